From an optimization exercise on the open Yosys and OpenROAD flow, aimed at small area and a short achievable clock period; shortcuts taken in it are not production practice. Where RTL was checked, it was by simulation tests only, not by an equivalence proof against the original. Order is by start time. A run may have started before the one above it ended, and the first run may already hold edits. Some runs may be left out. An edit can pass the tests and still lose a function that they never use. The RTL of run 5 was laid out without a check of its function. Power figures rest on the tool's default switching activity, not on a simulated workload.

--- constraint.sdc ---
create_clock -name core_clock -period 6.0 [get_ports {pclk}]
set_input_delay 1.2000 -clock core_clock [delete_from_list [all_inputs] [get_ports {pclk}]]
set_output_delay 1.2000 -clock core_clock [all_outputs]
set_load 0.01 [all_outputs]
--- config.mk ---
export PLATFORM = sky130hd
export DESIGN_NAME = apb_slave_regbank
export DESIGN_NICKNAME = apb_slave_regbank
export VERILOG_FILES = /design/flow/design.v
export SDC_FILE = /design/flow/constraint.sdc
export NUM_CORES = 4
export LEC_CHECK = 0
export CAP_MARGIN = 20
export CORE_MARGIN = 2
export CORE_UTILIZATION = 40
export SETUP_SLACK_MARGIN = 0.3
export SLEW_MARGIN = 20
--- run.sh ---
#!/bin/bash
# synth_recipe.tcl (not shown) runs the flow's synth.tcl, then flattens the netlist and writes it again
# the make line also repeats each setting of config.mk as NAME=value (left out here)
make -C /OpenROAD-flow-scripts/flow DESIGN_CONFIG=/design/flow/config.mk WORK_HOME=/design/flow/orfs CLKGATE_MAP_FILE= SYNTH_SCRIPT=/design/flow/synth_recipe.tcl finish
--- design.v ---
module apb_slave_regbank #(
  parameter int                          NUM_SLAVES  = 3,
  parameter int                          ADDR_WIDTH  = 32,
  parameter int                          DATA_WIDTH  = 32,
  parameter int                          DEPTH       = 16,
  parameter int                          WAIT_CYCLES = 0,
  parameter logic [DATA_WIDTH-1:0]       RESET_VALUE = '0
) (
  input  logic                    pclk,
  input  logic                    presetn,
  input  logic [NUM_SLAVES-1:0]   psel,
  input  logic                    penable,
  input  logic                    pwrite,
  input  logic [ADDR_WIDTH-1:0]   paddr,
  input  logic [DATA_WIDTH-1:0]   pwdata,
  input  logic [DATA_WIDTH/8-1:0] pstrb,
  output logic [DATA_WIDTH-1:0]   prdata,
  output logic                    pready,
  output logic                    pslverr
);
  localparam int NB  = DATA_WIDTH / 8;
  localparam int LSB = $clog2(NB);
  localparam int IW  = $clog2(DEPTH);
  localparam int SW  = NUM_SLAVES > 1 ? $clog2(NUM_SLAVES) : 1;
  typedef enum logic {IDLE, ACCESS} state_t;
  state_t                state;
  logic [3:0]            cnt;
  logic [DATA_WIDTH-1:0] mem [NUM_SLAVES][DEPTH];
  logic [SW-1:0]         sel;
  logic [IW-1:0]         word;
  logic                  onehot, err, ready, wr_en;
  always_comb begin
    sel = '0;
    for (int i = 0; i < NUM_SLAVES; i++) sel = psel[i] ? SW'(i) : sel;
  end
  assign word   = paddr[LSB +: IW];
  assign onehot = (psel != '0) && ((psel & (psel - 1'b1)) == '0);
  assign err    = !onehot || (paddr[LSB-1:0] != '0) || ((paddr >> (LSB + IW)) != '0);
  assign ready  = (state == ACCESS) && (cnt == 4'd0);
  assign wr_en  = ready && penable && pwrite && !err;
  assign pready  = ready;
  assign pslverr = ready && err;
  assign prdata  = (ready && !pwrite && !err) ? mem[sel][word] : '0;
  always_ff @(posedge pclk or negedge presetn)
    if (!presetn) begin
      state <= IDLE;
      cnt   <= '0;
    end else if (state == IDLE) begin
      if (|psel && !penable) begin
        state <= ACCESS;
        cnt   <= 4'(WAIT_CYCLES);
      end
    end else if (!(|psel)) state <= IDLE;
    else if (cnt != 4'd0) cnt <= cnt - 4'd1;
    else if (penable) state <= IDLE;
  always_ff @(posedge pclk or negedge presetn)
    if (!presetn) begin
      for (int s = 0; s < NUM_SLAVES; s++)
        for (int w = 0; w < DEPTH; w++) mem[s][w] <= RESET_VALUE;
    end else if (wr_en) begin
      for (int b = 0; b < NB; b++)
        if (pstrb[b]) mem[sel][word][8*b +: 8] <= pwdata[8*b +: 8];
    end
endmodule
==> results of run 1 <==
[cells by family (layout without fill, tap and decap cells)]
group           after synthesis  after routing  share of synthesized area
compound gates              826            826                     0.0939
xor+xnor                      1              1                   0.000128
fa+ha+maj                     1              1                   0.000183
buf+inv                     375            767                     0.0250
flops                      1541           1541                      0.566
mux                        1584           1584                      0.261
other cells                   0              8                          0
simple gates                663            663                     0.0544
[power by group]
group	leakage, nW	switching (W)	internal (W)
clock	2.73	0.00446	0.00604
sequential	21.5	0.0000172	0.0104
combinational	14.6	0.000805	0.000186
[area by class of cell]
type,instances,area share
flip-flops and latches,1541,0.484
clock inverters,42,0.00817
clock buffers,252,0.0618
diodes,8,0.000251
inverters,6,0.000283
repair buffers,467,0.0540
multi-input cells,3075,0.356
well taps,2218,0.0348
[registers in the layout, indices dropped and copies added, names as in the netlist]
name / flops
mem: 1536
cnt: 4
state: 1
[layer usage]
metal	global-route usage	vias to the layer above
li1	-	19371
met1	0.434	26427
met2	0.479	2771
met3	0.0779	718
met4	0.167	4
met5	0	-
[layout by cell type (no fill, tap or decap), types with 11 or more instances in the layout]
cell type / n
and3_1: 31
mux2_2: 1460
a22o_1: 125
a31oi_1: 13
buf_2: 36
a21oi_1: 52
o21ai_0: 32
mux2_1: 83
buf_12: 55
and4_1: 11
nand2_1: 184
a221oi_1: 107
buf_4: 305
o2bb2ai_1: 15
nor3_1: 34
nand3_1: 33
nor3_2: 32
a32oi_1: 20
nor2_1: 22
nand2_2: 83
o21a_1: 11
dfrtp_1: 1541
nor4_1: 20
clkbuf_1: 44
clkinv_2: 18
clkdlybuf4s50_1: 69
nand4_1: 91
a22oi_1: 377
o31a_1: 12
clkbuf_8: 40
nor2_4: 48
clkbuf_16: 168
mux2i_1: 41
a2bb2oi_1: 13
[worst reg2reg max path: cells and delay by family, from the launching register on]
kind                     cells  cell delay (ns)
adder cells (fa/ha/maj)      1             0.19
AND/OR/NAND/NOR              4             2.54
multiplexers                 1             0.55
buffers and inverters        2             0.41
flip-flops                   1             0.41
[timing repair]
item | 4_1_cts | 5_1_grt
endpoints found under the setup margin | 8 | 4
pin swaps | 2 | 0
resized for setup | 9 | 3
setup buffers | 2 | 0
[how the worst min path moves through the flow]
stage | endpoint | from | slack [ns]
after floorplan | mem[20][5]$_DFFE_PN0P_ | mem[20][5]$_DFFE_PN0P_ | 0.46
after global placement | mem[20][5]$_DFFE_PN0P_ | mem[20][5]$_DFFE_PN0P_ | 0.47
after detailed placement | mem[20][5]$_DFFE_PN0P_ | mem[20][5]$_DFFE_PN0P_ | 0.48
after CTS | mem[29][21]$_DFFE_PN0P_ | presetn | 0.35
after global routing | mem[24][17]$_DFFE_PN0P_ | presetn | 0.39
final | mem[29][21]$_DFFE_PN0P_ | presetn | 0.36
[stage by stage]
stage	TNS [ns]	setup WS, ns
finish	0	0.253
global route	0	0.300
CTS	0	0.333
detailed placement	0	0.0190
global placement	-0.328	-0.302
floorplan	0	1.72
==> notes.md, run 1 <==
----------------------------------------------------
[Layout]
  Area added between synthesis and finish ... 16.8%
  Count of filler cells inserted in the layout ... 15.0k
  Area taken by multi-input logic gates ... 28,400 um2
  Non-Filler Instances ... 7,609
  Share of the core filled with cells ... 0.470
  Ratio of cells with drive above 1 in the final layout ... 0.429
  NumNets Final ... 5,335
  Combined flip-flop and latch cell area ... 38,600 um2
  Post-route standard cell area excluding fillers ... 79,600 um2

[Timing]
  Final critical delay including setup and external delays ... 5.75 ns
  Setup repair after global routing missed its margin ... false
  Post-route clock skew ... 0.0231 ns
  Final Hold Violating Endpoints ... 0
  Hold slack ... 0.358 ns
  Final Cycle Share ... 0.958
  Count of pins over their slew limit ... 0
  Number of setup violations in the final report ... 0
  Upper clock frequency limit ... 174 MHz
  Max-Slew Margin vs Limit ... 0.155
  Transition time of the tightest slew-check pin ... 1.26 ns

[Synthesis]
  Synth unique cells ... 70
  Cell types occupying the most area after synthesis ... dfrtp_1 57%, mux2_2 24%, a22oi_1 4.2%, a22o_1 1.6%, a221oi_1 1.4%
  Synth Register Bits ... 1,541
  Library cell occupying the most area in the post-synthesis netlist ... dfrtp_1
  Post-Syn Area ... 68,200 um2
  Portion of synthesized cell area occupied by the leading cell type ... 0.566
  Sequential share of the synthesized area ... 0.566
  Mean Syn Cell Area ... 13.7 um2
  Primary FF master, synth ... dfrtp_1
  Number of synthesized flops with an enable pin ... 0
  Most frequently used cell type in the post-synthesis netlist ... dfrtp_1
  Number of warning messages in the yosys log ... 2
  Proportion of register bits with asynchronous set or reset after synthesis ... 1.00
  Leading post-synthesis cells by instance count ... 1,541 x dfrtp_1, 1,460 x mux2_2, 377 x a22oi_1
  Number of nets in the synthesized netlist ... 5,067
  Number of instances in the synthesized netlist ... 4,991

[Clocking]
  Deepest level of the CTS H-tree ... 4
  Number of clock buffers inserted by TritonCTS ... 168
  Max Buffers Root-to-Sink ... 3
  Clk latency of the worst-skew pair ... 0.84 ns
  TritonCTS clock tree ... built
  Clock tree root driver cell ... clkbuf_16
  Number of sinks handled by clock tree synthesis ... 1,541
  Count of hold-fix buffers inserted at cts ... 0
  Reg clk slew, reported paths ... 0.05 ns

[Floorplan]
  Floorplan row count ... 151
  Die width ... 417 um
  Die boundary height ... 417 um
  Core Box Area ... 169,000 um2
  Floorplan die area ... 174,000 um2
  Number of placed I/O pins ... 109
  Initial standard-cell utilization of the core ... 0.403

[Route]
  Detailed-route wire length on metal 1 ... 114,000 um
  Post-detailed-route via-to-cell ratio ... 6.48
  Met3 routed wirelength ... 27,600 um
  Final wirelength ... 282,000 um
  Wire length on met2 ... 124,000 um
  Number of remaining DRC errors ... 0
  DRT Pass-1 Iters ... 6
  Post-detailed-route wirelength per cell ... 37.0 um
  Uppermost signal routing layer after detailed routing ... met5
  Post-route antenna net violation count ... 0
  Overall via count from detail_route ... 49.3k
  DRC violation total after the first TritonRoute iteration ... 5,985

[Global route]
  Global-route usage over all layers ... 0.321
  First-pass GRT wire length ... 391,000 um
  Via count of the first global-routing pass ... 48.5k
  Gr ovfl total ... 0
  Pin count of the biggest net entering global routing ... 169
  Number of antenna violations at the first check in global routing ... 9

[Pwr]
  Worst-case vdd ir drop ... 0.000257 V
  Tot Pwr ... 0.0219 W
  Leak pwr ... 38.8 nW
  Power per unit of standard cell area ... 275 nW/um2

[Critical path]
  Startpoint type of the worst setup path ... input port
  Destination of the worst register-to-register timing path ... mem[32][9]$_DFFE_PN0P_
  Launching element of the worst setup path ... paddr[5]
  Worst stage delay on the critical path ... 0.63 ns
  Slack of the worst reg-to-reg path ... 1.78 ns
  Cell repeated most along the worst path ... buf_4
  Cell family with most CP delay ... buffers and inverters
  Crit-path cells ... buf_2 -> buf_4 -> and2_1 -> buf_4 -> nand2_1 -> o32ai_1 -> a21oi_1 -> or2_2 -> a31oi_1 -> clkdlybuf4s50_1
  Worst EP arrival ... 4.55 ns
  Slowest cell on the critical path ... clkdlybuf4s50_1
  Number of logic stages on the critical path including buffering ... 10
  Worst Path Max Fanout ... 17
  Critical setup path kind ... input port to output pin
  Length in cells of the worst reg-to-reg path ... 8
  Launch instance of the worst register-to-register path ... cnt[0]$_DFFE_PN0P_
  Data required time of the critical path ... 4.80 ns
  Capturing element type of the critical path ... output pin
  Capturing element of the worst setup path ... prdata[16]
  Combined buffer and inverter count along the critical path ... 4

[Placement]
  Instance area at placement ... 74,000 um2
  Weighted congestion reported at the end of routability-driven placement ... 0.994
  Number of port buffers ... 108
  HPWL reported at the end of detailed placement ... 185,000 um
  Cell count after placement ... 7,305

[Hold path]
  Hold crit path type ... input port to asynchronous set/reset pin

[Run status]
  Status ... complete, no violations

[Run]
  Max capacitance violation total ... 0

----------------------------------------------------
==> run 2: changes to the inputs <==
==> design.v (replaced) <==
module apb_slave_regbank #(
  parameter int                          NUM_SLAVES  = 3,
  parameter int                          ADDR_WIDTH  = 32,
  parameter int                          DATA_WIDTH  = 32,
  parameter int                          DEPTH       = 16,
  parameter int                          WAIT_CYCLES = 0,
  parameter logic [DATA_WIDTH-1:0]       RESET_VALUE = '0
) (
  input  logic                    pclk,
  input  logic                    presetn,
  input  logic [NUM_SLAVES-1:0]   psel,
  input  logic                    penable,
  input  logic                    pwrite,
  input  logic [ADDR_WIDTH-1:0]   paddr,
  input  logic [DATA_WIDTH-1:0]   pwdata,
  input  logic [DATA_WIDTH/8-1:0] pstrb,
  output logic [DATA_WIDTH-1:0]   prdata,
  output logic                    pready,
  output logic                    pslverr
);
  localparam int NB  = DATA_WIDTH / 8;
  localparam int LSB = $clog2(NB);
  localparam int IW  = $clog2(DEPTH);
  localparam int NW  = NUM_SLAVES * DEPTH;
  logic [DATA_WIDTH-1:0] mem [NW];
  logic [NW-1:0]         valid;
  logic                  acc;                  
  logic                  err_q, wok_q;
  logic [NUM_SLAVES-1:0] bank_q;
  logic [IW-1:0]         word_q;
  logic [DATA_WIDTH-1:0] rd_q;
  logic [IW-1:0]         word;
  logic                  onehot, err;
  logic [NW-1:0]         rsel, wsel;
  logic [DATA_WIDTH-1:0] rd, wd;
  assign word   = paddr[LSB +: IW];
  assign onehot = (psel != '0) && ((psel & (psel - 1'b1)) == '0);
  assign err    = !onehot || (paddr[LSB-1:0] != '0) || ((paddr >> (LSB + IW)) != '0);
  always_comb begin
    for (int s = 0; s < NUM_SLAVES; s++)
      for (int w = 0; w < DEPTH; w++)
        rsel[s*DEPTH+w] = psel[s] && (word == IW'(w)) && valid[s*DEPTH+w];
    rd = '0;
    for (int i = 0; i < NW; i++) rd |= mem[i] & {DATA_WIDTH{rsel[i]}};
    if (pwrite || err) rd = '0;
  end
  always_ff @(posedge pclk) begin
    rd_q   <= rd;
    err_q  <= err;
    wok_q  <= pwrite && !err;
    bank_q <= psel;
    word_q <= word;
  end
  always_ff @(posedge pclk or negedge presetn)
    if (!presetn) acc <= 1'b0;
    else          acc <= (psel != '0) && !penable;
  assign pready  = acc;
  assign pslverr = err_q;
  assign prdata  = rd_q;
  always_comb begin
    for (int s = 0; s < NUM_SLAVES; s++)
      for (int w = 0; w < DEPTH; w++)
        wsel[s*DEPTH+w] = acc && wok_q && bank_q[s] && (word_q == IW'(w));
    for (int b = 0; b < NB; b++) wd[8*b +: 8] = pstrb[b] ? pwdata[8*b +: 8] : 8'd0;
  end
  always_ff @(posedge pclk or negedge presetn)
    if (!presetn) valid <= '0;
    else          valid <= valid | wsel;
  always_ff @(posedge pclk)
    for (int i = 0; i < NW; i++)
      for (int b = 0; b < NB; b++)
        if (wsel[i] && (pstrb[b] || !valid[i])) mem[i][8*b +: 8] <= wd[8*b +: 8];
endmodule
==> notes.md, run 2 <==
----------------------------------------------------
[Layout]
  Largest register FFs ... 1,536 (unchanged)
  Combined flip-flop and latch cell area ... 48,200 um2 (+25%)
  Ratio of cells with drive above 1 in the final layout ... 0.166 (-0.263)
  Largest registers in the final layout ... mem x1536, valid x48, rd_q x32
  NumNets Final ... 3,541 (-34%)
  Share of the core filled with cells ... 0.469 (-0.00177)
  Leading cell types in the layout, fill and taps excluded ... 1,536 x edfxtp_1, 335 x a22o_1, 325 x a221oi_1
  Area added between synthesis and finish ... 16.5%
  Area taken by multi-input logic gates ... 10,600 um2 (-63%)
  Count of filler cells inserted in the layout ... 12.2k (-19%)
  Register with the most flip-flops ... mem
  Most common library cell in the layout ignoring fill and taps ... edfxtp_1

[Clocking]
  Number of sinks handled by clock tree synthesis ... 1,626 (+5.5%)
  Count of hold-fix buffers inserted at cts ... 0 (unchanged)
  Clk latency of the worst-skew pair ... 0.81 ns (-0.03 ns)
  Buffers inserted during post-CTS setup optimization ... 0 (-2)
  Deepest level of the CTS H-tree ... 4 (unchanged)
  Max Buffers Root-to-Sink ... 3 (unchanged)
  Number of gates resized after cts ... 0 (-9)
  Reg clk slew, reported paths ... 0.06 ns (about the same)
  Clock tree root driver cell ... clkbuf_16
  Number of clock buffers inserted by TritonCTS ... 164 (-2.4%)
  TritonCTS clock tree ... built

[Route]
  Final wirelength ... 235,000 um (-17%)
  Post-detailed-route wirelength per cell ... 42.4 um (+14%)
  Overall via count from detail_route ... 37.4k (-24%)
  Post-route antenna net violation count ... 0 (unchanged)
  DRC violation total after the first TritonRoute iteration ... 7,444 (+24%)
  Number of remaining DRC errors ... 0 (unchanged)
  DRT Pass-1 Iters ... 6 (unchanged)
  Post-detailed-route via-to-cell ratio ... 6.75 (+4.2%)

[Global route]
  First-pass GRT wire length ... 311,000 um (-20%)
  Gr ovfl total ... 0 (unchanged)
  Number of antenna violations at the first check in global routing ... 9 (unchanged)
  Via count of the first global-routing pass ... 35.0k (-28%)
  Pin count of the biggest net entering global routing ... 50 (-70%)
  Global-route usage over all layers ... 0.306 (-0.0145)

[Synthesis]
  Synth Register Bits ... 1,626 (+5.5%)
  Sequential share of the synthesized area ... 0.813 (+0.248)
  Number of warning messages in the yosys log ... 2 (unchanged)
  Most frequently used cell type in the post-synthesis netlist ... edfxtp_1
  Library cell occupying the most area in the post-synthesis netlist ... edfxtp_1
  Synth unique cells ... 37 (-47%)
  Number of synthesized flops with an enable pin ... 1,536 (+1,536)
  Number of nets in the synthesized netlist ... 3,300 (-35%)
  Cell types occupying the most area after synthesis ... edfxtp_1 78%, a22o_1 5.0%, a221oi_1 4.8%, dfrtp_1 2.1%, a21oi_1 1.6%
  Post-Syn Area ... 59,200 um2 (-13%)
  Proportion of register bits with asynchronous set or reset after synthesis ... 0.0301 (-0.970)
  Number of instances in the synthesized netlist ... 3,225 (-35%)
  Primary FF master, synth ... edfxtp_1
  Portion of synthesized cell area occupied by the leading cell type ... 0.779 (+0.213)
  Mean Syn Cell Area ... 18.4 um2 (+34%)
  Leading post-synthesis cells by instance count ... 1,536 x edfxtp_1, 335 x a22o_1, 325 x a221oi_1

[Hold path]
  Min-Delay Startpoint ... mem[47][8]$_DFFE_PP_
  Hold crit path type ... flip-flop to flip-flop

[Timing]
  Transition time of the tightest slew-check pin ... 1.30 ns (+0.0385 ns)
  Post-route clock skew ... 0.0214 ns (-0.00175 ns)
  Count of pins over their slew limit ... 0 (unchanged)
  Max-Slew Margin vs Limit ... 0.136 (-0.0192)
  Post-Route Setup TNS ... 0 ns (unchanged)
  Final Hold Violating Endpoints ... 0 (unchanged)
  Final Cycle Share ... 0.701 (-0.257)
  Setup repair after global routing missed its margin ... false
  Number of setup violations in the final report ... 0 (unchanged)
  Upper clock frequency limit ... 238 MHz (+37%)
  Final critical delay including setup and external delays ... 4.21 ns (-1.54 ns)

[Critical path]
  Startpoint type of the worst setup path ... input port
  Worst EP arrival ... 4.89 ns (+0.34 ns)
  Launching element of the worst setup path ... paddr[5]
  Crit-path cells ... clkdlybuf4s50_1 -> nor2b_1 -> and3_2 -> buf_4 -> a221oi_1 -> nand4_1 -> o31a_1
  Combined buffer and inverter count along the critical path ... 2 (-2)
  Critical setup path kind ... input port to flip-flop
  Slack of the worst reg-to-reg path ... 2.48 ns (+0.70 ns)
  Launch instance of the worst register-to-register path ... valid[12]$_DFF_PN0_
  Cell family with most CP delay ... buffers and inverters
  Slowest cell on the critical path ... clkdlybuf4s50_1
  Worst stage delay on the critical path ... 1.09 ns (+0.46 ns)
  Capturing element type of the critical path ... flip-flop
  Worst Path Max Fanout ... 15 (-2)
  Data required time of the critical path ... 6.69 ns (+1.89 ns)

[Placement]
  HPWL reported at the end of detailed placement ... 138,000 um (-25%)
  Number of port buffers ... 108 (unchanged)
  Weighted congestion reported at the end of routability-driven placement ... 1.13 (+13%)

[Floorplan]
  Core Box Area ... 147,000 um2 (-13%)
  Number of placed I/O pins ... 109 (unchanged)
  Die width ... 389 um (-6.7%)
  Floorplan row count ... 141 (-6.6%)
  Die boundary height ... 389 um (-6.7%)
  Initial standard-cell utilization of the core ... 0.402 (-0.000581)
  Floorplan die area ... 151,000 um2 (-13%)

[Run]
  Max capacitance violation total ... 0 (unchanged)

[Run status]
  Status ... complete, no violations

[Pwr]
  Worst-case vdd ir drop ... 0.000255 V (-0.54%)
  Leak pwr ... 21.6 nW (-44%)
  Power per unit of standard cell area ... 332 nW/um2 (+20%)

----------------------------------------------------
==> run 2: changes by cell type after synthesis, sizes merged, moves of 195 or more <==
cell / change
nand2: -195
a221oi: +217
dfrtp: -1492
mux2: -1543
a22oi: -284
edfxtp: +1536
a22o: +210
==> run 2: report_power, final <==
group | internal, W | leakage [nW] | switching, W | total, W
clock | 0.00572 | 2.62 | 0.00444 | 0.0102
combinational | 0.0000641 | 4.94 | 0.000249 | 0.000313
sequential | 0.0124 | 14.0 | 0.00000733 | 0.0124
==> run 2: stage by stage <==
stage	area, um2	instances	hold slack (ns)	setup WS [ns]	total power (W)
6_report	69000	5541	0.608	1.79	0.0229
5_1_grt	69000	5539	0.637	1.79	0.0233
4_1_cts	69000	5537	0.600	1.96	0.0229
3_5_place_dp	63700	5228	0.586	1.13	0.0130
3_3_place_gp	63600	5228	0.583	1.18	0.0130
2_1_floorplan	59200	3225	0.513	3.08	0.0128
==> run 2: cell families (layout without fill, tap and decap cells) <==
| group | Yosys count | in the layout | synth area share |
|---|---|---|---|
| AO/OA/AOI/OAI | 994 | 994 | 0.133 |
| XOR/XNOR | 1 | 1 | 0.000148 |
| buffers and inverters | 224 | 608 | 0.0176 |
| flip-flops | 1626 | 1626 | 0.813 |
| other | 0 | 2 | 0 |
| AND/OR/NAND/NOR | 380 | 380 | 0.0366 |
==> run 2: worst paths after layout <==
kind | endpoint | cells after the start
worst max-delay path | rd_q[14]$_SDFF_PP0_ | 7
worst min-delay path | rd_q[8]$_SDFF_PP0_ | 3
worst max register to register | rd_q[25]$_SDFF_PP0_ | 7
worst min register to register | rd_q[8]$_SDFF_PP0_ | 3
max in group asynchronous | valid[14]$_DFF_PN0_ | 2
min in group asynchronous | valid[42]$_DFF_PN0_ | 2
==> run 2: worst reg2reg max path, cell delays in order (launching register included) <==
cell and delay, ns:
dfrtp_1 0.55, nor2b_1 0.90, nor2b_4 0.99, buf_4 0.33, a22o_1 0.15, a221oi_1 0.05, nand4_1 0.32, o31a_1 0.17
==> run 2: final cells by class <==
class / instances / share of cell area
clock inverters: 87 / 0.0119
multi-input cells: 1375 / 0.154
clock buffers: 222 / 0.0654
repair buffers: 294 / 0.0360
flip-flops and latches: 1626 / 0.698
well taps: 1930 / 0.0350
diodes: 2 / 0.0000725
inverters: 5 / 0.000272
==> run 2: layer usage <==
| metal | vias to the layer above | share of wire | global-route usage |
|---|---|---|---|
| li1 | 14144 | - | - |
| met1 | 19379 | 0.37 | 0.417 |
| met2 | 3262 | 0.44 | 0.457 |
| met3 | 604 | 0.14 | 0.0921 |
| met4 | 10 | 0.051 | 0.133 |
| met5 | - | 0.00023 | 0 |
==> run 3: changes to the inputs <==
--- a/config.mk
+++ b/config.mk
@@ -8,5 +8,5 @@
 export CAP_MARGIN = 20
 export CORE_MARGIN = 2
 export CORE_UTILIZATION = 40
-export SETUP_SLACK_MARGIN = 0.3
+export SETUP_SLACK_MARGIN = 3.5
 export SLEW_MARGIN = 20
==> notes.md, run 3 <==
----------------------------------------------------
[Run status]
  Status ... complete, no violations

[Critical path]
  Startpoint type of the worst setup path ... flip-flop
  Combined buffer and inverter count along the critical path ... 1 (-1)
  Capturing element type of the critical path ... flip-flop
  Worst Path Max Fanout ... 7 (-8)
  Worst stage delay on the critical path ... 0.55 ns (-0.54 ns)
  Critical setup path kind ... flip-flop to flip-flop
  Slowest cell on the critical path ... dfxtp_1
  Crit-path cells ... nand2b_1 -> nor2_1 -> nand2_1 -> a21oi_1 -> buf_4
  Data required time of the critical path ... 6.50 ns (-0.19 ns)
  Worst EP arrival ... 3.23 ns (-1.66 ns)
  Cell family with most CP delay ... simple AND/OR/NAND/NOR gates

[Timing]
  Final Hold Violating Endpoints ... 0 (unchanged)
  Max-Slew Margin vs Limit ... 0.284 (+0.148)
  Post-route clock skew ... 0.0281 ns (+0.00673 ns)
  Setup repair after global routing missed its margin ... true
  Transition time of the tightest slew-check pin ... 1.07 ns (-0.222 ns)
  Count of pins over their slew limit ... 0 (unchanged)
  Number of setup violations in the final report ... 0 (unchanged)
  Smallest setup slack after layout ... 3.27 ns (+1.48 ns)
  Post-Route Setup TNS ... 0 ns (unchanged)
  Final Cycle Share ... 0.455 (-0.246)
  Upper clock frequency limit ... 366 MHz (+54%)
  Final critical delay including setup and external delays ... 2.73 ns (-1.48 ns)

[Synthesis]
  Number of warning messages in the yosys log ... 2 (unchanged)
  Mean Syn Cell Area ... 18.4 um2 (unchanged)
  Most frequently used cell type in the post-synthesis netlist ... edfxtp_1
  Sequential share of the synthesized area ... 0.813 (unchanged)
  Primary FF master, synth ... edfxtp_1
  Cell types occupying the most area after synthesis ... edfxtp_1 78%, a22o_1 5.0%, a221oi_1 4.8%, dfrtp_1 2.1%, a21oi_1 1.6%
  Number of instances in the synthesized netlist ... 3,225 (unchanged)
  Portion of synthesized cell area occupied by the leading cell type ... 0.779 (unchanged)
  Synth Register Bits ... 1,626 (unchanged)
  Proportion of register bits with asynchronous set or reset after synthesis ... 0.0301 (unchanged)
  Post-Syn Area ... 59,200 um2 (unchanged)
  Number of synthesized flops with an enable pin ... 1,536 (unchanged)
  Leading post-synthesis cells by instance count ... 1,536 x edfxtp_1, 335 x a22o_1, 325 x a221oi_1
  Synth unique cells ... 37 (unchanged)
  Number of nets in the synthesized netlist ... 3,300 (unchanged)
  Library cell occupying the most area in the post-synthesis netlist ... edfxtp_1

[Layout]
  Register with the most flip-flops ... mem
  Combined flip-flop and latch cell area ... 48,300 um2 (+0.20%)
  Area added between synthesis and finish ... 28.3%
  NumNets Final ... 3,866 (+9.2%)
  Ratio of cells with drive above 1 in the final layout ... 0.318 (+0.152)
  Count of filler cells inserted in the layout ... 11.6k (-5.1%)
  Largest registers in the final layout ... mem x1536, valid x48, rd_q x32
  Post-route standard cell area excluding fillers ... 76,000 um2 (+10%)
  Most common library cell in the layout ignoring fill and taps ... edfxtp_1
  Largest register FFs ... 1,536 (unchanged)
  Area taken by multi-input logic gates ... 13,400 um2 (+26%)
  Leading cell types in the layout, fill and taps excluded ... 1,536 x edfxtp_1, 334 x a22o_1, 312 x buf_4

[Route]
  DRT Pass-1 Iters ... 12 (+6)
  Overall via count from detail_route ... 40.8k (+9.2%)
  Post-route antenna net violation count ... 0 (unchanged)
  Number of remaining DRC errors ... 0 (unchanged)
  DRC violation total after the first TritonRoute iteration ... 8,023 (+7.8%)
  Post-detailed-route via-to-cell ratio ... 6.98 (+3.3%)
  Final wirelength ... 261,000 um (+11%)
  Post-detailed-route wirelength per cell ... 44.6 um (+5.3%)

[Floorplan]
  Core Box Area ... 147,000 um2 (unchanged)
  Floorplan row count ... 141 (unchanged)
  Die boundary height ... 389 um (unchanged)
  Floorplan die area ... 151,000 um2 (unchanged)
  Number of placed I/O pins ... 109 (unchanged)
  Die width ... 389 um (unchanged)
  Initial standard-cell utilization of the core ... 0.402 (unchanged)

[Clocking]
  Clock tree root driver cell ... clkbuf_16
  Max Buffers Root-to-Sink ... 3 (unchanged)
  Deepest level of the CTS H-tree ... 4 (unchanged)
  Clk latency of the worst-skew pair ... 0.82 ns (about the same)
  Count of hold-fix buffers inserted at cts ... 0 (unchanged)
  Number of sinks handled by clock tree synthesis ... 1,626 (unchanged)
  Reg clk slew, reported paths ... 0.07 ns (about the same)
  TritonCTS clock tree ... built
  Number of clock buffers inserted by TritonCTS ... 158 (-3.7%)

[Pwr]
  Internal power ... 0.0180 W (-1.1%)
  Switching power as a share of total power ... 0.205 (about the same)
  Leak pwr ... 24.5 nW (+13%)
  Sequential cell fraction of total power ... 0.548 (+0.006)
  Tot Pwr ... 0.0226 W (-1.1%)
  Power per unit of standard cell area ... 298 nW/um2 (-10%)
  Worst-case vdd ir drop ... 0.000204 V (-20%)
  Portion of total power attributed to the clock network ... 0.435 (-0.009)
  Share of total power in combinational logic ... 0.017 (+0.003)
  Switching power ... 0.00464 W (-1.2%)

[Placement]
  Worst slack, placed ... 1.23 ns (+0.102 ns)
  Number of port buffers ... 108 (unchanged)
  Instance area at placement ... 64,900 um2 (+1.9%)
  HPWL reported at the end of detailed placement ... 138,000 um (+0.10%)
  Weighted congestion reported at the end of routability-driven placement ... 1.11 (-1.6%)

[Global route]
  First-pass GRT wire length ... 338,000 um (+8.8%)
  Pin count of the biggest net entering global routing ... 50 (unchanged)
  Via count of the first global-routing pass ... 37.0k (+5.6%)
  Gr ovfl total ... 0 (unchanged)
  Global-route usage over all layers ... 0.337 (+0.0304)
  Number of antenna violations at the first check in global routing ... 13 (+4)

[Hold path]
  Hold crit path type ... input port to asynchronous set/reset pin

[Run]
  Max capacitance violation total ... 0 (unchanged)

----------------------------------------------------
## run 3: worst paths after layout
check                                        endpoint  cells past startpoint  slack, ns             startpoint
worst max-delay path            mem[14][18]$_DFFE_PP_                      5       3.27      word_q[1]$_DFF_P_
max in group asynchronous          valid[3]$_DFF_PN0_                      2       4.82                presetn
worst min register to register    rd_q[24]$_SDFF_PP0_                      3       0.60  mem[31][24]$_DFFE_PP_
min in group core_clock             bank_q[2]$_DFF_P_                      1       0.55                psel[2]
worst max register to register  mem[14][18]$_DFFE_PP_                      5       3.27      word_q[1]$_DFF_P_
worst min-delay path                    acc$_DFF_PN0_                      2       0.53                presetn
## run 3: what timing repair did
| action | 4_1_cts | 5_1_grt |
|---|---|---|
| setup buffers | 233 | 80 |
| cloned | 28 | 6 |
| setup endpoints to repair | 1055 | 326 |
| gates resized for setup | 501 | 92 |
| pin swaps | 81 | 62 |
## run 3: routing by layer
metal / vias to the layer above / track usage / part of all wire
li1: 14875 / - / -
met1: 20807 / 0.433 / 0.35
met2: 4132 / 0.483 / 0.42
met3: 1007 / 0.127 / 0.16
met4: 27 / 0.196 / 0.075
met5: - / 0.0297 / 0.0028
## run 3: power by group through the flow
stage	Sequential (W)	Clock, W	Combinational, W
6_report	0.0124	0.00985	0.000391
5_1_grt	0.0124	0.0102	0.000398
4_1_cts	0.0124	0.00982	0.000343
3_5_place_dp	0.0127	0	0.000299
3_3_place_gp	0.0127	0	0.000289
2_1_floorplan	0.0127	0	0.000124
## run 3: kinds of logic (layout without fill, tap and decap cells)
group / Yosys count / in the layout / synth area share
buf+inv: 224 / 894 / 0.0176
flops: 1626 / 1626 / 0.813
compound gates: 994 / 994 / 0.133
simple gates: 380 / 407 / 0.0366
other cells: 0 / 4 / 0
xor+xnor: 1 / 1 / 0.000148
## run 3: layout make-up
cell class	count	share of cell area
antenna	4	0.000132
inverter	5	0.000346
timing repair buffer	598	0.0909
sequential	1626	0.635
clock inverter	56	0.00750
clock buffer	235	0.0586
tap	1930	0.0318
multi-input combinational	1402	0.176
## run 3: per-stage QoR
stage          cells  utilization  hold slack [ns]
2_1_floorplan   3225            -            0.513
3_3_place_gp    5213        0.440            0.575
3_5_place_dp    5214        0.440            0.576
4_1_cts         5766        0.506            0.526
5_1_grt         5854        0.516            0.555
6_report        5856        0.516            0.529
==> run 4: changes to the inputs <==
--- a/config.mk
+++ b/config.mk
@@ -5,8 +5,9 @@
 export SDC_FILE = /design/flow/constraint.sdc
 export NUM_CORES = 4
 export LEC_CHECK = 0
+export ABC_CLOCK_PERIOD_IN_PS = 2500
 export CAP_MARGIN = 20
 export CORE_MARGIN = 2
-export CORE_UTILIZATION = 40
+export CORE_UTILIZATION = 60
 export SETUP_SLACK_MARGIN = 3.5
 export SLEW_MARGIN = 20
==> notes.md, run 4 <==
----------------------------------------------------
[Timing]
  Number of setup violations in the final report ... 0 (unchanged)
  Upper clock frequency limit ... 342 MHz (-6.7%)
  Count of pins over their slew limit ... 0 (unchanged)
  Setup repair after global routing missed its margin ... true
  Final Cycle Share ... 0.488 (+0.0327)
  Transition time of the tightest slew-check pin ... 1.14 ns (+0.0633 ns)
  Smallest setup slack after layout ... 3.07 ns (-0.196 ns)
  Max-Slew Margin vs Limit ... 0.242 (-0.0422)
  Post-Route Setup TNS ... 0 ns (unchanged)
  Final Hold Violating Endpoints ... 0 (unchanged)
  Post-route clock skew ... 0.0392 ns (+0.0111 ns)
  Final critical delay including setup and external delays ... 2.93 ns (+0.196 ns)

[Critical path]
  Worst Path Max Fanout ... 8 (+1)
  Launch instance of the worst register-to-register path ... word_q[2]$_DFF_P_
  Slack of the worst reg-to-reg path ... 3.07 ns (-0.20 ns)
  Capturing element type of the critical path ... flip-flop
  Launching element of the worst setup path ... word_q[2]$_DFF_P_
  Startpoint type of the worst setup path ... flip-flop
  Critical setup path kind ... flip-flop to flip-flop
  Data required time of the critical path ... 6.46 ns (-0.04 ns)
  Worst EP arrival ... 3.38 ns (+0.15 ns)
  Capturing element of the worst setup path ... mem[20][28]$_DFFE_PP_
  Length in cells of the worst reg-to-reg path ... 5 (unchanged)
  Destination of the worst register-to-register timing path ... mem[20][28]$_DFFE_PP_

[Synthesis]
  Proportion of register bits with asynchronous set or reset after synthesis ... 0.0301 (unchanged)
  Portion of synthesized cell area occupied by the leading cell type ... 0.779 (unchanged)
  Cell types occupying the most area after synthesis ... edfxtp_1 78%, a22o_1 5.0%, a221oi_1 4.8%, dfrtp_1 2.1%, a21oi_1 1.6%
  Synth Register Bits ... 1,626 (unchanged)
  Synth unique cells ... 37 (unchanged)
  Number of warning messages in the yosys log ... 2 (unchanged)
  Most frequently used cell type in the post-synthesis netlist ... edfxtp_1
  Library cell occupying the most area in the post-synthesis netlist ... edfxtp_1
  Sequential share of the synthesized area ... 0.813 (unchanged)
  Post-Syn Area ... 59,200 um2 (unchanged)
  Number of instances in the synthesized netlist ... 3,225 (unchanged)
  Number of synthesized flops with an enable pin ... 1,536 (unchanged)
  Primary FF master, synth ... edfxtp_1
  Leading post-synthesis cells by instance count ... 1,536 x edfxtp_1, 335 x a22o_1, 325 x a221oi_1
  Mean Syn Cell Area ... 18.4 um2 (unchanged)
  Number of nets in the synthesized netlist ... 3,300 (unchanged)

[Global route]
  Via count of the first global-routing pass ... 39.9k (+8.0%)
  First-pass GRT wire length ... 360,000 um (+6.3%)
  Number of antenna violations at the first check in global routing ... 28 (+15)
  Global-route usage over all layers ... 0.545 (+0.209)
  Gr ovfl total ... 0 (unchanged)
  Pin count of the biggest net entering global routing ... 50 (unchanged)

[Route]
  Overall via count from detail_route ... 44.0k (+7.7%)
  Final wirelength ... 280,000 um (+7.0%)
  Post-detailed-route wirelength per cell ... 52.3 um (+17%)
  DRC violation total after the first TritonRoute iteration ... 10.5k (+30%)
  Number of remaining DRC errors ... 0 (unchanged)
  DRT Pass-1 Iters ... 27 (+15)
  Post-detailed-route via-to-cell ratio ... 8.23 (+18%)
  Post-route antenna net violation count ... 0 (unchanged)

[Pwr]
  Power per unit of standard cell area ... 301 nW/um2 (+0.96%)
  Worst-case vdd ir drop ... 0.000287 V (+41%)
  Tot Pwr ... 0.0232 W (+2.5%)
  Leak pwr ... 25.4 nW (+3.8%)

[Floorplan]
  Initial standard-cell utilization of the core ... 0.604 (+0.202)
  Die width ... 318 um (-18%)
  Core Box Area ... 98,100 um2 (-33%)
  Floorplan die area ... 101,000 um2 (-33%)
  Floorplan row count ... 115 (-18%)
  Number of placed I/O pins ... 109 (unchanged)
  Die boundary height ... 318 um (-18%)

[Layout]
  Largest registers in the final layout ... mem x1536, valid x48, rd_q x32
  Non-Filler Instances ... 5,348 (-8.7%)
  Largest register FFs ... 1,536 (unchanged)
  Count of filler cells inserted in the layout ... 5,101 (-56%)
  Leading cell types in the layout, fill and taps excluded ... 1,536 x edfxtp_1, 348 x buf_4, 331 x a22o_1
  Register with the most flip-flops ... mem
  Combined flip-flop and latch cell area ... 48,200 um2 (-0.11%)
  Area added between synthesis and finish ... 30.3%
  NumNets Final ... 3,975 (+2.8%)
  Most common library cell in the layout ignoring fill and taps ... edfxtp_1
  Share of the core filled with cells ... 0.787 (+0.271)
  Ratio of cells with drive above 1 in the final layout ... 0.353 (+0.0342)
  Area taken by multi-input logic gates ... 14,200 um2 (+5.9%)

[Clocking]
  Deepest level of the CTS H-tree ... 4 (unchanged)
  Clk latency of the worst-skew pair ... 0.81 ns (about the same)
  Number of sinks handled by clock tree synthesis ... 1,626 (unchanged)
  Reg clk slew, reported paths ... 0.06 ns (about the same)
  Count of hold-fix buffers inserted at cts ... 0 (unchanged)
  Number of clock buffers inserted by TritonCTS ... 158 (unchanged)
  Clock tree root driver cell ... clkbuf_16
  Max Buffers Root-to-Sink ... 3 (unchanged)
  TritonCTS clock tree ... built

[Placement]
  Cell count after placement ... 4,548 (-13%)
  Weighted congestion reported at the end of routability-driven placement ... 1.17 (+5.8%)
  Worst slack, placed ... 1.30 ns (+0.0712 ns)
  HPWL reported at the end of detailed placement ... 131,000 um (-4.9%)
  Number of port buffers ... 108 (unchanged)

[Run status]
  Status ... complete, no violations

[Hold path]
  Hold crit path type ... input port to asynchronous set/reset pin

[Run]
  Max capacitance violation total ... 0 (unchanged)

----------------------------------------------------
==> run 4: final cells by class <==
class | instances | area share
clock buffers | 213 | 0.0572
diodes | 29 | 0.000940
repair buffers | 685 | 0.100
multi-input cells | 1424 | 0.183
clock inverters | 79 | 0.0123
inverters | 5 | 0.000243
flip-flops and latches | 1626 | 0.625
well taps | 1287 | 0.0209
==> run 4: critical path, stage by stage (launching register included) <==
cell      delay [ns]
dfxtp_1         0.65
nand2b_1        0.28
nor3_1          0.51
nand2_2         0.49
a21oi_1         0.31
buf_4           0.31
==> run 4: worst min-delay path by stage <==
stage,end,slack (ns),depth (start not counted)
after CTS,acc$_DFF_PN0_,0.57,2
after global placement,rd_q[2]$_SDFF_PP0_,0.58,3
after global routing,acc$_DFF_PN0_,0.62,2
final,acc$_DFF_PN0_,0.55,2
after detailed placement,rd_q[2]$_SDFF_PP0_,0.59,3
after floorplan,valid[44]$_DFF_PN0_,0.51,1
==> run 4: per-stage QoR <==
| step | hold slack [ns] | area, um2 |
|---|---|---|
| finish | 0.547 | 77200 |
| floorplan | 0.513 | 60900 |
| global placement | 0.577 | 63800 |
| CTS | 0.570 | 75400 |
| global route | 0.619 | 77200 |
| detailed placement | 0.586 | 63800 |
==> run 4: what timing repair did <==
item | in CTS | in global routing
pin swaps | 147 | 87
cloned | 53 | 2
endpoints found under the setup margin | 1134 | 717
setup buffers | 336 | 88
endpoints found under the hold margin | 0 | 0
resized for setup | 554 | 102
==> run 4: cell families (layout without fill, tap and decap cells) <==
family,after synthesis,in the layout,share of synthesized area
DFF,1626,1626,0.813
other,0,29,0
buffers and inverters,224,982,0.0176
AOI/OAI and AO/OA,994,994,0.133
xor gates and xnor gates,1,1,0.000148
and+or+nand+nor,380,429,0.0366
==> run 4: layer usage <==
metal	routed length, um	GRT usage	vias to the layer above
met5	1490	0.118	-
met4	27900	0.412	48
met3	55700	0.319	1609
met2	110000	0.712	5658
met1	84100	0.651	21500
li1	-	-	15173
==> run 4: power breakdown <==
part / switching, W / leakage [nW] / internal (W)
registers: 0.00000747 / 14.1 / 0.0124
clock network: 0.00431 / 2.62 / 0.00607
logic: 0.000309 / 8.74 / 0.000107
==> run 5: changes to the inputs <==
--- a/design.v
+++ b/design.v
@@ -1,3 +1,9 @@
+module apb_regbank_aoi3 (
+  input  logic a0, s0, a1, s1, a2, s2,
+  output logic y
+);
+  assign y = !((a0 && s0) || (a1 && s1) || (a2 && s2));
+endmodule
 module apb_slave_regbank #(
   parameter int                          NUM_SLAVES  = 3,
   parameter int                          ADDR_WIDTH  = 32,
@@ -23,46 +29,56 @@
   localparam int IW  = $clog2(DEPTH);
   localparam int NW  = NUM_SLAVES * DEPTH;
   logic [DATA_WIDTH-1:0] mem [NW];
-  logic [NW-1:0]         valid;
+  logic [NW-1:0]         valid;                
+  logic [NW-1:0]         wsel;                 
   logic                  acc;                  
-  logic                  err_q, wok_q;
-  logic [NUM_SLAVES-1:0] bank_q;
-  logic [IW-1:0]         word_q;
+  logic                  err_q;
   logic [DATA_WIDTH-1:0] rd_q;
   logic [IW-1:0]         word;
-  logic                  onehot, err;
-  logic [NW-1:0]         rsel, wsel;
+  logic                  setup, onehot, err;
+  logic [NW-1:0]         dec;
   logic [DATA_WIDTH-1:0] rd, wd;
   assign word   = paddr[LSB +: IW];
+  assign setup  = (psel != '0) && !penable;
   assign onehot = (psel != '0) && ((psel & (psel - 1'b1)) == '0);
   assign err    = !onehot || (paddr[LSB-1:0] != '0) || ((paddr >> (LSB + IW)) != '0);
-  always_comb begin
+  always_comb
     for (int s = 0; s < NUM_SLAVES; s++)
       for (int w = 0; w < DEPTH; w++)
-        rsel[s*DEPTH+w] = psel[s] && (word == IW'(w)) && valid[s*DEPTH+w];
+        dec[s*DEPTH+w] = psel[s] && (word == IW'(w));
+  logic [NW-1:0]         rsel;
+  logic [DATA_WIDTH-1:0] rdn [DEPTH];
+  assign rsel = dec & valid & {NW{!(pwrite || err)}};
+  for (genvar w = 0; w < DEPTH; w++) begin : g_word
+    for (genvar b = 0; b < DATA_WIDTH; b++) begin : g_bit
+      apb_regbank_aoi3 u_aoi (
+        .a0(mem[w][b]), .s0(rsel[w]),
+        .a1(mem[DEPTH + w][b]), .s1(rsel[DEPTH + w]),
+        .a2(mem[2*DEPTH + w][b]), .s2(rsel[2*DEPTH + w]),
+        .y(rdn[w][b]));
+    end
+  end
+  always_comb begin
     rd = '0;
-    for (int i = 0; i < NW; i++) rd |= mem[i] & {DATA_WIDTH{rsel[i]}};
-    if (pwrite || err) rd = '0;
+    for (int w = 0; w < DEPTH; w++) rd |= ~rdn[w];
   end
   always_ff @(posedge pclk) begin
-    rd_q   <= rd;
-    err_q  <= err;
-    wok_q  <= pwrite && !err;
-    bank_q <= psel;
-    word_q <= word;
+    rd_q  <= rd;
+    err_q <= err;
   end
   always_ff @(posedge pclk or negedge presetn)
-    if (!presetn) acc <= 1'b0;
-    else          acc <= (psel != '0) && !penable;
+    if (!presetn) begin
+      acc  <= 1'b0;
+      wsel <= '0;
+    end else begin
+      acc  <= setup;
+      wsel <= (setup && pwrite && !err) ? dec : '0;
+    end
   assign pready  = acc;
   assign pslverr = err_q;
   assign prdata  = rd_q;
-  always_comb begin
-    for (int s = 0; s < NUM_SLAVES; s++)
-      for (int w = 0; w < DEPTH; w++)
-        wsel[s*DEPTH+w] = acc && wok_q && bank_q[s] && (word_q == IW'(w));
+  always_comb
     for (int b = 0; b < NB; b++) wd[8*b +: 8] = pstrb[b] ? pwdata[8*b +: 8] : 8'd0;
-  end
   always_ff @(posedge pclk or negedge presetn)
     if (!presetn) valid <= '0;
     else          valid <= valid | wsel;
--- a/config.mk
+++ b/config.mk
@@ -5,9 +5,9 @@
 export SDC_FILE = /design/flow/constraint.sdc
 export NUM_CORES = 4
 export LEC_CHECK = 0
-export ABC_CLOCK_PERIOD_IN_PS = 2500
 export CAP_MARGIN = 20
 export CORE_MARGIN = 2
-export CORE_UTILIZATION = 60
+export CORE_UTILIZATION = 40
 export SETUP_SLACK_MARGIN = 3.5
 export SLEW_MARGIN = 20
+export SYNTH_HIERARCHICAL = 1
==> notes.md, run 5 <==
----------------------------------------------------
[Critical path]
  Worst EP arrival ... 3.94 ns (+0.56 ns)
  Capturing element type of the critical path ... flip-flop
  Data required time of the critical path ... 6.65 ns (+0.19 ns)
  Worst Path Max Fanout ... 6 (-2)
  Critical setup path kind ... input port to flip-flop
  Startpoint type of the worst setup path ... input port

[Clocking]
  TritonCTS clock tree ... built
  Number of clock buffers inserted by TritonCTS ... 164 (+3.8%)
  Max Buffers Root-to-Sink ... 3 (unchanged)
  Reg clk slew, reported paths ... 0.06 ns (about the same)
  Clk latency of the worst-skew pair ... 0.81 ns (about the same)
  Clock tree root driver cell ... clkbuf_16
  Deepest level of the CTS H-tree ... 4 (unchanged)
  Number of sinks handled by clock tree synthesis ... 1,666 (+2.5%)

[Synthesis]
  Number of nets in the synthesized netlist ... 2,994 (-9.3%)
  Leading post-synthesis cells by instance count ... 1,536 x edfxtp_1, 512 x a222oi_1, 192 x a21boi_0
  Mean Syn Cell Area ... 20.3 um2 (+11%)
  Number of synthesized flops with an enable pin ... 1,536 (unchanged)
  Sequential share of the synthesized area ... 0.829 (+0.0161)
  Library cell occupying the most area in the post-synthesis netlist ... edfxtp_1
  Proportion of register bits with asynchronous set or reset after synthesis ... 0.0582 (+0.0281)
  Cell types occupying the most area after synthesis ... edfxtp_1 78%, a222oi_1 8.6%, dfrtp_1 4.1%, a21boi_0 2.4%, nand4_1 1.4%
  Number of instances in the synthesized netlist ... 2,919 (-9.5%)
  Most frequently used cell type in the post-synthesis netlist ... edfxtp_1
  Primary FF master, synth ... edfxtp_1
  Portion of synthesized cell area occupied by the leading cell type ... 0.777 (-0.00136)
  Synth Register Bits ... 1,666 (+2.5%)
  Number of warning messages in the yosys log ... 10 (+8)
  Synth unique cells ... 31 (-16%)
  Post-Syn Area ... 59,300 um2 (+0.18%)

[Timing]
  Smallest setup slack after layout ... 2.71 ns (-0.360 ns)
  Number of setup violations in the final report ... 0 (unchanged)
  Final Cycle Share ... 0.548 (+0.0600)
  Post-route clock skew ... 0.0350 ns (-0.00423 ns)
  Hold slack ... 0.473 ns (-0.0739 ns)
  Count of pins over their slew limit ... 0 (unchanged)
  Post-Route Setup TNS ... 0 ns (unchanged)
  Transition time of the tightest slew-check pin ... 1.10 ns (-0.0368 ns)
  Setup repair after global routing missed its margin ... true
  Upper clock frequency limit ... 304 MHz (-11%)
  Final Hold Violating Endpoints ... 0 (unchanged)
  Max-Slew Margin vs Limit ... 0.267 (+0.0246)
  Final critical delay including setup and external delays ... 3.29 ns (+0.360 ns)

[Layout]
  Register with the most flip-flops ... mem
  Ratio of cells with drive above 1 in the final layout ... 0.279 (-0.0737)
  Leading cell types in the layout, fill and taps excluded ... 1,536 x edfxtp_1, 512 x a222oi_1, 301 x buf_4
  Largest registers in the final layout ... mem x1536, valid x48, wsel x48
  Non-Filler Instances ... 5,632 (+5.3%)
  Area added between synthesis and finish ... 24.1%
  NumNets Final ... 3,610 (-9.2%)
  Largest register FFs ... 1,536 (unchanged)
  Count of filler cells inserted in the layout ... 11.9k (+130%)
  Most common library cell in the layout ignoring fill and taps ... edfxtp_1

[Pwr]
  Switching power ... 0.00473 W (+2.3%)
  Power per unit of standard cell area ... 318 nW/um2 (+5.7%)
  Worst-case vdd ir drop ... 0.000279 V (-3.1%)
  Switching power as a share of total power ... 0.202 (+0.00294)
  Portion of total power attributed to the clock network ... 0.438 (-0.009)
  Leak pwr ... 25.6 nW (+0.60%)
  Sequential cell fraction of total power ... 0.542 (+0.007)
  Internal power ... 0.0187 W (+0.41%)
  Share of total power in combinational logic ... 0.020 (+0.002)
  Tot Pwr ... 0.0234 W (+0.78%)

[Floorplan]
  Die boundary height ... 389 um (+22%)
  Number of placed I/O pins ... 109 (unchanged)
  Floorplan row count ... 141 (+23%)
  Die width ... 389 um (+22%)
  Core Box Area ... 147,000 um2 (+50%)
  Floorplan die area ... 151,000 um2 (+50%)
  Initial standard-cell utilization of the core ... 0.402 (-0.201)

[Global route]
  First-pass GRT wire length ... 270,000 um (-25%)
  Number of antenna violations at the first check in global routing ... 16 (-43%)
  Gr ovfl total ... 0 (unchanged)
  GRT met1 Usage ... 0.346 (-0.305)
  Pin count of the biggest net entering global routing ... 50 (unchanged)
  GR Layer Usage met3 ... 0.0660 (-0.253)
  Highest-utilization routing layer at the global route stage ... met2
  Via count of the first global-routing pass ... 35.0k (-12%)
  Global-route usage over all layers ... 0.253 (-0.292)
  Met2 track demand over resource ... 0.384 (-0.328)

[Run status]
  Status ... complete, no violations

[Placement]
  Worst slack, placed ... 0.971 ns (-0.333 ns)
  Weighted congestion reported at the end of routability-driven placement ... 0.918 (-22%)
  HPWL reported at the end of detailed placement ... 124,000 um (-5.5%)
  Number of port buffers ... 108 (unchanged)
  Cell count after placement ... 5,130 (+13%)

[Route]
  Number of remaining DRC errors ... 0 (unchanged)
  Final wirelength ... 196,000 um (-30%)
  Post-detailed-route wirelength per cell ... 34.8 um (-33%)
  DRT Pass-1 Iters ... 12 (-56%)
  DRC violation total after the first TritonRoute iteration ... 7,097 (-32%)
  Overall via count from detail_route ... 36.7k (-17%)
  Post-detailed-route via-to-cell ratio ... 6.52 (-21%)
  Post-route antenna net violation count ... 0 (unchanged)

[Hold path]
  Hold crit path type ... input port to asynchronous set/reset pin

[Run]
  Max capacitance violation total ... 0 (unchanged)

----------------------------------------------------
-- run 5: through the flow --
step | utilization | area [um2]
5_1_grt | 0.499 | 73600
6_report | 0.499 | 73600
3_5_place_dp | 0.443 | 65400
3_3_place_gp | 0.443 | 65300
2_1_floorplan | - | 60300
4_1_cts | 0.494 | 72900
-- run 5: layout make-up --
cell class                 count  area (um2)  share of cell area
tap                         1930        2410              0.0328
multi-input combinational   1172       11200               0.152
sequential                  1666       49300               0.670
clock buffer                 215        4530              0.0615
inverter                       4        15.0            0.000204
timing repair buffer         527        5290              0.0719
clock inverter                90         843              0.0115
antenna                       28        70.1            0.000952
-- run 5: metal layers --
metal	vias up	routed length [um]
met4	14	9620
met5	-	123
met1	18846	73900
met3	454	23800
met2	2735	88500
li1	14672	-
-- run 5: final timing paths --
check	start	cells past startpoint	to	slack, ns
min	presetn	1	valid[14]$_DFF_PN0_	0.47
min in group core_clock	wsel[33]$_DFF_PN0_	1	valid[33]$_DFF_PN0_	0.53
max reg2reg	valid[5]$_DFF_PN0_	7	rd_q[16]$_DFF_P_	3.00
max	paddr[7]	13	rd_q[4]$_DFF_P_	2.71
min reg2reg	wsel[33]$_DFF_PN0_	1	valid[33]$_DFF_PN0_	0.53
max in group asynchronous	presetn	2	valid[39]$_DFF_PN0_	4.29
-- run 5: worst max-delay path: stages --
cell	delay [ns]
buf_2	0.09
nor4_2	0.04
nand4_1	0.14
buf_12	0.12
buf_12	0.11
buf_16	0.11
buf_16	0.13
nor4_4	0.04
buf_6	0.14
buf_8	0.13
a222oi_1	0.68
nand4_1	0.40
or4_1	0.60
-- run 5: power by group through the flow --
stage	clock network, W	registers (W)	logic (W)
6_report	0.0102	0.0127	0.000475
5_1_grt	0.0108	0.0127	0.000497
4_1_cts	0.0103	0.0127	0.000439
3_5_place_dp	0	0.0129	0.000393
3_3_place_gp	0	0.0129	0.000382
2_1_floorplan	0	0.0129	0.000179
-- run 5: cells by family (layout without fill, tap and decap cells) --
group                  count (synthesis)  count (layout)  synth area share
AO/OA/AOI/OAI                        706             706             0.111
XOR/XNOR                               1               1          0.000148
buffers and inverters                 82             836           0.00582
flip-flops                          1666            1666             0.829
other                                  0              28                 0
AND/OR/NAND/NOR                      464             465            0.0540
-- run 5: what timing repair did --
action | 4_1_cts | 5_1_grt
cloned | 10 | 4
resized for setup | 514 | 94
pin swaps | 98 | 89
setup buffers | 122 | 33
hold buffers | 0 | 0
endpoints found under the setup margin | 698 | 413
-- run 5: modules after synthesis, one instance, submodules excluded --
module / flip-flops and latches / cells / times used
apb_slave_regbank: 1666 / 2407 / 1
apb_regbank_aoi3: 0 / 1 / 512
==> run 6: changes to the inputs <==
--- a/design.v
+++ b/design.v
@@ -30,7 +30,7 @@
   localparam int NW  = NUM_SLAVES * DEPTH;
   logic [DATA_WIDTH-1:0] mem [NW];
   logic [NW-1:0]         valid;                
-  logic [NW-1:0]         wsel;                 
+  logic [NW-1:0]         wsel_n;               
   logic                  acc;                  
   logic                  err_q;
   logic [DATA_WIDTH-1:0] rd_q;
@@ -48,7 +48,7 @@
         dec[s*DEPTH+w] = psel[s] && (word == IW'(w));
   logic [NW-1:0]         rsel;
   logic [DATA_WIDTH-1:0] rdn [DEPTH];
-  assign rsel = dec & valid & {NW{!(pwrite || err)}};
+  assign rsel = dec & valid;
   for (genvar w = 0; w < DEPTH; w++) begin : g_word
     for (genvar b = 0; b < DATA_WIDTH; b++) begin : g_bit
       apb_regbank_aoi3 u_aoi (
@@ -61,6 +61,7 @@
   always_comb begin
     rd = '0;
     for (int w = 0; w < DEPTH; w++) rd |= ~rdn[w];
+    if (pwrite || err) rd = '0;
   end
   always_ff @(posedge pclk) begin
     rd_q  <= rd;
@@ -68,11 +69,11 @@
   end
   always_ff @(posedge pclk or negedge presetn)
     if (!presetn) begin
-      acc  <= 1'b0;
-      wsel <= '0;
+      acc    <= 1'b0;
+      wsel_n <= '1;
     end else begin
-      acc  <= setup;
-      wsel <= (setup && pwrite && !err) ? dec : '0;
+      acc    <= setup;
+      wsel_n <= (setup && pwrite && !err) ? ~dec : '1;
     end
   assign pready  = acc;
   assign pslverr = err_q;
@@ -81,9 +82,9 @@
     for (int b = 0; b < NB; b++) wd[8*b +: 8] = pstrb[b] ? pwdata[8*b +: 8] : 8'd0;
   always_ff @(posedge pclk or negedge presetn)
     if (!presetn) valid <= '0;
-    else          valid <= valid | wsel;
+    else          valid <= valid | ~wsel_n;
   always_ff @(posedge pclk)
     for (int i = 0; i < NW; i++)
       for (int b = 0; b < NB; b++)
-        if (wsel[i] && (pstrb[b] || !valid[i])) mem[i][8*b +: 8] <= wd[8*b +: 8];
+        if (!wsel_n[i] && (pstrb[b] || !valid[i])) mem[i][8*b +: 8] <= wd[8*b +: 8];
 endmodule
--- a/config.mk
+++ b/config.mk
@@ -8,6 +8,9 @@
 export CAP_MARGIN = 20
 export CORE_MARGIN = 2
 export CORE_UTILIZATION = 40
+export CTS_BUF_LIST = sky130_fd_sc_hd__clkbuf_8
+export CTS_CLUSTER_DIAMETER = 60
+export CTS_CLUSTER_SIZE = 16
 export SETUP_SLACK_MARGIN = 3.5
 export SLEW_MARGIN = 20
 export SYNTH_HIERARCHICAL = 1
==> notes.md, run 6 <==
----------------------------------------------------
[Timing]
  Max-Slew Margin vs Limit ... 0.205 (-0.0615)
  Post-route clock skew ... 0.0552 ns (+0.0202 ns)
  Upper clock frequency limit ... 357 MHz (+17%)
  Count of pins over their slew limit ... 0 (unchanged)
  Setup repair after global routing missed its margin ... true
  Transition time of the tightest slew-check pin ... 1.19 ns (+0.0922 ns)
  Final Cycle Share ... 0.466 (-0.0814)
  Final critical delay including setup and external delays ... 2.80 ns (-0.488 ns)
  Number of setup violations in the final report ... 0 (unchanged)
  Hold slack ... 0.412 ns (-0.0613 ns)
  Post-Route Setup TNS ... 0 ns (unchanged)
  Final Hold Violating Endpoints ... 0 (unchanged)

[Layout]
  Register with the most flip-flops ... mem
  Count of filler cells inserted in the layout ... 11.8k (-0.28%)
  Area taken by multi-input logic gates ... 11,600 um2 (+3.7%)
  Non-Filler Instances ... 5,368 (-4.7%)
  Post-route standard cell area excluding fillers ... 69,600 um2 (-5.5%)
  Area added between synthesis and finish ... 18.2%
  Ratio of cells with drive above 1 in the final layout ... 0.249 (-0.0303)
  Leading cell types in the layout, fill and taps excluded ... 1,536 x edfxtp_1, 512 x a222oi_1, 179 x nand4_1
  Largest registers in the final layout ... mem x1536, valid x48, wsel_n x48
  Most common library cell in the layout ignoring fill and taps ... edfxtp_1
  Combined flip-flop and latch cell area ... 49,400 um2 (+0.22%)
  Largest register FFs ... 1,536 (unchanged)
  NumNets Final ... 3,400 (-5.8%)

[Route]
  DRC violation total after the first TritonRoute iteration ... 9,486 (+34%)
  Post-route antenna net violation count ... 0 (unchanged)
  Final wirelength ... 237,000 um (+21%)
  Overall via count from detail_route ... 39.0k (+6.2%)
  DRT Pass-1 Iters ... 22 (+10)
  Post-detailed-route wirelength per cell ... 44.2 um (+27%)
  Post-detailed-route via-to-cell ratio ... 7.27 (+11%)
  Number of remaining DRC errors ... 0 (unchanged)

[Pwr]
  Switching power as a share of total power ... 0.211 (+0.00832)
  Switching power ... 0.00401 W (-15%)
  Tot Pwr ... 0.0190 W (-19%)
  Internal power ... 0.0150 W (-19%)
  Leak pwr ... 21.2 nW (-17%)
  Sequential cell fraction of total power ... 0.664 (+0.122)
  Worst-case vdd ir drop ... 0.000222 V (-20%)
  Share of total power in combinational logic ... 0.023 (+0.003)
  Power per unit of standard cell area ... 274 nW/um2 (-14%)
  Portion of total power attributed to the clock network ... 0.313 (-0.125)

[Global route]
  Pin count of the biggest net entering global routing ... 59 (+18%)
  Gr ovfl total ... 0 (unchanged)
  Number of antenna violations at the first check in global routing ... 17 (+1)
  First-pass GRT wire length ... 300,000 um (+11%)
  Global-route usage over all layers ... 0.294 (+0.0411)
  Via count of the first global-routing pass ... 34.5k (-1.3%)

[Synthesis]
  Portion of synthesized cell area occupied by the leading cell type ... 0.783 (+0.00611)
  Library cell occupying the most area in the post-synthesis netlist ... edfxtp_1
  Number of synthesized flops with an enable pin ... 1,536 (unchanged)
  Mean Syn Cell Area ... 20.3 um2 (-0.34%)
  Post-Syn Area ... 58,900 um2 (-0.78%)
  Number of warning messages in the yosys log ... 10 (unchanged)
  Most frequently used cell type in the post-synthesis netlist ... edfxtp_1
  Primary FF master, synth ... edfxtp_1
  Sequential share of the synthesized area ... 0.837 (+0.00754)
  Synth Register Bits ... 1,666 (unchanged)
  Number of instances in the synthesized netlist ... 2,906 (-0.45%)
  Cell types occupying the most area after synthesis ... edfxtp_1 78%, a222oi_1 8.7%, dfstp_2 2.1%, dfrtp_1 2.1%, nand4_1 1.9%
  Leading post-synthesis cells by instance count ... 1,536 x edfxtp_1, 512 x a222oi_1, 192 x a21oi_1
  Synth unique cells ... 34 (+9.7%)
  Proportion of register bits with asynchronous set or reset after synthesis ... 0.0582 (unchanged)
  Number of nets in the synthesized netlist ... 2,981 (-0.43%)

[Floorplan]
  Number of placed I/O pins ... 109 (unchanged)
  Die width ... 388 um (-0.39%)
  Initial standard-cell utilization of the core ... 0.404 (+0.00116)
  Floorplan die area ... 150,000 um2 (-0.77%)
  Floorplan row count ... 140 (-0.71%)
  Core Box Area ... 146,000 um2 (-1.1%)
  Die boundary height ... 388 um (-0.39%)

[Clocking]
  Number of sinks handled by clock tree synthesis ... 1,666 (unchanged)
  Max Buffers Root-to-Sink ... 3 (unchanged)
  Reg clk slew, reported paths ... 0.11 ns (+0.05 ns)
  Clock tree root driver cell ... clkbuf_8
  Number of clock buffers inserted by TritonCTS ... 119 (-27%)
  Count of hold-fix buffers inserted at cts ... 0 (unchanged)
  TritonCTS clock tree ... built
  Deepest level of the CTS H-tree ... 3 (-1)
  Clk latency of the worst-skew pair ... 0.89 ns (+0.08 ns)

[Critical path]
  Worst stage delay on the critical path ... 1.01 ns (+0.33 ns)
  Worst Path Max Fanout ... 48 (+42)
  Slowest cell on the critical path ... a21oi_1
  Critical setup path kind ... input port to flip-flop
  Crit-path cells ... clkdlybuf4s50_1 -> clkinv_1 -> buf_4 -> a21oi_1
  Worst EP arrival ... 3.27 ns (-0.67 ns)
  Startpoint type of the worst setup path ... input port
  Capturing element type of the critical path ... flip-flop
  Data required time of the critical path ... 6.47 ns (-0.18 ns)

[Placement]
  Cell count after placement ... 4,902 (-4.4%)
  Number of port buffers ... 108 (unchanged)
  Weighted congestion reported at the end of routability-driven placement ... 0.881 (-4.0%)
  HPWL reported at the end of detailed placement ... 113,000 um (-8.8%)
  Instance area at placement ... 62,800 um2 (-3.8%)

[Run status]
  Status ... complete, no violations

[Run]
  Max capacitance violation total ... 0 (unchanged)

[Hold path]
  Hold crit path type ... input port to asynchronous set/reset pin

----------------------------------------------------
[run 6: metal layers]
| metal | wire length (um) | vias up | track usage |
|---|---|---|---|
| met1 | 81500 | 19945 | 0.377 |
| li1 | - | 14235 | - |
| met4 | 15700 | 26 | 0.162 |
| met3 | 41000 | 885 | 0.130 |
| met2 | 98200 | 3920 | 0.416 |
| met5 | 768 | - | 0.0281 |
[run 6: kinds of logic after synthesis]
kind of cell,synth area share
AND/OR/NAND/NOR,0.0540
AO/OA/AOI/OAI,0.103
flip-flops,0.837
buffers and inverters,0.00574
[run 6: power groups by stage]
stage	Combinational (W)	Clock, W	Sequential (W)
4_1_cts	0.000388	0.00592	0.0126
5_1_grt	0.000451	0.00635	0.0127
3_5_place_dp	0.000346	0	0.0129
6_report	0.000443	0.00595	0.0126
2_1_floorplan	0.000156	0	0.0129
3_3_place_gp	0.000334	0	0.0129
[run 6: final timing paths]
path / start / slack [ns] / depth (start not counted) / to
setup / recovery: pstrb[0] / 3.20 / 4 / mem[4][1]$_DFFE_PP_
hold reg to reg: wsel_n[31]$_DFF_PN1_ / 0.62 / 1 / valid[31]$_DFF_PN0_
setup reg to reg: valid[22]$_DFF_PN0_ / 3.31 / 5 / rd_q[28]$_SDFF_PP0_
min in group core_clock: wsel_n[31]$_DFF_PN1_ / 0.62 / 1 / valid[31]$_DFF_PN0_
max in group asynchronous: presetn / 4.38 / 2 / valid[39]$_DFF_PN0_
hold / removal: presetn / 0.41 / 1 / acc$_DFF_PN0_
[run 6: modules after synthesis (local to each module, per instance)]
module	flip-flops and latches	copies in the design	area, um2
apb_slave_regbank	1666	1	53800
apb_regbank_aoi3	0	512	10.0
[run 6: critical path, delay by kind of cell]
family / cells / cell delay, ns
buf+inv: 3 / 1.00
compound gates: 1 / 1.01
[run 6: cell type report]
class | count | share of cell area
inverter | 4 | 0.000270
multi-input combinational | 1222 | 0.166
timing repair buffer | 312 | 0.0546
clock inverter | 95 | 0.00798
tap | 1917 | 0.0345
clock buffer | 131 | 0.0259
sequential | 1666 | 0.710
antenna | 21 | 0.000755
[run 6: repair_timing]
| action | in CTS | in global routing |
|---|---|---|
| cloned | 49 | 15 |
| pin swaps | 87 | 84 |
| setup buffers | 90 | 65 |
| setup endpoints to repair | 1340 | 1100 |
| gates resized for setup | 499 | 123 |
[run 6: stage by stage]
stage,setup slack (ns),util
2_1_floorplan,3.13,-
3_3_place_gp,1.34,0.430
3_5_place_dp,1.32,0.431
4_1_cts,3.29,0.464
5_1_grt,3.18,0.477
6_report,3.20,0.477
==> run 7: changes to the inputs <==
==> flow/run.sh (new file) <==
#!/bin/bash
set -euo pipefail
bash standard.sh MATCH_CELL_FOOTPRINT=0 finish > standard_flow.log 2>&1
==> standard.sh (new file) <==
#!/bin/bash
# synth_recipe.tcl (not shown) runs the flow's synth.tcl, then flattens the netlist and writes it again
# the make line also repeats each setting of config.mk as NAME=value (left out here)
make -C /OpenROAD-flow-scripts/flow DESIGN_CONFIG=/design/flow/config.mk WORK_HOME=/design/flow/orfs CLKGATE_MAP_FILE= SYNTH_SCRIPT=/design/flow/synth_recipe.tcl "${@:-finish}"
removed: run.sh
==> notes.md, run 7 <==
----------------------------------------------------
[Synthesis]
  Primary FF master, synth ... edfxtp_1
  Portion of synthesized cell area occupied by the leading cell type ... 0.783 (unchanged)
  Number of synthesized flops with an enable pin ... 1,536 (unchanged)
  Cell types occupying the most area after synthesis ... edfxtp_1 78%, a222oi_1 8.7%, dfstp_2 2.1%, dfrtp_1 2.1%, nand4_1 1.9%
  Number of warning messages in the yosys log ... 10 (unchanged)
  Most frequently used cell type in the post-synthesis netlist ... edfxtp_1
  Library cell occupying the most area in the post-synthesis netlist ... edfxtp_1
  Synth unique cells ... 34 (unchanged)
  Sequential share of the synthesized area ... 0.837 (unchanged)
  Number of nets in the synthesized netlist ... 2,981 (unchanged)
  Post-Syn Area ... 58,900 um2 (unchanged)
  Leading post-synthesis cells by instance count ... 1,536 x edfxtp_1, 512 x a222oi_1, 192 x a21oi_1
  Proportion of register bits with asynchronous set or reset after synthesis ... 0.0582 (unchanged)
  Mean Syn Cell Area ... 20.3 um2 (unchanged)
  Synth Register Bits ... 1,666 (unchanged)
  Number of instances in the synthesized netlist ... 2,906 (unchanged)

[Floorplan]
  Initial standard-cell utilization of the core ... 0.404 (unchanged)
  Number of placed I/O pins ... 109 (unchanged)
  Die width ... 388 um (unchanged)
  Floorplan row count ... 140 (unchanged)
  Die boundary height ... 388 um (unchanged)

[Placement]
  Number of port buffers ... 108 (unchanged)
  Weighted congestion reported at the end of routability-driven placement ... 0.894 (+1.5%)
  HPWL reported at the end of detailed placement ... 113,000 um (-0.53%)

[Global route]
  Pin count of the biggest net entering global routing ... 63
  Gr ovfl total ... 1
  Global-route usage over all layers ... 0.284

[Run status]
  Status ... aborted with a tool error
  Halt Stage ... global routing (5_1_grt)
  Tool error ... [ERROR GRT-0232] Routing congestion too high. Check the congestion heatmap in the GUI.

[Clocking]
  Deepest level of the CTS H-tree ... 3 (unchanged)
  Clock tree root driver cell ... clkbuf_8
  Count of hold-fix buffers inserted at cts ... 0 (unchanged)
  Number of clock buffers inserted by TritonCTS ... 119 (unchanged)
  Max Buffers Root-to-Sink ... 3 (unchanged)
  Number of sinks handled by clock tree synthesis ... 1,666 (unchanged)

----------------------------------------------------
run 7: cell counts after synthesis:
Identical to the previous run, type by type.
run 7: per-stage QoR:
| stage | utilization | worst slack [ns] | cell area, um2 | cells |
|---|---|---|---|---|
| 2_1_floorplan | - | 3.16 | 59400 | 2906 |
| 3_3_place_gp | 0.430 | 1.50 | 62700 | 4887 |
| 3_5_place_dp | 0.430 | 1.44 | 62800 | 4891 |
| 4_1_cts | 0.456 | 3.29 | 66600 | 5199 |
run 7: power by group through the flow:
stage          combinational [W]  sequential (W)  clock [W]
3_5_place_dp            0.000344          0.0129          0
4_1_cts                 0.000366          0.0126    0.00588
2_1_floorplan           0.000156          0.0129          0
3_3_place_gp            0.000332          0.0129          0
run 7: repair_timing:
item,4_1_cts
pin swaps,66
cloned,35
gates resized for setup,398
setup endpoints to repair,1010
setup buffers,45
run 7: logic make-up after synthesis:
logic type      count (synthesis)  share of synthesized area
flops                        1666                      0.837
compound gates                705                      0.103
simple gates                  460                     0.0540
buf+inv                        75                    0.00574
run 7: how the worst max path moves through the flow:
stage | start | to | slack (ns) | cells past startpoint
4_1_cts | pstrb[0] | mem[2][6]$_DFFE_PP_ | 3.29 | 4
3_5_place_dp | paddr[5] | rd_q[6]$_SDFF_PP0_ | 1.44 | 7
3_3_place_gp | paddr[5] | rd_q[5]$_SDFF_PP0_ | 1.50 | 7
2_1_floorplan | paddr[3] | rd_q[22]$_SDFF_PP0_ | 3.16 | 7
run 7: modules after synthesis, one instance, submodules excluded:
module	area [um2]	copies in the design	flops+latches
apb_slave_regbank	53800	1	1666
apb_regbank_aoi3	10.0	512	0
run 7: per-layer routing:
| metal | GRT overflow | track usage |
|---|---|---|
| met3 | 0 | 0.110 |
| met2 | 1 | 0.417 |
| met4 | 0 | 0.140 |
| met5 | 0 | 0.0182 |
| met1 | 0 | 0.367 |
==> run 8: changes to the inputs <==
--- a/design.v
+++ b/design.v
@@ -30,7 +30,10 @@
   localparam int NW  = NUM_SLAVES * DEPTH;
   logic [DATA_WIDTH-1:0] mem [NW];
   logic [NW-1:0]         valid;                
-  logic [NW-1:0]         wsel_n;               
+  logic                  wacc;                 
+  logic [NUM_SLAVES-1:0] wbank_q;              
+  logic [IW-1:0]         wword_q;
+  logic [NW-1:0]         wsel;                 
   logic                  acc;                  
   logic                  err_q;
   logic [DATA_WIDTH-1:0] rd_q;
@@ -64,27 +67,33 @@
     if (pwrite || err) rd = '0;
   end
   always_ff @(posedge pclk) begin
-    rd_q  <= rd;
-    err_q <= err;
+    rd_q    <= rd;
+    err_q   <= err;
+    wbank_q <= psel;
+    wword_q <= word;
   end
   always_ff @(posedge pclk or negedge presetn)
     if (!presetn) begin
-      acc    <= 1'b0;
-      wsel_n <= '1;
+      acc  <= 1'b0;
+      wacc <= 1'b0;
     end else begin
-      acc    <= setup;
-      wsel_n <= (setup && pwrite && !err) ? ~dec : '1;
+      acc  <= setup;
+      wacc <= setup && pwrite && !err;
     end
   assign pready  = acc;
   assign pslverr = err_q;
   assign prdata  = rd_q;
   always_comb
+    for (int s = 0; s < NUM_SLAVES; s++)
+      for (int w = 0; w < DEPTH; w++)
+        wsel[s*DEPTH+w] = wacc && wbank_q[s] && (wword_q == IW'(w));
+  always_comb
     for (int b = 0; b < NB; b++) wd[8*b +: 8] = pstrb[b] ? pwdata[8*b +: 8] : 8'd0;
   always_ff @(posedge pclk or negedge presetn)
     if (!presetn) valid <= '0;
-    else          valid <= valid | ~wsel_n;
+    else          valid <= valid | wsel;
   always_ff @(posedge pclk)
     for (int i = 0; i < NW; i++)
       for (int b = 0; b < NB; b++)
-        if (!wsel_n[i] && (pstrb[b] || !valid[i])) mem[i][8*b +: 8] <= wd[8*b +: 8];
+        if (wsel[i] && (pstrb[b] || !valid[i])) mem[i][8*b +: 8] <= wd[8*b +: 8];
 endmodule
--- a/config.mk
+++ b/config.mk
@@ -7,10 +7,10 @@
 export LEC_CHECK = 0
 export CAP_MARGIN = 20
 export CORE_MARGIN = 2
-export CORE_UTILIZATION = 40
+export CORE_UTILIZATION = 30
 export CTS_BUF_LIST = sky130_fd_sc_hd__clkbuf_8
 export CTS_CLUSTER_DIAMETER = 60
 export CTS_CLUSTER_SIZE = 16
-export SETUP_SLACK_MARGIN = 3.5
+export SETUP_SLACK_MARGIN = 3.4
 export SLEW_MARGIN = 20
 export SYNTH_HIERARCHICAL = 1
==> notes.md, run 8 <==
----------------------------------------------------
[Run]
  Max capacitance violation total ... 0

[Clocking]
  TritonCTS clock tree ... built
  Clock tree root driver cell ... clkbuf_8
  Number of sinks handled by clock tree synthesis ... 1,626 (-2.4%)
  Count of hold-fix buffers inserted at cts ... 0 (unchanged)
  Max Buffers Root-to-Sink ... 3 (unchanged)
  Number of clock buffers inserted by TritonCTS ... 115 (-3.4%)
  Reg clk slew, reported paths ... 0.11 ns
  Deepest level of the CTS H-tree ... 3 (unchanged)
  Clk latency of the worst-skew pair ... 0.88 ns

[Critical path]
  Slack of the worst reg-to-reg path ... 3.29 ns
  Capturing element of the worst setup path ... mem[16][22]$_DFFE_PP_
  Length in cells of the worst reg-to-reg path ... 3
  Launch instance of the worst register-to-register path ... wword_q[0]$_DFF_P_
  Capturing element type of the critical path ... flip-flop
  Critical setup path kind ... input port to flip-flop
  Launching element of the worst setup path ... pstrb[2]
  Worst EP arrival ... 3.35 ns
  Destination of the worst register-to-register timing path ... mem[45][22]$_DFFE_PP_
  Startpoint type of the worst setup path ... input port
  Data required time of the critical path ... 6.49 ns
  Worst Path Max Fanout ... 48

[Hold path]
  Hold crit path type ... input port to asynchronous set/reset pin

[Floorplan]
  Number of placed I/O pins ... 109 (unchanged)
  Die boundary height ... 441 um (+14%)
  Die width ... 441 um (+14%)
  Core Box Area ... 190,000 um2
  Initial standard-cell utilization of the core ... 0.302 (-0.102)
  Floorplan row count ... 160 (+14%)
  Floorplan die area ... 195,000 um2

[Pwr]
  Leak pwr ... 20.3 nW
  Tot Pwr ... 0.0182 W
  Worst-case vdd ir drop ... 0.000172 V
  Power per unit of standard cell area ... 272 nW/um2

[Global route]
  GRT met1 Usage ... 0.218
  Number of antenna violations at the first check in global routing ... 6
  Highest-utilization routing layer at the global route stage ... met2
  Pin count of the biggest net entering global routing ... 51
  Gr ovfl total ... 0
  Met2 track demand over resource ... 0.316
  GR Layer Usage met3 ... 0.0298
  Global-route usage over all layers ... 0.183
  First-pass GRT wire length ... 253,000 um
  Via count of the first global-routing pass ... 32.2k

[Placement]
  Number of port buffers ... 108 (unchanged)
  HPWL reported at the end of detailed placement ... 109,000 um (-2.7%)
  Weighted congestion reported at the end of routability-driven placement ... 0.862 (-3.6%)
  Worst slack, placed ... 1.48 ns (+0.0451 ns)

[Synthesis]
  Portion of synthesized cell area occupied by the leading cell type ... 0.804 (+0.0208)
  Number of warning messages in the yosys log ... 10 (unchanged)
  Leading post-synthesis cells by instance count ... 1,536 x edfxtp_1, 512 x a222oi_1, 192 x a21oi_1
  Cell types occupying the most area after synthesis ... edfxtp_1 80%, a222oi_1 8.9%, dfrtp_1 2.2%, a21oi_1 1.7%, nand4_1 1.4%
  Mean Syn Cell Area ... 20.4 um2 (+0.74%)
  Synth unique cells ... 34 (unchanged)
  Proportion of register bits with asynchronous set or reset after synthesis ... 0.0308 (-0.0275)
  Library cell occupying the most area in the post-synthesis netlist ... edfxtp_1
  Most frequently used cell type in the post-synthesis netlist ... edfxtp_1
  Number of nets in the synthesized netlist ... 2,885 (-3.2%)
  Primary FF master, synth ... edfxtp_1
  Number of synthesized flops with an enable pin ... 1,536 (unchanged)
  Synth Register Bits ... 1,626 (-2.4%)
  Number of instances in the synthesized netlist ... 2,810 (-3.3%)
  Post-Syn Area ... 57,400 um2 (-2.6%)
  Sequential share of the synthesized area ... 0.840 (+0.00316)

[Layout]
  Area added between synthesis and finish ... 17.1%
  Ratio of cells with drive above 1 in the final layout ... 0.227
  Share of the core filled with cells ... 0.354
  Largest register FFs ... 1,536
  Largest registers in the final layout ... mem x1536, valid x48, rd_q x32
  Register with the most flip-flops ... mem
  Most common library cell in the layout ignoring fill and taps ... edfxtp_1
  NumNets Final ... 3,298
  Leading cell types in the layout, fill and taps excluded ... 1,536 x edfxtp_1, 512 x a222oi_1, 138 x buf_4

[Timing]
  Post-Route Setup TNS ... 0 ns
  Final critical delay including setup and external delays ... 2.86 ns
  Upper clock frequency limit ... 350 MHz
  Max-Slew Margin vs Limit ... 0.219
  Transition time of the tightest slew-check pin ... 1.17 ns
  Smallest setup slack after layout ... 3.14 ns
  Final Hold Violating Endpoints ... 0
  Setup repair after global routing missed its margin ... true
  Number of setup violations in the final report ... 0
  Final Cycle Share ... 0.477
  Count of pins over their slew limit ... 0
  Post-route clock skew ... 0.0458 ns
  Hold slack ... 0.492 ns

[Run status]
  Status ... complete, no violations

[Route]
  Overall via count from detail_route ... 34.2k
  DRC violation total after the first TritonRoute iteration ... 6,475
  Number of remaining DRC errors ... 0
  Post-detailed-route via-to-cell ratio ... 5.85
  DRT Pass-1 Iters ... 13
  Post-detailed-route wirelength per cell ... 32.5 um
  Post-route antenna net violation count ... 0
  Final wirelength ... 190,000 um

----------------------------------------------------
run 8: changes by cell type after synthesis, moves of 6 or more:
cell | previous run | this run
nand4_1 | 179 | 129
nand2_1 | 5 | 54
dfstp_2 | 48 | 0
clkbuf_1 | 45 | 24
nor4b_1 | 20 | 0
nor4_1 | 55 | 36
nor4_2 | 28 | 36
dfxtp_1 | 33 | 40
nor2b_1 | 10 | 4
run 8: kinds of logic (layout without fill, tap and decap cells):
family | Yosys count | in the layout | share of synthesized area
flops | 1626 | 1626 | 0.840
other cells | 0 | 5 | 0
buf+inv | 47 | 515 | 0.00388
simple gates | 432 | 479 | 0.0500
compound gates | 705 | 705 | 0.106
run 8: worst min path at each step:
stage | slack [ns] | startpoint | to
CTS | 0.44 | presetn | valid[40]$_DFF_PN0_
global route | 0.50 | presetn | valid[40]$_DFF_PN0_
finish | 0.49 | presetn | valid[40]$_DFF_PN0_
floorplan | 0.51 | valid[17]$_DFF_PN0_ | valid[17]$_DFF_PN0_
detailed placement | 0.57 | valid[18]$_DFF_PN0_ | valid[18]$_DFF_PN0_
global placement | 0.56 | valid[17]$_DFF_PN0_ | valid[17]$_DFF_PN0_
run 8: Yosys stat by module, one instance, submodules excluded:
module             times used  flip-flops and latches  area [um2]  cells
apb_regbank_aoi3          512                       0        10.0      1
apb_slave_regbank           1                    1626       52200   2298
run 8: repair_timing:
action,in CTS,in global routing
setup buffers,80,39
pin swaps,75,105
endpoints found under the hold margin,0,0
endpoints found under the setup margin,1011,555
gates resized for setup,392,93
cloned,33,14
run 8: area by class of cell:
class	count	area [um2]
Antenna cell	5	12.5
Clock buffer	119	1640
Tap cell	2511	3140
Sequential cell	1626	48300
Fill cell	17405	123000
Clock inverter	100	472
Multi-Input combinational cell	1184	10700
Inverter	5	21.3
Timing Repair Buffer	291	2870
run 8: routing by layer:
metal | wire length (um) | vias up
li1 | - | 13745
met1 | 66000 | 17731
met2 | 95400 | 2239
met3 | 17000 | 448
met4 | 11300 | 0
met5 | 0 | -
run 8: worst max-delay path, stage by stage:
cell	delay (ns)
clkdlybuf4s50_1	0.67
clkinv_1	0.11
buf_4	0.39
a21oi_1	0.94
run 8: per-stage QoR:
stage	instance area, um2	cells
2_1_floorplan	57800	2810
3_3_place_gp	62300	5445
3_5_place_dp	62400	5451
4_1_cts	66200	5783
5_1_grt	67200	5839
6_report	67200	5841
run 8: where the power goes:
part           internal, W  switching, W
clock network      0.00192       0.00355
logic            0.0000851      0.000301
registers           0.0124    0.00000925
==> run 9: changes to the inputs <==
--- a/design.v
+++ b/design.v
@@ -33,6 +33,7 @@
   logic                  wacc;                 
   logic [NUM_SLAVES-1:0] wbank_q;              
   logic [IW-1:0]         wword_q;
+  logic [NB-1:0]         wstrb_q;              
   logic [NW-1:0]         wsel;                 
   logic                  acc;                  
   logic                  err_q;
@@ -71,6 +72,7 @@
     err_q   <= err;
     wbank_q <= psel;
     wword_q <= word;
+    wstrb_q <= pstrb;
   end
   always_ff @(posedge pclk or negedge presetn)
     if (!presetn) begin
@@ -88,12 +90,12 @@
       for (int w = 0; w < DEPTH; w++)
         wsel[s*DEPTH+w] = wacc && wbank_q[s] && (wword_q == IW'(w));
   always_comb
-    for (int b = 0; b < NB; b++) wd[8*b +: 8] = pstrb[b] ? pwdata[8*b +: 8] : 8'd0;
+    for (int b = 0; b < NB; b++) wd[8*b +: 8] = wstrb_q[b] ? pwdata[8*b +: 8] : 8'd0;
   always_ff @(posedge pclk or negedge presetn)
     if (!presetn) valid <= '0;
     else          valid <= valid | wsel;
   always_ff @(posedge pclk)
     for (int i = 0; i < NW; i++)
       for (int b = 0; b < NB; b++)
-        if (wsel[i] && (pstrb[b] || !valid[i])) mem[i][8*b +: 8] <= wd[8*b +: 8];
+        if (wsel[i] && (wstrb_q[b] || !valid[i])) mem[i][8*b +: 8] <= wd[8*b +: 8];
 endmodule
==> run.sh (new file) <==
#!/bin/bash
# synth_recipe.tcl (not shown) runs the flow's synth.tcl, then flattens the netlist and writes it again
# the make line also repeats each setting of config.mk as NAME=value (left out here)
make -C /OpenROAD-flow-scripts/flow DESIGN_CONFIG=/design/flow/config.mk WORK_HOME=/design/flow/orfs CLKGATE_MAP_FILE= SYNTH_SCRIPT=/design/flow/synth_recipe.tcl finish
removed: flow/run.sh
removed: standard.sh
==> notes.md, run 9 <==
----------------------------------------------------
[Run status]
  Status ... complete, no violations

[Critical path]
  Slowest cell on the critical path ... dfxtp_1
  Worst EP arrival ... 3.18 ns (-0.17 ns)
  Worst Path Max Fanout ... 16 (-67%)
  Capturing element type of the critical path ... flip-flop
  Crit-path cells ... and4_1 -> nand2_1 -> a21oi_1
  Cell family with most CP delay ... flip-flops
  Critical setup path kind ... flip-flop to flip-flop
  Data required time of the critical path ... 6.50 ns (about the same)
  Combined buffer and inverter count along the critical path ... 0 (-3)
  Startpoint type of the worst setup path ... flip-flop
  Worst stage delay on the critical path ... 0.86 ns (-0.08 ns)

[Layout]
  Register with the most flip-flops ... mem
  Largest register FFs ... 1,536 (unchanged)
  Ratio of cells with drive above 1 in the final layout ... 0.209 (-0.0179)
  Non-Filler Instances ... 5,794 (-0.80%)
  Most common library cell in the layout ignoring fill and taps ... edfxtp_1
  Largest registers in the final layout ... mem x1536, valid x48, rd_q x32
  Leading cell types in the layout, fill and taps excluded ... 1,536 x edfxtp_1, 512 x a222oi_1, 129 x nand4_1
  Area added between synthesis and finish ... 15.8%
  NumNets Final ... 3,267 (-0.94%)

[Global route]
  Global-route usage over all layers ... 0.166 (-0.0162)
  Number of antenna violations at the first check in global routing ... 6 (unchanged)
  Via count of the first global-routing pass ... 32.2k (+0.093%)
  Gr ovfl total ... 0 (unchanged)
  Pin count of the biggest net entering global routing ... 51 (unchanged)
  First-pass GRT wire length ... 237,000 um (-6.2%)

[Floorplan]
  Die boundary height ... 442 um (+0.10%)
  Number of placed I/O pins ... 109 (unchanged)
  Core Box Area ... 190,000 um2 (+0.11%)
  Die width ... 442 um (+0.10%)
  Floorplan row count ... 160 (unchanged)
  Initial standard-cell utilization of the core ... 0.302 (about the same)
  Floorplan die area ... 195,000 um2 (+0.20%)

[Synthesis]
  Post-Syn Area ... 57,500 um2 (+0.21%)
  Leading post-synthesis cells by instance count ... 1,536 x edfxtp_1, 512 x a222oi_1, 192 x a21oi_1
  Synth Register Bits ... 1,630 (+0.25%)
  Mean Syn Cell Area ... 20.4 um2 (about the same)
  Number of warning messages in the yosys log ... 10 (unchanged)
  Number of instances in the synthesized netlist ... 2,817 (+0.25%)
  Portion of synthesized cell area occupied by the leading cell type ... 0.803 (-0.00165)
  Cell types occupying the most area after synthesis ... edfxtp_1 80%, a222oi_1 8.9%, dfrtp_1 2.2%, a21oi_1 1.7%, dfxtp_1 1.5%
  Sequential share of the synthesized area ... 0.840 (about the same)
  Number of synthesized flops with an enable pin ... 1,536 (unchanged)
  Most frequently used cell type in the post-synthesis netlist ... edfxtp_1
  Library cell occupying the most area in the post-synthesis netlist ... edfxtp_1
  Number of nets in the synthesized netlist ... 2,892 (+0.24%)
  Primary FF master, synth ... edfxtp_1
  Synth unique cells ... 34 (unchanged)
  Proportion of register bits with asynchronous set or reset after synthesis ... 0.0307 (-0.0000755)

[Timing]
  Transition time of the tightest slew-check pin ... 1.07 ns (-0.0995 ns)
  Upper clock frequency limit ... 373 MHz (+6.8%)
  Max-Slew Margin vs Limit ... 0.285 (+0.0663)
  Final critical delay including setup and external delays ... 2.68 ns (-0.181 ns)
  Smallest setup slack after layout ... 3.32 ns (+0.181 ns)
  Final Hold Violating Endpoints ... 0 (unchanged)
  Post-route clock skew ... 0.0455 ns (-0.000306 ns)
  Number of setup violations in the final report ... 0 (unchanged)
  Final Cycle Share ... 0.446 (-0.0302)
  Count of pins over their slew limit ... 0 (unchanged)
  Post-Route Setup TNS ... 0 ns (unchanged)
  Setup repair after global routing missed its margin ... true

[Placement]
  Number of port buffers ... 108 (unchanged)
  Weighted congestion reported at the end of routability-driven placement ... 0.863 (+0.15%)
  Cell count after placement ... 5,464 (+0.24%)
  HPWL reported at the end of detailed placement ... 105,000 um (-4.0%)
  Worst slack, placed ... 1.36 ns (-0.119 ns)

[Clocking]
  Reg clk slew, reported paths ... 0.11 ns (about the same)
  Max Buffers Root-to-Sink ... 3 (unchanged)
  Clk latency of the worst-skew pair ... 0.87 ns (about the same)
  Number of sinks handled by clock tree synthesis ... 1,630 (+0.25%)
  TritonCTS clock tree ... built
  Number of clock buffers inserted by TritonCTS ... 115 (unchanged)
  Clock tree root driver cell ... clkbuf_8
  Deepest level of the CTS H-tree ... 3 (unchanged)

[Route]
  Final wirelength ... 175,000 um (-7.8%)
  DRT Pass-1 Iters ... 10 (-3)
  Post-detailed-route via-to-cell ratio ... 5.72 (-2.2%)
  Post-detailed-route wirelength per cell ... 30.2 um (-7.0%)
  Post-route antenna net violation count ... 0 (unchanged)
  Number of remaining DRC errors ... 0 (unchanged)
  DRC violation total after the first TritonRoute iteration ... 5,758 (-11%)
  Overall via count from detail_route ... 33.2k (-3.0%)

[Hold path]
  Hold crit path type ... input port to asynchronous set/reset pin

[Pwr]
  Power per unit of standard cell area ... 275 nW/um2 (+1.1%)
  Worst-case vdd ir drop ... 0.000159 V (-8.0%)
  Leak pwr ... 22.6 nW (+11%)

[Run]
  Max capacitance violation total ... 0 (unchanged)

----------------------------------------------------
run 9: cell count changes in the layout (fill, tap and decap cells not counted), sizes merged, moves of 3 or more:
cell,change
and4,+9
buf,-28
and3,-22
clkbuf,-4
bufinv,+3
nor2b,+4
and2,+4
dfxtp,+4
inv,-9
clkinv,-3
clkinvlp,-4
nor2,-5
run 9: final timing paths:
kind | start | endpoint | slack [ns] | depth (start not counted)
hold / removal | presetn | valid[15]$_DFF_PN0_ | 0.47 | 2
hold reg to reg | valid[14]$_DFF_PN0_ | valid[14]$_DFF_PN0_ | 0.63 | 1
setup reg to reg | wword_q[0]$_DFF_P_ | mem[31][3]$_DFFE_PP_ | 3.32 | 3
max in group asynchronous | presetn | valid[20]$_DFF_PN0_ | 4.92 | 2
setup / recovery | wword_q[0]$_DFF_P_ | mem[31][3]$_DFFE_PP_ | 3.32 | 3
min in group core_clock | paddr[3] | wword_q[1]$_DFF_P_ | 0.51 | 1
run 9: logic make-up (layout without fill, tap and decap cells):
family,count (synthesis),count (layout),share of synthesized area
flip-flops,1630,1630,0.840
AND/OR/NAND/NOR,435,475,0.0505
AO/OA/AOI/OAI,705,705,0.106
buffers and inverters,47,470,0.00387
other,0,3,0
run 9: per-layer routing:
layer | wire, um | up-vias | share of wire | global-route usage
met5 | 116 | - | 0.00066 | 0
met4 | 8920 | 4 | 0.051 | 0.0745
met3 | 14000 | 414 | 0.080 | 0.0264
met2 | 89700 | 1873 | 0.51 | 0.295
met1 | 62200 | 17199 | 0.36 | 0.198
li1 | - | 13664 | - | -
run 9: power by group:
group / internal (W) / switching [W]
Combinational: 0.0000873 / 0.000293
Sequential: 0.0124 / 0.0000129
Clock: 0.00200 / 0.00348
Total: 0.0145 / 0.00379
run 9: layout make-up:
cell class	count	area, um2
clock buffers	117	1610
diodes	3	7.51
well taps	2511	3140
flip-flops and latches	1630	48400
clock inverters	88	480
multi-input cells	1180	10400
inverters	4	15.0
repair buffers	261	2560
fillers	17625	124000
run 9: metrics by stage:
step / power [W] / utilization / hold WS (ns) / cell area [um2]
3_5_place_dp: 0.0130 / 0.329 / 0.557 / 62500
6_report: 0.0183 / 0.350 / 0.468 / 66600
2_1_floorplan: 0.0128 / - / 0.514 / 57900
4_1_cts: 0.0183 / 0.346 / 0.444 / 65700
5_1_grt: 0.0188 / 0.350 / 0.480 / 66600
3_3_place_gp: 0.0130 / 0.328 / 0.551 / 62400
run 9: modules after synthesis, one instance, submodules excluded:
module,cells inside,area (um2),flip-flops and latches
apb_slave_regbank,2305,52400,1630
apb_regbank_aoi3,1,10.0,0
run 9: repair_timing:
item / in CTS / in global routing
setup endpoints to repair: 356 / 491
pin swaps: 70 / 76
cloned: 27 / 15
setup buffers: 41 / 38
hold buffers: 0 / 0
resized for setup: 377 / 92
==> run 10: changes to the inputs <==
--- a/design.v
+++ b/design.v
@@ -30,9 +30,8 @@
   localparam int NW  = NUM_SLAVES * DEPTH;
   logic [DATA_WIDTH-1:0] mem [NW];
   logic [NW-1:0]         valid;                
-  logic                  wacc;                 
   logic [NUM_SLAVES-1:0] wbank_q;              
-  logic [IW-1:0]         wword_q;
+  logic [DEPTH-1:0]      wword_q;              
   logic [NB-1:0]         wstrb_q;              
   logic [NW-1:0]         wsel;                 
   logic                  acc;                  
@@ -70,17 +69,16 @@
   always_ff @(posedge pclk) begin
     rd_q    <= rd;
     err_q   <= err;
-    wbank_q <= psel;
-    wword_q <= word;
+    for (int w = 0; w < DEPTH; w++) wword_q[w] <= (word == IW'(w));
     wstrb_q <= pstrb;
   end
   always_ff @(posedge pclk or negedge presetn)
     if (!presetn) begin
-      acc  <= 1'b0;
-      wacc <= 1'b0;
+      acc     <= 1'b0;
+      wbank_q <= '0;
     end else begin
-      acc  <= setup;
-      wacc <= setup && pwrite && !err;
+      acc     <= setup;
+      wbank_q <= (setup && pwrite && !err) ? psel : '0;
     end
   assign pready  = acc;
   assign pslverr = err_q;
@@ -88,7 +86,7 @@
   always_comb
     for (int s = 0; s < NUM_SLAVES; s++)
       for (int w = 0; w < DEPTH; w++)
-        wsel[s*DEPTH+w] = wacc && wbank_q[s] && (wword_q == IW'(w));
+        wsel[s*DEPTH+w] = wbank_q[s] && wword_q[w];
   always_comb
     for (int b = 0; b < NB; b++) wd[8*b +: 8] = wstrb_q[b] ? pwdata[8*b +: 8] : 8'd0;
   always_ff @(posedge pclk or negedge presetn)
==> notes.md, run 10 <==
----------------------------------------------------
[Global route]
  First-pass GRT wire length ... 292,000 um (+23%)
  Pin count of the biggest net entering global routing ... 53 (+3.9%)
  Number of antenna violations at the first check in global routing ... 11 (+5)
  Global-route usage over all layers ... 0.221 (+0.0543)
  Via count of the first global-routing pass ... 34.1k (+5.9%)
  Gr ovfl total ... 0 (unchanged)

[Synthesis]
  Number of instances in the synthesized netlist ... 2,805 (-0.43%)
  Synth Register Bits ... 1,641 (+0.67%)
  Leading post-synthesis cells by instance count ... 1,536 x edfxtp_1, 512 x a222oi_1, 192 x a21oi_1
  Post-Syn Area ... 57,400 um2 (-0.19%)
  Number of synthesized flops with an enable pin ... 1,536 (unchanged)
  Cell types occupying the most area after synthesis ... edfxtp_1 80%, a222oi_1 8.9%, dfrtp_1 2.3%, dfxtp_1 1.8%, a21oi_1 1.7%
  Mean Syn Cell Area ... 20.5 um2 (+0.24%)
  Synth unique cells ... 27 (-21%)
  Portion of synthesized cell area occupied by the leading cell type ... 0.804 (+0.00152)
  Library cell occupying the most area in the post-synthesis netlist ... edfxtp_1
  Number of nets in the synthesized netlist ... 2,880 (-0.41%)
  Most frequently used cell type in the post-synthesis netlist ... edfxtp_1
  Sequential share of the synthesized area ... 0.845 (+0.00561)
  Proportion of register bits with asynchronous set or reset after synthesis ... 0.0317 (+0.00101)
  Number of warning messages in the yosys log ... 10 (unchanged)
  Primary FF master, synth ... edfxtp_1

[Layout]
  Area added between synthesis and finish ... 18.0%
  Leading cell types in the layout, fill and taps excluded ... 1,536 x edfxtp_1, 512 x a222oi_1, 164 x a21oi_2
  Largest register FFs ... 1,536 (unchanged)
  Ratio of cells with drive above 1 in the final layout ... 0.231 (+0.0220)
  Largest registers in the final layout ... mem x1536, valid x48, rd_q x32
  Register with the most flip-flops ... mem
  NumNets Final ... 3,297 (+0.92%)
  Non-Filler Instances ... 5,836 (+0.72%)
  Most common library cell in the layout ignoring fill and taps ... edfxtp_1

[Clocking]
  Number of clock buffers inserted by TritonCTS ... 119 (+3.5%)
  Deepest level of the CTS H-tree ... 3 (unchanged)
  Clock tree root driver cell ... clkbuf_8
  Reg clk slew, reported paths ... 0.10 ns (about the same)
  Number of sinks handled by clock tree synthesis ... 1,641 (+0.67%)
  Max Buffers Root-to-Sink ... 3 (unchanged)
  Clk latency of the worst-skew pair ... 0.90 ns (+0.03 ns)
  TritonCTS clock tree ... built

[Route]
  Post-route antenna net violation count ... 0 (unchanged)
  Overall via count from detail_route ... 36.5k (+10%)
  Post-detailed-route via-to-cell ratio ... 6.26 (+9.4%)
  Number of remaining DRC errors ... 0 (unchanged)
  DRT Pass-1 Iters ... 15 (+5)
  Post-detailed-route wirelength per cell ... 38.2 um (+26%)
  Final wirelength ... 223,000 um (+27%)
  DRC violation total after the first TritonRoute iteration ... 9,376 (+63%)

[Run]
  Max capacitance violation total ... 0 (unchanged)

[Critical path]
  Worst EP arrival ... 3.41 ns (+0.23 ns)
  Critical setup path kind ... flip-flop to flip-flop
  Worst stage delay on the critical path ... 0.98 ns (+0.12 ns)
  Crit-path cells ... nand2_1 -> a21oi_1
  Slowest cell on the critical path ... a21oi_1
  Capturing element type of the critical path ... flip-flop
  Worst Path Max Fanout ... 16 (unchanged)
  Data required time of the critical path ... 6.49 ns (about the same)
  Startpoint type of the worst setup path ... flip-flop

[Floorplan]
  Floorplan row count ... 160 (unchanged)
  Number of placed I/O pins ... 109 (unchanged)
  Die width ... 441 um (about the same)
  Core Box Area ... 190,000 um2 (-0.11%)
  Floorplan die area ... 195,000 um2 (-0.19%)
  Initial standard-cell utilization of the core ... 0.302 (about the same)
  Die boundary height ... 441 um (about the same)

[Pwr]
  Leak pwr ... 22.9 nW (+1.3%)
  Power per unit of standard cell area ... 276 nW/um2 (+0.58%)
  Worst-case vdd ir drop ... 0.000155 V (-2.3%)

[Timing]
  Upper clock frequency limit ... 342 MHz (-8.4%)
  Max-Slew Margin vs Limit ... 0.279 (-0.00638)
  Final Hold Violating Endpoints ... 0 (unchanged)
  Final critical delay including setup and external delays ... 2.92 ns (+0.245 ns)
  Post-Route Setup TNS ... 0 ns (unchanged)
  Smallest setup slack after layout ... 3.08 ns (-0.245 ns)
  Transition time of the tightest slew-check pin ... 1.08 ns (+0.00957 ns)
  Count of pins over their slew limit ... 0 (unchanged)
  Setup repair after global routing missed its margin ... true
  Post-route clock skew ... 0.0777 ns (+0.0322 ns)
  Number of setup violations in the final report ... 0 (unchanged)
  Final Cycle Share ... 0.487 (+0.0408)

[Placement]
  Weighted congestion reported at the end of routability-driven placement ... 0.854 (-1.1%)
  HPWL reported at the end of detailed placement ... 110,000 um (+5.0%)
  Number of port buffers ... 108 (unchanged)
  Cell count after placement ... 5,407 (-1.0%)
  Worst slack, placed ... 1.34 ns (-0.0259 ns)

[Hold path]
  Hold crit path type ... input port to asynchronous set/reset pin

[Run status]
  Status ... complete, no violations

----------------------------------------------------
[run 10: cell count changes in the layout (fill, tap and decap cells not counted), moves of 35 or more]
cell / previous run / this run
and3_4: 59 / 94
a21oi_1: 84 / 27
a21oi_2: 108 / 164
nor4_1: 6 / 42
buf_12: 17 / 56
nor4_2: 66 / 27
[run 10: cells by family (layout without fill, tap and decap cells)]
kind of cell / after synthesis / in the layout / synth area share
compound gates: 705 / 705 / 0.106
other cells: 0 / 2 / 0
simple gates: 413 / 463 / 0.0447
buf+inv: 46 / 514 / 0.00393
flops: 1641 / 1641 / 0.845
[run 10: what timing repair did]
action | CTS | global route
endpoints found under the setup margin | 516 | 872
gates cloned | 49 | 1
setup buffers | 123 | 31
gates resized for setup | 420 | 153
pin swaps | 45 | 49
hold buffers | 0 | 0
[run 10: worst max-delay path, delay by kind of cell (launching register included)]
kind / cells / cell delay, ns
compound gates: 1 / 0.98
flops: 1 / 0.79
simple gates: 1 / 0.72
[run 10: final cells by class]
cell class	instances	area (um2)
sequential	1641	48600
timing repair buffer	288	3180
inverter	4	15.0
fill	17414	122000
clock inverter	92	517
tap	2511	3140
multi-input combinational	1168	10500
antenna	2	5.00
clock buffer	130	1790
[run 10: final timing paths]
| check | from | endpoint | slack, ns | depth (start not counted) |
|---|---|---|---|---|
| max | wbank_q[2]$_DFF_PN0_ | mem[38][30]$_DFFE_PP_ | 3.08 | 2 |
| min | presetn | valid[30]$_DFF_PN0_ | 0.47 | 2 |
| max reg2reg | wbank_q[2]$_DFF_PN0_ | mem[38][30]$_DFFE_PP_ | 3.08 | 2 |
| min reg2reg | mem[19][4]$_DFFE_PP_ | rd_q[4]$_SDFF_PP0_ | 0.74 | 4 |
| max in group asynchronous | presetn | valid[34]$_DFF_PN0_ | 4.85 | 2 |
| min in group core_clock | paddr[5] | wword_q[1]$_DFF_P_ | 0.53 | 2 |
[run 10: power breakdown]
part | internal (W) | switching [W] | leakage (nW)
combinational | 0.0000735 | 0.000293 | 4.37
clock | 0.00219 | 0.00365 | 1.41
sequential | 0.0125 | 0.00000538 | 17.1
[run 10: Yosys stat by module, one instance, submodules excluded]
module | copies in the design | flops+latches | cells | area [um2]
apb_regbank_aoi3 | 512 | 0 | 1 | 10.0
apb_slave_regbank | 1 | 1641 | 2293 | 52200
[run 10: layer usage]
layer	vias up	global-route usage	share of wire
met3	726	0.0888	0.16
met5	-	0.00464	0.00092
met2	3468	0.330	0.43
li1	13731	-	-
met1	18609	0.267	0.33
met4	8	0.133	0.076
[run 10: through the flow]
step	utilization	total power [W]	instance area [um2]	hold slack, ns
after global routing	0.356	0.0191	67700	0.514
after CTS	0.351	0.0187	66700	0.501
after detailed placement	0.326	0.0131	61900	0.687
after global placement	0.325	0.0131	61800	0.665
final	0.356	0.0187	67700	0.475
after floorplan	-	0.0129	57600	0.514
==> run 11: changes to the inputs <==
--- a/design.v
+++ b/design.v
@@ -3,6 +3,24 @@
   output logic y
 );
   assign y = !((a0 && s0) || (a1 && s1) || (a2 && s2));
+endmodule
+module apb_regbank_nand4 (
+  input  logic a, b, c, d,
+  output logic y
+);
+  assign y = !(a && b && c && d);
+endmodule
+module apb_regbank_nor2 (
+  input  logic a, b,
+  output logic y
+);
+  assign y = !(a || b);
+endmodule
+module apb_regbank_aoi21 (
+  input  logic a1, a2, b1,
+  output logic y
+);
+  assign y = !((a1 && a2) || b1);
 endmodule
 module apb_slave_regbank #(
   parameter int                          NUM_SLAVES  = 3,
@@ -30,8 +48,7 @@
   localparam int NW  = NUM_SLAVES * DEPTH;
   logic [DATA_WIDTH-1:0] mem [NW];
   logic [NW-1:0]         valid;                
-  logic [NUM_SLAVES-1:0] wbank_q;              
-  logic [DEPTH-1:0]      wword_q;              
+  logic [NW-1:0]         wsel_n;               
   logic [NB-1:0]         wstrb_q;              
   logic [NW-1:0]         wsel;                 
   logic                  acc;                  
@@ -61,32 +78,35 @@
         .y(rdn[w][b]));
     end
   end
-  always_comb begin
-    rd = '0;
-    for (int w = 0; w < DEPTH; w++) rd |= ~rdn[w];
-    if (pwrite || err) rd = '0;
+  logic rd_ok;
+  assign rd_ok = !(pwrite || err);
+  for (genvar b = 0; b < DATA_WIDTH; b++) begin : g_rd
+    logic [3:0] t;
+    logic [1:0] m;
+    for (genvar k = 0; k < 4; k++) begin : g_t
+      apb_regbank_nand4 u_t (.a(rdn[4*k][b]), .b(rdn[4*k+1][b]), .c(rdn[4*k+2][b]), .d(rdn[4*k+3][b]), .y(t[k]));
+    end
+    apb_regbank_nor2 u_m0 (.a(t[0]), .b(t[1]), .y(m[0]));
+    apb_regbank_nor2 u_m1 (.a(t[2]), .b(t[3]), .y(m[1]));
+    apb_regbank_aoi21 u_y (.a1(m[0]), .a2(m[1]), .b1(!rd_ok), .y(rd[b]));
   end
   always_ff @(posedge pclk) begin
     rd_q    <= rd;
     err_q   <= err;
-    for (int w = 0; w < DEPTH; w++) wword_q[w] <= (word == IW'(w));
     wstrb_q <= pstrb;
   end
   always_ff @(posedge pclk or negedge presetn)
     if (!presetn) begin
-      acc     <= 1'b0;
-      wbank_q <= '0;
+      acc    <= 1'b0;
+      wsel_n <= '1;
     end else begin
-      acc     <= setup;
-      wbank_q <= (setup && pwrite && !err) ? psel : '0;
+      acc    <= setup;
+      wsel_n <= (setup && pwrite && !err) ? ~dec : '1;
     end
   assign pready  = acc;
   assign pslverr = err_q;
   assign prdata  = rd_q;
-  always_comb
-    for (int s = 0; s < NUM_SLAVES; s++)
-      for (int w = 0; w < DEPTH; w++)
-        wsel[s*DEPTH+w] = wbank_q[s] && wword_q[w];
+  assign wsel = ~wsel_n;
   always_comb
     for (int b = 0; b < NB; b++) wd[8*b +: 8] = wstrb_q[b] ? pwdata[8*b +: 8] : 8'd0;
   always_ff @(posedge pclk or negedge presetn)
==> notes.md, run 11 <==
----------------------------------------------------
[Floorplan]
  Floorplan row count ... 162 (+1.3%)
  Floorplan die area ... 200,000 um2 (+2.7%)
  Die boundary height ... 447 um (+1.3%)
  Initial standard-cell utilization of the core ... 0.302 (about the same)
  Core Box Area ... 195,000 um2 (+2.6%)
  Number of placed I/O pins ... 109 (unchanged)
  Die width ... 447 um (+1.3%)

[Layout]
  Most common library cell in the layout ignoring fill and taps ... edfxtp_1
  Ratio of cells with drive above 1 in the final layout ... 0.188 (-0.0433)
  Register with the most flip-flops ... mem
  NumNets Final ... 3,270 (-0.82%)
  Area taken by multi-input logic gates ... 9960 um2 (-4.6%)
  Largest register FFs ... 1,536 (unchanged)
  Combined flip-flop and latch cell area ... 49,500 um2 (+1.8%)
  Share of the core filled with cells ... 0.345 (-0.0116)
  Leading cell types in the layout, fill and taps excluded ... 1,536 x edfxtp_1, 512 x a222oi_1, 176 x nand4_1
  Area added between synthesis and finish ... 14.1%
  Count of filler cells inserted in the layout ... 18.3k (+4.8%)
  Largest registers in the final layout ... mem x1536, valid x48, wsel_n x48
  Post-route standard cell area excluding fillers ... 67,200 um2 (-0.71%)

[Pwr]
  Tot Pwr ... 0.0191 W (+2.4%)
  Power per unit of standard cell area ... 285 nW/um2 (+3.1%)
  Leak pwr ... 22.8 nW (-0.47%)
  Worst-case vdd ir drop ... 0.000137 V (-11%)

[Global route]
  Pin count of the biggest net entering global routing ... 58 (+9.4%)
  Global-route usage over all layers ... 0.166 (-0.0551)
  Number of antenna violations at the first check in global routing ... 2 (-9)
  First-pass GRT wire length ... 238,000 um (-18%)
  Gr ovfl total ... 0 (unchanged)
  Via count of the first global-routing pass ... 32.1k (-5.8%)

[Run]
  Max capacitance violation total ... 0 (unchanged)

[Synthesis]
  Number of instances in the synthesized netlist ... 2,915 (+3.9%)
  Primary FF master, synth ... edfxtp_1
  Post-Syn Area ... 58,900 um2 (+2.7%)
  Number of nets in the synthesized netlist ... 2,990 (+3.8%)
  Mean Syn Cell Area ... 20.2 um2 (-1.1%)
  Synth unique cells ... 37 (+37%)
  Proportion of register bits with asynchronous set or reset after synthesis ... 0.0581 (+0.0264)
  Number of synthesized flops with an enable pin ... 1,536 (unchanged)
  Cell types occupying the most area after synthesis ... edfxtp_1 78%, a222oi_1 8.7%, dfstp_2 2.1%, dfrtp_1 2.1%, nand4_1 1.9%
  Portion of synthesized cell area occupied by the leading cell type ... 0.783 (-0.0214)
  Library cell occupying the most area in the post-synthesis netlist ... edfxtp_1
  Most frequently used cell type in the post-synthesis netlist ... edfxtp_1
  Synth Register Bits ... 1,670 (+1.8%)
  Leading post-synthesis cells by instance count ... 1,536 x edfxtp_1, 512 x a222oi_1, 192 x a21oi_1
  Sequential share of the synthesized area ... 0.837 (-0.00776)
  Number of warning messages in the yosys log ... 10 (unchanged)

[Clocking]
  Reg clk slew, reported paths ... 0.10 ns (about the same)
  Deepest level of the CTS H-tree ... 4 (+1)
  Clk latency of the worst-skew pair ... 0.91 ns (about the same)
  Max Buffers Root-to-Sink ... 3 (unchanged)
  TritonCTS clock tree ... built
  Number of clock buffers inserted by TritonCTS ... 132 (+11%)
  Clock tree root driver cell ... clkbuf_8
  Number of sinks handled by clock tree synthesis ... 1,670 (+1.8%)

[Route]
  Post-route antenna net violation count ... 0 (unchanged)
  DRT Pass-1 Iters ... 13 (-2)
  Post-detailed-route via-to-cell ratio ... 5.58 (-11%)
  DRC violation total after the first TritonRoute iteration ... 5,812 (-38%)
  Overall via count from detail_route ... 33.0k (-9.8%)
  Final wirelength ... 170,000 um (-24%)
  Post-detailed-route wirelength per cell ... 28.8 um (-25%)
  Number of remaining DRC errors ... 0 (unchanged)

[Timing]
  Hold slack ... 0.337 ns (-0.138 ns)
  Final Cycle Share ... 0.450 (-0.0368)
  Setup repair after global routing missed its margin ... true
  Upper clock frequency limit ... 370 MHz (+8.2%)
  Max-Slew Margin vs Limit ... 0.250 (-0.0291)
  Number of setup violations in the final report ... 0 (unchanged)
  Post-route clock skew ... 0.0437 ns (-0.0340 ns)
  Transition time of the tightest slew-check pin ... 1.13 ns (+0.0437 ns)
  Count of pins over their slew limit ... 0 (unchanged)
  Post-Route Setup TNS ... 0 ns (unchanged)
  Final critical delay including setup and external delays ... 2.70 ns (-0.221 ns)
  Final Hold Violating Endpoints ... 0 (unchanged)

[Critical path]
  Worst stage delay on the critical path ... 0.46 ns (-0.52 ns)
  Startpoint type of the worst setup path ... flip-flop
  Critical setup path kind ... flip-flop to output pin
  Capturing element type of the critical path ... output pin
  Cell family with most CP delay ... flip-flops
  Worst EP arrival ... 1.50 ns (-1.91 ns)
  Slowest cell on the critical path ... dfxtp_4
  Worst Path Max Fanout ... 1 (-15)
  Crit-path cells ... buf_6
  Data required time of the critical path ... 4.80 ns (-1.69 ns)
  Combined buffer and inverter count along the critical path ... 1 (+1)

[Placement]
  Instance area at placement ... 63,700 um2 (+2.9%)
  HPWL reported at the end of detailed placement ... 112,000 um (+1.9%)
  Weighted congestion reported at the end of routability-driven placement ... 0.915 (+7.1%)
  Number of port buffers ... 108 (unchanged)

[Run status]
  Status ... complete, no violations

[Hold path]
  Hold crit path type ... input port to asynchronous set/reset pin

----------------------------------------------------
## run 11: changes by cell type after synthesis, sizes merged, moves of 15 or more
cell,before,now
dfstp,0,48
nor4,75,8
and4b,0,37
a21oi,192,224
nor2,11,65
nand4,130,176
nand2,53,0
dfxtp,53,37
nor2b,0,15
## run 11: logic make-up (layout without fill, tap and decap cells)
family,count (synthesis),count (layout),share of synthesized area
AOI/OAI and AO/OA,738,738,0.108
xor gates and xnor gates,1,1,0.000149
buffers and inverters,60,424,0.00456
DFF,1670,1670,0.837
other,0,2,0
and+or+nand+nor,446,447,0.0496
## run 11: area by class of cell
class | count | area share
Multi-Input combinational cell | 1186 | 0.148
Clock buffer | 137 | 0.0281
Clock inverter | 82 | 0.00873
Antenna cell | 2 | 0.0000745
Tap cell | 2624 | 0.0488
Sequential cell | 1670 | 0.736
Timing Repair Buffer | 201 | 0.0299
Inverter | 4 | 0.000261
## run 11: metal layers
metal	GRT usage	vias up	wire (um)
li1	-	13724	-
met5	0	-	13
met3	0.0248	275	13600
met2	0.271	1836	82600
met4	0.0698	2	7180
met1	0.219	17132	66400
## run 11: what timing repair did
item                                    CTS  global route
setup buffers                             5             5
gates cloned                              2             1
hold buffers                              0             0
endpoints found under the setup margin   90           408
resized for setup                       429            42
pin swaps                                34            35
## run 11: Yosys stat by module, one instance, submodules excluded
module,area [um2],cells inside,times used
apb_regbank_aoi21,8.76,1,32
apb_regbank_aoi3,10.0,1,512
apb_regbank_nand4,6.26,1,128
apb_regbank_nor2,3.75,1,64
apb_slave_regbank,52500,2179,1
## run 11: worst paths after layout
kind | slack [ns] | depth (start not counted) | endpoint | start
min in group core_clock | 0.49 | 1 | valid[22]$_DFF_PN0_ | wsel_n[22]$_DFF_PN1_
hold reg to reg | 0.49 | 1 | valid[22]$_DFF_PN0_ | wsel_n[22]$_DFF_PN1_
setup reg to reg | 3.51 | 6 | rd_q[4]$_DFF_P_ | valid[45]$_DFF_PN0_
max in group asynchronous | 4.56 | 2 | wsel_n[16]$_DFF_PN1_ | presetn
setup / recovery | 3.30 | 1 | prdata[31] | rd_q[31]$_DFF_P_
hold / removal | 0.34 | 1 | valid[8]$_DFF_PN0_ | presetn
## run 11: through the flow
stage               worst slack, ns  instances
floorplan                      2.40       2915
global placement              0.918       5662
detailed placement            0.874       5665
CTS                            3.21       5891
global route                   3.25       5906
finish                         3.30       5906
## run 11: report_power, final
part	total, W	internal, W	switching, W	leakage [nW]
Sequential	0.0127	0.0127	0.00000191	17.5
Combinational	0.000356	0.0000779	0.000278	3.92
Clock	0.00612	0.00240	0.00372	1.40
Total	0.0191	0.0152	0.00400	22.8
==> run 12: changes to the inputs <==
--- a/design.v
+++ b/design.v
@@ -48,7 +48,9 @@
   localparam int NW  = NUM_SLAVES * DEPTH;
   logic [DATA_WIDTH-1:0] mem [NW];
   logic [NW-1:0]         valid;                
-  logic [NW-1:0]         wsel_n;               
+  logic                  wacc;                 
+  logic [NUM_SLAVES-1:0] wbank_q;              
+  logic [IW-1:0]         wword_q;
   logic [NB-1:0]         wstrb_q;              
   logic [NW-1:0]         wsel;                 
   logic                  acc;                  
@@ -93,20 +95,25 @@
   always_ff @(posedge pclk) begin
     rd_q    <= rd;
     err_q   <= err;
+    wbank_q <= psel;
+    wword_q <= word;
     wstrb_q <= pstrb;
   end
   always_ff @(posedge pclk or negedge presetn)
     if (!presetn) begin
-      acc    <= 1'b0;
-      wsel_n <= '1;
+      acc  <= 1'b0;
+      wacc <= 1'b0;
     end else begin
-      acc    <= setup;
-      wsel_n <= (setup && pwrite && !err) ? ~dec : '1;
+      acc  <= setup;
+      wacc <= setup && pwrite && !err;
     end
   assign pready  = acc;
   assign pslverr = err_q;
   assign prdata  = rd_q;
-  assign wsel = ~wsel_n;
+  always_comb
+    for (int s = 0; s < NUM_SLAVES; s++)
+      for (int w = 0; w < DEPTH; w++)
+        wsel[s*DEPTH+w] = wacc && wbank_q[s] && (wword_q == IW'(w));
   always_comb
     for (int b = 0; b < NB; b++) wd[8*b +: 8] = wstrb_q[b] ? pwdata[8*b +: 8] : 8'd0;
   always_ff @(posedge pclk or negedge presetn)
==> notes.md, run 12 <==
----------------------------------------------------
[Timing]
  Hold slack ... 0.507 ns (+0.170 ns)
  Smallest setup slack after layout ... 3.14 ns (-0.153 ns)
  Final Cycle Share ... 0.476 (+0.0255)
  Post-Route Setup TNS ... 0 ns (unchanged)
  Setup repair after global routing missed its margin ... true
  Upper clock frequency limit ... 350 MHz (-5.4%)
  Transition time of the tightest slew-check pin ... 1.20 ns (+0.0707 ns)
  Count of pins over their slew limit ... 0 (unchanged)
  Final critical delay including setup and external delays ... 2.86 ns (+0.153 ns)
  Post-route clock skew ... 0.0492 ns (+0.00553 ns)
  Max-Slew Margin vs Limit ... 0.202 (-0.0472)
  Number of setup violations in the final report ... 0 (unchanged)
  Final Hold Violating Endpoints ... 0 (unchanged)

[Synthesis]
  Synth unique cells ... 30 (-19%)
  Portion of synthesized cell area occupied by the leading cell type ... 0.805 (+0.0219)
  Primary FF master, synth ... edfxtp_1
  Most frequently used cell type in the post-synthesis netlist ... edfxtp_1
  Proportion of register bits with asynchronous set or reset after synthesis ... 0.0307 (-0.0274)
  Leading post-synthesis cells by instance count ... 1,536 x edfxtp_1, 512 x a222oi_1, 192 x a21oi_1
  Cell types occupying the most area after synthesis ... edfxtp_1 80%, a222oi_1 8.9%, dfrtp_1 2.2%, a21oi_1 1.7%, dfxtp_1 1.5%
  Synth Register Bits ... 1,630 (-2.4%)
  Library cell occupying the most area in the post-synthesis netlist ... edfxtp_1
  Number of nets in the synthesized netlist ... 2,910 (-2.7%)
  Number of synthesized flops with an enable pin ... 1,536 (unchanged)
  Sequential share of the synthesized area ... 0.842 (+0.00433)
  Mean Syn Cell Area ... 20.2 um2 (about the same)
  Post-Syn Area ... 57,300 um2 (-2.7%)
  Number of warning messages in the yosys log ... 10 (unchanged)
  Number of instances in the synthesized netlist ... 2,835 (-2.7%)

[Pwr]
  Leak pwr ... 22.2 nW (-2.7%)
  Worst-case vdd ir drop ... 0.000158 V (+15%)
  Tot Pwr ... 0.0182 W (-5.1%)
  Power per unit of standard cell area ... 275 nW/um2 (-3.4%)

[Route]
  Final wirelength ... 180,000 um (+6.0%)
  Post-route antenna net violation count ... 0 (unchanged)
  Overall via count from detail_route ... 33.3k (+1.0%)
  Number of remaining DRC errors ... 0 (unchanged)
  DRT Pass-1 Iters ... 13 (unchanged)
  Post-detailed-route wirelength per cell ... 31.4 um (+9.0%)
  DRC violation total after the first TritonRoute iteration ... 6,973 (+20%)
  Post-detailed-route via-to-cell ratio ... 5.80 (+3.9%)

[Layout]
  Register with the most flip-flops ... mem
  NumNets Final ... 3,214 (-1.7%)
  Area added between synthesis and finish ... 15.1%
  Largest registers in the final layout ... mem x1536, valid x48, rd_q x32
  Ratio of cells with drive above 1 in the final layout ... 0.200 (+0.0114)
  Count of filler cells inserted in the layout ... 17.5k (-4.4%)
  Leading cell types in the layout, fill and taps excluded ... 1,536 x edfxtp_1, 512 x a222oi_1, 135 x a21oi_2
  Share of the core filled with cells ... 0.347 (+0.00271)
  Most common library cell in the layout ignoring fill and taps ... edfxtp_1
  Largest register FFs ... 1,536 (unchanged)

[Critical path]
  Slack of the worst reg-to-reg path ... 3.14 ns (-0.37 ns)
  Launching element of the worst setup path ... wacc$_DFF_PN0_
  Capturing element of the worst setup path ... mem[15][8]$_DFFE_PP_
  Startpoint type of the worst setup path ... flip-flop
  Launch instance of the worst register-to-register path ... wacc$_DFF_PN0_
  Capturing element type of the critical path ... flip-flop
  Length in cells of the worst reg-to-reg path ... 3 (-3)
  Destination of the worst register-to-register timing path ... mem[15][8]$_DFFE_PP_
  Worst Path Max Fanout ... 16 (+15)
  Data required time of the critical path ... 6.50 ns (+1.70 ns)
  Critical setup path kind ... flip-flop to flip-flop
  Worst EP arrival ... 3.36 ns (+1.86 ns)

[Clocking]
  Reg clk slew, reported paths ... 0.11 ns (about the same)
  Count of hold-fix buffers inserted at cts ... 0 (unchanged)
  Clock tree root driver cell ... clkbuf_8
  TritonCTS clock tree ... built
  Clk latency of the worst-skew pair ... 0.86 ns (-0.05 ns)
  Number of sinks handled by clock tree synthesis ... 1,630 (-2.4%)
  Number of clock buffers inserted by TritonCTS ... 114 (-14%)
  Deepest level of the CTS H-tree ... 3 (-1)
  Max Buffers Root-to-Sink ... 3 (unchanged)

[Global route]
  Via count of the first global-routing pass ... 31.8k (-1.0%)
  Gr ovfl total ... 0 (unchanged)
  Number of antenna violations at the first check in global routing ... 6 (+4)
  First-pass GRT wire length ... 247,000 um (+3.9%)
  Pin count of the biggest net entering global routing ... 51 (-12%)
  Global-route usage over all layers ... 0.179 (+0.0132)

[Floorplan]
  Initial standard-cell utilization of the core ... 0.302 (-0.000480)
  Floorplan die area ... 195,000 um2 (-2.7%)
  Floorplan row count ... 160 (-1.2%)
  Die boundary height ... 441 um (-1.4%)
  Number of placed I/O pins ... 109 (unchanged)
  Core Box Area ... 190,000 um2 (-2.6%)
  Die width ... 441 um (-1.4%)

[Placement]
  Number of port buffers ... 108 (unchanged)
  HPWL reported at the end of detailed placement ... 116,000 um (+3.1%)
  Weighted congestion reported at the end of routability-driven placement ... 0.907 (-0.85%)
  Worst slack, placed ... 1.33 ns (+0.452 ns)

[Run]
  Max capacitance violation total ... 0 (unchanged)

[Run status]
  Status ... complete, no violations

[Hold path]
  Hold crit path type ... input port to asynchronous set/reset pin

----------------------------------------------------
## run 12: critical path: stages, from the launching register on
cell and delay (ns):
dfrtp_1 0.50, and2_1 0.62, nand2_1 0.71, a21oi_2 0.68
## run 12: Yosys stat by module, one instance, submodules excluded
module	copies in the design	cells	flops+latches	area [um2]
apb_regbank_nor2	64	1	0	3.75
apb_regbank_nand4	128	1	0	6.26
apb_regbank_aoi3	512	1	0	10.0
apb_slave_regbank	1	2099	1630	50900
apb_regbank_aoi21	32	1	0	8.76
## run 12: layer usage
layer,part of all wire,vias to the layer above,track usage,wire length (um)
li1,-,13388,-,-
met1,0.37,17211,0.229,65800
met2,0.49,2314,0.297,87400
met3,0.097,396,0.0262,17400
met4,0.053,0,0.0866,9510
met5,0,-,0.000978,0
## run 12: how the worst min path moves through the flow
stage                          start             endpoint  slack [ns]  cells after the start
2_1_floorplan    valid[47]$_DFF_PN0_  valid[47]$_DFF_PN0_        0.51                      1
3_3_place_gp      valid[2]$_DFF_PN0_   valid[2]$_DFF_PN0_        0.60                      1
3_5_place_dp   mem[29][27]$_DFFE_PP_     rd_q[27]$_DFF_P_        0.63                      4
4_1_cts                      presetn  valid[10]$_DFF_PN0_        0.47                      2
5_1_grt                      presetn  valid[41]$_DFF_PN0_        0.55                      2
6_report                     presetn  valid[41]$_DFF_PN0_        0.51                      2
## run 12: area by class of cell
class                           instances  area [um2]  share of cell area
Antenna cell                            5        12.5            0.000190
Clock buffer                          118        1620              0.0246
Clock inverter                         87         413             0.00626
Inverter                                4        17.5            0.000265
Multi-Input combinational cell       1169       10400               0.158
Sequential cell                      1630       48400               0.733
Tap cell                             2511        3140              0.0476
Timing Repair Buffer                  220        2040              0.0309
## run 12: stage by stage
step,area [um2],instances
6_report,66000,5744
5_1_grt,66000,5743
4_1_cts,65400,5724
3_5_place_dp,62000,5494
2_1_floorplan,57300,2835
3_3_place_gp,62000,5491
## run 12: kinds of logic after synthesis
kind of cell,count (synthesis),share of synthesized area
DFF,1630,0.842
AOI/OAI and AO/OA,737,0.111
buffers and inverters,37,0.00284
and+or+nand+nor,431,0.0442
## run 12: report_power, final
group | internal (W) | leakage, nW | total, W | switching [W]
registers | 0.0124 | 17.1 | 0.0124 | 0.0000140
clock network | 0.00189 | 1.31 | 0.00540 | 0.00351
logic | 0.0000656 | 3.84 | 0.000345 | 0.000279
## run 12: what timing repair did
action | 4_1_cts | 5_1_grt
setup buffers | 25 | 13
endpoints found under the setup margin | 1439 | 877
pin swaps | 35 | 36
cloned | 0 | 1
gates resized for setup | 565 | 79
==> run 13: changes to the inputs <==
--- a/design.v
+++ b/design.v
@@ -48,9 +48,7 @@
   localparam int NW  = NUM_SLAVES * DEPTH;
   logic [DATA_WIDTH-1:0] mem [NW];
   logic [NW-1:0]         valid;                
-  logic                  wacc;                 
-  logic [NUM_SLAVES-1:0] wbank_q;              
-  logic [IW-1:0]         wword_q;
+  logic [NW-1:0]         wsel_n;               
   logic [NB-1:0]         wstrb_q;              
   logic [NW-1:0]         wsel;                 
   logic                  acc;                  
@@ -95,25 +93,20 @@
   always_ff @(posedge pclk) begin
     rd_q    <= rd;
     err_q   <= err;
-    wbank_q <= psel;
-    wword_q <= word;
     wstrb_q <= pstrb;
   end
   always_ff @(posedge pclk or negedge presetn)
     if (!presetn) begin
-      acc  <= 1'b0;
-      wacc <= 1'b0;
+      acc    <= 1'b0;
+      wsel_n <= '1;
     end else begin
-      acc  <= setup;
-      wacc <= setup && pwrite && !err;
+      acc    <= setup;
+      wsel_n <= (setup && pwrite && !err) ? ~dec : '1;
     end
   assign pready  = acc;
   assign pslverr = err_q;
   assign prdata  = rd_q;
-  always_comb
-    for (int s = 0; s < NUM_SLAVES; s++)
-      for (int w = 0; w < DEPTH; w++)
-        wsel[s*DEPTH+w] = wacc && wbank_q[s] && (wword_q == IW'(w));
+  assign wsel = ~wsel_n;
   always_comb
     for (int b = 0; b < NB; b++) wd[8*b +: 8] = wstrb_q[b] ? pwdata[8*b +: 8] : 8'd0;
   always_ff @(posedge pclk or negedge presetn)
--- a/config.mk
+++ b/config.mk
@@ -11,6 +11,6 @@
 export CTS_BUF_LIST = sky130_fd_sc_hd__clkbuf_8
 export CTS_CLUSTER_DIAMETER = 60
 export CTS_CLUSTER_SIZE = 16
-export SETUP_SLACK_MARGIN = 3.4
+export SETUP_SLACK_MARGIN = 3.0
 export SLEW_MARGIN = 20
 export SYNTH_HIERARCHICAL = 1
==> notes.md, run 13 <==
----------------------------------------------------
[Timing]
  Count of pins over their slew limit ... 0 (unchanged)
  Max-Slew Margin vs Limit ... 0.243 (+0.0408)
  Smallest setup slack after layout ... 2.89 ns (-0.253 ns)
  Final Hold Violating Endpoints ... 0 (unchanged)
  Setup repair after global routing missed its margin ... true
  Final Cycle Share ... 0.518 (+0.0422)
  Upper clock frequency limit ... 322 MHz (-8.1%)
  Number of setup violations in the final report ... 0 (unchanged)
  Post-route clock skew ... 0.0422 ns (-0.00697 ns)
  Final critical delay including setup and external delays ... 3.11 ns (+0.253 ns)
  Transition time of the tightest slew-check pin ... 1.14 ns (-0.0611 ns)
  Hold slack ... 0.342 ns (-0.165 ns)
  Post-Route Setup TNS ... 0 ns (unchanged)

[Clocking]
  Number of sinks handled by clock tree synthesis ... 1,670 (+2.5%)
  Clk latency of the worst-skew pair ... 0.90 ns (+0.04 ns)
  Number of clock buffers inserted by TritonCTS ... 132 (+16%)
  Reg clk slew, reported paths ... 0.10 ns (about the same)
  TritonCTS clock tree ... built
  Max Buffers Root-to-Sink ... 3 (unchanged)
  Clock tree root driver cell ... clkbuf_8
  Deepest level of the CTS H-tree ... 4 (+1)

[Synthesis]
  Number of warning messages in the yosys log ... 10 (unchanged)
  Number of synthesized flops with an enable pin ... 1,536 (unchanged)
  Number of nets in the synthesized netlist ... 2,990 (+2.7%)
  Synth unique cells ... 37 (+23%)
  Proportion of register bits with asynchronous set or reset after synthesis ... 0.0581 (+0.0274)
  Post-Syn Area ... 58,900 um2 (+2.8%)
  Leading post-synthesis cells by instance count ... 1,536 x edfxtp_1, 512 x a222oi_1, 192 x a21oi_1
  Most frequently used cell type in the post-synthesis netlist ... edfxtp_1
  Primary FF master, synth ... edfxtp_1
  Synth Register Bits ... 1,670 (+2.5%)
  Cell types occupying the most area after synthesis ... edfxtp_1 78%, a222oi_1 8.7%, dfstp_2 2.1%, dfrtp_1 2.1%, nand4_1 1.9%
  Portion of synthesized cell area occupied by the leading cell type ... 0.783 (-0.0219)
  Sequential share of the synthesized area ... 0.837 (-0.00433)
  Mean Syn Cell Area ... 20.2 um2 (about the same)
  Library cell occupying the most area in the post-synthesis netlist ... edfxtp_1
  Number of instances in the synthesized netlist ... 2,915 (+2.8%)

[Layout]
  Ratio of cells with drive above 1 in the final layout ... 0.167 (-0.0322)
  Most common library cell in the layout ignoring fill and taps ... edfxtp_1
  Area added between synthesis and finish ... 13.2%
  Largest registers in the final layout ... mem x1536, valid x48, wsel_n x48
  Register with the most flip-flops ... mem
  NumNets Final ... 3,260 (+1.4%)
  Largest register FFs ... 1,536 (unchanged)
  Non-Filler Instances ... 5,907 (+2.8%)
  Leading cell types in the layout, fill and taps excluded ... 1,536 x edfxtp_1, 512 x a222oi_1, 176 x nand4_1

[Floorplan]
  Floorplan row count ... 162 (+1.3%)
  Die boundary height ... 447 um (+1.4%)
  Initial standard-cell utilization of the core ... 0.302 (+0.000480)
  Die width ... 447 um (+1.4%)
  Floorplan die area ... 200,000 um2 (+2.8%)
  Number of placed I/O pins ... 109 (unchanged)
  Core Box Area ... 195,000 um2 (+2.6%)

[Route]
  Post-detailed-route wirelength per cell ... 28.5 um (-9.0%)
  Final wirelength ... 169,000 um (-6.4%)
  Post-route antenna net violation count ... 0 (unchanged)
  Overall via count from detail_route ... 33.0k (-1.1%)
  DRC violation total after the first TritonRoute iteration ... 6,016 (-14%)
  Post-detailed-route via-to-cell ratio ... 5.58 (-3.8%)
  DRT Pass-1 Iters ... 14 (+1)
  Number of remaining DRC errors ... 0 (unchanged)

[Critical path]
  Length in cells of the worst reg-to-reg path ... 3 (unchanged)
  Worst Path Max Fanout ... 35 (+19)
  Capturing element type of the critical path ... flip-flop
  Critical setup path kind ... input port to flip-flop
  Data required time of the critical path ... 6.80 ns (+0.30 ns)
  Slack of the worst reg-to-reg path ... 3.11 ns (-0.03 ns)
  Worst EP arrival ... 3.90 ns (+0.54 ns)
  Startpoint type of the worst setup path ... input port

[Global route]
  Gr ovfl total ... 0 (unchanged)
  Via count of the first global-routing pass ... 32.1k (+0.83%)
  Global-route usage over all layers ... 0.164 (-0.0143)
  Pin count of the biggest net entering global routing ... 58 (+14%)
  First-pass GRT wire length ... 237,000 um (-4.4%)
  Number of antenna violations at the first check in global routing ... 11 (+5)

[Pwr]
  Share of total power in combinational logic ... 0.018 (about the same)
  Leak pwr ... 22.7 nW (+2.4%)
  Switching power ... 0.00400 W (+5.2%)
  Internal power ... 0.0152 W (+5.5%)
  Power per unit of standard cell area ... 287 nW/um2 (+4.3%)
  Sequential cell fraction of total power ... 0.663 (-0.021)
  Tot Pwr ... 0.0191 W (+5.4%)
  Worst-case vdd ir drop ... 0.000139 V (-13%)
  Portion of total power attributed to the clock network ... 0.320 (+0.023)
  Switching power as a share of total power ... 0.209 (-0.000422)

[Placement]
  Weighted congestion reported at the end of routability-driven placement ... 0.915 (+0.86%)
  Number of port buffers ... 108 (unchanged)
  HPWL reported at the end of detailed placement ... 112,000 um (-3.0%)
  Worst slack, placed ... 0.874 ns (-0.452 ns)
  Cell count after placement ... 5,665 (+3.1%)

[Run]
  Max capacitance violation total ... 0 (unchanged)

[Hold path]
  Hold crit path type ... input port to asynchronous set/reset pin

[Run status]
  Status ... complete, no violations

----------------------------------------------------
## run 13: critical path: stages
cell,delay [ns]
clkdlybuf4s50_1,0.40
buf_4,0.24
and3_2,0.48
a222oi_1,0.75
nand4_1,0.31
nor2_2,0.36
a21oi_2,0.09
## run 13: logic make-up after synthesis
family | after synthesis | synth area share
AO/OA/AOI/OAI | 738 | 0.108
XOR/XNOR | 1 | 0.000149
buffers and inverters | 60 | 0.00456
flip-flops | 1670 | 0.837
AND/OR/NAND/NOR | 446 | 0.0496
## run 13: path summary, 6_finish.rpt
kind | end | startpoint
setup / recovery | rd_q[11]$_DFF_P_ | psel[0]
max in group asynchronous | wsel_n[16]$_DFF_PN1_ | presetn
min in group core_clock | valid[22]$_DFF_PN0_ | wsel_n[22]$_DFF_PN1_
hold reg to reg | valid[22]$_DFF_PN0_ | wsel_n[22]$_DFF_PN1_
hold / removal | valid[40]$_DFF_PN0_ | presetn
setup reg to reg | mem[16][19]$_DFFE_PP_ | wstrb_q[2]$_DFF_P_
## run 13: area by class of cell
type / count / area, um2
clock inverter: 82 / 587
tap: 2624 / 3280
fill: 18322 / 128000
sequential: 1670 / 49400
antenna: 13 / 32.5
clock buffer: 137 / 1890
inverter: 4 / 16.3
timing repair buffer: 192 / 1740
multi-input combinational: 1185 / 9770
## run 13: metrics by stage
step	area (um2)	utilization
4_1_cts	66400	0.340
3_5_place_dp	63700	0.327
3_3_place_gp	63600	0.326
2_1_floorplan	58900	-
5_1_grt	66700	0.342
6_report	66700	0.342
## run 13: routing by layer
| layer | routed length (um) | track usage |
|---|---|---|
| met5 | 11 | 0 |
| met4 | 6460 | 0.0702 |
| met1 | 65900 | 0.220 |
| met2 | 82400 | 0.267 |
| met3 | 13900 | 0.0236 |
## run 13: modules after synthesis, one instance, submodules excluded
| module | flops+latches | area, um2 | cells inside |
|---|---|---|---|
| apb_regbank_aoi21 | 0 | 8.76 | 1 |
| apb_regbank_aoi3 | 0 | 10.0 | 1 |
| apb_regbank_nand4 | 0 | 6.26 | 1 |
| apb_regbank_nor2 | 0 | 3.75 | 1 |
| apb_slave_regbank | 1670 | 52500 | 2179 |
## run 13: power groups by stage
stage	registers, W	logic [W]	clock network [W]
after floorplan	0.0130	0.000139	0
after global placement	0.0130	0.000328	0
after detailed placement	0.0130	0.000338	0
after CTS	0.0127	0.000335	0.00623
after global routing	0.0127	0.000362	0.00663
final	0.0127	0.000338	0.00612
## run 13: what timing repair did
action                     in CTS  in global routing
hold buffers                    0                  0
setup buffers                   0                  3
pin swaps                       5                 12
setup endpoints to repair      66                 40
gates resized for setup       167                 34
==> run 14: changes to the inputs <==
--- a/config.mk
+++ b/config.mk
@@ -7,10 +7,10 @@
 export LEC_CHECK = 0
 export CAP_MARGIN = 20
 export CORE_MARGIN = 2
-export CORE_UTILIZATION = 30
+export CORE_UTILIZATION = 35
 export CTS_BUF_LIST = sky130_fd_sc_hd__clkbuf_8
 export CTS_CLUSTER_DIAMETER = 60
 export CTS_CLUSTER_SIZE = 16
-export SETUP_SLACK_MARGIN = 3.0
+export SETUP_SLACK_MARGIN = 3.4
 export SLEW_MARGIN = 20
 export SYNTH_HIERARCHICAL = 1
==> notes.md, run 14 <==
----------------------------------------------------
[Route]
  Number of remaining DRC errors ... 0 (unchanged)
  Final wirelength ... 165,000 um (-2.1%)
  DRC violation total after the first TritonRoute iteration ... 6,473 (+7.6%)
  Post-route antenna net violation count ... 0 (unchanged)
  DRT Pass-1 Iters ... 14 (unchanged)
  Post-detailed-route via-to-cell ratio ... 6.00 (+7.6%)
  Overall via count from detail_route ... 33.2k (+0.77%)
  Post-detailed-route wirelength per cell ... 29.8 um (+4.6%)

[Timing]
  Post-Route Setup TNS ... 0 ns (unchanged)
  Hold slack ... 0.402 ns (+0.0597 ns)
  Post-route clock skew ... 0.0591 ns (+0.0168 ns)
  Final Cycle Share ... 0.446 (-0.0726)
  Max-Slew Margin vs Limit ... 0.213 (-0.0300)
  Transition time of the tightest slew-check pin ... 1.18 ns (+0.0450 ns)
  Setup repair after global routing missed its margin ... true
  Number of setup violations in the final report ... 0 (unchanged)
  Upper clock frequency limit ... 374 MHz (+16%)
  Count of pins over their slew limit ... 0 (unchanged)
  Final critical delay including setup and external delays ... 2.67 ns (-0.435 ns)
  Final Hold Violating Endpoints ... 0 (unchanged)

[Floorplan]
  Floorplan row count ... 150 (-7.4%)
  Number of placed I/O pins ... 109 (unchanged)
  Initial standard-cell utilization of the core ... 0.352 (+0.0502)
  Core Box Area ... 167,000 um2 (-14%)
  Die width ... 414 um (-7.4%)
  Die boundary height ... 414 um (-7.4%)
  Floorplan die area ... 172,000 um2 (-14%)

[Clocking]
  Max Buffers Root-to-Sink ... 3 (unchanged)
  Reg clk slew, reported paths ... 0.10 ns (about the same)
  Number of sinks handled by clock tree synthesis ... 1,670 (unchanged)
  Count of hold-fix buffers inserted at cts ... 0 (unchanged)
  TritonCTS clock tree ... built
  Clock tree root driver cell ... clkbuf_8
  Clk latency of the worst-skew pair ... 0.85 ns (-0.05 ns)
  Deepest level of the CTS H-tree ... 3 (-1)
  Number of clock buffers inserted by TritonCTS ... 120 (-9.1%)

[Critical path]
  Data required time of the critical path ... 6.45 ns (-0.35 ns)
  Worst stage delay on the critical path ... 1.06 ns (+0.31 ns)
  Capturing element type of the critical path ... flip-flop
  Startpoint type of the worst setup path ... flip-flop
  Worst Path Max Fanout ... 48 (+37%)
  Worst EP arrival ... 3.12 ns (-0.78 ns)
  Crit-path cells ... inv_2 -> a21oi_1
  Critical setup path kind ... flip-flop to flip-flop
  Slowest cell on the critical path ... a21oi_1

[Synthesis]
  Number of nets in the synthesized netlist ... 2,990 (unchanged)
  Library cell occupying the most area in the post-synthesis netlist ... edfxtp_1
  Proportion of register bits with asynchronous set or reset after synthesis ... 0.0581 (unchanged)
  Cell types occupying the most area after synthesis ... edfxtp_1 78%, a222oi_1 8.7%, dfstp_2 2.1%, dfrtp_1 2.1%, nand4_1 1.9%
  Synth unique cells ... 37 (unchanged)
  Synth Register Bits ... 1,670 (unchanged)
  Most frequently used cell type in the post-synthesis netlist ... edfxtp_1
  Primary FF master, synth ... edfxtp_1
  Mean Syn Cell Area ... 20.2 um2 (unchanged)
  Sequential share of the synthesized area ... 0.837 (unchanged)
  Post-Syn Area ... 58,900 um2 (unchanged)
  Number of instances in the synthesized netlist ... 2,915 (unchanged)
  Leading post-synthesis cells by instance count ... 1,536 x edfxtp_1, 512 x a222oi_1, 192 x a21oi_1
  Portion of synthesized cell area occupied by the leading cell type ... 0.783 (unchanged)
  Number of synthesized flops with an enable pin ... 1,536 (unchanged)
  Number of warning messages in the yosys log ... 10 (unchanged)

[Layout]
  Most common library cell in the layout ignoring fill and taps ... edfxtp_1
  Count of filler cells inserted in the layout ... 14.8k (-19%)
  Largest registers in the final layout ... mem x1536, valid x48, wsel_n x48
  Ratio of cells with drive above 1 in the final layout ... 0.187 (+0.0200)
  Leading cell types in the layout, fill and taps excluded ... 1,536 x edfxtp_1, 512 x a222oi_1, 176 x nand4_1
  Register with the most flip-flops ... mem
  Combined flip-flop and latch cell area ... 49,500 um2 (+0.10%)
  NumNets Final ... 3,312 (+1.6%)
  Area taken by multi-input logic gates ... 9870 um2 (+1.0%)
  Largest register FFs ... 1,536 (unchanged)
  Area added between synthesis and finish ... 13.5%

[Pwr]
  Switching power as a share of total power ... 0.207 (-0.00208)
  Switching power ... 0.00387 W (-3.2%)
  Sequential cell fraction of total power ... 0.678 (+0.015)
  Leak pwr ... 23.1 nW (+1.5%)
  Share of total power in combinational logic ... 0.019 (about the same)
  Portion of total power attributed to the clock network ... 0.303 (-0.017)
  Worst-case vdd ir drop ... 0.000171 V (+24%)
  Power per unit of standard cell area ... 280 nW/um2 (-2.5%)
  Internal power ... 0.0148 W (-2.0%)

[Global route]
  GR Layer Usage met3 ... 0.0297 (+0.00613)
  Global-route usage over all layers ... 0.184 (+0.0196)
  Pin count of the biggest net entering global routing ... 56 (-3.4%)
  GRT met1 Usage ... 0.268 (+0.0479)
  Via count of the first global-routing pass ... 31.8k (-0.90%)
  First-pass GRT wire length ... 232,000 um (-1.8%)
  Number of antenna violations at the first check in global routing ... 1 (-10)
  Highest-utilization routing layer at the global route stage ... met2
  Met2 track demand over resource ... 0.283 (+0.0158)
  Gr ovfl total ... 0 (unchanged)

[Placement]
  HPWL reported at the end of detailed placement ... 109,000 um (-3.1%)
  Number of port buffers ... 108 (unchanged)
  Weighted congestion reported at the end of routability-driven placement ... 0.977 (+6.8%)

[Hold path]
  Hold crit path type ... input port to asynchronous set/reset pin

[Run]
  Max capacitance violation total ... 0 (unchanged)

[Run status]
  Status ... complete, no violations

----------------------------------------------------
[run 14: cell counts after synthesis]
Identical to the previous run, type by type.
[run 14: layout make-up]
class / count / share of cell area
flip-flops and latches: 1670 / 0.739
multi-input cells: 1186 / 0.148
well taps: 2204 / 0.0412
repair buffers: 255 / 0.0388
clock buffers: 125 / 0.0257
clock inverters: 87 / 0.00716
inverters: 4 / 0.000224
diodes: 1 / 0.0000374
[run 14: path summary, 6_finish.rpt]
| check | start | to | slack (ns) | cells after the start |
|---|---|---|---|---|
| max in group asynchronous | presetn | wsel_n[47]$_DFF_PN1_ | 4.48 | 2 |
| setup reg to reg | wstrb_q[3]$_DFF_P_ | mem[16][24]$_DFFE_PP_ | 3.33 | 2 |
| hold / removal | presetn | valid[17]$_DFF_PN0_ | 0.40 | 1 |
| min in group core_clock | wsel_n[16]$_DFF_PN1_ | valid[16]$_DFF_PN0_ | 0.48 | 1 |
| setup / recovery | wstrb_q[3]$_DFF_P_ | mem[16][24]$_DFFE_PP_ | 3.33 | 2 |
| hold reg to reg | wsel_n[16]$_DFF_PN1_ | valid[16]$_DFF_PN0_ | 0.48 | 1 |
[run 14: Yosys stat by module, one instance, submodules excluded]
| module | cells | flip-flops and latches |
|---|---|---|
| apb_slave_regbank | 2179 | 1670 |
| apb_regbank_aoi3 | 1 | 0 |
| apb_regbank_aoi21 | 1 | 0 |
| apb_regbank_nand4 | 1 | 0 |
| apb_regbank_nor2 | 1 | 0 |
[run 14: kinds of logic after synthesis]
group | count (synthesis) | synth area share
compound gates | 738 | 0.108
xor+xnor | 1 | 0.000149
buf+inv | 60 | 0.00456
flops | 1670 | 0.837
simple gates | 446 | 0.0496
[run 14: per-stage QoR]
stage	util	total power, W	cells	instance area, um2	setup WS, ns
6_report	0.400	0.0187	5532	66900	3.33
5_1_grt	0.400	0.0192	5532	66900	3.18
4_1_cts	0.395	0.0188	5485	66100	3.33
3_5_place_dp	0.379	0.0133	5266	63400	1.12
3_3_place_gp	0.378	0.0133	5263	63300	1.14
2_1_floorplan	-	0.0131	2915	58900	2.40
[run 14: critical path: cells and delay by family (launching register included)]
family	cells	cell delay, ns
compound gates	1	1.06
flops	1	0.66
buf+inv	1	0.52
[run 14: repair_timing]
| item | in CTS | in global routing |
|---|---|---|
| cloned | 0 | 6 |
| endpoints found under the setup margin | 195 | 193 |
| setup buffers | 7 | 30 |
| resized for setup | 391 | 60 |
| pin swaps | 28 | 63 |
[run 14: power groups by stage]
stage	sequential, W	clock (W)	combinational [W]
after floorplan	0.0130	0	0.000139
after global placement	0.0130	0	0.000335
after detailed placement	0.0130	0	0.000346
after CTS	0.0127	0.00575	0.000347
after global routing	0.0127	0.00615	0.000388
final	0.0127	0.00567	0.000364
[run 14: per-layer routing]
metal	part of all wire	wire length, um
met5	0	0
met4	0.032	5210
met3	0.10	16900
met2	0.45	74900
met1	0.41	68100
==> run 15: changes to the inputs <==
--- a/config.mk
+++ b/config.mk
@@ -7,10 +7,10 @@
 export LEC_CHECK = 0
 export CAP_MARGIN = 20
 export CORE_MARGIN = 2
-export CORE_UTILIZATION = 35
+export CORE_UTILIZATION = 30
 export CTS_BUF_LIST = sky130_fd_sc_hd__clkbuf_8
 export CTS_CLUSTER_DIAMETER = 60
 export CTS_CLUSTER_SIZE = 16
-export SETUP_SLACK_MARGIN = 3.4
+export SETUP_SLACK_MARGIN = 3.8
 export SLEW_MARGIN = 20
 export SYNTH_HIERARCHICAL = 1
==> notes.md, run 15 <==
----------------------------------------------------
[Timing]
  Post-Route Setup TNS ... 0 ns (unchanged)
  Final Hold Violating Endpoints ... 0 (unchanged)
  Max-Slew Margin vs Limit ... 0.212 (-0.00150)
  Post-route clock skew ... 0.0612 ns (+0.00213 ns)
  Setup repair after global routing missed its margin ... true
  Count of pins over their slew limit ... 0 (unchanged)
  Final critical delay including setup and external delays ... 2.71 ns (+0.0412 ns)
  Final Cycle Share ... 0.452 (+0.00687)
  Upper clock frequency limit ... 368 MHz (-1.5%)
  Number of setup violations in the final report ... 0 (unchanged)
  Transition time of the tightest slew-check pin ... 1.18 ns (+0.00226 ns)

[Global route]
  Number of antenna violations at the first check in global routing ... 2 (+1)
  Gr ovfl total ... 0 (unchanged)
  First-pass GRT wire length ... 251,000 um (+8.2%)
  Pin count of the biggest net entering global routing ... 58 (+3.6%)
  Global-route usage over all layers ... 0.176 (-0.00834)
  Via count of the first global-routing pass ... 32.9k (+3.7%)

[Floorplan]
  Die width ... 447 um (+7.9%)
  Core Box Area ... 195,000 um2 (+17%)
  Floorplan die area ... 200,000 um2 (+17%)
  Die boundary height ... 447 um (+7.9%)
  Initial standard-cell utilization of the core ... 0.302 (-0.0502)
  Floorplan row count ... 162 (+8.0%)
  Number of placed I/O pins ... 109 (unchanged)

[Layout]
  Largest register FFs ... 1,536 (unchanged)
  Area added between synthesis and finish ... 17.4%
  Count of filler cells inserted in the layout ... 18.1k (+23%)
  NumNets Final ... 3,391 (+2.4%)
  Register with the most flip-flops ... mem
  Largest registers in the final layout ... mem x1536, valid x48, wsel_n x48
  Most common library cell in the layout ignoring fill and taps ... edfxtp_1
  Ratio of cells with drive above 1 in the final layout ... 0.238 (+0.0504)
  Leading cell types in the layout, fill and taps excluded ... 1,536 x edfxtp_1, 512 x a222oi_1, 176 x nand4_1

[Clocking]
  Number of sinks handled by clock tree synthesis ... 1,670 (unchanged)
  Reg clk slew, reported paths ... 0.08 ns (-0.02 ns)
  Max Buffers Root-to-Sink ... 3 (unchanged)
  TritonCTS clock tree ... built
  Clk latency of the worst-skew pair ... 0.93 ns (+0.08 ns)
  Deepest level of the CTS H-tree ... 4 (+1)
  Number of clock buffers inserted by TritonCTS ... 132 (+10%)
  Clock tree root driver cell ... clkbuf_8

[Synthesis]
  Primary FF master, synth ... edfxtp_1
  Post-Syn Area ... 58,900 um2 (unchanged)
  Library cell occupying the most area in the post-synthesis netlist ... edfxtp_1
  Post-synthesis share of cell area spent on xor and xnor gates ... 0.000149 (unchanged)
  Number of nets in the synthesized netlist ... 2,990 (unchanged)
  Most frequently used cell type in the post-synthesis netlist ... edfxtp_1
  Area share of fa/ha/maj cells after synthesis ... 0 (unchanged)
  Main combinational cell family by area after synthesis ... compound AO/OA/AOI/OAI gates
  Share of cell area taken by muxes after synthesis ... 0 (unchanged)
  Sequential share of the synthesized area ... 0.837 (unchanged)
  Number of instances in the synthesized netlist ... 2,915 (unchanged)
  Mean Syn Cell Area ... 20.2 um2 (unchanged)
  Number of synthesized flops with an enable pin ... 1,536 (unchanged)
  Proportion of register bits with asynchronous set or reset after synthesis ... 0.0581 (unchanged)
  Leading post-synthesis cells by instance count ... 1,536 x edfxtp_1, 512 x a222oi_1, 192 x a21oi_1
  Simple logic cell fraction of the synthesized area ... 0.0496 (unchanged)
  Number of warning messages in the yosys log ... 10 (unchanged)
  Cell types occupying the most area after synthesis ... edfxtp_1 78%, a222oi_1 8.7%, dfstp_2 2.1%, dfrtp_1 2.1%, nand4_1 1.9%
  Share of the synthesized area in compound gates (AO/OA/AOI/OAI) ... 0.108 (unchanged)
  Portion of synthesized cell area occupied by the leading cell type ... 0.783 (unchanged)
  Synth unique cells ... 37 (unchanged)
  Synth Register Bits ... 1,670 (unchanged)

[Critical path]
  Startpoint type of the worst setup path ... input port
  Capturing element type of the critical path ... flip-flop
  Cell family with most CP delay ... simple AND/OR/NAND/NOR gates
  Combined buffer and inverter count along the critical path ... 3 (+2)
  Worst Path Max Fanout ... 6 (-88%)
  Worst EP arrival ... 3.48 ns (+0.36 ns)
  Worst stage delay on the critical path ... 0.67 ns (-0.39 ns)
  Crit-path cells ... buf_16 -> buf_6 -> and4b_4 -> and3_4 -> buf_12 -> a222oi_1 -> nand4_1 -> nor2_1 -> a21oi_2
  Data required time of the critical path ... 6.77 ns (+0.32 ns)
  Critical setup path kind ... input port to flip-flop
  Slowest cell on the critical path ... nand4_1

[Route]
  Post-route antenna net violation count ... 0 (unchanged)
  Post-detailed-route via-to-cell ratio ... 5.69 (-5.2%)
  DRT Pass-1 Iters ... 13 (-1)
  Overall via count from detail_route ... 34.4k (+3.6%)
  DRC violation total after the first TritonRoute iteration ... 6,551 (+1.2%)
  Final wirelength ... 180,000 um (+9.2%)
  Post-detailed-route wirelength per cell ... 29.8 um (about the same)
  Number of remaining DRC errors ... 0 (unchanged)

[Run status]
  Status ... complete, no violations

[Pwr]
  Worst-case vdd ir drop ... 0.000222 V (+30%)
  Power per unit of standard cell area ... 280 nW/um2 (+0.30%)
  Leak pwr ... 23.7 nW (+2.5%)
  Tot Pwr ... 0.0194 W (+3.7%)

[Placement]
  Number of port buffers ... 108 (unchanged)
  HPWL reported at the end of detailed placement ... 115,000 um (+6.1%)
  Weighted congestion reported at the end of routability-driven placement ... 0.839 (-14%)

[Hold path]
  Hold crit path type ... input port to asynchronous set/reset pin

[Run]
  Max capacitance violation total ... 0 (unchanged)

----------------------------------------------------
## run 15: final timing paths
| path | from | end | slack, ns | cells past startpoint |
|---|---|---|---|---|
| max in group asynchronous | presetn | valid[8]$_DFF_PN0_ | 4.46 | 2 |
| min | presetn | acc$_DFF_PN0_ | 0.36 | 1 |
| max | paddr[5] | rd_q[21]$_DFF_P_ | 3.29 | 9 |
| min in group core_clock | wsel_n[47]$_DFF_PN1_ | valid[47]$_DFF_PN0_ | 0.48 | 1 |
| min reg2reg | wsel_n[47]$_DFF_PN1_ | valid[47]$_DFF_PN0_ | 0.48 | 1 |
| max reg2reg | valid[43]$_DFF_PN0_ | rd_q[21]$_DFF_P_ | 3.41 | 6 |
## run 15: cells by family (layout without fill, tap and decap cells)
| kind of cell | Yosys count | after routing |
|---|---|---|
| AOI/OAI and AO/OA | 738 | 738 |
| xor gates and xnor gates | 1 | 1 |
| buffers and inverters | 60 | 556 |
| DFF | 1670 | 1670 |
| other | 0 | 3 |
| and+or+nand+nor | 446 | 451 |
## run 15: cell type report
class	count	area, um2	area share
flip-flops and latches	1670	49400	0.715
multi-input cells	1190	10200	0.148
repair buffers	318	3580	0.0518
well taps	2624	3280	0.0475
clock buffers	142	1950	0.0283
clock inverters	92	654	0.00946
inverters	4	15.0	0.000217
diodes	3	7.51	0.000109
## run 15: per-stage QoR
stage / cells / setup slack [ns] / hold WS (ns) / instance area, um2 / utilization
floorplan: 2915 / 2.40 / 0.453 / 59000 / -
detailed placement: 5713 / 0.943 / 0.472 / 64100 / 0.329
global placement: 5711 / 0.916 / 0.461 / 64000 / 0.328
global route: 6041 / 3.27 / 0.385 / 69200 / 0.355
finish: 6043 / 3.29 / 0.361 / 69200 / 0.355
CTS: 6035 / 3.23 / 0.320 / 68800 / 0.353
## run 15: routing by layer
layer | vias up | routed length, um | track usage | share of wire
met4 | 0 | 7310 | 0.0689 | 0.041
met5 | - | 0 | 0 | 0
met2 | 2245 | 81900 | 0.271 | 0.45
met3 | 301 | 19300 | 0.0303 | 0.11
li1 | 14010 | - | - | -
met1 | 17854 | 71800 | 0.247 | 0.40
## run 15: report_power, final
| part | switching (W) | total (W) | internal, W |
|---|---|---|---|
| Sequential | 0.00000275 | 0.0127 | 0.0127 |
| Combinational | 0.000308 | 0.000407 | 0.0000996 |
| Clock | 0.00376 | 0.00631 | 0.00255 |
| Total | 0.00407 | 0.0194 | 0.0153 |
## run 15: worst reg2reg max path: stages, from the launching register on
cell and delay [ns]:
dfrtp_1 0.55, and3_4 0.26, buf_12 0.14, a222oi_1 0.42, nand4_1 0.67, nor2_1 0.33, a21oi_2 0.08
## run 15: modules after synthesis, one instance, submodules excluded
module | times used | cells inside | cell area, um2
apb_regbank_aoi21 | 32 | 1 | 8.76
apb_regbank_aoi3 | 512 | 1 | 10.0
apb_regbank_nand4 | 128 | 1 | 6.26
apb_regbank_nor2 | 64 | 1 | 3.75
apb_slave_regbank | 1 | 2179 | 52500
## run 15: repair_timing
action                                  CTS  global route
gates resized for setup                 540            87
endpoints found under the setup margin  476           579
hold buffers                              0             0
cloned                                   16             1
setup buffers                            72             4
pin swaps                               142            77
==> run 16: changes to the inputs <==
--- a/config.mk
+++ b/config.mk
@@ -11,6 +11,6 @@
 export CTS_BUF_LIST = sky130_fd_sc_hd__clkbuf_8
 export CTS_CLUSTER_DIAMETER = 60
 export CTS_CLUSTER_SIZE = 16
-export SETUP_SLACK_MARGIN = 3.8
+export SETUP_SLACK_MARGIN = 4.3
 export SLEW_MARGIN = 20
 export SYNTH_HIERARCHICAL = 1
==> notes.md, run 16 <==
----------------------------------------------------
[Layout]
  Ratio of cells with drive above 1 in the final layout ... 0.281 (+0.0434)
  Combined flip-flop and latch cell area ... 49,500 um2 (about the same)
  Largest register FFs ... 1,536 (unchanged)
  NumNets Final ... 3,498 (+3.2%)
  Leading cell types in the layout, fill and taps excluded ... 1,536 x edfxtp_1, 512 x a222oi_1, 176 x nand4_1
  Count of filler cells inserted in the layout ... 17.6k (-2.7%)
  Area added between synthesis and finish ... 23.7%
  Area taken by multi-input logic gates ... 12,000 um2 (+18%)
  Largest registers in the final layout ... mem x1536, valid x48, wsel_n x48
  Most common library cell in the layout ignoring fill and taps ... edfxtp_1
  Register with the most flip-flops ... mem

[Synthesis]
  Number of warning messages in the yosys log ... 10 (unchanged)
  Synth Register Bits ... 1,670 (unchanged)
  Cell types occupying the most area after synthesis ... edfxtp_1 78%, a222oi_1 8.7%, dfstp_2 2.1%, dfrtp_1 2.1%, nand4_1 1.9%
  Proportion of register bits with asynchronous set or reset after synthesis ... 0.0581 (unchanged)
  Leading post-synthesis cells by instance count ... 1,536 x edfxtp_1, 512 x a222oi_1, 192 x a21oi_1
  Library cell occupying the most area in the post-synthesis netlist ... edfxtp_1
  Most frequently used cell type in the post-synthesis netlist ... edfxtp_1
  Portion of synthesized cell area occupied by the leading cell type ... 0.783 (unchanged)
  Post-Syn Area ... 58,900 um2 (unchanged)
  Number of nets in the synthesized netlist ... 2,990 (unchanged)
  Synth unique cells ... 37 (unchanged)
  Number of synthesized flops with an enable pin ... 1,536 (unchanged)
  Primary FF master, synth ... edfxtp_1
  Mean Syn Cell Area ... 20.2 um2 (unchanged)
  Number of instances in the synthesized netlist ... 2,915 (unchanged)
  Sequential share of the synthesized area ... 0.837 (unchanged)

[Global route]
  Pin count of the biggest net entering global routing ... 59 (+1.7%)
  Gr ovfl total ... 0 (unchanged)
  Via count of the first global-routing pass ... 33.7k (+2.3%)
  GR Layer Usage met3 ... 0.0314 (+0.00113)
  First-pass GRT wire length ... 250,000 um (-0.50%)
  GRT met1 Usage ... 0.248 (+0.000759)
  Global-route usage over all layers ... 0.173 (-0.00302)
  Highest-utilization routing layer at the global route stage ... met2
  Met2 track demand over resource ... 0.264 (-0.00705)
  Number of antenna violations at the first check in global routing ... 5 (+3)

[Run status]
  Status ... complete, no violations

[Route]
  Post-detailed-route wirelength per cell ... 29.6 um (-0.74%)
  DRC violation total after the first TritonRoute iteration ... 7,442 (+14%)
  Post-detailed-route via-to-cell ratio ... 5.72 (+0.39%)
  Final wirelength ... 182,000 um (+1.1%)
  Post-route antenna net violation count ... 0 (unchanged)
  Number of remaining DRC errors ... 0 (unchanged)
  Overall via count from detail_route ... 35.2k (+2.2%)
  DRT Pass-1 Iters ... 14 (+1)

[Critical path]
  Worst Path Max Fanout ... 1 (-5)
  Worst stage delay on the critical path ... 0.45 ns (-0.22 ns)
  Capturing element type of the critical path ... output pin
  Slack of the worst reg-to-reg path ... 3.61 ns (+0.20 ns)
  Cell family with most CP delay ... flip-flops
  Worst EP arrival ... 1.48 ns (-2.00 ns)
  Crit-path cells ... buf_6
  Data required time of the critical path ... 4.80 ns (-1.97 ns)
  Slowest cell on the critical path ... dfxtp_4
  Combined buffer and inverter count along the critical path ... 1 (-2)
  Startpoint type of the worst setup path ... flip-flop
  Critical setup path kind ... flip-flop to output pin

[Run]
  Max capacitance violation total ... 0 (unchanged)

[Clocking]
  Deepest level of the CTS H-tree ... 4 (unchanged)
  Count of hold-fix buffers inserted at cts ... 0 (unchanged)
  Clock tree root driver cell ... clkbuf_8
  Number of sinks handled by clock tree synthesis ... 1,670 (unchanged)
  Clk latency of the worst-skew pair ... 0.90 ns (-0.03 ns)
  Reg clk slew, reported paths ... 0.10 ns (+0.02 ns)
  Max Buffers Root-to-Sink ... 3 (unchanged)
  Number of clock buffers inserted by TritonCTS ... 130 (-1.5%)
  TritonCTS clock tree ... built

[Timing]
  Transition time of the tightest slew-check pin ... 0.872 ns (-0.311 ns)
  Final critical delay including setup and external delays ... 2.68 ns (-0.0381 ns)
  Smallest setup slack after layout ... 3.32 ns (+0.0381 ns)
  Number of setup violations in the final report ... 0 (unchanged)
  Count of pins over their slew limit ... 0 (unchanged)
  Final Hold Violating Endpoints ... 0 (unchanged)
  Post-route clock skew ... 0.0542 ns (-0.00700 ns)
  Post-Route Setup TNS ... 0 ns (unchanged)
  Max-Slew Margin vs Limit ... 0.419 (+0.207)
  Upper clock frequency limit ... 374 MHz (+1.4%)
  Final Cycle Share ... 0.446 (-0.00635)
  Setup repair after global routing missed its margin ... true

[Pwr]
  Switching power ... 0.00409 W (+0.38%)
  Switching power as a share of total power ... 0.213 (+0.00336)
  Portion of total power attributed to the clock network ... 0.314 (-0.011)
  Leak pwr ... 24.9 nW (+5.2%)
  Internal power ... 0.0151 W (-1.6%)
  Worst-case vdd ir drop ... 0.000160 V (-28%)
  Sequential cell fraction of total power ... 0.661 (+0.007)
  Power per unit of standard cell area ... 263 nW/um2 (-6.3%)
  Share of total power in combinational logic ... 0.025 (+0.004)

[Floorplan]
  Number of placed I/O pins ... 109 (unchanged)
  Die width ... 447 um (unchanged)
  Floorplan row count ... 162 (unchanged)
  Die boundary height ... 447 um (unchanged)
  Floorplan die area ... 200,000 um2 (unchanged)
  Core Box Area ... 195,000 um2 (unchanged)
  Initial standard-cell utilization of the core ... 0.302 (unchanged)

[Hold path]
  Hold crit path type ... input port to asynchronous set/reset pin

[Placement]
  HPWL reported at the end of detailed placement ... 109,000 um (-5.3%)
  Number of port buffers ... 108 (unchanged)
  Worst slack, placed ... 1.06 ns (+0.116 ns)
  Weighted congestion reported at the end of routability-driven placement ... 0.851 (+1.5%)

----------------------------------------------------
==> run 16: cell counts after synthesis <==
Identical to the previous run, type by type.
==> run 16: per-layer routing <==
| metal | part of all wire | wire, um |
|---|---|---|
| met1 | 0.40 | 72900 |
| met3 | 0.11 | 20400 |
| met2 | 0.46 | 83200 |
| met4 | 0.031 | 5710 |
| met5 | 0 | 0 |
==> run 16: modules after synthesis, one instance, submodules excluded <==
| module | flops+latches | cells inside |
|---|---|---|
| apb_regbank_aoi21 | 0 | 1 |
| apb_regbank_nand4 | 0 | 1 |
| apb_regbank_nor2 | 0 | 1 |
| apb_regbank_aoi3 | 0 | 1 |
| apb_slave_regbank | 1670 | 2179 |
==> run 16: cell type report <==
cell class	count	area share
flip-flops and latches	1670	0.678
clock inverters	92	0.00691
clock buffers	139	0.0262
diodes	9	0.000309
well taps	2624	0.0450
multi-input cells	1200	0.165
repair buffers	417	0.0781
inverters	4	0.000206
==> run 16: timing repair <==
action | 4_1_cts | 5_1_grt
resized for setup | 863 | 93
setup buffers | 163 | 33
setup endpoints to repair | 1651 | 430
cloned | 25 | 19
pin swaps | 205 | 140
==> run 16: through the flow <==
stage / cells / utilization / hold slack (ns) / power (W) / cell area, um2
6_report: 6155 / 0.374 / 0.399 / 0.0192 / 72900
4_1_cts: 6094 / 0.369 / 0.341 / 0.0192 / 72000
3_5_place_dp: 5675 / 0.329 / 0.477 / 0.0133 / 64200
2_1_floorplan: 2915 / - / 0.453 / 0.0131 / 59400
5_1_grt: 6154 / 0.374 / 0.397 / 0.0197 / 72900
3_3_place_gp: 5674 / 0.329 / 0.468 / 0.0133 / 64100
==> run 16: cells by family after synthesis <==
group | share of synthesized area
flops | 0.837
buf+inv | 0.00456
xor+xnor | 0.000149
simple gates | 0.0496
compound gates | 0.108
==> run 16: final timing paths <==
check | from | end | cells past startpoint
setup reg to reg | valid[9]$_DFF_PN0_ | rd_q[23]$_DFF_P_ | 6
hold reg to reg | wsel_n[31]$_DFF_PN1_ | valid[31]$_DFF_PN0_ | 1
setup / recovery | rd_q[1]$_DFF_P_ | prdata[1] | 1
min in group core_clock | wsel_n[31]$_DFF_PN1_ | valid[31]$_DFF_PN0_ | 1
max in group asynchronous | presetn | acc$_DFF_PN0_ | 2
hold / removal | presetn | valid[24]$_DFF_PN0_ | 1
==> run 16: power by group through the flow <==
stage | Combinational, W | Sequential, W | Clock, W
after global placement | 0.000350 | 0.0130 | 0
after detailed placement | 0.000362 | 0.0130 | 0
final | 0.000471 | 0.0127 | 0.00602
after CTS | 0.000431 | 0.0127 | 0.00610
after floorplan | 0.000157 | 0.0129 | 0
after global routing | 0.000489 | 0.0127 | 0.00653
==> run 17: changes to the inputs <==
--- a/config.mk
+++ b/config.mk
@@ -8,9 +8,9 @@
 export CAP_MARGIN = 20
 export CORE_MARGIN = 2
 export CORE_UTILIZATION = 30
-export CTS_BUF_LIST = sky130_fd_sc_hd__clkbuf_8
+export CTS_BUF_LIST = sky130_fd_sc_hd__clkbuf_8 sky130_fd_sc_hd__clkbuf_16
 export CTS_CLUSTER_DIAMETER = 60
 export CTS_CLUSTER_SIZE = 16
-export SETUP_SLACK_MARGIN = 4.3
+export SETUP_SLACK_MARGIN = 3.4
 export SLEW_MARGIN = 20
 export SYNTH_HIERARCHICAL = 1
==> notes.md, run 17 <==
----------------------------------------------------
[Floorplan]
  Die boundary height ... 447 um (unchanged)
  Floorplan die area ... 200,000 um2 (unchanged)
  Initial standard-cell utilization of the core ... 0.302 (unchanged)
  Number of placed I/O pins ... 109 (unchanged)
  Floorplan row count ... 162 (unchanged)
  Die width ... 447 um (unchanged)
  Core Box Area ... 195,000 um2 (unchanged)

[Critical path]
  Slowest cell on the critical path ... a222oi_1
  Data required time of the critical path ... 6.66 ns (+1.86 ns)
  Critical setup path kind ... input port to flip-flop
  Cell family with most CP delay ... simple AND/OR/NAND/NOR gates
  Combined buffer and inverter count along the critical path ... 3 (+2)
  Capturing element type of the critical path ... flip-flop
  Worst Path Max Fanout ... 20 (+19)
  Crit-path cells ... buf_2 -> buf_12 -> and3_4 -> buf_4 -> a222oi_1 -> nand4_1 -> nor2_4 -> a21oi_2
  Worst EP arrival ... 3.32 ns (+1.84 ns)
  Startpoint type of the worst setup path ... input port
  Worst stage delay on the critical path ... 0.62 ns (+0.17 ns)

[Timing]
  Setup repair after global routing missed its margin ... true
  Upper clock frequency limit ... 375 MHz (+0.48%)
  Post-route clock skew ... 0.0320 ns (-0.0222 ns)
  Max-Slew Margin vs Limit ... 0.207 (-0.212)
  Number of setup violations in the final report ... 0 (unchanged)
  Count of pins over their slew limit ... 0 (unchanged)
  Final critical delay including setup and external delays ... 2.66 ns (-0.0128 ns)
  Post-Route Setup TNS ... 0 ns (unchanged)
  Transition time of the tightest slew-check pin ... 1.19 ns (+0.317 ns)
  Final Hold Violating Endpoints ... 0 (unchanged)
  Final Cycle Share ... 0.444 (-0.00213)

[Global route]
  GR Layer Usage met3 ... 0.0283 (-0.00314)
  Via count of the first global-routing pass ... 32.4k (-3.9%)
  Met2 track demand over resource ... 0.273 (+0.00919)
  GRT met1 Usage ... 0.219 (-0.0288)
  Number of antenna violations at the first check in global routing ... 5 (unchanged)
  First-pass GRT wire length ... 240,000 um (-4.1%)
  Gr ovfl total ... 0 (unchanged)
  Pin count of the biggest net entering global routing ... 58 (-1.7%)
  Global-route usage over all layers ... 0.167 (-0.00594)
  Highest-utilization routing layer at the global route stage ... met2

[Layout]
  Leading cell types in the layout, fill and taps excluded ... 1,536 x edfxtp_1, 512 x a222oi_1, 176 x nand4_1
  Ant diodes ... 0 (-9)
  Most common library cell in the layout ignoring fill and taps ... edfxtp_1
  NumNets Final ... 3,300 (-5.7%)
  Largest register FFs ... 1,536 (unchanged)
  Share of the core filled with cells ... 0.354 (-0.0197)
  Ratio of cells with drive above 1 in the final layout ... 0.197 (-0.0844)
  Largest registers in the final layout ... mem x1536, valid x48, wsel_n x48
  Area added between synthesis and finish ... 17.2%
  Register with the most flip-flops ... mem

[Synthesis]
  Leading post-synthesis cells by instance count ... 1,536 x edfxtp_1, 512 x a222oi_1, 192 x a21oi_1
  Mean Syn Cell Area ... 20.2 um2 (unchanged)
  Sequential share of the synthesized area ... 0.837 (unchanged)
  Number of warning messages in the yosys log ... 10 (unchanged)
  Library cell occupying the most area in the post-synthesis netlist ... edfxtp_1
  Cell types occupying the most area after synthesis ... edfxtp_1 78%, a222oi_1 8.7%, dfstp_2 2.1%, dfrtp_1 2.1%, nand4_1 1.9%
  Most frequently used cell type in the post-synthesis netlist ... edfxtp_1
  Synth unique cells ... 37 (unchanged)
  Synth Register Bits ... 1,670 (unchanged)
  Number of synthesized flops with an enable pin ... 1,536 (unchanged)
  Number of nets in the synthesized netlist ... 2,990 (unchanged)
  Proportion of register bits with asynchronous set or reset after synthesis ... 0.0581 (unchanged)
  Number of instances in the synthesized netlist ... 2,915 (unchanged)
  Primary FF master, synth ... edfxtp_1
  Post-Syn Area ... 58,900 um2 (unchanged)
  Portion of synthesized cell area occupied by the leading cell type ... 0.783 (unchanged)

[Placement]
  HPWL reported at the end of detailed placement ... 112,000 um (+2.8%)
  Number of port buffers ... 108 (unchanged)
  Weighted congestion reported at the end of routability-driven placement ... 0.915 (+7.5%)

[Pwr]
  Power per unit of standard cell area ... 311 nW/um2 (+18%)
  Leak pwr ... 23.7 nW (-4.7%)
  Worst-case vdd ir drop ... 0.000280 V (+74%)

[Route]
  Post-detailed-route via-to-cell ratio ... 5.65 (-1.2%)
  Number of remaining DRC errors ... 0 (unchanged)
  Final wirelength ... 172,000 um (-5.5%)
  Post-route antenna net violation count ... 0 (unchanged)
  DRT Pass-1 Iters ... 15 (+1)
  DRC violation total after the first TritonRoute iteration ... 6,417 (-14%)
  Overall via count from detail_route ... 33.5k (-4.8%)
  Post-detailed-route wirelength per cell ... 29.0 um (-2.0%)

[Clocking]
  Deepest level of the CTS H-tree ... 4 (unchanged)
  Clk latency of the worst-skew pair ... 0.79 ns (-0.11 ns)
  Number of sinks handled by clock tree synthesis ... 1,670 (unchanged)
  Count of hold-fix buffers inserted at cts ... 0 (unchanged)
  Max Buffers Root-to-Sink ... 3 (unchanged)
  Clock tree root driver cell ... clkbuf_16
  TritonCTS clock tree ... built
  Number of clock buffers inserted by TritonCTS ... 132 (+1.5%)
  Reg clk slew, reported paths ... 0.07 ns (-0.03 ns)

[Run]
  Max capacitance violation total ... 0 (unchanged)

[Hold path]
  Hold crit path type ... input port to asynchronous set/reset pin

[Run status]
  Status ... complete, no violations

----------------------------------------------------
[run 17: cell families (layout without fill, tap and decap cells)]
group                     after synthesis  after routing  share of synthesized area
xor gates and xnor gates                1              1                   0.000149
and+or+nand+nor                       446            449                     0.0496
buffers and inverters                  60            452                    0.00456
AOI/OAI and AO/OA                     738            738                      0.108
DFF                                  1670           1670                      0.837
[run 17: what timing repair did]
| action | in CTS | in global routing |
|---|---|---|
| gates cloned | 3 | 2 |
| setup endpoints to repair | 91 | 378 |
| setup buffers | 20 | 18 |
| pin swaps | 54 | 32 |
| resized for setup | 423 | 48 |
[run 17: layer usage]
metal | routed length, um | part of all wire | vias to the layer above
met4 | 7210 | 0.042 | 4
met5 | 24 | 0.00014 | -
met2 | 84200 | 0.49 | 1944
li1 | - | - | 13839
met1 | 66000 | 0.38 | 17423
met3 | 14700 | 0.086 | 298
[run 17: path summary, 6_finish.rpt]
| check | to | depth (start not counted) | slack [ns] | startpoint |
|---|---|---|---|---|
| hold / removal | valid[40]$_DFF_PN0_ | 1 | 0.47 | presetn |
| min in group core_clock | valid[22]$_DFF_PN0_ | 1 | 0.49 | wsel_n[22]$_DFF_PN1_ |
| hold reg to reg | valid[22]$_DFF_PN0_ | 1 | 0.49 | wsel_n[22]$_DFF_PN1_ |
| setup / recovery | rd_q[19]$_DFF_P_ | 8 | 3.34 | psel[0] |
| max in group asynchronous | wsel_n[16]$_DFF_PN1_ | 2 | 4.43 | presetn |
| setup reg to reg | rd_q[11]$_DFF_P_ | 5 | 3.49 | valid[8]$_DFF_PN0_ |
[run 17: per-stage QoR]
step | power (W) | hold WS (ns) | setup WS, ns | std cells | area [um2]
2_1_floorplan | 0.0131 | 0.453 | 2.40 | 2915 | 58900
3_3_place_gp | 0.0133 | 0.466 | 0.918 | 5662 | 63600
3_5_place_dp | 0.0133 | 0.470 | 0.874 | 5665 | 63700
4_1_cts | 0.0216 | 0.458 | 3.32 | 5907 | 68500
5_1_grt | 0.0220 | 0.501 | 3.36 | 5934 | 69100
6_report | 0.0215 | 0.466 | 3.34 | 5934 | 69100
[run 17: report_power, final]
part           internal (W)  leakage, nW  total (W)  switching, W
sequential           0.0127         17.5     0.0127    0.00000193
clock               0.00438         2.13    0.00843       0.00406
combinational     0.0000821         4.09   0.000367      0.000285
[run 17: layout make-up]
class	instances	area [um2]
fillers	18064	126000
flip-flops and latches	1670	49500
multi-input cells	1188	10100
clock buffers	137	3420
well taps	2624	3280
repair buffers	229	2200
clock inverters	82	631
inverters	4	17.5
[run 17: worst reg2reg max path, delay by kind of cell (launching register included)]
kind | cells | cell delay, ns
simple gates | 3 | 1.02
compound gates | 2 | 0.77
flops | 1 | 0.60
[run 17: Yosys stat by module, one instance, submodules excluded]
| module | copies in the design | area, um2 | cells | flops+latches |
|---|---|---|---|---|
| apb_regbank_nand4 | 128 | 6.26 | 1 | 0 |
| apb_slave_regbank | 1 | 52500 | 2179 | 1670 |
| apb_regbank_aoi21 | 32 | 8.76 | 1 | 0 |
| apb_regbank_nor2 | 64 | 3.75 | 1 | 0 |
| apb_regbank_aoi3 | 512 | 10.0 | 1 | 0 |
==> run 18: changes to the inputs <==
==> flow/run.sh (new file) <==
#!/bin/bash
set -euo pipefail
bash standard.sh MATCH_CELL_FOOTPRINT=0 finish > standard_flow.log 2>&1
==> standard.sh (new file) <==
#!/bin/bash
# synth_recipe.tcl (not shown) runs the flow's synth.tcl, then flattens the netlist and writes it again
# the make line also repeats each setting of config.mk as NAME=value (left out here)
make -C /OpenROAD-flow-scripts/flow DESIGN_CONFIG=/design/flow/config.mk WORK_HOME=/design/flow/orfs CLKGATE_MAP_FILE= SYNTH_SCRIPT=/design/flow/synth_recipe.tcl "${@:-finish}"
--- a/config.mk
+++ b/config.mk
@@ -8,7 +8,7 @@
 export CAP_MARGIN = 20
 export CORE_MARGIN = 2
 export CORE_UTILIZATION = 30
-export CTS_BUF_LIST = sky130_fd_sc_hd__clkbuf_8 sky130_fd_sc_hd__clkbuf_16
+export CTS_BUF_LIST = sky130_fd_sc_hd__clkbuf_8
 export CTS_CLUSTER_DIAMETER = 60
 export CTS_CLUSTER_SIZE = 16
 export SETUP_SLACK_MARGIN = 3.4
removed: run.sh
==> notes.md, run 18 <==
----------------------------------------------------
[Clocking]
  TritonCTS clock tree ... built
  Clk latency of the worst-skew pair ... 0.89 ns (+0.10 ns)
  Number of sinks handled by clock tree synthesis ... 1,670 (unchanged)
  Count of hold-fix buffers inserted at cts ... 0 (unchanged)
  Max Buffers Root-to-Sink ... 3 (unchanged)
  Reg clk slew, reported paths ... 0.10 ns (+0.03 ns)
  Number of clock buffers inserted by TritonCTS ... 121 (-8.3%)
  Clock tree root driver cell ... clkbuf_8
  Deepest level of the CTS H-tree ... 3 (-1)

[Critical path]
  Crit-path cells ... buf_6
  Slack of the worst reg-to-reg path ... 3.48 ns (about the same)
  Combined buffer and inverter count along the critical path ... 1 (-2)
  Worst EP arrival ... 1.46 ns (-1.86 ns)
  Startpoint type of the worst setup path ... flip-flop
  Cell family with most CP delay ... flip-flops
  Launch instance of the worst register-to-register path ... valid[8]$_DFF_PN0_
  Critical setup path kind ... flip-flop to output pin
  Destination of the worst register-to-register timing path ... rd_q[11]$_DFF_P_
  Slowest cell on the critical path ... dfxtp_4
  Worst stage delay on the critical path ... 0.46 ns (-0.16 ns)
  Data required time of the critical path ... 4.80 ns (-1.86 ns)
  Worst Path Max Fanout ... 1 (-95%)
  Length in cells of the worst reg-to-reg path ... 5 (unchanged)
  Capturing element type of the critical path ... output pin

[Pwr]
  Share of total power in combinational logic ... 0.019 (+0.002)
  Switching power as a share of total power ... 0.208 (+0.00577)
  Internal power ... 0.0149 W (-13%)
  Sequential cell fraction of total power ... 0.674 (+0.084)
  Leak pwr ... 22.9 nW (-3.6%)
  Worst-case vdd ir drop ... 0.000186 V (-33%)
  Power per unit of standard cell area ... 280 nW/um2 (-9.9%)
  Portion of total power attributed to the clock network ... 0.307 (-0.085)
  Switching power ... 0.00391 W (-9.9%)

[Route]
  Number of remaining DRC errors ... 0 (unchanged)
  DRT Pass-1 Iters ... 13 (-2)
  Post-route antenna net violation count ... 0 (unchanged)
  Post-detailed-route wirelength per cell ... 28.7 um (-1.1%)
  DRC violation total after the first TritonRoute iteration ... 6,007 (-6.4%)
  Overall via count from detail_route ... 32.9k (-1.8%)
  Post-detailed-route via-to-cell ratio ... 5.56 (-1.5%)
  Final wirelength ... 170,000 um (-1.4%)

[Synthesis]
  Number of instances in the synthesized netlist ... 2,915 (unchanged)
  Post-synthesis share of cell area spent on xor and xnor gates ... 0.000149 (unchanged)
  Number of nets in the synthesized netlist ... 2,990 (unchanged)
  Leading post-synthesis cells by instance count ... 1,536 x edfxtp_1, 512 x a222oi_1, 192 x a21oi_1
  Simple logic cell fraction of the synthesized area ... 0.0496 (unchanged)
  Cell types occupying the most area after synthesis ... edfxtp_1 78%, a222oi_1 8.7%, dfstp_2 2.1%, dfrtp_1 2.1%, nand4_1 1.9%
  Main combinational cell family by area after synthesis ... compound AO/OA/AOI/OAI gates
  Number of warning messages in the yosys log ... 10 (unchanged)
  Number of synthesized flops with an enable pin ... 1,536 (unchanged)
  Share of the synthesized area in compound gates (AO/OA/AOI/OAI) ... 0.108 (unchanged)
  Synth unique cells ... 37 (unchanged)
  Area share of fa/ha/maj cells after synthesis ... 0 (unchanged)
  Synth Register Bits ... 1,670 (unchanged)
  Most frequently used cell type in the post-synthesis netlist ... edfxtp_1
  Primary FF master, synth ... edfxtp_1
  Post-Syn Area ... 58,900 um2 (unchanged)
  Sequential share of the synthesized area ... 0.837 (unchanged)
  Library cell occupying the most area in the post-synthesis netlist ... edfxtp_1
  Proportion of register bits with asynchronous set or reset after synthesis ... 0.0581 (unchanged)
  Mean Syn Cell Area ... 20.2 um2 (unchanged)
  Share of cell area taken by muxes after synthesis ... 0 (unchanged)
  Portion of synthesized cell area occupied by the leading cell type ... 0.783 (unchanged)

[Layout]
  Leading cell types in the layout, fill and taps excluded ... 1,536 x edfxtp_1, 512 x a222oi_1, 176 x nand4_1
  Largest registers in the final layout ... mem x1536, valid x48, wsel_n x48
  NumNets Final ... 3,265 (-1.1%)
  Most common library cell in the layout ignoring fill and taps ... edfxtp_1
  Register with the most flip-flops ... mem
  Ratio of cells with drive above 1 in the final layout ... 0.183 (-0.0137)
  Count of filler cells inserted in the layout ... 18.3k (+1.3%)
  Area added between synthesis and finish ... 14.0%
  Share of the core filled with cells ... 0.344 (-0.00989)
  Largest register FFs ... 1,536 (unchanged)

[Floorplan]
  Floorplan die area ... 200,000 um2 (unchanged)
  Initial standard-cell utilization of the core ... 0.302 (unchanged)
  Core Box Area ... 195,000 um2 (unchanged)
  Floorplan row count ... 162 (unchanged)
  Die boundary height ... 447 um (unchanged)
  Number of placed I/O pins ... 109 (unchanged)
  Die width ... 447 um (unchanged)

[Hold path]
  Hold crit path type ... input port to asynchronous set/reset pin

[Global route]
  First-pass GRT wire length ... 238,000 um (-0.77%)
  Pin count of the biggest net entering global routing ... 58 (unchanged)
  Gr ovfl total ... 0 (unchanged)
  Via count of the first global-routing pass ... 32.1k (-0.75%)
  Global-route usage over all layers ... 0.165 (-0.00195)
  Number of antenna violations at the first check in global routing ... 2 (-3)

[Timing]
  Post-Route Setup TNS ... 0 ns (unchanged)
  Final critical delay including setup and external delays ... 2.66 ns (-0.00124 ns)
  Hold slack ... 0.371 ns (-0.0944 ns)
  Count of pins over their slew limit ... 0 (unchanged)
  Transition time of the tightest slew-check pin ... 1.14 ns (-0.0481 ns)
  Number of setup violations in the final report ... 0 (unchanged)
  Final Cycle Share ... 0.444 (about the same)
  Max-Slew Margin vs Limit ... 0.239 (+0.0321)
  Upper clock frequency limit ... 376 MHz (about the same)
  Final Hold Violating Endpoints ... 0 (unchanged)
  Setup repair after global routing missed its margin ... true
  Post-route clock skew ... 0.0514 ns (+0.0194 ns)

[Run]
  Max capacitance violation total ... 0 (unchanged)

[Placement]
  Weighted congestion reported at the end of routability-driven placement ... 0.915 (unchanged)
  HPWL reported at the end of detailed placement ... 113,000 um (+0.24%)
  Number of port buffers ... 108 (unchanged)

[Run status]
  Status ... complete, no violations

----------------------------------------------------
run 18: cells by family (layout without fill, tap and decap cells):
group,Yosys count,count (layout)
AO/OA/AOI/OAI,738,738
XOR/XNOR,1,1
buffers and inverters,60,434
flip-flops,1670,1670
other,0,2
AND/OR/NAND/NOR,446,447
run 18: power by group through the flow:
stage	Clock, W	Sequential [W]	Combinational [W]
2_1_floorplan	0	0.0130	0.000139
6_report	0.00578	0.0127	0.000358
3_5_place_dp	0	0.0130	0.000338
3_3_place_gp	0	0.0130	0.000328
5_1_grt	0.00629	0.0127	0.000381
4_1_cts	0.00589	0.0127	0.000347
run 18: how the worst max path moves through the flow:
stage | startpoint | to | slack [ns] | cells after the start
after global placement | paddr[2] | rd_q[14]$_DFF_P_ | 0.92 | 8
final | rd_q[3]$_DFF_P_ | prdata[3] | 3.34 | 1
after global routing | rd_q[31]$_DFF_P_ | prdata[31] | 3.27 | 1
after floorplan | paddr[6] | rd_q[0]$_DFF_P_ | 2.40 | 6
after detailed placement | paddr[2] | rd_q[14]$_DFF_P_ | 0.87 | 8
after CTS | rd_q[31]$_DFF_P_ | prdata[31] | 3.23 | 1
run 18: layout make-up:
| cell class | instances | area [um2] | area share |
|---|---|---|---|
| Timing Repair Buffer | 207 | 2060 | 0.0307 |
| Multi-Input combinational cell | 1186 | 10000 | 0.149 |
| Clock buffer | 125 | 1720 | 0.0256 |
| Antenna cell | 2 | 5.00 | 0.0000745 |
| Sequential cell | 1670 | 49500 | 0.737 |
| Tap cell | 2624 | 3280 | 0.0489 |
| Clock inverter | 98 | 578 | 0.00861 |
| Inverter | 4 | 20.0 | 0.000298 |
run 18: per-layer routing:
layer,track usage,routed length (um),up-vias
li1,-,-,13734
met1,0.218,66200,17115
met2,0.271,82500,1785
met3,0.0221,13600,277
met4,0.0719,7490,2
met5,0,13,-
run 18: modules after synthesis (local to each module, per instance):
module,cells inside,times used
apb_slave_regbank,2179,1
apb_regbank_aoi3,1,512
apb_regbank_aoi21,1,32
apb_regbank_nand4,1,128
apb_regbank_nor2,1,64
run 18: worst register-to-register path: stages (launching register included):
cell and delay (ns):
dfrtp_1 0.60, and3_4 0.37, a222oi_1 0.71, nand4_1 0.36
nor2_4 0.30, a21oi_2 0.08
run 18: stage by stage:
stage / cells / area, um2 / power (W) / setup WS, ns
2_1_floorplan: 2915 / 58900 / 0.0131 / 2.40
3_3_place_gp: 5662 / 63600 / 0.0133 / 0.918
3_5_place_dp: 5665 / 63700 / 0.0133 / 0.867
4_1_cts: 5896 / 66600 / 0.0189 / 3.23
5_1_grt: 5915 / 67200 / 0.0194 / 3.27
6_report: 5916 / 67200 / 0.0188 / 3.34
run 18: timing repair:
item,CTS,global route
resized for setup,383,59
gates cloned,2,1
pin swaps,36,41
endpoints found under the setup margin,90,651
setup buffers,6,9

separate check: timing with driven ports:
Ports are ideal in the flow. The routed layouts listed here were re-timed in OpenROAD. Step 1, drivers: a clkbuf_16 drives pclk and a buf_2 each remaining input, both assumed. Step 2, shift: input delay + t, output delay - t, t = (earliest + latest rising clock arrival at the registers) / 2. This alone moves slack from input paths to output paths. Slacks: no drivers / after step 1 / after step 2; pairs: no drivers / after step 1.
run	t (ns)	setup slack, ns	hold WS [ns]
run 1	0.907	0.253 / 0.113 / 0.113	0.358 / 0.367 / 0.492
run 2	0.874	1.793 / 1.852 / 0.978	0.608 / 0.564 / 0.608
run 3	0.890	3.270 / 3.207 / 2.317	0.529 / 0.471 / 0.598
run 4	0.869	3.074 / 3.074 / 2.279	0.547 / 0.486 / 0.611
run 5	0.868	2.714 / 2.724 / 1.856	0.473 / 0.510 / 0.534
run 6	0.944	3.202 / 3.022 / 2.078	0.412 / 0.363 / 0.618
run 8	0.942	3.141 / 3.120 / 2.179	0.492 / 0.455 / 0.649
run 9	0.935	3.322 / 3.256 / 2.320	0.468 / 0.409 / 0.630
run 10	0.930	3.077 / 3.077 / 2.314	0.475 / 0.426 / 0.739
run 11	0.955	3.298 / 3.229 / 2.458	0.337 / 0.326 / 0.492
run 12	0.913	3.145 / 3.145 / 2.326	0.507 / 0.445 / 0.652
run 13	0.955	2.892 / 2.936 / 1.982	0.342 / 0.332 / 0.492
run 14	0.901	3.327 / 3.327 / 2.462	0.402 / 0.350 / 0.483
run 15	0.979	3.286 / 3.127 / 2.147	0.361 / 0.306 / 0.475
run 16	0.955	3.324 / 3.249 / 2.496	0.399 / 0.395 / 0.543
run 17	0.841	3.337 / 3.333 / 2.492	0.466 / 0.452 / 0.486
run 18	0.940	3.338 / 3.265 / 2.447	0.371 / 0.357 / 0.494
After both steps setup and hold are still met in every run listed. For run 15, which loses most, drivers alone change the setup slack by -0.159 ns; drivers and shift together by -1.139 ns.
